Context: an optimization exercise on an open-source flow, tuned for small area, a short achievable clock period and few clock cycles per item. The choices shown serve that exercise and are no tape-out recipe. The RTL was checked by simulation tests, not by an equivalence proof against the original design. Runs are listed by start time; runs that overlapped did not see each other's results, and the first one shown may already differ from the original design. Not every run is shown, and edits may drop behaviour that the tests do not exercise.

===== config.mk =====
export PLATFORM = sky130hd
export DESIGN_NAME = player_motion
export DESIGN_NICKNAME = player_motion
export VERILOG_FILES = /design/flow/design.v
export SDC_FILE = /design/flow/constraint.sdc
export NUM_CORES = 4
export LEC_CHECK = 0
export CAP_MARGIN = 20
export CORE_MARGIN = 2
export CORE_UTILIZATION = 40
export SLEW_MARGIN = 20

===== constraint.sdc =====
create_clock -name core_clock -period 11.5 [get_ports {clk}]
set_input_delay 2.3000 -clock core_clock [delete_from_list [all_inputs] [get_ports {clk}]]
set_output_delay 2.3000 -clock core_clock [all_outputs]
set_load 0.01 [all_outputs]

===== design.v =====
module player_motion #(
  parameter int QM         = 6,
  parameter int QN         = 10,
  parameter int MAP_BITS   = 4,
  parameter int MOVE_STEP  = 5,
  parameter int DIAG_SCALE = 724,
  parameter int ROT_COS    = 1020,
  parameter int ROT_SIN    = 89,
  parameter int START_X    = 1536,
  parameter int START_Y    = 11776,
  parameter int START_FX   = 0,
  parameter int START_FY   = -1024,
  parameter int START_VX   = 512,
  parameter int START_VY   = 0
) (
  input  logic                       clk,
  input  logic                       reset,
  input  logic                       tick,
  input  logic                       moveF,
  input  logic                       moveB,
  input  logic                       strafeL,
  input  logic                       strafeR,
  input  logic                       rotL,
  input  logic                       rotR,
  output logic                       map_req,
  output logic [MAP_BITS-1:0]        map_col,
  output logic [MAP_BITS-1:0]        map_row,
  input  logic                       map_ack,
  input  logic [1:0]                 map_val,
  output logic signed [QM+QN-1:0]    playerX,
  output logic signed [QM+QN-1:0]    playerY,
  output logic signed [QM+QN-1:0]    facingX,
  output logic signed [QM+QN-1:0]    facingY,
  output logic signed [QM+QN-1:0]    vplaneX,
  output logic signed [QM+QN-1:0]    vplaneY,
  output logic                       busy,
  output logic                       done,
  output logic                       missed
);
  localparam int W = QM + QN;
  localparam int W2 = 2 * W;
  localparam logic signed [W-1:0] K_STEP  = W'(MOVE_STEP);
  localparam logic signed [W-1:0] K_DIAG  = W'(DIAG_SCALE);
  localparam logic signed [W-1:0] K_COS   = W'(ROT_COS);
  localparam logic signed [W-1:0] K_SIN   = W'(ROT_SIN);
  typedef enum logic [2:0] {IDLE, CALC, ROT, CHKX, CHKY, COMMIT} state_t;
  state_t              state_q, state_d;
  logic [5:0]          ctrl_q;
  logic                done_q, missed_q;
  logic signed [W-1:0] px_q, py_q, fx_q, fy_q, vx_q, vy_q;
  logic signed [W-1:0] nx_q, ny_q, nfx_q, nfy_q, nvx_q, nvy_q;
  logic signed [W-1:0] fwd_x, fwd_y, side_x, side_y, sum_x, sum_y, dx, dy;
  logic signed [W-1:0] rot_s;
  logic                fwd_on, side_on, rot_on;
  function automatic logic signed [W-1:0] fx_mac(input logic signed [W-1:0] a, input logic signed [W-1:0] b,
                                                 input logic signed [W-1:0] c, input logic signed [W-1:0] d);
    logic signed [2*W-1:0] p;
    p = W2'(a) * W2'(b) + W2'(c) * W2'(d);
    p = p >>> QN;
    fx_mac = p[W-1:0];
  endfunction
  function automatic logic signed [W-1:0] fx_mul(input logic signed [W-1:0] a, input logic signed [W-1:0] b);
    fx_mul = fx_mac(a, b, '0, '0);
  endfunction
  always_comb begin
    fwd_on  = ctrl_q[5] ^ ctrl_q[4];
    side_on = ctrl_q[3] ^ ctrl_q[2];
    fwd_x   = '0;
    fwd_y   = '0;
    side_x  = '0;
    side_y  = '0;
    if (ctrl_q[5] && !ctrl_q[4]) begin
      fwd_x = fx_q;
      fwd_y = fy_q;
    end else if (ctrl_q[4] && !ctrl_q[5]) begin
      fwd_x = -fx_q;
      fwd_y = -fy_q;
    end
    if (ctrl_q[2] && !ctrl_q[3]) begin
      side_x = -fy_q;
      side_y = fx_q;
    end else if (ctrl_q[3] && !ctrl_q[2]) begin
      side_x = fy_q;
      side_y = -fx_q;
    end
    sum_x = fwd_x + side_x;
    sum_y = fwd_y + side_y;
    dx    = fx_mul(sum_x, K_STEP);
    dy    = fx_mul(sum_y, K_STEP);
    if (fwd_on && side_on) begin
      dx = fx_mul(dx, K_DIAG);
      dy = fx_mul(dy, K_DIAG);
    end
    rot_on = ctrl_q[1] ^ ctrl_q[0];
    rot_s  = ctrl_q[0] ? K_SIN : -K_SIN;
  end
  logic oob_x, oob_y, wall;
  function automatic logic [MAP_BITS-1:0] map_cell(input logic signed [W-1:0] v);
    map_cell = v[QN+MAP_BITS-1:QN];
  endfunction
  function automatic logic off_map(input logic signed [W-1:0] v);
    logic signed [W-1:0] t;
    t = v >>> (QN + MAP_BITS);
    off_map = t != '0;
  endfunction
  assign oob_x = off_map(nx_q);
  assign oob_y = off_map(ny_q);
  assign wall  = map_val != 2'b00;
  always_ff @(posedge clk or negedge reset) begin
    if (!reset) state_q <= IDLE;
    else        state_q <= state_d;
  end
  always_comb begin
    state_d = state_q;
    case (state_q)
      IDLE:   if (tick) state_d = CALC;
      CALC:   state_d = ROT;
      ROT:    state_d = CHKX;
      CHKX:   if (oob_x || map_ack) state_d = CHKY;
      CHKY:   if (oob_y || map_ack) state_d = COMMIT;
      COMMIT: state_d = IDLE;
      default: state_d = IDLE;
    endcase
  end
  always_comb begin
    busy    = state_q != IDLE;
    map_req = 1'b0;
    map_col = '0;
    map_row = '0;
    if (state_q == CHKX) begin
      map_req = !oob_x;
      map_col = map_cell(nx_q);
      map_row = map_cell(py_q);
    end else if (state_q == CHKY) begin
      map_req = !oob_y;
      map_col = map_cell(nx_q);
      map_row = map_cell(ny_q);
    end
  end
  always_ff @(posedge clk or negedge reset) begin
    if (!reset) begin
      ctrl_q   <= '0;
      done_q   <= 1'b0;
      missed_q <= 1'b0;
      px_q     <= W'(START_X);
      py_q     <= W'(START_Y);
      fx_q     <= W'(START_FX);
      fy_q     <= W'(START_FY);
      vx_q     <= W'(START_VX);
      vy_q     <= W'(START_VY);
    end else begin
      done_q   <= state_q == COMMIT;
      missed_q <= tick && (state_q != IDLE);
      if (state_q == IDLE && tick) ctrl_q <= {moveF, moveB, strafeL, strafeR, rotL, rotR};
      if (state_q == COMMIT) begin
        px_q <= nx_q;
        py_q <= ny_q;
        fx_q <= nfx_q;
        fy_q <= nfy_q;
        vx_q <= nvx_q;
        vy_q <= nvy_q;
      end
    end
  end
  always_ff @(posedge clk) begin
    case (state_q)
      CALC: begin
        nx_q <= px_q + dx;
        ny_q <= py_q + dy;
      end
      ROT: begin
        nfx_q <= rot_on ? fx_mac(fx_q, K_COS, fy_q, -rot_s) : fx_q;
        nfy_q <= rot_on ? fx_mac(fx_q, rot_s, fy_q, K_COS)  : fy_q;
        nvx_q <= rot_on ? fx_mac(vx_q, K_COS, vy_q, -rot_s) : vx_q;
        nvy_q <= rot_on ? fx_mac(vx_q, rot_s, vy_q, K_COS)  : vy_q;
      end
      CHKX: if (oob_x || (map_ack && wall)) nx_q <= px_q;
      CHKY: if (oob_y || (map_ack && wall)) ny_q <= py_q;
      default: ;
    endcase
  end
  assign playerX = px_q;
  assign playerY = py_q;
  assign facingX = fx_q;
  assign facingY = fy_q;
  assign vplaneX = vx_q;
  assign vplaneY = vy_q;
  assign done    = done_q;
  assign missed  = missed_q;
endmodule

===== run.sh =====
#!/bin/bash
# synth_recipe.tcl (not shown) runs the flow's synth.tcl, then flattens the netlist and writes it again
# the make line also repeats each setting of config.mk as NAME=value (left out here)
make -C /OpenROAD-flow-scripts/flow DESIGN_CONFIG=/design/flow/config.mk WORK_HOME=/design/flow/orfs CLKGATE_MAP_FILE= SYNTH_SCRIPT=/design/flow/synth_recipe.tcl finish

==> impl_metrics.ini, run 1 <==
[grt]
grt-busiest-layer = met2
met1_usage_pct = 29.6
grt_max_degree = 83
use_met3_pct = 2.35
grt_use_met2_pct = 36.5
grt_pass1_vias = 42587
grt_first_pass_wirelength_um = 243000
grt_usage_pct = 21.5
grt_overflow_total = 0
antenna_found_initial = 5

[routing]
via_per_inst = 4.96
drc = 0
wl_per_cell_um = 18.8
drt_iter0_markers = 2010
firstDrtPassIters = 5
num_vias = 39357
wirelength_um = 149000
postRouteAntennaNets = 0

[place]
dp_hpwl_um = 126000
place_ws_ps = 38.3
portBuffers = 119
place_congestion = 0.919

[yosys]
synth_area_per_cell_um2 = 9.46
synth.cell_area_um2 = 56400
yosysUniqueCellTypes = 87
synth_area_leaders = fa_1, ha_1, inv_1, edfxtp_1, dfrtp_1
synth_top_area_share_pct = 37.7
yosys.area.top_type = fa_1
synth_seq_area_share_pct = 9.88
synth_top_flop_cell = edfxtp_1
yosys_warnings = 1
synth-seq-cells = 203
synthArstFlopShare_pct = 52.7
synth_edf_count = 96
netlist_instances = 5962

[cells_and_area]
syn_to_final_growth_pct = 8.94
drive_above_1_share_pct = 5.47
final_common_cell = inv_1
fin_nets = 7967
final_cell_mix = inv_1, fa_1, ha_1

[critical_path]
regToRegSetupSlack_ps = 630
slowest_delay_ps = 530
startpoint = fx_q[2]
arrival_ps = 11210
rr_startpoint = fx_q[2]
worstSetupPathType = reg -> reg
critPathMaxFanout = 6
r2r_cells = 53
cp_slowest_cell = fa_1
critPathCapture = ny_q[15]
rr_endpoint = ny_q[15]
critPathLaunchType = register
crit_top_cell = ha_1
cp.required_ps = 11840
critPathCaptureType = register

[floorplanning]
num_io_pins = 120
die_h_um = 380
die_w_um = 380
rows = 137
die-area_um2 = 144000
start_util_pct = 40.4
core_um2 = 140000

[clock_network]
clk_pin_slew_worst_paths_ps = 70
root_buffer = clkbuf_16
hold_buffers = 0
cts_tree = built
clock-sinks = 203
clockBufferDepth = 3
cts_buffers = 27
clk_latency_ps = 600
cts-htree-levels = 1

[status]
status = timing/DRC/antenna clean

[sta]
fin_crit_ps = 10870
worstMarginPinSlew_ps = 1080
max_freq_mhz = 92.0
finalHoldViolCount = 0
setup-violations-final = 0
max-slew-margin-rel_pct = 27.7
drv_slew = 0
worst_slack_ps = 630
skew_ps = 30.0
final.period_utilization_pct = 94.5

[flow_run]
max_cap_viol_count = 0

[hold_path]
min_path_type = reg -> reg
==> cells in the mapped netlist (all sizes together) (8+ instances only) <==
cell    number
nand3       45
xnor2      240
nand2b      30
buf         25
o31ai       26
inv       1447
o21bai      29
a211oi      14
dfstp       13
o21a        40
xor2       101
ha         858
fa        1062
nor3        61
edfxtp      96
nor2b       60
a21oi      182
o21ai      227
o22ai       10
nand2      493
a31oi       32
nor2       259
and2        40
clkbuf     186
a22o        13
or3         17
or2         53
a21o        59
dfrtp       94
and3        20
nand4        8
o211ai      13
a21boi       8
==> stage by stage <==
stage                     std cells  setup TNS (ps)  utilization, %  cell area [µm²]  hold slack (ps)
final                          7933               0            44.0            61500              412
after global routing           7932            -251            44.0            61500              446
after CTS                      7923               0            43.7            61100              415
after global placement         7873               0            43.1            60200              418
after floorplan                5963               0               -            56400              415
after detailed placement       7873               0            43.1            60200              423
==> what timing repair did <==
item	in CTS	in global routing
pin swaps	0	18
setup buffers	0	9
endpoints found under the setup margin	1	16
gates resized for setup	1	74
==> cell type report <==
type | instances | area [µm²]
fillers | 13580 | 78200
multi-input cells | 4096 | 44900
flip-flops and latches | 203 | 5580
inverters | 1453 | 5460
well taps | 1876 | 2350
repair buffers | 254 | 2220
clock buffers | 31 | 711
clock inverters | 19 | 235
diodes | 1 | 2.50
==> cells by family after synthesis <==
family	share of synthesized area, %
AO/OA/AOI/OAI	7.96
other	0.00665
flip-flops	9.88
AND/OR/NAND/NOR	8.85
adder cells (fa/ha/maj)	56.7
multiplexers	0.113
XOR/XNOR	5.40
buffers and inverters	11.1
==> state kept, by name, summed over array words and instances, names as in the netlist <==
name	cells
fx_q	16
fy_q	16
nfx_q	16
nfy_q	16
nvx_q	16
nvy_q	16
nx_q	16
ny_q	16
px_q	16
py_q	16
vx_q	16
vy_q	16
ctrl_q	6
state_q	3
done_q	1
missed_q	1
==> worst min path at each step <==
stage               cells after the start       from        to  slack (ps)
finish                                  2  nvx_q[11]  vx_q[11]         410
detailed placement                      2    ny_q[6]   py_q[6]         420
floorplan                               2    nx_q[0]   px_q[0]         410
global route                            2  nvx_q[11]  vx_q[11]         450
global placement                        2   nvx_q[2]   vx_q[2]         420
CTS                                     2  nvx_q[11]  vx_q[11]         410
==> layer usage <==
layer | share of wire, % | routed length (µm) | vias up
met5 | 0.013 | 19 | -
met4 | 2.4 | 3540 | 2
met3 | 4.3 | 6400 | 147
met2 | 48 | 71800 | 759
met1 | 45 | 67300 | 19899
li1 | - | - | 18550
==> critical path: cells and delay by family, from the launching register on <==
family / cells / cell delay (ps)
AO/OA/AOI/OAI: 17 / 3570
XOR/XNOR: 4 / 680
adder cells (fa/ha/maj): 10 / 3610
buffers and inverters: 6 / 440
flip-flops: 1 / 450
AND/OR/NAND/NOR: 16 / 1910
Testbench counts, summed over its fixed seeds: cycles 21,413, ticks 3,200.
Power of run 1 is left out: the tool's default activity adds up to more than one toggle a clock period on the data nets, which glitch-free logic cannot reach.
==> inputs of run 2 (changes only) <==
==> design.v (replaced) <==
module player_motion #(
  parameter int QM         = 6,
  parameter int QN         = 10,
  parameter int MAP_BITS   = 4,
  parameter int MOVE_STEP  = 5,
  parameter int DIAG_SCALE = 724,
  parameter int ROT_COS    = 1020,
  parameter int ROT_SIN    = 89,
  parameter int START_X    = 1536,
  parameter int START_Y    = 11776,
  parameter int START_FX   = 0,
  parameter int START_FY   = -1024,
  parameter int START_VX   = 512,
  parameter int START_VY   = 0
) (
  input  logic                       clk,
  input  logic                       reset,
  input  logic                       tick,
  input  logic                       moveF,
  input  logic                       moveB,
  input  logic                       strafeL,
  input  logic                       strafeR,
  input  logic                       rotL,
  input  logic                       rotR,
  output logic                       map_req,
  output logic [MAP_BITS-1:0]        map_col,
  output logic [MAP_BITS-1:0]        map_row,
  input  logic                       map_ack,
  input  logic [1:0]                 map_val,
  output logic signed [QM+QN-1:0]    playerX,
  output logic signed [QM+QN-1:0]    playerY,
  output logic signed [QM+QN-1:0]    facingX,
  output logic signed [QM+QN-1:0]    facingY,
  output logic signed [QM+QN-1:0]    vplaneX,
  output logic signed [QM+QN-1:0]    vplaneY,
  output logic                       busy,
  output logic                       done,
  output logic                       missed
);
  localparam int W  = QM + QN;
  localparam int WS = 20;             
  localparam int WR = W + QN;         
  localparam int CB = 2 * MAP_BITS;   
  typedef enum logic [1:0] {IDLE, PX, PY} state_t;
  state_t              st_q;
  logic [5:0]          ctrl_q;
  logic                done_q, missed_q, xrej_q;
  logic signed [W-1:0] px_q, py_q, fx_q, fy_q, vx_q, vy_q;
  logic [CB-1:0]       probe_q;
  logic [CB-1:0]       ct_q [2];
  logic [1:0]          cw_q, cv_q;
  logic [5:0] btn;
  logic       bF, bB, bL, bR, rl, rr;
  assign btn = (st_q == IDLE) ? {moveF, moveB, strafeL, strafeR, rotL, rotR} : ctrl_q;
  assign {bF, bB, bL, bR, rl, rr} = btn;
  logic signed [WS-1:0] p5, q5, sx5, sy5, ax, bx, ay, by;
  logic signed [WS-QN-1:0] d1x, d1y;
  logic signed [W-1:0] dx, dy, nx, ny;
  logic fwd_p, fwd_n, sd_r, sd_l, diag;
  function automatic logic signed [W-1:0] diag_scale(input logic signed [WS-QN-1:0] d);
    logic signed [WS-1:0] t;
    t = WS'(d) * WS'(DIAG_SCALE);
    diag_scale = W'(t >>> QN);
  endfunction
  always_comb begin
    fwd_p = bF & ~bB;
    fwd_n = bB & ~bF;
    sd_r  = bR & ~bL;
    sd_l  = bL & ~bR;
    diag  = (bF ^ bB) & (bL ^ bR);
    p5 = WS'(fx_q) * WS'(MOVE_STEP);
    q5 = WS'(fy_q) * WS'(MOVE_STEP);
    ax  = fwd_p ? p5 : (fwd_n ? -p5 : '0);
    bx  = sd_r ? -q5 : (sd_l ? q5 : '0);
    ay  = fwd_p ? q5 : (fwd_n ? -q5 : '0);
    by  = sd_r ? p5 : (sd_l ? -p5 : '0);
    sx5 = ax + bx;
    sy5 = ay + by;
    d1x = sx5[WS-1:QN];
    d1y = sy5[WS-1:QN];
    dx  = diag ? diag_scale(d1x) : W'(d1x);
    dy  = diag ? diag_scale(d1y) : W'(d1y);
    nx  = px_q + dx;
    ny  = py_q + dy;
  end
  logic signed [W-1:0] nfx, nfy, nvx, nvy;
  function automatic logic signed [W-1:0] rot_pair(input logic signed [W-1:0] c, input logic signed [W-1:0] s,
                                                   input logic neg);
    logic signed [WR-1:0] tc, ts, t;
    tc = WR'(c) * WR'(ROT_COS);
    ts = WR'(s) * WR'(ROT_SIN);
    t  = neg ? tc - ts : tc + ts;
    rot_pair = t[WR-1:QN];
  endfunction
  always_comb begin
    if (rl ^ rr) begin
      nfx = rot_pair(fx_q, fy_q, rr);
      nfy = rot_pair(fy_q, fx_q, rl);
      nvx = rot_pair(vx_q, vy_q, rr);
      nvy = rot_pair(vy_q, vx_q, rl);
    end else begin
      nfx = fx_q;
      nfy = fy_q;
      nvx = vx_q;
      nvy = vy_q;
    end
  end
  function automatic logic off_map(input logic signed [W-1:0] v);
    off_map = v[W-1:QN+MAP_BITS] != '0;
  endfunction
  logic [CB-1:0] cell_x, cell_y;
  logic chg_x, chg_y, off_x, off_y;
  logic hx0, hx1, hy0, hy1, hit_x, hit_y, wc_x, wc_y, byp_y;
  logic known_x, rej_x, known_y, rej_y, wall_in, commit;
  logic signed [W-1:0] nxf;
  assign wall_in = map_val != 2'b00;
  always_comb begin
    chg_x  = dx != '0;
    chg_y  = dy != '0;
    off_x  = off_map(nx);
    off_y  = off_map(ny);
    cell_x = {nx[QN+MAP_BITS-1:QN], py_q[QN+MAP_BITS-1:QN]};
    hx0    = cv_q[0] && ct_q[0] == cell_x;
    hx1    = cv_q[1] && ct_q[1] == cell_x;
    hit_x  = hx0 | hx1;
    wc_x   = hx0 ? cw_q[0] : cw_q[1];
    case (st_q)
      PX:      begin known_x = map_ack; rej_x = wall_in; end
      PY:      begin known_x = 1'b1;    rej_x = xrej_q;  end
      default: begin known_x = !chg_x || off_x || hit_x; rej_x = chg_x && (off_x || (hit_x && wc_x)); end
    endcase
    nxf    = rej_x ? px_q : nx;
    cell_y = {nxf[QN+MAP_BITS-1:QN], ny[QN+MAP_BITS-1:QN]};
    hy0    = cv_q[0] && ct_q[0] == cell_y;
    hy1    = cv_q[1] && ct_q[1] == cell_y;
    byp_y  = st_q == PX && map_ack && cell_y == probe_q;
    hit_y  = hy0 | hy1 | byp_y;
    wc_y   = byp_y ? wall_in : (hy0 ? cw_q[0] : cw_q[1]);
    if (st_q == PY) begin
      known_y = map_ack;
      rej_y   = wall_in;
    end else begin
      known_y = !chg_y || off_y || hit_y;
      rej_y   = chg_y && (off_y || (hit_y && wc_y));
    end
    commit = known_x && known_y && (st_q != IDLE || tick);
  end
  always_ff @(posedge clk or negedge reset) begin
    if (!reset) begin
      st_q     <= IDLE;
      done_q   <= 1'b0;
      missed_q <= 1'b0;
      cv_q     <= '0;
      px_q     <= W'(START_X);
      py_q     <= W'(START_Y);
      fx_q     <= W'(START_FX);
      fy_q     <= W'(START_FY);
      vx_q     <= W'(START_VX);
      vy_q     <= W'(START_VY);
    end else begin
      done_q   <= commit;
      missed_q <= tick && (st_q != IDLE);
      if (commit) begin
        st_q <= IDLE;
        px_q <= nxf;
        py_q <= rej_y ? py_q : ny;
        fx_q <= nfx;
        fy_q <= nfy;
        vx_q <= nvx;
        vy_q <= nvy;
      end else if ((st_q == IDLE && tick) || (st_q == PX && map_ack)) begin
        st_q <= known_x ? PY : PX;
      end
      if (st_q == PX && map_ack) begin
        cv_q[0] <= 1'b1;
      end
      if (st_q == PY && map_ack) begin
        cv_q[1] <= 1'b1;
      end
    end
  end
  always_ff @(posedge clk) begin
    if (st_q == IDLE) ctrl_q <= {moveF, moveB, strafeL, strafeR, rotL, rotR};
    if (st_q != PY) xrej_q <= rej_x;
    if (st_q != PY) probe_q <= known_x ? cell_y : cell_x;
    if (st_q == PX && map_ack) begin
      ct_q[0] <= probe_q;
      cw_q[0] <= wall_in;
    end
    if (st_q == PY && map_ack) begin
      ct_q[1] <= probe_q;
      cw_q[1] <= wall_in;
    end
  end
  assign busy    = st_q != IDLE;
  assign map_req = st_q != IDLE;
  assign map_col = probe_q[CB-1:MAP_BITS];
  assign map_row = probe_q[MAP_BITS-1:0];
  assign playerX = px_q;
  assign playerY = py_q;
  assign facingX = fx_q;
  assign facingY = fy_q;
  assign vplaneX = vx_q;
  assign vplaneY = vy_q;
  assign done    = done_q;
  assign missed  = missed_q;
endmodule
==> impl_metrics.ini, run 2 <==
[cells_and_area]
drive_above_1_share_pct = 16.2
stdcell_area_um2 = 50300
final_common_cell = inv_1
fin_nets = 6634
final_cell_mix = inv_1, ha_1, buf_4
syn_to_final_growth_pct = 20.2

[routing]
drc = 0
firstDrtPassIters = 5
postRouteAntennaNets = 0
via_per_inst = 5.08
drt_iter0_markers = 1755
wirelength_um = 109000
num_vias = 34258
wl_per_cell_um = 16.1

[yosys]
synthXorXnorAreaFrac_pct = 7.76
yosysUniqueCellTypes = 94
yosys.area_share.simple_pct = 9.54
synth_top_flop_cell = dfrtp_1
ys_top_cells_by_count = inv_1, ha_1, fa_1, a21oi_1, xnor2_1
synth_edf_count = 27
synth_comb_area_leader = adder cells
yosys_warnings = 2
synth_area_per_cell_um2 = 8.90
synth-seq-cells = 135
yosysMostFrequentCell = inv_1
synth-compound-area-share_pct = 15.4
netlist_instances = 4702
synth_area_leaders = ha_1, fa_1, inv_1, xnor2_1, dfrtp_1
synthArstFlopShare_pct = 75.6
yosys.area.top_type = ha_1
synth.cell_area_um2 = 41900
synthMuxAreaShare_pct = 3.89
synthAdderAreaFrac_pct = 46.1
synth_top_area_share_pct = 24.4
synth_seq_area_share_pct = 8.36

[sta]
worstMarginPinSlew_ps = 963
fin_crit_ps = 13650
final.period_utilization_pct = 119
max-slew-margin-rel_pct = 35.8
max_freq_mhz = 73.3
skew_ps = 21.5
setup-violations-final = 108
drv_slew = 0
finalHoldViolCount = 0
rsz0062_at_grt = true
worst_slack_ps = -2150

[flow_run]
max_cap_viol_count = 0

[critical_path]
r2r_cells = 60
critPathMaxFanout = 14
critPathLaunchType = primary input
rr_endpoint = fx_q[4]
arrival_ps = 14010
slowest_delay_ps = 520
crit_buf_inv = 13
worstSetupPathType = in -> reg
crit_top_cell = buf_4
cp_slowest_cell = fa_1
critPathCapture = fx_q[4]
startpoint = moveF
crit_family = compound AO/OA/AOI/OAI gates
rr_startpoint = fx_q[3]
cp.depth = 60
critPathCaptureType = register
cp.required_ps = 11860
regToRegSetupSlack_ps = -2120

[place]
placed_area_um2 = 48900
dp_hpwl_um = 92200
place_congestion = 0.913
portBuffers = 119

[floorplanning]
core_um2 = 104000
num_io_pins = 120
rows = 118
start_util_pct = 40.4
die_h_um = 327
die-area_um2 = 107000
die_w_um = 327

[clock_network]
root_buffer = clkbuf_16
cts_tree = built
clockBufferDepth = 2
clock-sinks = 135
clk_pin_slew_worst_paths_ps = 70
cts_buffers = 17
cts-htree-levels = 4
clk_latency_ps = 490
hold_buffers = 0

[grt]
antenna_found_initial = 3
grt_pass1_vias = 34444
grt_max_degree = 64
grt_overflow_total = 0
grt_first_pass_wirelength_um = 180000
grt_usage_pct = 20.6

[hold_path]
min_path_type = reg -> reg

[status]
violations = negative setup slack
status = complete, but fails checks
==> run 2: layer usage <==
layer	share of wire [%]	track usage, %	vias up
li1	-	-	17152
met1	48	28.8	16465
met2	47	34.5	539
met3	3.4	2.37	100
met4	1.7	3.96	2
met5	0.012	0	-
==> run 2: how the worst min path moves through the flow <==
stage | from | end | slack [ps] | depth (start not counted)
finish | cv_q[0] | cv_q[0] | 530 | 1
global placement | ctrl_q[2] | ctrl_q[2] | 470 | 2
floorplan | ctrl_q[2] | ctrl_q[2] | 450 | 2
detailed placement | ctrl_q[2] | ctrl_q[2] | 480 | 2
global route | cv_q[0] | cv_q[0] | 560 | 1
CTS | ctrl_q[2] | ctrl_q[2] | 500 | 2
==> run 2: layout make-up <==
| class | count | area [µm²] |
|---|---|---|
| fill | 9885 | 53300 |
| multi-input combinational | 3598 | 35300 |
| timing repair buffer | 714 | 5920 |
| sequential | 135 | 3500 |
| inverter | 886 | 3330 |
| tap | 1380 | 1730 |
| clock buffer | 17 | 425 |
| clock inverter | 15 | 133 |
| antenna | 1 | 2.50 |
==> run 2: what timing repair did <==
item                                    4_1_cts  5_1_grt
pin swaps                                    13       28
endpoints found under the hold margin         0        0
setup buffers                                19       21
cloned                                        1        2
endpoints found under the setup margin      108      108
resized for setup                            27       70
==> run 2: logic make-up (layout without fill, tap and decap cells) <==
group | count (synthesis) | after routing
mux | 134 | 134
flops | 135 | 135
buf+inv | 969 | 1632
fa+ha+maj | 1270 | 1270
simple gates | 835 | 835
xor+xnor | 366 | 366
other cells | 0 | 1
compound gates | 993 | 993
==> run 2: stage by stage <==
stage	setup WS [ps]	hold WS, ps	util [%]	setup TNS (ps)	std cells
2_1_floorplan	-2050	454	-	-194750	4702
3_3_place_gp	-2620	473	47.2	-262550	6671
3_5_place_dp	-2950	479	47.2	-293650	6671
6_report	-2150	532	48.5	-209190	6746
4_1_cts	-2090	500	48.0	-202180	6723
5_1_grt	-2620	555	48.5	-261060	6746
Testbench counts for the RTL of run 2, summed over its fixed seeds: cycles 3,215, ticks 3,200.
Power of run 2 is left out for the same reason.
==> inputs of run 3 (changes only) <==
==> design.v (replaced) <==
module player_motion #(
  parameter int QM         = 6,
  parameter int QN         = 10,
  parameter int MAP_BITS   = 4,
  parameter int START_X    = 1536,
  parameter int START_Y    = 11776,
  parameter int START_FX   = 0,
  parameter int START_FY   = -1024,
  parameter int START_VX   = 512,
  parameter int START_VY   = 0
) (
  input  logic                       clk,
  input  logic                       reset,
  input  logic                       tick,
  input  logic                       moveF,
  input  logic                       moveB,
  input  logic                       strafeL,
  input  logic                       strafeR,
  input  logic                       rotL,
  input  logic                       rotR,
  output logic                       map_req,
  output logic [MAP_BITS-1:0]        map_col,
  output logic [MAP_BITS-1:0]        map_row,
  input  logic                       map_ack,
  input  logic [1:0]                 map_val,
  output logic signed [QM+QN-1:0]    playerX,
  output logic signed [QM+QN-1:0]    playerY,
  output logic signed [QM+QN-1:0]    facingX,
  output logic signed [QM+QN-1:0]    facingY,
  output logic signed [QM+QN-1:0]    vplaneX,
  output logic signed [QM+QN-1:0]    vplaneY,
  output logic                       busy,
  output logic                       done,
  output logic                       missed
);
  localparam int W  = QM + QN;
  localparam int WR = W + QN;         
  localparam int CB = 2 * MAP_BITS;   
  localparam int TB = QN + MAP_BITS;  
  typedef enum logic [1:0] {IDLE, PRE, PX, PY} state_t;
  state_t              st_q;
  logic [5:0]          ctrl_q;
  logic                done_q, missed_q, xrej_q, cur_ok_q;
  logic signed [W-1:0] px_q, py_q, fx_q, fy_q, vx_q, vy_q;
  logic [CB-1:0]       probe_q;
  logic [5:0] btn;
  logic       bF, bB, bL, bR, rl, rr;
  assign btn = (st_q == IDLE) ? {moveF, moveB, strafeL, strafeR, rotL, rotR} : ctrl_q;
  assign {bF, bB, bL, bR, rl, rr} = btn;
  localparam int WS = 18;
  localparam int WD = WS - QN;        
  logic [WS-1:0] p5, q5, s1, s2;
  logic signed [WD-1:0] dp, dnp, dq, dnq, d1p, d1n, d2p, d2n, e1p, e1n, e2p, e2n;
  logic signed [WD-1:0] cp_q, cnp_q, cq_q, cnq_q, c1p_q, c1n_q, c2p_q, c2n_q;
  logic                 cand_ok_q;
  logic signed [WD-1:0] dx8, dy8;
  logic signed [W-1:0]  dx, dy, nx, ny;
  logic                 fwd_p, fwd_n, sd_r, sd_l;
  pm_add #(WS) u_p5 (.a(WS'(fx_q) << 2), .b(WS'(fx_q)), .ci(1'b0), .y(p5));
  pm_add #(WS) u_q5 (.a(WS'(fy_q) << 2), .b(WS'(fy_q)), .ci(1'b0), .y(q5));
  pm_add #(WS) u_s1 (.a(p5), .b(q5), .ci(1'b0), .y(s1));
  pm_add #(WS) u_s2 (.a(p5), .b(~q5), .ci(1'b1), .y(s2));
  function automatic logic signed [WD-1:0] neg_step(input logic [WS-1:0] v);
    neg_step = ~v[WS-1:QN] + WD'(v[QN-1:0] == '0);
  endfunction
  always_comb begin
    dp  = p5[WS-1:QN];
    dq  = q5[WS-1:QN];
    d1p = s1[WS-1:QN];
    d2p = s2[WS-1:QN];
    dnp = neg_step(p5);
    dnq = neg_step(q5);
    d1n = neg_step(s1);
    d2n = neg_step(s2);
  end
  pm_diag #(WD) u_e1p (.d(d1p), .y(e1p));
  pm_diag #(WD) u_e1n (.d(d1n), .y(e1n));
  pm_diag #(WD) u_e2p (.d(d2p), .y(e2p));
  pm_diag #(WD) u_e2n (.d(d2n), .y(e2n));
  always_ff @(posedge clk) begin
    cp_q  <= dp;
    cnp_q <= dnp;
    cq_q  <= dq;
    cnq_q <= dnq;
    c1p_q <= e1p;
    c1n_q <= e1n;
    c2p_q <= e2p;
    c2n_q <= e2n;
  end
  always_comb begin
    fwd_p = bF & ~bB;
    fwd_n = bB & ~bF;
    sd_r  = bR & ~bL;
    sd_l  = bL & ~bR;
    dx8 = '0;
    dy8 = '0;
    case ({fwd_p, fwd_n, sd_r, sd_l})
      4'b1000: begin dx8 = cp_q;  dy8 = cq_q;  end
      4'b0100: begin dx8 = cnp_q; dy8 = cnq_q; end
      4'b0010: begin dx8 = cnq_q; dy8 = cp_q;  end
      4'b0001: begin dx8 = cq_q;  dy8 = cnp_q; end
      4'b1010: begin dx8 = c2p_q; dy8 = c1p_q; end
      4'b1001: begin dx8 = c1p_q; dy8 = c2n_q; end
      4'b0110: begin dx8 = c1n_q; dy8 = c2p_q; end
      4'b0101: begin dx8 = c2n_q; dy8 = c1n_q; end
      default: ;
    endcase
    dx = W'(dx8);
    dy = W'(dy8);
    nx = px_q + dx;
    ny = py_q + dy;
  end
  logic signed [W-1:0] nfx, nfy, nvx, nvy, rfx, rfy, rvx, rvy;
  pm_rot #(W, QN) u_rfx (.c(fx_q), .s(fy_q), .neg(rr), .y(rfx));
  pm_rot #(W, QN) u_rfy (.c(fy_q), .s(fx_q), .neg(rl), .y(rfy));
  pm_rot #(W, QN) u_rvx (.c(vx_q), .s(vy_q), .neg(rr), .y(rvx));
  pm_rot #(W, QN) u_rvy (.c(vy_q), .s(vx_q), .neg(rl), .y(rvy));
  always_comb begin
    if (rl ^ rr) begin
      nfx = rfx;
      nfy = rfy;
      nvx = rvx;
      nvy = rvy;
    end else begin
      nfx = fx_q;
      nfy = fy_q;
      nvx = vx_q;
      nvy = vy_q;
    end
  end
  logic [CB-1:0] cell_x, cell_y;
  logic chg_x, chg_y, off_x, off_y, same_cx, same_ry, same_y, byp_y, cur_x, cur_y;
  logic known_x, rej_x, known_y, rej_y, wall_in, commit, moved;
  logic signed [W-1:0] nxf, nyf;
  assign wall_in = map_val != 2'b00;
  always_comb begin
    chg_x   = dx != '0;
    chg_y   = dy != '0;
    off_x   = nx[W-1:TB] != '0;
    off_y   = ny[W-1:TB] != '0;
    same_cx = nx[TB-1:QN] == px_q[TB-1:QN];
    same_ry = ny[TB-1:QN] == py_q[TB-1:QN];
    cell_x  = {nx[TB-1:QN], py_q[TB-1:QN]};
    case (st_q)
      PX:      begin known_x = map_ack; rej_x = wall_in; end
      PY:      begin known_x = 1'b1;    rej_x = xrej_q;  end
      default: begin known_x = !chg_x || off_x || (same_cx && cur_ok_q); rej_x = chg_x && off_x; end
    endcase
    nxf    = rej_x ? px_q : nx;
    cell_y = {nxf[TB-1:QN], ny[TB-1:QN]};
    same_y = (rej_x || same_cx) && same_ry;
    byp_y  = st_q == PX && (!rej_x || same_cx) && same_ry;
    if (st_q == PY) begin
      known_y = map_ack;
      rej_y   = wall_in;
    end else begin
      known_y = !chg_y || off_y || (same_y && cur_ok_q) || (byp_y && map_ack);
      rej_y   = chg_y && (off_y || (byp_y && wall_in));
    end
    nyf    = rej_y ? py_q : ny;
    commit = known_x && known_y && (st_q != IDLE || (tick && cand_ok_q));
    moved  = nxf[TB-1:QN] != px_q[TB-1:QN] || nyf[TB-1:QN] != py_q[TB-1:QN];
    cur_x  = same_cx;
    cur_y  = same_y;
  end
  always_ff @(posedge clk or negedge reset) begin
    if (!reset) begin
      st_q     <= IDLE;
      done_q   <= 1'b0;
      missed_q <= 1'b0;
      cur_ok_q <= 1'b0;
      cand_ok_q <= 1'b0;
      px_q     <= W'(START_X);
      py_q     <= W'(START_Y);
      fx_q     <= W'(START_FX);
      fy_q     <= W'(START_FY);
      vx_q     <= W'(START_VX);
      vy_q     <= W'(START_VY);
    end else begin
      done_q   <= commit;
      cand_ok_q <= !(commit && (rl ^ rr));
      missed_q <= tick && (st_q != IDLE);
      if (commit) begin
        st_q <= IDLE;
        px_q <= nxf;
        py_q <= nyf;
        fx_q <= nfx;
        fy_q <= nfy;
        vx_q <= nvx;
        vy_q <= nvy;
      end else if (st_q == IDLE && tick && !cand_ok_q) begin
        st_q <= PRE;
      end else if ((st_q == IDLE && tick) || st_q == PRE || (st_q == PX && map_ack)) begin
        st_q <= known_x ? PY : PX;
      end
      if (commit && moved)
        cur_ok_q <= 1'b1;
      else if (map_ack && !wall_in && ((st_q == PX && cur_x) || (st_q == PY && cur_y)))
        cur_ok_q <= 1'b1;
    end
  end
  always_ff @(posedge clk) begin
    if (st_q == IDLE) ctrl_q <= {moveF, moveB, strafeL, strafeR, rotL, rotR};
    if (st_q != PY) xrej_q <= rej_x;
    if (st_q != PY) probe_q <= known_x ? cell_y : cell_x;
  end
  assign busy    = st_q != IDLE;
  assign map_req = st_q == PX || st_q == PY;
  assign map_col = probe_q[CB-1:MAP_BITS];
  assign map_row = probe_q[MAP_BITS-1:0];
  assign playerX = px_q;
  assign playerY = py_q;
  assign facingX = fx_q;
  assign facingY = fy_q;
  assign vplaneX = vx_q;
  assign vplaneY = vy_q;
  assign done    = done_q;
  assign missed  = missed_q;
endmodule
module pm_diag #(parameter int N = 8) (
  input  logic signed [N-1:0] d,
  output logic signed [N-1:0] y
);
  localparam int M = N + 8;
  logic [M-1:0] e, r0, r1, r2, r3, r4, s1, c1, s2, c2, s3, c3, t;
  always_comb begin
    e  = M'(d);
    r0 = e << 7;
    r1 = e << 5;
    r2 = e << 4;
    r3 = e << 2;
    r4 = e;
    s1 = r0 ^ r1 ^ r2;
    c1 = ((r0 & r1) | (r0 & r2) | (r1 & r2)) << 1;
    s2 = s1 ^ c1 ^ r3;
    c2 = ((s1 & c1) | (s1 & r3) | (c1 & r3)) << 1;
    s3 = s2 ^ c2 ^ r4;
    c3 = ((s2 & c2) | (s2 & r4) | (c2 & r4)) << 1;
  end
  pm_add #(M) u_t (.a(s3), .b(c3), .ci(1'b0), .y(t));
  assign y = t[M-1:8];
endmodule
module pm_rot #(parameter int N = 16, parameter int Q = 10) (
  input  logic signed [N-1:0] c,
  input  logic signed [N-1:0] s,
  input  logic                neg,
  output logic signed [N-1:0] y
);
  localparam int M = N + Q;
  logic [M-1:0] x, r0, r1, r2, r3, r4, r5, s1, c1, s2, c2, s3, c3, s4, c4, t;
  always_comb begin
    x  = M'(s) ^ {M{neg}};
    r0 = (M'(c) << 10) | (M'(neg) << 6);
    r1 = ((~(M'(c))) << 2) | M'(neg);
    r2 = (x << 6) | (M'({neg, neg, 1'b1}) << 2);
    r3 = x << 4;
    r4 = x << 3;
    r5 = x;
    s1 = r0 ^ r1 ^ r2;
    c1 = ((r0 & r1) | (r0 & r2) | (r1 & r2)) << 1;
    s2 = r3 ^ r4 ^ r5;
    c2 = ((r3 & r4) | (r3 & r5) | (r4 & r5)) << 1;
    s3 = s1 ^ c1 ^ s2;
    c3 = ((s1 & c1) | (s1 & s2) | (c1 & s2)) << 1;
    s4 = s3 ^ c3 ^ c2;
    c4 = ((s3 & c3) | (s3 & c2) | (c3 & c2)) << 1;
  end
  pm_add #(M) u_t (.a(s4), .b(c4), .ci(1'b0), .y(t));
  assign y = t[M-1:Q];
endmodule
module pm_add #(parameter int N = 16) (
  input  logic [N-1:0] a,
  input  logic [N-1:0] b,
  input  logic         ci,
  output logic [N-1:0] y
);
  localparam int L = (N > 16) ? 5 : (N > 8) ? 4 : (N > 4) ? 3 : (N > 2) ? 2 : 1;
  logic [N-1:0] gu [0:L];
  logic [N-1:0] pu [0:L];
  logic [N-1:0] gd [0:L];
  logic [N-1:0] pd [0:L];
  logic [N-1:0] p0;
  assign p0 = a ^ b;
  assign pu[0] = p0;
  assign gu[0] = (a & b) | {{(N-1){1'b0}}, p0[0] & ci};
  for (genvar l = 0; l < L; l++) begin : g_up
    for (genvar j = 0; j < N; j++) begin : g_bit
      if ((j + 1) % (2 << l) == 0) begin : g_op
        assign gu[l+1][j] = gu[l][j] | (pu[l][j] & gu[l][j - (1 << l)]);
        assign pu[l+1][j] = pu[l][j] & pu[l][j - (1 << l)];
      end else begin : g_pass
        assign gu[l+1][j] = gu[l][j];
        assign pu[l+1][j] = pu[l][j];
      end
    end
  end
  assign gd[L] = gu[L];
  assign pd[L] = pu[L];
  for (genvar l = L - 1; l >= 0; l--) begin : g_dn
    for (genvar j = 0; j < N; j++) begin : g_bit
      if (j >= 3 * (1 << l) - 1 && (j + 1 - 3 * (1 << l)) % (2 << l) == 0) begin : g_op
        assign gd[l][j] = gd[l+1][j] | (pd[l+1][j] & gd[l+1][j - (1 << l)]);
        assign pd[l][j] = pd[l+1][j] & pd[l+1][j - (1 << l)];
      end else begin : g_pass
        assign gd[l][j] = gd[l+1][j];
        assign pd[l][j] = pd[l+1][j];
      end
    end
  end
  assign y = p0 ^ {gd[0][N-2:0], ci};
endmodule
==> impl_metrics.ini, run 3 <==
[status]
status = timing/DRC/antenna clean

[cells_and_area]
final_cell_mix = inv_1, xnor2_1, fa_1
drive_above_1_share_pct = 4.86
final_common_cell = inv_1
fin_nets = 3615
fill_cells = 6533
stdcell_count = 3840
multi_input_area_um2 = 20600
regArea_um2 = 4240
syn_to_final_growth_pct = 9.97

[yosys]
netlist_instances = 2878
yosysMostFrequentCell = inv_1
synth-seq-cells = 181
ys_top_cells_by_count = inv_1, xnor2_1, fa_1, ha_1, a21oi_1
synth_area_leaders = fa_1, ha_1, xnor2_1, dfrtp_1, inv_1
yosys_warnings = 18
synth_area_per_cell_um2 = 9.46
synth.cell_area_um2 = 27200
yosys.area.top_type = fa_1
yosysUniqueCellTypes = 88
synth_edf_count = 9
synth_seq_area_share_pct = 15.6
synth_top_area_share_pct = 24.4
synthArstFlopShare_pct = 56.4
synth_top_flop_cell = dfrtp_1

[sta]
whs_ps = 490
rsz0062_at_grt = false
setup-violations-final = 0
final.period_utilization_pct = 83.0
finalHoldViolCount = 0
max-slew-margin-rel_pct = 30.6
fin_crit_ps = 9540
max_freq_mhz = 105
skew_ps = 18.9
drv_slew = 0
worstMarginPinSlew_ps = 1040
finalSetupTns_ps = 0

[routing]
firstDrtPassIters = 9
num_vias = 19797
wirelength_um = 69500
drc = 0
via_per_inst = 5.16
postRouteAntennaNets = 0
wl_per_cell_um = 18.1
drt_iter0_markers = 1346

[critical_path]
crit_top_cell = inv_1
arrival_ps = 9930
critPathMaxFanout = 9
critPathCaptureType = register
critPathLaunchType = register
cp.required_ps = 11890
cp_slowest_cell = xnor2_1
worstSetupPathType = reg -> reg
slowest_delay_ps = 800

[place]
portBuffers = 119
dp_hpwl_um = 55700
dp_cells = 3808
place_congestion = 0.861

[clock_network]
clock-sinks = 181
hold_buffers = 0
cts-htree-levels = 4
cts_resized = 0
cts_tree = built
clockBufferDepth = 2
postCtsSetupRepairBufs = 0
cts_buffers = 17
clk_latency_ps = 520
root_buffer = clkbuf_16
clk_pin_slew_worst_paths_ps = 90

[floorplanning]
num_io_pins = 120
start_util_pct = 40.5
die_h_um = 265
die-area_um2 = 70100
rows = 95
die_w_um = 265
core_um2 = 67300

[grt]
antenna_found_initial = 0
grt_max_degree = 66
grt_pass1_vias = 20390
grt_first_pass_wirelength_um = 114000
grt_usage_pct = 20.7
grt_overflow_total = 0

[flow_run]
max_cap_viol_count = 0

[hold_path]
min_path_type = reg -> reg
==> run 3: final cells by class <==
class	count	share of cell area (%)
sequential	181	14.2
multi-input combinational	2073	68.9
antenna	1	0.00836
timing repair buffer	136	4.40
clock inverter	13	0.514
tap	873	3.65
clock buffer	18	1.51
inverter	545	6.84
==> run 3: worst max-delay path: cells and delay by family, from the launching register on <==
family / cells / cell delay [ps]
adders and majority gates: 8 / 3570
and+or+nand+nor: 3 / 550
DFF: 1 / 580
AOI/OAI and AO/OA: 14 / 2060
buffers and inverters: 8 / 1230
xor gates and xnor gates: 3 / 1410
==> run 3: per-layer routing <==
| metal | track usage, % | part of all wire [%] |
|---|---|---|
| met1 | 29.1 | 47 |
| met2 | 33.8 | 47 |
| met3 | 2.95 | 4.3 |
| met4 | 4.87 | 1.8 |
| met5 | 0 | 0 |
==> run 3: stage by stage <==
stage	setup slack (ps)	util (%)	instance area, µm²
6_report	1960	44.5	29900
3_3_place_gp	1990	43.6	29300
3_5_place_dp	1900	43.6	29300
2_1_floorplan	2760	-	27200
4_1_cts	1880	44.5	29900
5_1_grt	1100	44.5	29900
==> run 3: final timing paths <==
check,slack [ps],depth (start not counted),start,endpoint
worst max-delay path,1960,36,fx_q[1],c1n_q[6]
worst min-delay path,490,2,px_q[9],px_q[9]
worst max register to register,1960,36,fx_q[1],c1n_q[6]
worst min register to register,490,2,px_q[9],px_q[9]
max in group asynchronous,8290,2,reset,fx_q[6]
min in group asynchronous,1850,1,reset,cur_ok_q
==> run 3: logic make-up after synthesis <==
kind of cell,synth area share [%]
xor+xnor,13.5
mux,2.65
buf+inv,8.78
fa+ha+maj,39.8
flops,15.6
compound gates,13.1
simple gates,6.59
Testbench counts for the RTL of run 3, summed over its fixed seeds: cycles 3,970, ticks 3,200.
Power of run 3 is left out for the same reason.
==> inputs of run 4 (changes only) <==
--- a/design.v
+++ b/design.v
@@ -73,10 +73,10 @@
     d1n = neg_step(s1);
     d2n = neg_step(s2);
   end
-  pm_diag #(WD) u_e1p (.d(d1p), .y(e1p));
-  pm_diag #(WD) u_e1n (.d(d1n), .y(e1n));
-  pm_diag #(WD) u_e2p (.d(d2p), .y(e2p));
-  pm_diag #(WD) u_e2n (.d(d2n), .y(e2n));
+  pm_diag u_e1p (.d(d1p), .y(e1p));
+  pm_diag u_e1n (.d(d1n), .y(e1n));
+  pm_diag u_e2p (.d(d2p), .y(e2p));
+  pm_diag u_e2n (.d(d2n), .y(e2n));
   always_ff @(posedge clk) begin
     cp_q  <= dp;
     cnp_q <= dnp;
@@ -110,24 +110,11 @@
     nx = px_q + dx;
     ny = py_q + dy;
   end
-  logic signed [W-1:0] nfx, nfy, nvx, nvy, rfx, rfy, rvx, rvy;
-  pm_rot #(W, QN) u_rfx (.c(fx_q), .s(fy_q), .neg(rr), .y(rfx));
-  pm_rot #(W, QN) u_rfy (.c(fy_q), .s(fx_q), .neg(rl), .y(rfy));
-  pm_rot #(W, QN) u_rvx (.c(vx_q), .s(vy_q), .neg(rr), .y(rvx));
-  pm_rot #(W, QN) u_rvy (.c(vy_q), .s(vx_q), .neg(rl), .y(rvy));
-  always_comb begin
-    if (rl ^ rr) begin
-      nfx = rfx;
-      nfy = rfy;
-      nvx = rvx;
-      nvy = rvy;
-    end else begin
-      nfx = fx_q;
-      nfy = fy_q;
-      nvx = vx_q;
-      nvy = vy_q;
-    end
-  end
+  logic signed [W-1:0] rfx, rfy, rvx, rvy;
+  pm_rot u_rfx (.c(fx_q), .s(fy_q), .neg(rr), .y(rfx));
+  pm_rot u_rfy (.c(fy_q), .s(fx_q), .neg(rl), .y(rfy));
+  pm_rot u_rvx (.c(vx_q), .s(vy_q), .neg(rr), .y(rvx));
+  pm_rot u_rvy (.c(vy_q), .s(vx_q), .neg(rl), .y(rvy));
   logic [CB-1:0] cell_x, cell_y;
   logic chg_x, chg_y, off_x, off_y, same_cx, same_ry, same_y, byp_y, cur_x, cur_y;
   logic known_x, rej_x, known_y, rej_y, wall_in, commit, moved;
@@ -180,14 +167,16 @@
       done_q   <= commit;
       cand_ok_q <= !(commit && (rl ^ rr));
       missed_q <= tick && (st_q != IDLE);
+      if (commit && !rej_x) px_q <= nx;
+      if (commit && !rej_y) py_q <= ny;
+      if (commit && (rl ^ rr)) begin
+        fx_q <= rfx;
+        fy_q <= rfy;
+        vx_q <= rvx;
+        vy_q <= rvy;
+      end
       if (commit) begin
         st_q <= IDLE;
-        px_q <= nxf;
-        py_q <= nyf;
-        fx_q <= nfx;
-        fy_q <= nfy;
-        vx_q <= nvx;
-        vy_q <= nvy;
       end else if (st_q == IDLE && tick && !cand_ok_q) begin
         st_q <= PRE;
       end else if ((st_q == IDLE && tick) || st_q == PRE || (st_q == PX && map_ack)) begin
@@ -217,56 +206,205 @@
   assign done    = done_q;
   assign missed  = missed_q;
 endmodule
-module pm_diag #(parameter int N = 8) (
-  input  logic signed [N-1:0] d,
-  output logic signed [N-1:0] y
+module pm_rot (
+  input  logic signed [15:0] c,
+  input  logic signed [15:0] s,
+  input  logic neg,
+  output logic signed [15:0] y
 );
-  localparam int M = N + 8;
-  logic [M-1:0] e, r0, r1, r2, r3, r4, s1, c1, s2, c2, s3, c3, t;
-  always_comb begin
-    e  = M'(d);
-    r0 = e << 7;
-    r1 = e << 5;
-    r2 = e << 4;
-    r3 = e << 2;
-    r4 = e;
-    s1 = r0 ^ r1 ^ r2;
-    c1 = ((r0 & r1) | (r0 & r2) | (r1 & r2)) << 1;
-    s2 = s1 ^ c1 ^ r3;
-    c2 = ((s1 & c1) | (s1 & r3) | (c1 & r3)) << 1;
-    s3 = s2 ^ c2 ^ r4;
-    c3 = ((s2 & c2) | (s2 & r4) | (c2 & r4)) << 1;
-  end
-  pm_add #(M) u_t (.a(s3), .b(c3), .ci(1'b0), .y(t));
-  assign y = t[M-1:8];
+  logic [14:0] x;
+  assign x = s[14:0] ^ {15{neg}};
+  logic r_s1, r_c2, r_s3, r_c4, r_s5, r_c6, r_s7, r_c8, r_s9, r_c10, r_s11, r_c12, r_s13, r_c14, r_s15, r_c16, r_s17, r_c18, r_s19, r_c20, r_s21, r_c22, r_s23, r_c24, r_s25, r_c26, r_s27, r_c28, r_s29, r_c30, r_s31, r_c32, r_s33, r_c34, r_s35, r_c36, r_s37, r_c38, r_s39, r_c40, r_s41, r_c42, r_s43, r_c44, r_s45, r_c46, r_s47, r_c48, r_s49, r_c50, r_s51, r_c52, r_s53, r_c54, r_s55, r_c56, r_s57, r_c58, r_s59, r_c60, r_s61, r_c62, r_s63, r_c64, r_s65, r_c66, r_s67, r_c68, r_s69, r_c70, r_s71, r_c72, r_s73, r_c74, r_s75, r_c76, r_s77, r_c78, r_s79, r_c80, r_s81, r_c82, r_s83, r_c84, r_s85, r_c86, r_s87, r_c88, r_s89, r_c90, r_s91, r_c92, r_s93, r_c94, r_s95, r_c96, r_s97, r_c98, r_s99, r_c100, r_s101, r_c102, r_s103, r_c104, r_s105, r_c106, r_s107, r_c108, r_s109, r_c110, r_s111, r_c112, r_s113, r_c114, r_s115, r_c116, r_s117, r_c118, r_s119, r_c120, r_s121, r_c122, r_s123, r_c124, r_s125, r_c126, r_s127, r_c128, r_s129, r_c130, r_s131, r_c132;
+  assign r_s1 = c[4] ^ x[8];
+  assign r_c2 = c[4] & x[8];
+  assign r_s3 = c[5] ^ x[9];
+  assign r_c4 = c[5] & x[9];
+  assign r_s5 = x[0] ^ x[1];
+  assign r_c6 = x[0] & x[1];
+  assign r_s7 = x[1] ^ x[2];
+  assign r_c8 = x[1] & x[2];
+  assign r_s9 = x[0] ^ x[2] ^ x[3];
+  assign r_c10 = (x[0] & x[2]) | (x[0] & x[3]) | (x[2] & x[3]);
+  assign r_s11 = ~c[4] ^ x[6];
+  assign r_c12 = ~c[4] & x[6];
+  assign r_s13 = x[1] ^ x[3] ^ x[4];
+  assign r_c14 = (x[1] & x[3]) | (x[1] & x[4]) | (x[3] & x[4]);
+  assign r_s15 = ~c[5] ^ x[7];
+  assign r_c16 = ~c[5] & x[7];
+  assign r_s17 = x[2] ^ x[4] ^ x[5];
+  assign r_c18 = (x[2] & x[4]) | (x[2] & x[5]) | (x[4] & x[5]);
+  assign r_s19 = ~c[6] ^ x[8];
+  assign r_c20 = ~c[6] & x[8];
+  assign r_s21 = x[3] ^ x[5] ^ x[6];
+  assign r_c22 = (x[3] & x[5]) | (x[3] & x[6]) | (x[5] & x[6]);
+  assign r_s23 = ~c[7] ^ x[9];
+  assign r_c24 = ~c[7] & x[9];
+  assign r_s25 = c[0] ^ x[4] ^ x[6];
+  assign r_c26 = (c[0] & x[4]) | (c[0] & x[6]) | (x[4] & x[6]);
+  assign r_s27 = x[7] ^ ~c[8] ^ x[10];
+  assign r_c28 = (x[7] & ~c[8]) | (x[7] & x[10]) | (~c[8] & x[10]);
+  assign r_s29 = c[1] ^ x[5] ^ x[7];
+  assign r_c30 = (c[1] & x[5]) | (c[1] & x[7]) | (x[5] & x[7]);
+  assign r_s31 = x[8] ^ ~c[9] ^ x[11];
+  assign r_c32 = (x[8] & ~c[9]) | (x[8] & x[11]) | (~c[9] & x[11]);
+  assign r_s33 = c[2] ^ x[6] ^ x[8];
+  assign r_c34 = (c[2] & x[6]) | (c[2] & x[8]) | (x[6] & x[8]);
+  assign r_s35 = x[9] ^ ~c[10] ^ x[12];
+  assign r_c36 = (x[9] & ~c[10]) | (x[9] & x[12]) | (~c[10] & x[12]);
+  assign r_s37 = c[3] ^ x[7] ^ x[9];
+  assign r_c38 = (c[3] & x[7]) | (c[3] & x[9]) | (x[7] & x[9]);
+  assign r_s39 = x[10] ^ ~c[11] ^ x[13];
+  assign r_c40 = (x[10] & ~c[11]) | (x[10] & x[13]) | (~c[11] & x[13]);
+  assign r_s41 = r_s1 ^ x[10] ^ x[11];
+  assign r_c42 = (r_s1 & x[10]) | (r_s1 & x[11]) | (x[10] & x[11]);
+  assign r_s43 = ~c[12] ^ ~x[14] ^ 1'b1;
+  assign r_c44 = (~c[12] & ~x[14]) | (~c[12] & 1'b1) | (~x[14] & 1'b1);
+  assign r_s45 = r_s3 ^ x[11] ^ x[12];
+  assign r_c46 = (r_s3 & x[11]) | (r_s3 & x[12]) | (x[11] & x[12]);
+  assign r_s47 = ~c[13] ^ 1'b1 ^ r_c2;
+  assign r_c48 = (~c[13] & 1'b1) | (~c[13] & r_c2) | (1'b1 & r_c2);
+  assign r_s49 = c[6] ^ x[10] ^ x[12];
+  assign r_c50 = (c[6] & x[10]) | (c[6] & x[12]) | (x[10] & x[12]);
+  assign r_s51 = x[13] ^ c[14] ^ r_c4;
+  assign r_c52 = (x[13] & c[14]) | (x[13] & r_c4) | (c[14] & r_c4);
+  assign r_s53 = c[7] ^ x[11] ^ x[13];
+  assign r_c54 = (c[7] & x[11]) | (c[7] & x[13]) | (x[11] & x[13]);
+  assign r_s55 = x[0] ^ ~c[1];
+  assign r_c56 = x[0] & ~c[1];
+  assign r_s57 = r_s5 ^ ~c[2] ^ x[4];
+  assign r_c58 = (r_s5 & ~c[2]) | (r_s5 & x[4]) | (~c[2] & x[4]);
+  assign r_s59 = r_s7 ^ ~c[3] ^ x[5];
+  assign r_c60 = (r_s7 & ~c[3]) | (r_s7 & x[5]) | (~c[3] & x[5]);
+  assign r_s61 = r_s9 ^ r_s11 ^ neg;
+  assign r_c62 = (r_s9 & r_s11) | (r_s9 & neg) | (r_s11 & neg);
+  assign r_s63 = r_s13 ^ r_s15 ^ r_c10;
+  assign r_c64 = (r_s13 & r_s15) | (r_s13 & r_c10) | (r_s15 & r_c10);
+  assign r_s65 = r_s17 ^ r_s19 ^ r_c14;
+  assign r_c66 = (r_s17 & r_s19) | (r_s17 & r_c14) | (r_s19 & r_c14);
+  assign r_s67 = r_s21 ^ r_s23 ^ r_c18;
+  assign r_c68 = (r_s21 & r_s23) | (r_s21 & r_c18) | (r_s23 & r_c18);
+  assign r_s69 = r_s25 ^ r_s27 ^ r_c22;
+  assign r_c70 = (r_s25 & r_s27) | (r_s25 & r_c22) | (r_s27 & r_c22);
+  assign r_s71 = r_s29 ^ r_s31 ^ r_c26;
+  assign r_c72 = (r_s29 & r_s31) | (r_s29 & r_c26) | (r_s31 & r_c26);
+  assign r_s73 = r_s33 ^ r_s35 ^ r_c30;
+  assign r_c74 = (r_s33 & r_s35) | (r_s33 & r_c30) | (r_s35 & r_c30);
+  assign r_s75 = r_s37 ^ r_s39 ^ r_c34;
+  assign r_c76 = (r_s37 & r_s39) | (r_s37 & r_c34) | (r_s39 & r_c34);
+  assign r_s77 = r_s41 ^ r_s43 ^ r_c38;
+  assign r_c78 = (r_s41 & r_s43) | (r_s41 & r_c38) | (r_s43 & r_c38);
+  assign r_s79 = r_s45 ^ r_s47 ^ r_c42;
+  assign r_c80 = (r_s45 & r_s47) | (r_s45 & r_c42) | (r_s47 & r_c42);
+  assign r_s81 = r_s49 ^ r_s51 ^ r_c46;
+  assign r_c82 = (r_s49 & r_s51) | (r_s49 & r_c46) | (r_s51 & r_c46);
+  assign r_s83 = r_s53 ^ ~x[14] ^ r_c50;
+  assign r_c84 = (r_s53 & ~x[14]) | (r_s53 & r_c50) | (~x[14] & r_c50);
+  assign r_s85 = c[8] ^ x[12] ^ ~x[14];
+  assign r_c86 = (c[8] & x[12]) | (c[8] & ~x[14]) | (x[12] & ~x[14]);
+  assign r_s87 = c[9] ^ x[13];
+  assign r_c88 = c[9] & x[13];
+  assign r_s89 = ~c[0] ^ x[2];
+  assign r_c90 = ~c[0] & x[2];
+  assign r_s91 = r_s55 ^ x[3] ^ neg;
+  assign r_c92 = (r_s55 & x[3]) | (r_s55 & neg) | (x[3] & neg);
+  assign r_s93 = r_s57 ^ neg ^ r_c56;
+  assign r_c94 = (r_s57 & neg) | (r_s57 & r_c56) | (neg & r_c56);
+  assign r_s95 = r_s59 ^ r_c6 ^ r_c58;
+  assign r_c96 = (r_s59 & r_c6) | (r_s59 & r_c58) | (r_c6 & r_c58);
+  assign r_s97 = r_s61 ^ r_c8 ^ r_c60;
+  assign r_c98 = (r_s61 & r_c8) | (r_s61 & r_c60) | (r_c8 & r_c60);
+  assign r_s99 = r_s63 ^ r_c12 ^ r_c62;
+  assign r_c100 = (r_s63 & r_c12) | (r_s63 & r_c62) | (r_c12 & r_c62);
+  assign r_s101 = r_s65 ^ r_c16 ^ r_c64;
+  assign r_c102 = (r_s65 & r_c16) | (r_s65 & r_c64) | (r_c16 & r_c64);
+  assign r_s103 = r_s67 ^ r_c20 ^ r_c66;
+  assign r_c104 = (r_s67 & r_c20) | (r_s67 & r_c66) | (r_c20 & r_c66);
+  assign r_s105 = r_s69 ^ r_c24 ^ r_c68;
+  assign r_c106 = (r_s69 & r_c24) | (r_s69 & r_c68) | (r_c24 & r_c68);
+  assign r_s107 = r_s71 ^ r_c28 ^ r_c70;
+  assign r_c108 = (r_s71 & r_c28) | (r_s71 & r_c70) | (r_c28 & r_c70);
+  assign r_s109 = r_s73 ^ r_c32 ^ r_c72;
+  assign r_c110 = (r_s73 & r_c32) | (r_s73 & r_c72) | (r_c32 & r_c72);
+  assign r_s111 = r_s75 ^ r_c36 ^ r_c74;
+  assign r_c112 = (r_s75 & r_c36) | (r_s75 & r_c74) | (r_c36 & r_c74);
+  assign r_s113 = r_s77 ^ r_c40 ^ r_c76;
+  assign r_c114 = (r_s77 & r_c40) | (r_s77 & r_c76) | (r_c40 & r_c76);
+  assign r_s115 = r_s79 ^ r_c44 ^ r_c78;
+  assign r_c116 = (r_s79 & r_c44) | (r_s79 & r_c78) | (r_c44 & r_c78);
+  assign r_s117 = r_s81 ^ r_c48 ^ r_c80;
+  assign r_c118 = (r_s81 & r_c48) | (r_s81 & r_c80) | (r_c48 & r_c80);
+  assign r_s119 = r_s83 ^ r_c52 ^ r_c82;
+  assign r_c120 = (r_s83 & r_c52) | (r_s83 & r_c82) | (r_c52 & r_c82);
+  assign r_s121 = r_s85 ^ r_c54 ^ r_c84;
+  assign r_c122 = (r_s85 & r_c54) | (r_s85 & r_c84) | (r_c54 & r_c84);
+  assign r_s123 = r_s87 ^ 1'b1 ^ r_c86;
+  assign r_c124 = (r_s87 & 1'b1) | (r_s87 & r_c86) | (1'b1 & r_c86);
+  assign r_s125 = c[10] ^ ~x[14] ^ r_c88;
+  assign r_c126 = (c[10] & ~x[14]) | (c[10] & r_c88) | (~x[14] & r_c88);
+  assign r_s127 = c[11] ^ 1'b1;
+  assign r_c128 = c[11] & 1'b1;
+  assign r_s129 = c[12] ^ 1'b1;
+  assign r_c130 = c[12] & 1'b1;
+  assign r_s131 = c[13] ^ 1'b1;
+  assign r_c132 = c[13] & 1'b1;
+  logic [24:0] ha, hb, t;
+  assign ha = {~c[14], r_s131, r_s129, r_s127, r_s125, r_s123, r_s121, r_s119, r_s117, r_s115, r_s113, r_s111, r_s109, r_s107, r_s105, r_s103, r_s101, r_s99, r_s97, r_s95, r_s93, r_s91, r_s89, x[1], x[0]};
+  assign hb = {r_c132, r_c130, r_c128, r_c126, r_c124, r_c122, r_c120, r_c118, r_c116, r_c114, r_c112, r_c110, r_c108, r_c106, r_c104, r_c102, r_c100, r_c98, r_c96, r_c94, r_c92, r_c90, 1'b1, 1'b0, neg};
+  pm_add #(25) u_t (.a(ha), .b(hb), .ci(1'b0), .y(t));
+  assign y = {t[24], t[24:10]};
 endmodule
-module pm_rot #(parameter int N = 16, parameter int Q = 10) (
-  input  logic signed [N-1:0] c,
-  input  logic signed [N-1:0] s,
-  input  logic                neg,
-  output logic signed [N-1:0] y
+module pm_diag (
+  input  logic signed [7:0] d,
+  output logic signed [7:0] y
 );
-  localparam int M = N + Q;
-  logic [M-1:0] x, r0, r1, r2, r3, r4, r5, s1, c1, s2, c2, s3, c3, s4, c4, t;
-  always_comb begin
-    x  = M'(s) ^ {M{neg}};
-    r0 = (M'(c) << 10) | (M'(neg) << 6);
-    r1 = ((~(M'(c))) << 2) | M'(neg);
-    r2 = (x << 6) | (M'({neg, neg, 1'b1}) << 2);
-    r3 = x << 4;
-    r4 = x << 3;
-    r5 = x;
-    s1 = r0 ^ r1 ^ r2;
-    c1 = ((r0 & r1) | (r0 & r2) | (r1 & r2)) << 1;
-    s2 = r3 ^ r4 ^ r5;
-    c2 = ((r3 & r4) | (r3 & r5) | (r4 & r5)) << 1;
-    s3 = s1 ^ c1 ^ s2;
-    c3 = ((s1 & c1) | (s1 & s2) | (c1 & s2)) << 1;
-    s4 = s3 ^ c3 ^ c2;
-    c4 = ((s3 & c3) | (s3 & c2) | (c3 & c2)) << 1;
-  end
-  pm_add #(M) u_t (.a(s4), .b(c4), .ci(1'b0), .y(t));
-  assign y = t[M-1:Q];
+  logic d_s1, d_c2, d_s3, d_c4, d_s5, d_c6, d_s7, d_c8, d_s9, d_c10, d_s11, d_c12, d_s13, d_c14, d_s15, d_c16, d_s17, d_c18, d_s19, d_c20, d_s21, d_c22, d_s23, d_c24, d_s25, d_c26, d_s27, d_c28, d_s29, d_c30, d_s31, d_c32, d_s33, d_c34, d_s35, d_c36, d_s37, d_c38, d_s39, d_c40, d_s41, d_c42;
+  assign d_s1 = d[0] ^ d[2] ^ d[3];
+  assign d_c2 = (d[0] & d[2]) | (d[0] & d[3]) | (d[2] & d[3]);
+  assign d_s3 = d[1] ^ d[3] ^ d[4];
+  assign d_c4 = (d[1] & d[3]) | (d[1] & d[4]) | (d[3] & d[4]);
+  assign d_s5 = d[2] ^ d[4];
+  assign d_c6 = d[2] & d[4];
+  assign d_s7 = d[3] ^ d[5];
+  assign d_c8 = d[3] & d[5];
+  assign d_s9 = d[0] ^ d[1];
+  assign d_c10 = d[0] & d[1];
+  assign d_s11 = d[1] ^ d[2] ^ d[4];
+  assign d_c12 = (d[1] & d[2]) | (d[1] & d[4]) | (d[2] & d[4]);
+  assign d_s13 = d_s1 ^ d[5] ^ ~d[7];
+  assign d_c14 = (d_s1 & d[5]) | (d_s1 & ~d[7]) | (d[5] & ~d[7]);
+  assign d_s15 = d_s3 ^ d[6] ^ 1'b1;
+  assign d_c16 = (d_s3 & d[6]) | (d_s3 & 1'b1) | (d[6] & 1'b1);
+  assign d_s17 = d_s5 ^ d[5] ^ ~d[7];
+  assign d_c18 = (d_s5 & d[5]) | (d_s5 & ~d[7]) | (d[5] & ~d[7]);
+  assign d_s19 = d_s7 ^ d[6] ^ 1'b1;
+  assign d_c20 = (d_s7 & d[6]) | (d_s7 & 1'b1) | (d[6] & 1'b1);
+  assign d_s21 = d[4] ^ d[6] ^ ~d[7];
+  assign d_c22 = (d[4] & d[6]) | (d[4] & ~d[7]) | (d[6] & ~d[7]);
+  assign d_s23 = d[0] ^ d[2];
+  assign d_c24 = d[0] & d[2];
+  assign d_s25 = d_s9 ^ d[3] ^ d[5];
+  assign d_c26 = (d_s9 & d[3]) | (d_s9 & d[5]) | (d[3] & d[5]);
+  assign d_s27 = d_s11 ^ d[6] ^ d_c10;
+  assign d_c28 = (d_s11 & d[6]) | (d_s11 & d_c10) | (d[6] & d_c10);
+  assign d_s29 = d_s13 ^ 1'b1 ^ d_c12;
+  assign d_c30 = (d_s13 & 1'b1) | (d_s13 & d_c12) | (1'b1 & d_c12);
+  assign d_s31 = d_s15 ^ d_c2 ^ d_c14;
+  assign d_c32 = (d_s15 & d_c2) | (d_s15 & d_c14) | (d_c2 & d_c14);
+  assign d_s33 = d_s17 ^ d_c4 ^ d_c16;
+  assign d_c34 = (d_s17 & d_c4) | (d_s17 & d_c16) | (d_c4 & d_c16);
+  assign d_s35 = d_s19 ^ d_c6 ^ d_c18;
+  assign d_c36 = (d_s19 & d_c6) | (d_s19 & d_c18) | (d_c6 & d_c18);
+  assign d_s37 = d_s21 ^ d_c8 ^ d_c20;
+  assign d_c38 = (d_s21 & d_c8) | (d_s21 & d_c20) | (d_c8 & d_c20);
+  assign d_s39 = d[5] ^ ~d[7] ^ d_c22;
+  assign d_c40 = (d[5] & ~d[7]) | (d[5] & d_c22) | (~d[7] & d_c22);
+  assign d_s41 = d[6] ^ 1'b1;
+  assign d_c42 = d[6] & 1'b1;
+  logic [14:0] ha, hb, t;
+  assign ha = {~d[7], d_s41, d_s39, d_s37, d_s35, d_s33, d_s31, d_s29, d_s27, d_s25, d_s23, d[1], d[0], d[1], d[0]};
+  assign hb = {d_c42, d_c40, d_c38, d_c36, d_c34, d_c32, d_c30, d_c28, d_c26, d_c24, d[4], d[3], d[2], 1'b0, 1'b0};
+  pm_add #(15) u_t (.a(ha), .b(hb), .ci(1'b0), .y(t));
+  assign y = {t[14], t[14:8]};
 endmodule
 module pm_add #(parameter int N = 16) (
   input  logic [N-1:0] a,
--- a/config.mk
+++ b/config.mk
@@ -5,6 +5,7 @@
 export SDC_FILE = /design/flow/constraint.sdc
 export NUM_CORES = 4
 export LEC_CHECK = 0
+export ABC_AREA = 1
 export CAP_MARGIN = 20
 export CORE_MARGIN = 2
 export CORE_UTILIZATION = 40
==> impl_metrics.ini, run 4 <==
[yosys]
yosys.area_share.simple_pct = 16.0
yosys_warnings = 16
synth.cell_area_um2 = 24600
synth_edf_count = 9
synthMuxAreaShare_pct = 0
yosysUniqueCellTypes = 53
synth_top_area_share_pct = 23.9
synthAdderAreaFrac_pct = 40.4
synth_comb_area_leader = adder cells
synth-compound-area-share_pct = 7.73
synth_top_flop_cell = dfrtp_1
yosys.area.top_type = fa_1
ys_top_cells_by_count = inv_1, nand2_1, ha_1, fa_1, nand3_1
synth_seq_area_share_pct = 16.5
synthXorXnorAreaFrac_pct = 7.11
synth_area_per_cell_um2 = 8.30
netlist_instances = 2970
synth-seq-cells = 173
synth_area_leaders = fa_1, ha_1, inv_1, dfrtp_1, nand2_1
yosysMostFrequentCell = inv_1
synthArstFlopShare_pct = 56.6

[clock_network]
cts-htree-levels = 4
cts_tree = built
postCtsSetupRepairBufs = 0
cts_buffers = 17
clockBufferDepth = 2
root_buffer = clkbuf_16
clk_pin_slew_worst_paths_ps = 80
hold_buffers = 0
cts_resized = 0
clk_latency_ps = 510
clock-sinks = 173

[sta]
setup-violations-final = 0
skew_ps = 18.4
worstMarginPinSlew_ps = 964
fin_crit_ps = 8600
final.period_utilization_pct = 74.7
finalHoldViolCount = 0
finalSetupTns_ps = 0
drv_slew = 0
max_freq_mhz = 116
max-slew-margin-rel_pct = 35.8
rsz0062_at_grt = false

[cells_and_area]
final_common_cell = inv_1
antenna_cells = 0
fill_cells = 6045
syn_to_final_growth_pct = 9.40
drive_above_1_share_pct = 3.27
fin_nets = 3670
final_cell_mix = inv_1, nand2_1, ha_1
reg.largest.list = px_q (16), py_q (16)

[place]
portBuffers = 119
place_congestion = 0.934
dp_hpwl_um = 50200

[floorplanning]
die_w_um = 252
die_h_um = 252
rows = 90
start_util_pct = 40.7
die-area_um2 = 63600
core_um2 = 60600
num_io_pins = 120

[grt]
antenna_found_initial = 0
grt_overflow_total = 0
grt_first_pass_wirelength_um = 101000
grt_max_degree = 60
grt_usage_pct = 20.3
grt_pass1_vias = 18949

[routing]
drt_iter0_markers = 1066
wirelength_um = 61400
firstDrtPassIters = 5
postRouteAntennaNets = 0
wl_per_cell_um = 16.0
drc = 0
via_per_inst = 4.88
num_vias = 18706

[critical_path]
crit_top_cell = inv_1
cp.required_ps = 11890
critPathCaptureType = register
critPathLaunchType = register
worstSetupPathType = reg -> reg
cp_slowest_cell = dfrtp_1
critPathMaxFanout = 8
slowest_delay_ps = 660
arrival_ps = 8980

[flow_run]
max_cap_viol_count = 0

[status]
status = timing/DRC/antenna clean

[hold_path]
min_path_type = reg -> reg
## run 4: cell count changes after synthesis, moves of 38 or more
| cell | previous run | this run |
|---|---|---|
| nand3_1 | 60 | 203 |
| inv_1 | 537 | 657 |
| fa_1 | 332 | 294 |
| clkbuf_1 | 51 | 12 |
| xor2_1 | 67 | 115 |
| nand2_1 | 112 | 526 |
| nor2_1 | 65 | 105 |
| o21ai_0 | 136 | 62 |
| a21oi_1 | 151 | 93 |
| xnor2_1 | 347 | 85 |
## run 4: routing by layer
| metal | up-vias | GRT usage [%] | wire [µm] |
|---|---|---|---|
| met2 | 342 | 33.3 | 28800 |
| li1 | 9431 | - | - |
| met4 | 0 | 6.17 | 1410 |
| met1 | 8862 | 27.6 | 28800 |
| met3 | 71 | 3.22 | 2420 |
| met5 | - | 0 | 0 |
## run 4: critical path, delay by kind of cell, from the launching register on
kind / cells / cell delay (ps)
AOI/OAI and AO/OA: 6 / 1280
buffers and inverters: 7 / 900
adders and majority gates: 10 / 3720
DFF: 1 / 660
and+or+nand+nor: 8 / 770
xor gates and xnor gates: 4 / 1120
## run 4: logic make-up (layout without fill, tap and decap cells)
logic type               Yosys count  count (layout)
flip-flops                       173             173
XOR/XNOR                         200             200
AO/OA/AOI/OAI                    316             316
buffers and inverters            736             821
adder cells (fa/ha/maj)          621             621
AND/OR/NAND/NOR                  924             924
## run 4: worst paths after layout
kind / depth (start not counted) / slack (ps) / startpoint / to
worst max register to register: 35 / 2900 / fy_q[1] / c1n_q[4]
worst max-delay path: 35 / 2900 / fy_q[1] / c1n_q[4]
worst min-delay path: 2 / 490 / px_q[9] / px_q[9]
worst min register to register: 2 / 490 / px_q[9] / px_q[9]
min in group asynchronous: 1 / 1910 / reset / px_q[5]
max in group asynchronous: 2 / 8400 / reset / vy_q[4]
## run 4: cell type report
class | instances | area, µm² | area share (%)
tap | 782 | 978 | 3.63
clock buffer | 17 | 425 | 1.58
timing repair buffer | 128 | 1260 | 4.66
inverter | 661 | 2480 | 9.20
multi-input combinational | 2061 | 17600 | 65.3
sequential | 173 | 4060 | 15.1
clock inverter | 15 | 146 | 0.543
## run 4: stage by stage
step / instances / area (µm²) / utilization, % / hold WS (ps) / setup WS, ps
floorplan: 2970 / 24600 / - / 451 / 3940
global placement: 3805 / 26400 / 43.5 / 473 / 2940
detailed placement: 3805 / 26400 / 43.5 / 480 / 2870
CTS: 3837 / 26900 / 44.5 / 492 / 2870
global route: 3837 / 27000 / 44.5 / 516 / 2200
finish: 3837 / 27000 / 44.5 / 489 / 2900
Testbench counts for the RTL of run 4, summed over its fixed seeds: cycles 3,970, ticks 3,200.
Power of run 4 is left out for the same reason.
==> inputs of run 5 (changes only) <==
--- a/design.v
+++ b/design.v
@@ -51,7 +51,7 @@
   localparam int WD = WS - QN;        
   logic [WS-1:0] p5, q5, s1, s2;
   logic signed [WD-1:0] dp, dnp, dq, dnq, d1p, d1n, d2p, d2n, e1p, e1n, e2p, e2n;
-  logic signed [WD-1:0] cp_q, cnp_q, cq_q, cnq_q, c1p_q, c1n_q, c2p_q, c2n_q;
+  logic signed [WD-1:0] c1p_q, c1n_q, c2p_q, c2n_q;
   logic                 cand_ok_q;
   logic signed [WD-1:0] dx8, dy8;
   logic signed [W-1:0]  dx, dy, nx, ny;
@@ -78,10 +78,6 @@
   pm_diag u_e2p (.d(d2p), .y(e2p));
   pm_diag u_e2n (.d(d2n), .y(e2n));
   always_ff @(posedge clk) begin
-    cp_q  <= dp;
-    cnp_q <= dnp;
-    cq_q  <= dq;
-    cnq_q <= dnq;
     c1p_q <= e1p;
     c1n_q <= e1n;
     c2p_q <= e2p;
@@ -95,10 +91,10 @@
     dx8 = '0;
     dy8 = '0;
     case ({fwd_p, fwd_n, sd_r, sd_l})
-      4'b1000: begin dx8 = cp_q;  dy8 = cq_q;  end
-      4'b0100: begin dx8 = cnp_q; dy8 = cnq_q; end
-      4'b0010: begin dx8 = cnq_q; dy8 = cp_q;  end
-      4'b0001: begin dx8 = cq_q;  dy8 = cnp_q; end
+      4'b1000: begin dx8 = dp;  dy8 = dq;  end
+      4'b0100: begin dx8 = dnp; dy8 = dnq; end
+      4'b0010: begin dx8 = dnq; dy8 = dp;  end
+      4'b0001: begin dx8 = dq;  dy8 = dnp; end
       4'b1010: begin dx8 = c2p_q; dy8 = c1p_q; end
       4'b1001: begin dx8 = c1p_q; dy8 = c2n_q; end
       4'b0110: begin dx8 = c1n_q; dy8 = c2p_q; end
@@ -117,7 +113,7 @@
   pm_rot u_rvy (.c(vy_q), .s(vx_q), .neg(rl), .y(rvy));
   logic [CB-1:0] cell_x, cell_y;
   logic chg_x, chg_y, off_x, off_y, same_cx, same_ry, same_y, byp_y, cur_x, cur_y;
-  logic known_x, rej_x, known_y, rej_y, wall_in, commit, moved;
+  logic known_x, rej_x, known_y, rej_y, wall_in, commit, moved, cand_use;
   logic signed [W-1:0] nxf, nyf;
   assign wall_in = map_val != 2'b00;
   always_comb begin
@@ -145,7 +141,8 @@
       rej_y   = chg_y && (off_y || (byp_y && wall_in));
     end
     nyf    = rej_y ? py_q : ny;
-    commit = known_x && known_y && (st_q != IDLE || (tick && cand_ok_q));
+    cand_use = (bF ^ bB) && (bL ^ bR);
+    commit = known_x && known_y && (st_q != IDLE || (tick && (cand_ok_q || !cand_use)));
     moved  = nxf[TB-1:QN] != px_q[TB-1:QN] || nyf[TB-1:QN] != py_q[TB-1:QN];
     cur_x  = same_cx;
     cur_y  = same_y;
@@ -177,7 +174,7 @@
       end
       if (commit) begin
         st_q <= IDLE;
-      end else if (st_q == IDLE && tick && !cand_ok_q) begin
+      end else if (st_q == IDLE && tick && !cand_ok_q && cand_use) begin
         st_q <= PRE;
       end else if ((st_q == IDLE && tick) || st_q == PRE || (st_q == PX && map_ack)) begin
         st_q <= known_x ? PY : PX;
==> impl_metrics.ini, run 5 <==
[sta]
rsz0062_at_grt = false
setup-violations-final = 0
skew_ps = 13.6
worstMarginPinSlew_ps = 1050
finalSetupTns_ps = 0
final.period_utilization_pct = 78.6
max_freq_mhz = 111
fin_crit_ps = 9040
max-slew-margin-rel_pct = 29.7
drv_slew = 0
finalHoldViolCount = 0

[grt]
grt_pass1_vias = 19111
antenna_found_initial = 0
grt_usage_pct = 21.5
grt_first_pass_wirelength_um = 101000
grt_max_degree = 95
grt_overflow_total = 0

[critical_path]
rr_endpoint = c2n_q[5]
cp.required_ps = 11870
slowest_delay_ps = 640
arrival_ps = 9410
cp_slowest_cell = dfrtp_1
worstSetupPathType = reg -> reg
crit_top_cell = fa_1
rr_startpoint = fx_q[3]
critPathCaptureType = register
regToRegSetupSlack_ps = 2460
critPathLaunchType = register
r2r_cells = 32
critPathMaxFanout = 9

[yosys]
synth.cell_area_um2 = 23100
synth-compound-area-share_pct = 8.50
synth_top_flop_cell = dfrtp_1
synth_seq_area_share_pct = 14.8
synth_comb_area_leader = adder cells
synth_edf_count = 9
synthAdderAreaFrac_pct = 43.5
ys_top_cells_by_count = inv_1, nand2_1, ha_1, fa_1, nand3_1
synth_area_per_cell_um2 = 8.49
netlist_instances = 2719
synth-seq-cells = 141
synthArstFlopShare_pct = 69.5
synthMuxAreaShare_pct = 0
yosysUniqueCellTypes = 58
yosysMostFrequentCell = inv_1
synth_area_leaders = fa_1, ha_1, inv_1, dfrtp_1, nand2_1
yosys_warnings = 16
yosys.area_share.simple_pct = 13.9
yosys.area.top_type = fa_1
synthXorXnorAreaFrac_pct = 7.43
synth_top_area_share_pct = 26.2

[hold_path]
worstHoldStart = px_q[9]
hold_end = px_q[9]
holdPathStages = 2
min_path_type = reg -> reg

[floorplanning]
die-area_um2 = 59600
rows = 88
core_um2 = 57400
start_util_pct = 40.2
num_io_pins = 120
die_h_um = 244
die_w_um = 244

[routing]
firstDrtPassIters = 5
via_per_inst = 4.97
postRouteAntennaNets = 0
num_vias = 17814
wirelength_um = 61000
wl_per_cell_um = 17.0
drt_iter0_markers = 1009
drc = 0

[cells_and_area]
regArea_um2 = 3420
fill_cells = 5575
reg.largest.list = px_q (16), py_q (16)
multi_input_area_um2 = 17000
antenna_cells = 0
fin_nets = 3434
drive_above_1_share_pct = 3.37
syn_to_final_growth_pct = 10.5
final_cell_mix = inv_1, nand2_1, ha_1
final_common_cell = inv_1

[clock_network]
hold_buffers = 0
cts_buffers = 17
cts-htree-levels = 4
clock-sinks = 141
clockBufferDepth = 2
postCtsSetupRepairBufs = 0
cts_resized = 0
clk_latency_ps = 490
root_buffer = clkbuf_16
clk_pin_slew_worst_paths_ps = 70
cts_tree = built

[place]
dp_hpwl_um = 50400
portBuffers = 119
place_congestion = 0.951

[status]
status = timing/DRC/antenna clean

[flow_run]
max_cap_viol_count = 0
## run 5: cell type report
class | instances | area share, %
clock buffers | 22 | 1.82
well taps | 765 | 3.75
flip-flops and latches | 141 | 13.4
repair buffers | 127 | 4.97
multi-input cells | 1895 | 66.5
inverters | 623 | 9.17
clock inverters | 10 | 0.358
## run 5: critical path: cells and delay by family, from the launching register on
family | cells | cell delay [ps]
and+or+nand+nor | 7 | 820
DFF | 1 | 640
adders and majority gates | 11 | 4140
AOI/OAI and AO/OA | 6 | 1820
buffers and inverters | 5 | 590
xor gates and xnor gates | 3 | 870
## run 5: metal layers
metal / track usage [%] / vias to the layer above / wire length (µm)
met3: 2.86 / 100 / 2200
met5: 0 / - / 0
li1: - / 8682 / -
met2: 37.5 / 342 / 30200
met1: 27.6 / 8690 / 27100
met4: 6.49 / 0 / 1460
## run 5: how the worst max path moves through the flow
stage                        from       end  slack [ps]
after CTS                 fy_q[1]  c2n_q[5]        2500
final                     fx_q[3]  c2n_q[5]        2460
after floorplan              rotL  fy_q[13]        3870
after global placement    fy_q[2]  c2n_q[5]        2600
after global routing      fx_q[3]  c2n_q[5]        1750
after detailed placement  fy_q[1]  c2n_q[5]        2530
## run 5: metrics by stage
stage,setup slack (ps),cells,hold WS [ps],utilization [%],cell area [µm²]
global route,1750,3583,506,44.5,25500
finish,2460,3583,484,44.5,25500
floorplan,3870,2719,460,-,23100
CTS,2500,3582,488,44.4,25500
global placement,2600,3550,477,43.4,24900
detailed placement,2530,3550,475,43.4,24900
## run 5: cell families after synthesis
logic type | Yosys count
xor+xnor | 195
fa+ha+maj | 623
flops | 141
simple gates | 751
buf+inv | 683
compound gates | 326
Testbench counts for the RTL of run 5, summed over its fixed seeds: cycles 3,403, ticks 3,200.
Power of run 5 is left out for the same reason.
==> inputs of run 6 (changes only) <==
--- a/config.mk
+++ b/config.mk
@@ -8,5 +8,7 @@
 export ABC_AREA = 1
 export CAP_MARGIN = 20
 export CORE_MARGIN = 2
-export CORE_UTILIZATION = 40
+export CORE_UTILIZATION = 65
+export CTS_BUF_LIST = sky130_fd_sc_hd__clkbuf_8
+export PLACE_DENSITY = 0.75
 export SLEW_MARGIN = 20
==> impl_metrics.ini, run 6 <==
[yosys]
synth_top_area_share_pct = 26.2
synth_area_leaders = fa_1, ha_1, inv_1, dfrtp_1, nand2_1
netlist_instances = 2719
synth-seq-cells = 141
synth_top_flop_cell = dfrtp_1
yosys.area.top_type = fa_1
ys_top_cells_by_count = inv_1, nand2_1, ha_1, fa_1, nand3_1
synth_edf_count = 9
yosysMostFrequentCell = inv_1
synth_area_per_cell_um2 = 8.49
yosys_warnings = 16
synth_seq_area_share_pct = 14.8
synthArstFlopShare_pct = 69.5
synth.cell_area_um2 = 23100
yosysUniqueCellTypes = 58

[grt]
grt_overflow_total = 0
antenna_found_initial = 0
grt_usage_pct = 33.0
grt_pass1_vias = 18792
grt_first_pass_wirelength_um = 95200
grt_max_degree = 95

[critical_path]
crit_top_cell = fa_1
regToRegSetupSlack_ps = 2380
cp_slowest_cell = a211oi_1
cp.required_ps = 11900
crit_buf_inv = 5
worstSetupPathType = reg -> reg
rr_startpoint = fx_q[1]
arrival_ps = 9520
startpoint = fx_q[1]
crit_family = adder cells
critPathCaptureType = register
critPathMaxFanout = 7
critPathLaunchType = register
slowest_delay_ps = 670
rr_endpoint = c2n_q[5]
r2r_cells = 32

[place]
portBuffers = 119
place_congestion = 0.983
dp_hpwl_um = 47500

[cells_and_area]
syn_to_final_growth_pct = 8.15
drive_above_1_share_pct = 3.41
reg.largest.list = px_q (16), py_q (16)
final_common_cell = inv_1
fin_nets = 3434
antenna_cells = 0
final_cell_mix = inv_1, nand2_1, ha_1

[sta]
setup-violations-final = 0
rsz0062_at_grt = false
max-slew-margin-rel_pct = 36.7
max_freq_mhz = 110
whs_ps = 492
drv_slew = 0
worstMarginPinSlew_ps = 947
final.period_utilization_pct = 79.3
skew_ps = 23.2
finalHoldViolCount = 0
finalSetupTns_ps = 0
fin_crit_ps = 9120

[clock_network]
cts_tree = built
root_buffer = clkbuf_8
cts-htree-levels = 4
postCtsSetupRepairBufs = 0
clk_pin_slew_worst_paths_ps = 90
clockBufferDepth = 2
cts_buffers = 17
hold_buffers = 0
clock-sinks = 141
cts_resized = 0
clk_latency_ps = 510

[hold_path]
min_path_type = reg -> reg
worstHoldStart = py_q[9]
holdPathStages = 2
hold_end = py_q[9]

[status]
status = timing/DRC/antenna clean

[flow_run]
max_cap_viol_count = 0

[routing]
drc = 0
firstDrtPassIters = 5
wl_per_cell_um = 17.7
wirelength_um = 57900
drt_iter0_markers = 1180
num_vias = 18296
postRouteAntennaNets = 0
via_per_inst = 5.58

[floorplanning]
die_h_um = 192
num_io_pins = 120
die-area_um2 = 37000
die_w_um = 192
core_um2 = 35300
start_util_pct = 65.4
rows = 69
run 6: cell families after synthesis:
group / synth area share [%]
AOI/OAI and AO/OA: 8.50
adders and majority gates: 43.5
DFF: 14.8
buffers and inverters: 11.8
xor gates and xnor gates: 7.43
and+or+nand+nor: 13.9
run 6: layout make-up:
class	count	area, µm²
Clock buffer	18	248
Clock inverter	14	145
Fill cell	2876	10300
Inverter	623	2340
Multi-Input combinational cell	1895	17000
Sequential cell	141	3420
Tap cell	461	577
Timing Repair Buffer	127	1270
run 6: layer usage:
layer	vias up	routed length, µm	GRT usage [%]
li1	8680	-	-
met1	8958	25600	45.3
met2	559	27500	54.3
met3	99	3200	4.71
met4	0	1580	10.4
met5	-	0	0
run 6: per-stage QoR:
stage          setup slack (ps)  cells  utilization, %  instance area, µm²
5_1_grt                    1780   3279            70.7               25000
2_1_floorplan              3870   2719               -               23100
6_report                   2380   3279            70.7               25000
3_5_place_dp               2480   3246            69.5               24500
4_1_cts                    2450   3278            70.6               24900
3_3_place_gp               2640   3246            69.5               24500
run 6: how the worst max path moves through the flow:
| stage | cells after the start | end | slack, ps |
|---|---|---|---|
| 6_report | 32 | c2n_q[5] | 2380 |
| 5_1_grt | 34 | c2n_q[4] | 1780 |
| 2_1_floorplan | 26 | fy_q[13] | 3870 |
| 4_1_cts | 34 | c2n_q[4] | 2450 |
| 3_5_place_dp | 34 | c2n_q[4] | 2480 |
| 3_3_place_gp | 32 | c2n_q[5] | 2640 |
run 6: worst min-delay path, delay by kind of cell, from the launching register on:
family	cells	cell delay, ps
flip-flops	1	390
AND/OR/NAND/NOR	2	110
Power of run 6 is left out for the same reason.
==> inputs of run 7 (changes only) <==
--- a/config.mk
+++ b/config.mk
@@ -8,7 +8,6 @@
 export ABC_AREA = 1
 export CAP_MARGIN = 20
 export CORE_MARGIN = 2
-export CORE_UTILIZATION = 65
-export CTS_BUF_LIST = sky130_fd_sc_hd__clkbuf_8
-export PLACE_DENSITY = 0.75
+export CORE_UTILIZATION = 40
+export SETUP_SLACK_MARGIN = 3.5
 export SLEW_MARGIN = 20
==> impl_metrics.ini, run 7 <==
[clock_network]
clk_pin_slew_worst_paths_ps = 70
cts_tree = built
clock-sinks = 141
root_buffer = clkbuf_16
cts_buffers = 17
cts-htree-levels = 4
clk_latency_ps = 490
clockBufferDepth = 2

[place]
place_ws_ps = 2530
place_congestion = 0.951
portBuffers = 119
dp_hpwl_um = 50400

[cells_and_area]
antenna_cells = 0
drive_above_1_share_pct = 7.81
syn_to_final_growth_pct = 14.4
fill_cells = 5492
reg.largest.list = px_q (16), py_q (16)
fin_nets = 3473
final_common_cell = inv_1
final_cell_mix = inv_1, nand2_1, ha_1

[critical_path]
critPathCaptureType = register
critPathLaunchType = register
slowest_delay_ps = 530
rr_endpoint = c2n_q[4]
crit_top_cell = inv_1
critPathMaxFanout = 6
cp.required_ps = 11860
critPathCapture = c2n_q[4]
crit_buf_inv = 7
regToRegSetupSlack_ps = 3720
cp.depth = 35
r2r_cells = 35
worstSetupPathType = reg -> reg
rr_startpoint = fx_q[0]
cp_slowest_cell = fa_1
arrival_ps = 8140
crit_family = adder cells
startpoint = fx_q[0]

[sta]
finalSetupTns_ps = 0
worst_slack_ps = 3720
finalHoldViolCount = 0
setup-violations-final = 0
max_freq_mhz = 129
drv_slew = 0
worstMarginPinSlew_ps = 766
fin_crit_ps = 7780
skew_ps = 13.6
rsz0062_at_grt = false
max-slew-margin-rel_pct = 48.8
final.period_utilization_pct = 67.6

[yosys]
synth_top_flop_cell = dfrtp_1
yosys_warnings = 16
synth-seq-cells = 141
yosysMostFrequentCell = inv_1
synth-compound-area-share_pct = 8.50
synth_top_area_share_pct = 26.2
synth_area_leaders = fa_1, ha_1, inv_1, dfrtp_1, nand2_1
yosysUniqueCellTypes = 58
synth_edf_count = 9
synthAdderAreaFrac_pct = 43.5
yosys.area.top_type = fa_1
synth_comb_area_leader = adder cells
synth_area_per_cell_um2 = 8.49
yosys.area_share.simple_pct = 13.9
synth.cell_area_um2 = 23100
synthMuxAreaShare_pct = 0
synthXorXnorAreaFrac_pct = 7.43
netlist_instances = 2719
synth_seq_area_share_pct = 14.8
synthArstFlopShare_pct = 69.5
ys_top_cells_by_count = inv_1, nand2_1, ha_1, fa_1, nand3_1

[grt]
grt_max_degree = 95
grt_overflow_total = 0
grt_first_pass_wirelength_um = 102000
antenna_found_initial = 0
grt_pass1_vias = 19265
grt_usage_pct = 21.6

[routing]
wirelength_um = 62200
postRouteAntennaNets = 0
drc = 0
firstDrtPassIters = 5
via_per_inst = 4.98
wl_per_cell_um = 17.2
num_vias = 18046
drt_iter0_markers = 1052

[floorplanning]
die_h_um = 244
start_util_pct = 40.2
core_um2 = 57400
die-area_um2 = 59600
die_w_um = 244
rows = 88
num_io_pins = 120

[hold_path]
holdPathStages = 2
min_path_type = reg -> reg

[status]
status = timing/DRC/antenna clean

[flow_run]
max_cap_viol_count = 0
==> run 7: worst min-delay path by stage <==
stage	start	to	slack (ps)
after CTS	px_q[9]	px_q[9]	490
after detailed placement	py_q[13]	py_q[13]	480
after global routing	px_q[9]	px_q[9]	510
final	px_q[9]	px_q[9]	480
after floorplan	py_q[13]	py_q[13]	460
after global placement	px_q[9]	px_q[9]	480
==> run 7: tightest hold or removal path, cell delays in order, from the launching register on <==
cell and delay, ps:
dfstp_2 380, nand2_1 50, o21ai_1 50
==> run 7: layer usage <==
metal  global-route usage (%)  share of wire [%]
met1                     27.6                 44
met5                        0                  0
met4                     6.65                2.4
met2                     38.0                 50
met3                     3.05                3.7
==> run 7: timing repair <==
item,4_1_cts,5_1_grt
setup endpoints to repair,108,112
hold buffers,0,0
gates cloned,1,0
setup buffers,10,28
pin swaps,1,32
gates resized for setup,30,89
endpoints found under the hold margin,0,0
==> run 7: final cells by class <==
class	instances	area [µm²]	area share [%]
inverter	623	2350	8.89
tap	765	957	3.62
sequential	141	3430	13.0
timing repair buffer	165	1590	6.02
clock buffer	22	465	1.76
multi-input combinational	1896	17500	66.4
clock inverter	10	91.3	0.346
==> run 7: per-stage QoR <==
stage	hold WS, ps	std cells	util [%]	instance area, µm²
after floorplan	460	2719	-	23100
after global placement	477	3550	43.4	24900
after detailed placement	475	3550	43.4	24900
after CTS	488	3593	44.8	25700
after global routing	506	3622	46.0	26400
final	484	3622	46.0	26400
==> run 7: cell families (layout without fill, tap and decap cells) <==
| group | count (synthesis) | in the layout |
|---|---|---|
| AO/OA/AOI/OAI | 326 | 327 |
| AND/OR/NAND/NOR | 751 | 751 |
| buffers and inverters | 683 | 820 |
| adder cells (fa/ha/maj) | 623 | 623 |
| XOR/XNOR | 195 | 195 |
| flip-flops | 141 | 141 |
Power of run 7 is left out for the same reason.
==> inputs of run 8 (changes only) <==
--- a/config.mk
+++ b/config.mk
@@ -9,5 +9,5 @@
 export CAP_MARGIN = 20
 export CORE_MARGIN = 2
 export CORE_UTILIZATION = 40
-export SETUP_SLACK_MARGIN = 3.5
+export SETUP_SLACK_MARGIN = 4.0
 export SLEW_MARGIN = 20
==> impl_metrics.ini, run 8 <==
[grt]
antenna_found_initial = 0
grt_usage_pct = 22.1
grt_max_degree = 95
grt_first_pass_wirelength_um = 103000
grt_pass1_vias = 19053
grt_overflow_total = 0

[critical_path]
cp_slowest_cell = fa_2
regToRegSetupSlack_ps = 4000
worstSetupPathType = reg -> reg
crit_top_cell = inv_2
cp.required_ps = 11870
critPathLaunchType = register
r2r_cells = 36
critPathMaxFanout = 3
arrival_ps = 7870
critPathCaptureType = register
slowest_delay_ps = 640

[clock_network]
clockBufferDepth = 2
root_buffer = clkbuf_16
clk_latency_ps = 490
cts_tree = built
cts_buffers = 17
clk_pin_slew_worst_paths_ps = 70
cts-htree-levels = 4
clock-sinks = 141

[floorplanning]
core_um2 = 57400
num_io_pins = 120
die-area_um2 = 59600
start_util_pct = 40.2
die_w_um = 244
die_h_um = 244
rows = 88

[sta]
setup-violations-final = 0
finalSetupTns_ps = 0
max_freq_mhz = 133
worst_slack_ps = 4000
finalHoldViolCount = 0
rsz0062_at_grt = true
max-slew-margin-rel_pct = 46.9
skew_ps = 15.7
worstMarginPinSlew_ps = 797
fin_crit_ps = 7500
final.period_utilization_pct = 65.2
drv_slew = 0

[cells_and_area]
drive_above_1_share_pct = 13.1
stdcell_area_um2 = 27700
final_cell_mix = inv_1, nand2_1, ha_1
fill_cells = 5378
antenna_cells = 0
stdcell_count = 3684
fin_nets = 3535
syn_to_final_growth_pct = 19.9
final_common_cell = inv_1
reg.largest.list = px_q (16), py_q (16)

[place]
portBuffers = 119
place_ws_ps = 2690
dp_hpwl_um = 51400
placed_area_um2 = 24900
place_congestion = 0.928
dp_cells = 3550

[yosys]
yosys_warnings = 16
synth_top_flop_cell = dfrtp_1
yosys.area.top_type = fa_1
yosysMostFrequentCell = inv_1
synth_seq_area_share_pct = 14.8
netlist_instances = 2719
synthArstFlopShare_pct = 69.5
synth.cell_area_um2 = 23100
synth_edf_count = 9
ys_top_cells_by_count = inv_1, nand2_1, ha_1, fa_1, nand3_1
synth_area_per_cell_um2 = 8.49
synth_area_leaders = fa_1, ha_1, inv_1, dfrtp_1, nand2_1
yosysUniqueCellTypes = 58
synth-seq-cells = 141
synth_top_area_share_pct = 26.2

[routing]
via_per_inst = 5.02
routedLengthMet1_um = 29100
top_layer = met4
num_vias = 18484
wirelength_um = 66400
wl_met3_um = 2680
wl_per_cell_um = 18.0
drt_iter0_markers = 1129
drc = 0
wl_met2_um = 32800
postRouteAntennaNets = 0
firstDrtPassIters = 7

[hold_path]
holdPathStages = 2
min_path_type = reg -> reg

[status]
status = timing/DRC/antenna clean

[flow_run]
max_cap_viol_count = 0
run 8: cell counts after synthesis:
Identical to the previous run, type by type.
run 8: layer usage:
layer	vias to the layer above	global-route usage (%)
li1	8880	-
met1	9108	28.8
met2	402	38.1
met3	94	3.08
met4	0	6.76
met5	-	0
run 8: final timing paths:
| path | start | to |
|---|---|---|
| max | fy_q[0] | c2n_q[1] |
| min | py_q[9] | py_q[9] |
| max reg2reg | fy_q[0] | c2n_q[1] |
| min reg2reg | py_q[9] | py_q[9] |
| max in group asynchronous | reset | fy_q[6] |
| min in group asynchronous | reset | py_q[15] |
run 8: critical path: cells and delay by family, from the launching register on:
kind,cells,cell delay [ps]
simple gates,4,480
buf+inv,12,840
compound gates,6,1150
flops,1,430
xor+xnor,2,310
fa+ha+maj,12,4160
run 8: what timing repair did:
item / CTS / global route
setup buffers: 38 / 54
gates cloned: 0 / 10
endpoints found under the hold margin: 0 / 0
endpoints found under the setup margin: 118 / 119
gates resized for setup: 120 / 129
pin swaps: 39 / 55
hold buffers: 0 / 0
run 8: cell families (layout without fill, tap and decap cells):
group	count (synthesis)	after routing	synth area share, %
flip-flops	141	141	14.8
buffers and inverters	683	883	11.8
AND/OR/NAND/NOR	751	751	13.9
AO/OA/AOI/OAI	326	326	8.50
XOR/XNOR	195	195	7.43
adder cells (fa/ha/maj)	623	623	43.5
run 8: cell type report:
cell class	count	area, µm²	share of cell area (%)
Multi-Input combinational cell	1895	18000	65.2
Sequential cell	141	3440	12.4
Inverter	623	2380	8.59
Timing Repair Buffer	226	2210	7.98
Tap cell	765	957	3.46
Clock buffer	26	586	2.12
Clock inverter	6	62.6	0.226
Timing Repair inverter	2	10.0	0.0362
run 8: stage by stage:
stage | utilization [%] | hold WS [ps]
global placement | 43.5 | 475
detailed placement | 43.5 | 476
global route | 48.2 | 503
CTS | 46.1 | 485
floorplan | - | 460
finish | 48.2 | 480
Power of run 8 is left out for the same reason.
==> inputs of run 9 (changes only) <==
--- a/config.mk
+++ b/config.mk
@@ -8,6 +8,6 @@
 export ABC_AREA = 1
 export CAP_MARGIN = 20
 export CORE_MARGIN = 2
-export CORE_UTILIZATION = 40
+export CORE_UTILIZATION = 60
 export SETUP_SLACK_MARGIN = 4.0
 export SLEW_MARGIN = 20
==> impl_metrics.ini, run 9 <==
[status]
status = timing/DRC/antenna clean

[yosys]
synth_seq_area_share_pct = 14.8
synth_comb_area_leader = adder cells
synthAdderAreaFrac_pct = 43.5
synthXorXnorAreaFrac_pct = 7.43
synth-seq-cells = 141
ys_top_cells_by_count = inv_1, nand2_1, ha_1, fa_1, nand3_1
synthMuxAreaShare_pct = 0
synthArstFlopShare_pct = 69.5
yosysMostFrequentCell = inv_1
synth.cell_area_um2 = 23100
yosys.area.top_type = fa_1
yosys_warnings = 16
synth_area_leaders = fa_1, ha_1, inv_1, dfrtp_1, nand2_1
synth_area_per_cell_um2 = 8.49
yosys.area_share.simple_pct = 13.9
synth_top_area_share_pct = 26.2
yosysUniqueCellTypes = 58
netlist_instances = 2719
synth_edf_count = 9
synth_top_flop_cell = dfrtp_1
synth-compound-area-share_pct = 8.50

[grt]
grt_usage_pct = 32.7
grt_pass1_vias = 19623
grt_overflow_total = 0
grt_max_degree = 58
grt_first_pass_wirelength_um = 103000
antenna_found_initial = 2

[hold_path]
holdPathStages = 2
hold_end = py_q[9]
min_path_type = reg -> reg
worstHoldStart = py_q[9]

[cells_and_area]
antenna_cells = 0
final_cell_mix = inv_1, nand2_1, fa_1, ha_1, clkdlybuf4s50_1
reg.largest.list = px_q (16), py_q (16)
stdcell_count = 3440
fill_cells = 2793
final_common_cell = inv_1
syn_to_final_growth_pct = 19.5
drive_above_1_share_pct = 14.0
fin_nets = 3545

[sta]
whs_ps = 500
setup-violations-final = 0
worstMarginPinSlew_ps = 827
rsz0062_at_grt = true
finalSetupTns_ps = 0
max-slew-margin-rel_pct = 44.8
finalHoldViolCount = 0
max_freq_mhz = 131
drv_slew = 0
fin_crit_ps = 7640
skew_ps = 9.56
final.period_utilization_pct = 66.5

[routing]
wl_per_cell_um = 19.6
drt_iter0_markers = 1437
drc = 0
num_vias = 19321
postRouteAntennaNets = 0
wirelength_um = 67300
firstDrtPassIters = 6
via_per_inst = 5.62

[critical_path]
slowest_delay_ps = 540
critPathMaxFanout = 3
critPathLaunchType = register
crit_family = adder cells
crit_top_cell = fa_1
crit_buf_inv = 6
arrival_ps = 8000
regToRegSetupSlack_ps = 3860
rr_endpoint = c2n_q[5]
worstSetupPathType = reg -> reg
rr_startpoint = fy_q[2]
cp.depth = 34
critPathCaptureType = register
cp_slowest_cell = fa_1
r2r_cells = 34
cp.required_ps = 11860

[clock_network]
cts_buffers = 17
hold_buffers = 0
cts_tree = built
clockBufferDepth = 2
cts-htree-levels = 4
clk_pin_slew_worst_paths_ps = 70
clock-sinks = 141
root_buffer = clkbuf_16
clk_latency_ps = 470

[place]
dp_hpwl_um = 48700
portBuffers = 119
dp_cells = 3295
place_congestion = 0.946

[flow_run]
max_cap_viol_count = 0

[floorplanning]
core_um2 = 37800
die_w_um = 200
num_io_pins = 120
start_util_pct = 61.1
rows = 71
die_h_um = 200
die-area_um2 = 40100
run 9: cell counts after synthesis:
No cell type changed its count.
run 9: metrics by stage:
step | area [µm²] | setup slack (ps) | util [%]
after floorplan | 23100 | 4040 | -
after global placement | 24600 | 2620 | 65.2
after CTS | 26200 | 3890 | 69.5
after global routing | 27600 | 3600 | 73.1
after detailed placement | 24600 | 2550 | 65.2
final | 27600 | 3860 | 73.1
run 9: repair_timing:
action | CTS | global route
setup endpoints to repair | 120 | 115
gates resized for setup | 136 | 140
hold endpoints to repair | 0 | 0
pin swaps | 36 | 53
gates cloned | 4 | 9
setup buffers | 43 | 57
run 9: worst max path at each step:
stage          slack [ps]    start       end
5_1_grt              3600  fy_q[0]  c2n_q[5]
3_3_place_gp         2620  fy_q[3]  c2n_q[5]
6_report             3860  fy_q[2]  c2n_q[5]
3_5_place_dp         2550  strafeR   py_q[5]
4_1_cts              3890  fy_q[0]  c2n_q[4]
2_1_floorplan        4040  fx_q[0]  c2n_q[5]
run 9: worst register-to-register path: cells and delay by family, from the launching register on:
kind / cells / cell delay (ps)
buffers and inverters: 6 / 550
adders and majority gates: 12 / 3900
AOI/OAI and AO/OA: 6 / 1210
DFF: 1 / 440
xor gates and xnor gates: 3 / 630
and+or+nand+nor: 7 / 810
run 9: cell families (layout without fill, tap and decap cells):
| family | Yosys count | count (layout) |
|---|---|---|
| AO/OA/AOI/OAI | 326 | 327 |
| XOR/XNOR | 195 | 195 |
| adder cells (fa/ha/maj) | 623 | 623 |
| buffers and inverters | 683 | 881 |
| flip-flops | 141 | 141 |
| AND/OR/NAND/NOR | 751 | 762 |
run 9: per-layer routing:
| layer | global-route usage (%) | up-vias | share of wire, % |
|---|---|---|---|
| li1 | - | 8929 | - |
| met1 | 43.4 | 9456 | 41 |
| met2 | 54.7 | 791 | 48 |
| met3 | 5.53 | 143 | 7.8 |
| met4 | 10.8 | 2 | 3.2 |
| met5 | 0 | - | 0.010 |
run 9: layout make-up:
| type | instances | area, µm² | area share [%] |
|---|---|---|---|
| tap | 511 | 639 | 2.32 |
| clock buffer | 18 | 429 | 1.56 |
| timing repair buffer | 226 | 2150 | 7.78 |
| clock inverter | 14 | 159 | 0.576 |
| inverter | 623 | 2360 | 8.56 |
| sequential | 141 | 3430 | 12.4 |
| multi-input combinational | 1907 | 18400 | 66.8 |
Power of run 9 is left out for the same reason.
==> inputs of run 10 (changes only) <==
--- a/design.v
+++ b/design.v
@@ -50,8 +50,9 @@
   localparam int WS = 18;
   localparam int WD = WS - QN;        
   logic [WS-1:0] p5, q5, s1, s2;
-  logic signed [WD-1:0] dp, dnp, dq, dnq, d1p, d1n, d2p, d2n, e1p, e1n, e2p, e2n;
-  logic signed [WD-1:0] c1p_q, c1n_q, c2p_q, c2n_q;
+  logic signed [WD-1:0] dp, dnp, dq, dnq, d1p, d1n, d2p, d2n, gx, gy, ex, ey;
+  logic signed [WD-2:0] cx_q, cy_q;   
+  logic [1:0]           cs_q;
   logic                 cand_ok_q;
   logic signed [WD-1:0] dx8, dy8;
   logic signed [W-1:0]  dx, dy, nx, ny;
@@ -72,16 +73,19 @@
     dnq = neg_step(q5);
     d1n = neg_step(s1);
     d2n = neg_step(s2);
+    case ({bB, bL})
+      2'b00:   begin gx = d2p; gy = d1p; end
+      2'b01:   begin gx = d1p; gy = d2n; end
+      2'b10:   begin gx = d1n; gy = d2p; end
+      default: begin gx = d2n; gy = d1n; end
+    endcase
   end
-  pm_diag u_e1p (.d(d1p), .y(e1p));
-  pm_diag u_e1n (.d(d1n), .y(e1n));
-  pm_diag u_e2p (.d(d2p), .y(e2p));
-  pm_diag u_e2n (.d(d2n), .y(e2n));
+  pm_diag u_ex (.d(gx), .y(ex));
+  pm_diag u_ey (.d(gy), .y(ey));
   always_ff @(posedge clk) begin
-    c1p_q <= e1p;
-    c1n_q <= e1n;
-    c2p_q <= e2p;
-    c2n_q <= e2n;
+    cx_q <= ex[WD-2:0];
+    cy_q <= ey[WD-2:0];
+    cs_q <= {bB, bL};
   end
   always_comb begin
     fwd_p = bF & ~bB;
@@ -95,10 +99,7 @@
       4'b0100: begin dx8 = dnp; dy8 = dnq; end
       4'b0010: begin dx8 = dnq; dy8 = dp;  end
       4'b0001: begin dx8 = dq;  dy8 = dnp; end
-      4'b1010: begin dx8 = c2p_q; dy8 = c1p_q; end
-      4'b1001: begin dx8 = c1p_q; dy8 = c2n_q; end
-      4'b0110: begin dx8 = c1n_q; dy8 = c2p_q; end
-      4'b0101: begin dx8 = c2n_q; dy8 = c1n_q; end
+      4'b1010, 4'b1001, 4'b0110, 4'b0101: begin dx8 = WD'(cx_q); dy8 = WD'(cy_q); end
       default: ;
     endcase
     dx = W'(dx8);
@@ -113,7 +114,7 @@
   pm_rot u_rvy (.c(vy_q), .s(vx_q), .neg(rl), .y(rvy));
   logic [CB-1:0] cell_x, cell_y;
   logic chg_x, chg_y, off_x, off_y, same_cx, same_ry, same_y, byp_y, cur_x, cur_y;
-  logic known_x, rej_x, known_y, rej_y, wall_in, commit, moved, cand_use;
+  logic known_x, rej_x, known_y, rej_y, wall_in, commit, moved, stale;
   logic signed [W-1:0] nxf, nyf;
   assign wall_in = map_val != 2'b00;
   always_comb begin
@@ -141,8 +142,8 @@
       rej_y   = chg_y && (off_y || (byp_y && wall_in));
     end
     nyf    = rej_y ? py_q : ny;
-    cand_use = (bF ^ bB) && (bL ^ bR);
-    commit = known_x && known_y && (st_q != IDLE || (tick && (cand_ok_q || !cand_use)));
+    stale  = (bF ^ bB) && (bL ^ bR) && (!cand_ok_q || cs_q != {bB, bL});
+    commit = known_x && known_y && (st_q != IDLE || (tick && !stale));
     moved  = nxf[TB-1:QN] != px_q[TB-1:QN] || nyf[TB-1:QN] != py_q[TB-1:QN];
     cur_x  = same_cx;
     cur_y  = same_y;
@@ -174,7 +175,7 @@
       end
       if (commit) begin
         st_q <= IDLE;
-      end else if (st_q == IDLE && tick && !cand_ok_q && cand_use) begin
+      end else if (st_q == IDLE && tick && stale) begin
         st_q <= PRE;
       end else if ((st_q == IDLE && tick) || st_q == PRE || (st_q == PX && map_ack)) begin
         st_q <= known_x ? PY : PX;
--- a/config.mk
+++ b/config.mk
@@ -8,6 +8,6 @@
 export ABC_AREA = 1
 export CAP_MARGIN = 20
 export CORE_MARGIN = 2
-export CORE_UTILIZATION = 60
+export CORE_UTILIZATION = 40
 export SETUP_SLACK_MARGIN = 4.0
 export SLEW_MARGIN = 20
==> impl_metrics.ini, run 10 <==
[status]
status = timing/DRC/antenna clean

[sta]
max_freq_mhz = 131
setup-violations-final = 0
finalHoldViolCount = 0
skew_ps = 11.2
rsz0062_at_grt = true
drv_slew = 0
finalSetupTns_ps = 0
max-slew-margin-rel_pct = 40.1
final.period_utilization_pct = 66.3
fin_crit_ps = 7620
worstMarginPinSlew_ps = 895

[yosys]
synth.cell_area_um2 = 21500
yosys_warnings = 16
yosysMostFrequentCell = inv_1
synth-seq-cells = 127
synth_edf_count = 9
ys_top_cells_by_count = inv_1, nand2_1, ha_1, fa_1, nand3_1
synth_seq_area_share_pct = 14.6
synth_area_leaders = fa_1, ha_1, inv_1, dfrtp_1, nand2_1
synth_top_area_share_pct = 25.1
yosys.area.top_type = fa_1
netlist_instances = 2593
synthArstFlopShare_pct = 77.2
synth_area_per_cell_um2 = 8.30
yosysUniqueCellTypes = 58
synth_top_flop_cell = dfrtp_1

[floorplanning]
num_io_pins = 120
die_h_um = 236
die-area_um2 = 55700
rows = 85
core_um2 = 53500
start_util_pct = 40.2
die_w_um = 236

[routing]
via_per_inst = 5.13
wl_per_cell_um = 17.8
postRouteAntennaNets = 0
wirelength_um = 62200
drc = 0
firstDrtPassIters = 5
num_vias = 17900
drt_iter0_markers = 1017

[cells_and_area]
stdcell_area_um2 = 25800
antenna_cells = 0
drive_above_1_share_pct = 13.7
final_cell_mix = inv_1, nand2_1, fa_1
fill_cells = 5124
final_common_cell = inv_1
reg.largest.list = px_q (16), py_q (16)
syn_to_final_growth_pct = 19.7
fin_nets = 3337

[critical_path]
slowest_delay_ps = 570
cp.required_ps = 11850
worstSetupPathType = reg -> reg
arrival_ps = 7970
regToRegSetupSlack_ps = 3880
cp_slowest_cell = fa_1
critPathCaptureType = register
critPathMaxFanout = 6
critPathLaunchType = register
crit_top_cell = inv_1

[clock_network]
hold_buffers = 0
cts-htree-levels = 4
root_buffer = clkbuf_16
clk_latency_ps = 470
clock-sinks = 127
cts_tree = built
clk_pin_slew_worst_paths_ps = 60
cts_buffers = 17
clockBufferDepth = 2

[grt]
grt_pass1_vias = 18639
grt_overflow_total = 0
grt_first_pass_wirelength_um = 98400
antenna_found_initial = 0
grt_max_degree = 94
grt_usage_pct = 22.2

[flow_run]
max_cap_viol_count = 0

[place]
placed_area_um2 = 23300
dp_hpwl_um = 47700
portBuffers = 119
place_congestion = 0.930

[hold_path]
min_path_type = reg -> reg
[run 10: cell count changes in the layout (fill, tap and decap cells not counted), moves of 14 or more]
cell | previous run | this run
fa_1 | 287 | 257
o21ai_0 | 59 | 84
ha_1 | 287 | 251
nand3_1 | 116 | 132
inv_1 | 580 | 560
dfxtp_1 | 34 | 20
o21ai_1 | 47 | 22
[run 10: stage by stage]
stage | hold WS (ps) | setup slack, ps | utilization, % | cells
6_report | 481 | 3880 | 48.2 | 3488
5_1_grt | 508 | 3570 | 48.2 | 3488
4_1_cts | 477 | 3790 | 46.2 | 3434
3_5_place_dp | 466 | 2360 | 43.5 | 3354
3_3_place_gp | 472 | 2400 | 43.5 | 3354
2_1_floorplan | 460 | 4010 | - | 2593
[run 10: path summary, 6_finish.rpt]
kind,from,to,cells past startpoint
worst min register to register,py_q[9],py_q[9],2
min in group asynchronous,reset,fx_q[10],1
worst min-delay path,py_q[9],py_q[9],2
max in group asynchronous,reset,px_q[1],2
worst max register to register,fy_q[2],cx_q[3],35
worst max-delay path,fy_q[2],cx_q[3],35
[run 10: cells by family (layout without fill, tap and decap cells)]
kind of cell | count (synthesis) | after routing | share of synthesized area [%]
AOI/OAI and AO/OA | 334 | 334 | 9.36
xor gates and xnor gates | 186 | 186 | 7.67
DFF | 127 | 127 | 14.6
adders and majority gates | 552 | 552 | 41.4
and+or+nand+nor | 736 | 736 | 14.6
buffers and inverters | 658 | 857 | 12.3
[run 10: final cells by class]
type / instances / area, µm² / share of cell area, %
Tap cell: 696 / 871 / 3.38
Timing Repair Buffer: 229 / 2190 / 8.49
Sequential cell: 127 / 3160 / 12.2
Clock buffer: 23 / 488 / 1.89
Clock inverter: 9 / 108 / 0.417
Inverter: 596 / 2270 / 8.80
Multi-Input combinational cell: 1808 / 16700 / 64.8
[run 10: critical path, delay by kind of cell (launching register included)]
family	cells	cell delay, ps
XOR/XNOR	4	1010
adder cells (fa/ha/maj)	11	3810
buffers and inverters	11	1030
AND/OR/NAND/NOR	5	600
flip-flops	1	410
AO/OA/AOI/OAI	4	650
[run 10: repair_timing]
item	CTS	global route
gates resized for setup	119	116
cloned	0	4
setup buffers	48	50
pin swaps	49	55
endpoints found under the setup margin	111	115
[run 10: layer usage]
| layer | track usage, % | routed length [µm] |
|---|---|---|
| met1 | 29.4 | 27900 |
| met2 | 38.2 | 30200 |
| met3 | 3.62 | 2890 |
| met4 | 4.98 | 1150 |
| met5 | 0 | 0 |
Testbench counts for the RTL of run 10, summed over its fixed seeds: cycles 3,473, ticks 3,200.
Power of run 10 is left out for the same reason.
==> inputs of run 11 (changes only) <==
--- a/design.v
+++ b/design.v
@@ -108,8 +108,8 @@
     ny = py_q + dy;
   end
   logic signed [W-1:0] rfx, rfy, rvx, rvy;
-  pm_rot u_rfx (.c(fx_q), .s(fy_q), .neg(rr), .y(rfx));
-  pm_rot u_rfy (.c(fy_q), .s(fx_q), .neg(rl), .y(rfy));
+  pm_rot5 u_rfx (.c(fx_q), .s(fy_q), .q(q5), .neg(rr), .y(rfx));
+  pm_rot5 u_rfy (.c(fy_q), .s(fx_q), .q(p5), .neg(rl), .y(rfy));
   pm_rot u_rvx (.c(vx_q), .s(vy_q), .neg(rr), .y(rvx));
   pm_rot u_rvy (.c(vy_q), .s(vx_q), .neg(rl), .y(rvy));
   logic [CB-1:0] cell_x, cell_y;
@@ -351,6 +351,132 @@
   pm_add #(25) u_t (.a(ha), .b(hb), .ci(1'b0), .y(t));
   assign y = {t[24], t[24:10]};
 endmodule
+module pm_rot5 (
+  input  logic signed [15:0] c,
+  input  logic signed [15:0] s,
+  input  logic [17:0] q,
+  input  logic neg,
+  output logic signed [15:0] y
+);
+  logic [14:0] x;
+  logic [16:0] xq;
+  assign x = s[14:0] ^ {15{neg}};
+  assign xq = q[16:0] ^ {17{neg}};
+  logic q_s1, q_c2, q_s3, q_c4, q_s5, q_c6, q_s7, q_c8, q_s9, q_c10, q_s11, q_c12, q_s13, q_c14, q_s15, q_c16, q_s17, q_c18, q_s19, q_c20, q_s21, q_c22, q_s23, q_c24, q_s25, q_c26, q_s27, q_c28, q_s29, q_c30, q_s31, q_c32, q_s33, q_c34, q_s35, q_c36, q_s37, q_c38, q_s39, q_c40, q_s41, q_c42, q_s43, q_c44, q_s45, q_c46, q_s47, q_c48, q_s49, q_c50, q_s51, q_c52, q_s53, q_c54, q_s55, q_c56, q_s57, q_c58, q_s59, q_c60, q_s61, q_c62, q_s63, q_c64, q_s65, q_c66, q_s67, q_c68, q_s69, q_c70, q_s71, q_c72, q_s73, q_c74, q_s75, q_c76, q_s77, q_c78, q_s79, q_c80, q_s81, q_c82, q_s83, q_c84, q_s85, q_c86, q_s87, q_c88, q_s89, q_c90, q_s91, q_c92, q_s93, q_c94, q_s95, q_c96, q_s97, q_c98, q_s99, q_c100, q_s101, q_c102, q_s103, q_c104, q_s105, q_c106, q_s107, q_c108;
+  assign q_s1 = x[1] ^ ~c[2];
+  assign q_c2 = x[1] & ~c[2];
+  assign q_s3 = x[2] ^ ~c[3];
+  assign q_c4 = x[2] & ~c[3];
+  assign q_s5 = x[3] ^ ~c[4];
+  assign q_c6 = x[3] & ~c[4];
+  assign q_s7 = x[4] ^ ~c[5];
+  assign q_c8 = x[4] & ~c[5];
+  assign q_s9 = x[5] ^ ~c[6];
+  assign q_c10 = x[5] & ~c[6];
+  assign q_s11 = x[6] ^ ~c[7];
+  assign q_c12 = x[6] & ~c[7];
+  assign q_s13 = c[0] ^ x[7] ^ ~c[8];
+  assign q_c14 = (c[0] & x[7]) | (c[0] & ~c[8]) | (x[7] & ~c[8]);
+  assign q_s15 = c[1] ^ x[8] ^ ~c[9];
+  assign q_c16 = (c[1] & x[8]) | (c[1] & ~c[9]) | (x[8] & ~c[9]);
+  assign q_s17 = c[2] ^ x[9] ^ ~c[10];
+  assign q_c18 = (c[2] & x[9]) | (c[2] & ~c[10]) | (x[9] & ~c[10]);
+  assign q_s19 = c[3] ^ x[10] ^ ~c[11];
+  assign q_c20 = (c[3] & x[10]) | (c[3] & ~c[11]) | (x[10] & ~c[11]);
+  assign q_s21 = c[4] ^ x[11] ^ ~c[12];
+  assign q_c22 = (c[4] & x[11]) | (c[4] & ~c[12]) | (x[11] & ~c[12]);
+  assign q_s23 = ~x[14] ^ xq[10];
+  assign q_c24 = ~x[14] & xq[10];
+  assign q_s25 = c[5] ^ x[12] ^ ~c[13];
+  assign q_c26 = (c[5] & x[12]) | (c[5] & ~c[13]) | (x[12] & ~c[13]);
+  assign q_s27 = xq[11] ^ 1'b1;
+  assign q_c28 = xq[11] & 1'b1;
+  assign q_s29 = c[6] ^ x[13] ^ c[14];
+  assign q_c30 = (c[6] & x[13]) | (c[6] & c[14]) | (x[13] & c[14]);
+  assign q_s31 = x[0] ^ ~c[1];
+  assign q_c32 = x[0] & ~c[1];
+  assign q_s33 = q_s1 ^ x[4] ^ xq[0];
+  assign q_c34 = (q_s1 & x[4]) | (q_s1 & xq[0]) | (x[4] & xq[0]);
+  assign q_s35 = q_s3 ^ x[5] ^ xq[1];
+  assign q_c36 = (q_s3 & x[5]) | (q_s3 & xq[1]) | (x[5] & xq[1]);
+  assign q_s37 = q_s5 ^ x[6] ^ xq[2];
+  assign q_c38 = (q_s5 & x[6]) | (q_s5 & xq[2]) | (x[6] & xq[2]);
+  assign q_s39 = q_s7 ^ x[7] ^ xq[3];
+  assign q_c40 = (q_s7 & x[7]) | (q_s7 & xq[3]) | (x[7] & xq[3]);
+  assign q_s41 = q_s9 ^ x[8] ^ xq[4];
+  assign q_c42 = (q_s9 & x[8]) | (q_s9 & xq[4]) | (x[8] & xq[4]);
+  assign q_s43 = q_s11 ^ x[9] ^ xq[5];
+  assign q_c44 = (q_s11 & x[9]) | (q_s11 & xq[5]) | (x[9] & xq[5]);
+  assign q_s45 = q_s13 ^ x[10] ^ xq[6];
+  assign q_c46 = (q_s13 & x[10]) | (q_s13 & xq[6]) | (x[10] & xq[6]);
+  assign q_s47 = q_s15 ^ x[11] ^ xq[7];
+  assign q_c48 = (q_s15 & x[11]) | (q_s15 & xq[7]) | (x[11] & xq[7]);
+  assign q_s49 = q_s17 ^ x[12] ^ xq[8];
+  assign q_c50 = (q_s17 & x[12]) | (q_s17 & xq[8]) | (x[12] & xq[8]);
+  assign q_s51 = q_s19 ^ x[13] ^ xq[9];
+  assign q_c52 = (q_s19 & x[13]) | (q_s19 & xq[9]) | (x[13] & xq[9]);
+  assign q_s53 = q_s21 ^ q_s23 ^ 1'b1;
+  assign q_c54 = (q_s21 & q_s23) | (q_s21 & 1'b1) | (q_s23 & 1'b1);
+  assign q_s55 = q_s25 ^ q_s27 ^ q_c22;
+  assign q_c56 = (q_s25 & q_s27) | (q_s25 & q_c22) | (q_s27 & q_c22);
+  assign q_s57 = q_s29 ^ xq[12] ^ q_c26;
+  assign q_c58 = (q_s29 & xq[12]) | (q_s29 & q_c26) | (xq[12] & q_c26);
+  assign q_s59 = c[7] ^ ~x[14] ^ xq[13];
+  assign q_c60 = (c[7] & ~x[14]) | (c[7] & xq[13]) | (~x[14] & xq[13]);
+  assign q_s61 = c[8] ^ xq[14];
+  assign q_c62 = c[8] & xq[14];
+  assign q_s63 = c[9] ^ xq[15];
+  assign q_c64 = c[9] & xq[15];
+  assign q_s65 = ~c[0] ^ x[2];
+  assign q_c66 = ~c[0] & x[2];
+  assign q_s67 = q_s31 ^ x[3] ^ neg;
+  assign q_c68 = (q_s31 & x[3]) | (q_s31 & neg) | (x[3] & neg);
+  assign q_s69 = q_s33 ^ neg ^ q_c32;
+  assign q_c70 = (q_s33 & neg) | (q_s33 & q_c32) | (neg & q_c32);
+  assign q_s71 = q_s35 ^ q_c2 ^ q_c34;
+  assign q_c72 = (q_s35 & q_c2) | (q_s35 & q_c34) | (q_c2 & q_c34);
+  assign q_s73 = q_s37 ^ q_c4 ^ q_c36;
+  assign q_c74 = (q_s37 & q_c4) | (q_s37 & q_c36) | (q_c4 & q_c36);
+  assign q_s75 = q_s39 ^ q_c6 ^ q_c38;
+  assign q_c76 = (q_s39 & q_c6) | (q_s39 & q_c38) | (q_c6 & q_c38);
+  assign q_s77 = q_s41 ^ q_c8 ^ q_c40;
+  assign q_c78 = (q_s41 & q_c8) | (q_s41 & q_c40) | (q_c8 & q_c40);
+  assign q_s79 = q_s43 ^ q_c10 ^ q_c42;
+  assign q_c80 = (q_s43 & q_c10) | (q_s43 & q_c42) | (q_c10 & q_c42);
+  assign q_s81 = q_s45 ^ q_c12 ^ q_c44;
+  assign q_c82 = (q_s45 & q_c12) | (q_s45 & q_c44) | (q_c12 & q_c44);
+  assign q_s83 = q_s47 ^ q_c14 ^ q_c46;
+  assign q_c84 = (q_s47 & q_c14) | (q_s47 & q_c46) | (q_c14 & q_c46);
+  assign q_s85 = q_s49 ^ q_c16 ^ q_c48;
+  assign q_c86 = (q_s49 & q_c16) | (q_s49 & q_c48) | (q_c16 & q_c48);
+  assign q_s87 = q_s51 ^ q_c18 ^ q_c50;
+  assign q_c88 = (q_s51 & q_c18) | (q_s51 & q_c50) | (q_c18 & q_c50);
+  assign q_s89 = q_s53 ^ q_c20 ^ q_c52;
+  assign q_c90 = (q_s53 & q_c20) | (q_s53 & q_c52) | (q_c20 & q_c52);
+  assign q_s91 = q_s55 ^ q_c24 ^ q_c54;
+  assign q_c92 = (q_s55 & q_c24) | (q_s55 & q_c54) | (q_c24 & q_c54);
+  assign q_s93 = q_s57 ^ q_c28 ^ q_c56;
+  assign q_c94 = (q_s57 & q_c28) | (q_s57 & q_c56) | (q_c28 & q_c56);
+  assign q_s95 = q_s59 ^ q_c30 ^ q_c58;
+  assign q_c96 = (q_s59 & q_c30) | (q_s59 & q_c58) | (q_c30 & q_c58);
+  assign q_s97 = q_s61 ^ 1'b1 ^ q_c60;
+  assign q_c98 = (q_s61 & 1'b1) | (q_s61 & q_c60) | (1'b1 & q_c60);
+  assign q_s99 = q_s63 ^ 1'b1 ^ q_c62;
+  assign q_c100 = (q_s63 & 1'b1) | (q_s63 & q_c62) | (1'b1 & q_c62);
+  assign q_s101 = c[10] ^ ~xq[16] ^ q_c64;
+  assign q_c102 = (c[10] & ~xq[16]) | (c[10] & q_c64) | (~xq[16] & q_c64);
+  assign q_s103 = c[11] ^ 1'b1;
+  assign q_c104 = c[11] & 1'b1;
+  assign q_s105 = c[12] ^ 1'b1;
+  assign q_c106 = c[12] & 1'b1;
+  assign q_s107 = c[13] ^ 1'b1;
+  assign q_c108 = c[13] & 1'b1;
+  logic [24:0] ha, hb, t;
+  assign ha = {~c[14], q_s107, q_s105, q_s103, q_s101, q_s99, q_s97, q_s95, q_s93, q_s91, q_s89, q_s87, q_s85, q_s83, q_s81, q_s79, q_s77, q_s75, q_s73, q_s71, q_s69, q_s67, q_s65, x[1], x[0]};
+  assign hb = {q_c108, q_c106, q_c104, q_c102, q_c100, q_c98, q_c96, q_c94, q_c92, q_c90, q_c88, q_c86, q_c84, q_c82, q_c80, q_c78, q_c76, q_c74, q_c72, q_c70, q_c68, q_c66, 1'b1, 1'b0, neg};
+  pm_add #(25) u_t (.a(ha), .b(hb), .ci(1'b0), .y(t));
+  assign y = {t[24], t[24:10]};
+endmodule
 module pm_diag (
   input  logic signed [7:0] d,
   output logic signed [7:0] y
--- a/config.mk
+++ b/config.mk
@@ -8,6 +8,6 @@
 export ABC_AREA = 1
 export CAP_MARGIN = 20
 export CORE_MARGIN = 2
-export CORE_UTILIZATION = 40
-export SETUP_SLACK_MARGIN = 4.0
+export CORE_UTILIZATION = 60
+export SETUP_SLACK_MARGIN = 3.5
 export SLEW_MARGIN = 20
==> impl_metrics.ini, run 11 <==
[yosys]
yosysUniqueCellTypes = 61
synthArstFlopShare_pct = 77.2
yosys_warnings = 16
ys_top_cells_by_count = inv_1, nand2_1, ha_1, fa_1, xor2_1
synth_area_per_cell_um2 = 8.22
synth_seq_area_share_pct = 14.7
yosys.area.top_type = fa_1
synth_edf_count = 9
yosysMostFrequentCell = inv_1
synth_top_area_share_pct = 23.7
synth_area_leaders = fa_1, ha_1, inv_1, dfrtp_1, nand2_1
netlist_instances = 2590
synth.cell_area_um2 = 21300
synth_top_flop_cell = dfrtp_1
synth-seq-cells = 127

[grt]
use_met3_pct = 5.44
met1_usage_pct = 44.7
grt_overflow_total = 0
grt_pass1_vias = 17821
grt_usage_pct = 32.4
antenna_found_initial = 0
grt_use_met2_pct = 51.9
grt-busiest-layer = met2
grt_max_degree = 53
grt_first_pass_wirelength_um = 92800

[sta]
whs_ps = 511
setup-violations-final = 0
finalHoldViolCount = 0
max-slew-margin-rel_pct = 39.4
fin_crit_ps = 7830
rsz0062_at_grt = true
drv_slew = 0
worstMarginPinSlew_ps = 906
finalSetupTns_ps = 0
skew_ps = 15.1
final.period_utilization_pct = 68.1
max_freq_mhz = 128

[cells_and_area]
reg.largest.list = px_q (16), py_q (16)
regArea_um2 = 3160
final_cell_mix = inv_1, nand2_1, ha_1
multi_input_area_um2 = 15900
drive_above_1_share_pct = 7.85
antenna_cells = 0
fin_nets = 3251
fill_cells = 2871
syn_to_final_growth_pct = 12.9
final_common_cell = inv_1
stdcell_area_um2 = 24000

[floorplanning]
die-area_um2 = 37000
rows = 68
num_io_pins = 120
start_util_pct = 61.3
die_h_um = 192
core_um2 = 34700
die_w_um = 192

[critical_path]
critPathMaxFanout = 6
critPathCaptureType = register
regToRegSetupSlack_ps = 3670
cp.required_ps = 11840
rr_endpoint = cx_q[5]
worstSetupPathType = reg -> reg
critPathLaunchType = register
cp_slowest_cell = fa_1
crit_top_cell = ha_1
r2r_cells = 32
slowest_delay_ps = 540
rr_startpoint = fx_q[5]
arrival_ps = 8170

[routing]
num_vias = 17885
via_per_inst = 5.62
wl_per_cell_um = 18.7
wirelength_um = 59500
firstDrtPassIters = 5
drc = 0
drt_iter0_markers = 1338
postRouteAntennaNets = 0

[clock_network]
cts_buffers = 17
root_buffer = clkbuf_16
clock-sinks = 127
clk_latency_ps = 460
clockBufferDepth = 2
cts_tree = built
clk_pin_slew_worst_paths_ps = 60
cts-htree-levels = 4
hold_buffers = 0

[hold_path]
min_path_type = reg -> reg
worstHoldStart = px_q[9]
hold_end = px_q[9]
holdPathStages = 2

[place]
dp_hpwl_um = 45400
placed_area_um2 = 22700
portBuffers = 119
place_congestion = 0.986

[status]
status = timing/DRC/antenna clean

[flow_run]
max_cap_viol_count = 0
-- run 11: cell families (layout without fill, tap and decap cells) --
group | count (synthesis) | in the layout | synth area share (%)
buf+inv | 664 | 793 | 12.5
xor+xnor | 206 | 206 | 8.54
compound gates | 358 | 358 | 10.1
flops | 127 | 127 | 14.7
fa+ha+maj | 528 | 528 | 39.9
simple gates | 707 | 714 | 14.2
-- run 11: cell type report --
cell class	count	area share, %
clock inverter	12	0.557
tap	455	2.37
timing repair buffer	164	6.38
multi-input combinational	1806	66.3
inverter	597	9.38
clock buffer	20	1.90
sequential	127	13.1
-- run 11: worst max-delay path by stage --
stage             from       to  slack [ps]  depth (start not counted)
6_report       fx_q[5]  cx_q[5]        3670                         32
5_1_grt        fx_q[5]  cx_q[5]        3380                         38
3_3_place_gp   fy_q[2]  cy_q[5]        2750                         36
2_1_floorplan  fy_q[1]  cy_q[5]        3980                         30
3_5_place_dp   strafeL  fx_q[9]        2670                         30
4_1_cts        fx_q[0]  cx_q[5]        3500                         35
-- run 11: routing by layer --
metal,routed length (µm),up-vias
li1,-,8381
met1,26100,8694
met2,27500,698
met3,4210,112
met4,1740,0
met5,0,-
-- run 11: worst max-delay path, delay by kind of cell, from the launching register on --
| family | cells | cell delay (ps) |
|---|---|---|
| buffers and inverters | 3 | 180 |
| and+or+nand+nor | 7 | 810 |
| adders and majority gates | 11 | 4000 |
| xor gates and xnor gates | 3 | 800 |
| AOI/OAI and AO/OA | 8 | 1450 |
| DFF | 1 | 480 |
-- run 11: metrics by stage --
step | util [%] | std cells | setup WS (ps)
finish | 69.3 | 3181 | 3670
CTS | 67.6 | 3144 | 3500
global route | 69.3 | 3181 | 3380
global placement | 65.5 | 3104 | 2750
detailed placement | 65.5 | 3104 | 2670
floorplan | - | 2590 | 3980
-- run 11: timing repair --
action                                  CTS  global route
setup buffers                             7            31
pin swaps                                 3            17
resized for setup                        29            68
endpoints found under the hold margin     0             0
gates cloned                              1             6
endpoints found under the setup margin  110           108
Testbench counts for the RTL of run 11, summed over its fixed seeds: cycles 3,473, ticks 3,200.
Power of run 11 is left out for the same reason.
==> inputs of run 12 (changes only) <==
--- a/config.mk
+++ b/config.mk
@@ -8,6 +8,6 @@
 export ABC_AREA = 1
 export CAP_MARGIN = 20
 export CORE_MARGIN = 2
-export CORE_UTILIZATION = 60
-export SETUP_SLACK_MARGIN = 3.5
+export CORE_UTILIZATION = 40
+export SETUP_SLACK_MARGIN = 4.0
 export SLEW_MARGIN = 20
==> impl_metrics.ini, run 12 <==
[sta]
rsz0062_at_grt = true
finalHoldViolCount = 0
max_freq_mhz = 136
fin_crit_ps = 7350
finalSetupTns_ps = 0
setup-violations-final = 0
drv_slew = 0
worstMarginPinSlew_ps = 1100
final.period_utilization_pct = 63.9
max-slew-margin-rel_pct = 25.1
skew_ps = 12.2

[place]
dp_hpwl_um = 48100
portBuffers = 119
place_congestion = 0.928

[yosys]
synth_edf_count = 9
synth_area_leaders = fa_1, ha_1, inv_1, dfrtp_1, nand2_1
yosysUniqueCellTypes = 61
yosysMostFrequentCell = inv_1
synth.cell_area_um2 = 21300
synth_area_per_cell_um2 = 8.22
yosys_warnings = 16
synth-seq-cells = 127
synthArstFlopShare_pct = 77.2
synth_top_flop_cell = dfrtp_1
ys_top_cells_by_count = inv_1, nand2_1, ha_1, fa_1, xor2_1
synth_seq_area_share_pct = 14.7
synth_top_area_share_pct = 23.7
yosys.area.top_type = fa_1
netlist_instances = 2590

[grt]
grt_overflow_total = 0
grt_first_pass_wirelength_um = 101000
grt_max_degree = 67
grt_usage_pct = 23.3
antenna_found_initial = 1
grt_pass1_vias = 18413

[clock_network]
clock-sinks = 127
clockBufferDepth = 2
cts_buffers = 17
cts-htree-levels = 4
clk_latency_ps = 490
cts_tree = built
hold_buffers = 0
root_buffer = clkbuf_16
clk_pin_slew_worst_paths_ps = 70

[cells_and_area]
syn_to_final_growth_pct = 21.5
fin_nets = 3317
postLayoutCoreUtil_pct = 49.2
antenna_cells = 0
drive_above_1_share_pct = 14.0
final_common_cell = inv_1
reg.largest.list = px_q (16), py_q (16)
final_cell_mix = inv_1, nand2_1, ha_1
fill_cells = 4993

[floorplanning]
start_util_pct = 40.5
num_io_pins = 120
die_h_um = 235
die-area_um2 = 55100
core_um2 = 52600
die_w_um = 235
rows = 84

[routing]
postRouteAntennaNets = 0
drt_iter0_markers = 1170
firstDrtPassIters = 5
num_vias = 17970
wirelength_um = 65200
drc = 0
via_per_inst = 5.16
wl_per_cell_um = 18.7

[hold_path]
min_path_type = reg -> reg

[critical_path]
critPathLaunchType = register
slowest_delay_ps = 540
crit_buf_inv = 5
crit_family = adder cells
worstSetupPathType = reg -> reg
critPathMaxFanout = 5
arrival_ps = 7710
cp_slowest_cell = fa_1
cp.required_ps = 11860
critPathCaptureType = register

[status]
status = timing/DRC/antenna clean

[flow_run]
max_cap_viol_count = 0
run 12: cell counts after synthesis:
No cell type changed its count.
run 12: worst paths after layout:
kind                           from        to  slack [ps]  cells past startpoint
min                        px_q[14]  px_q[14]         530                      2
min reg2reg                px_q[14]  px_q[14]         530                      2
max in group asynchronous     reset  fy_q[13]        8660                      3
max                         fy_q[2]   cy_q[5]        4150                     33
min in group asynchronous     reset  px_q[11]        1770                      1
max reg2reg                 fy_q[2]   cy_q[5]        4150                     33
run 12: area by class of cell:
cell class / instances / area, µm² / area share, %
tap: 688 / 861 / 3.33
clock inverter: 10 / 183 / 0.706
multi-input combinational: 1810 / 16700 / 64.7
sequential: 127 / 3160 / 12.2
inverter: 597 / 2260 / 8.75
timing repair buffer: 226 / 2180 / 8.44
clock buffer: 22 / 474 / 1.83
run 12: through the flow:
step | std cells | hold WS (ps) | instance area (µm²) | setup slack, ps
after CTS | 3421 | 519 | 24600 | 3970
after global placement | 3337 | 497 | 23000 | 2510
final | 3480 | 530 | 25900 | 4150
after detailed placement | 3337 | 509 | 23000 | 2410
after floorplan | 2590 | 482 | 21300 | 4010
after global routing | 3480 | 546 | 25900 | 3800
run 12: cells by family (layout without fill, tap and decap cells):
kind of cell	count (synthesis)	in the layout	synth area share [%]
AO/OA/AOI/OAI	358	358	10.1
XOR/XNOR	206	206	8.54
adder cells (fa/ha/maj)	528	528	39.9
buffers and inverters	664	855	12.5
flip-flops	127	127	14.7
AND/OR/NAND/NOR	707	718	14.2
run 12: routing by layer:
layer / share of wire, % / track usage, % / vias up
met5: 0 / 0 / -
met4: 2.9 / 7.31 / 0
met3: 5.7 / 3.24 / 111
met2: 48 / 39.7 / 532
met1: 43 / 30.6 / 8802
li1: - / - / 8525
run 12: what timing repair did:
| item | in CTS | in global routing |
|---|---|---|
| setup endpoints to repair | 115 | 115 |
| resized for setup | 110 | 161 |
| gates cloned | 7 | 6 |
| pin swaps | 50 | 92 |
| setup buffers | 45 | 52 |
run 12: worst min-delay path, cell delays in order (launching register included):
cell	delay, ps
dfrtp_1	380
nand2_1	60
o21ai_0	60
Power of run 12 is left out for the same reason.
==> inputs of run 13 (changes only) <==
--- a/config.mk
+++ b/config.mk
@@ -8,6 +8,6 @@
 export ABC_AREA = 1
 export CAP_MARGIN = 20
 export CORE_MARGIN = 2
-export CORE_UTILIZATION = 40
-export SETUP_SLACK_MARGIN = 4.0
+export CORE_UTILIZATION = 60
+export SETUP_SLACK_MARGIN = 3.0
 export SLEW_MARGIN = 20
==> impl_metrics.ini, run 13 <==
[hold_path]
min_path_type = reg -> reg

[yosys]
synthAdderAreaFrac_pct = 39.9
synth-seq-cells = 127
synth_area_leaders = fa_1, ha_1, inv_1, dfrtp_1, nand2_1
yosysMostFrequentCell = inv_1
synthArstFlopShare_pct = 77.2
synth-compound-area-share_pct = 10.1
synth.cell_area_um2 = 21300
synth_edf_count = 9
yosysUniqueCellTypes = 61
synth_comb_area_leader = adder cells
synth_top_area_share_pct = 23.7
netlist_instances = 2590
synthMuxAreaShare_pct = 0
synth_seq_area_share_pct = 14.7
yosys.area_share.simple_pct = 14.2
yosys_warnings = 16
synthXorXnorAreaFrac_pct = 8.54
yosys.area.top_type = fa_1
ys_top_cells_by_count = inv_1, nand2_1, ha_1, fa_1, xor2_1
synth_area_per_cell_um2 = 8.22
synth_top_flop_cell = dfrtp_1

[critical_path]
cp_slowest_cell = fa_1
worstSetupPathType = reg -> reg
cp.required_ps = 11820
crit_buf_inv = 6
critPathMaxFanout = 7
critPathLaunchType = register
regToRegSetupSlack_ps = 3330
crit_family = adder cells
slowest_delay_ps = 540
arrival_ps = 8490
critPathCaptureType = register

[place]
place_congestion = 0.986
portBuffers = 119
dp_hpwl_um = 45400

[cells_and_area]
reg.largest.list = px_q (16), py_q (16)
fill_cells = 2928
final_cell_mix = inv_1, nand2_1, ha_1
drive_above_1_share_pct = 4.91
final_common_cell = inv_1
antenna_cells = 0
syn_to_final_growth_pct = 10.6
fin_nets = 3214

[routing]
via_per_inst = 5.51
drc = 0
wirelength_um = 55800
num_vias = 17326
wl_per_cell_um = 17.8
firstDrtPassIters = 5
drt_iter0_markers = 1209
postRouteAntennaNets = 0

[grt]
antenna_found_initial = 0
grt_usage_pct = 31.8
grt_overflow_total = 0
grt_max_degree = 96
grt_pass1_vias = 17657
grt_first_pass_wirelength_um = 91500

[sta]
finalSetupTns_ps = 0
rsz0062_at_grt = false
final.period_utilization_pct = 71.0
worstMarginPinSlew_ps = 876
max-slew-margin-rel_pct = 40.1
fin_crit_ps = 8170
finalHoldViolCount = 0
max_freq_mhz = 122
setup-violations-final = 0
skew_ps = 14.3
drv_slew = 0

[clock_network]
clk_latency_ps = 450
clock-sinks = 127
clk_pin_slew_worst_paths_ps = 70
cts_tree = built
cts-htree-levels = 4
root_buffer = clkbuf_16
hold_buffers = 0
clockBufferDepth = 2
cts_buffers = 17

[floorplanning]
num_io_pins = 120
die-area_um2 = 37000
core_um2 = 34700
start_util_pct = 61.3
die_w_um = 192
die_h_um = 192
rows = 68

[status]
status = timing/DRC/antenna clean

[flow_run]
max_cap_viol_count = 0
run 13: cell families (layout without fill, tap and decap cells):
family | after synthesis | after routing
AO/OA/AOI/OAI | 358 | 358
XOR/XNOR | 206 | 206
adder cells (fa/ha/maj) | 528 | 528
buffers and inverters | 664 | 763
flip-flops | 127 | 127
AND/OR/NAND/NOR | 707 | 707
run 13: worst register-to-register path: cells and delay by family (launching register included):
| kind | cells | cell delay (ps) |
|---|---|---|
| DFF | 1 | 480 |
| AOI/OAI and AO/OA | 7 | 1350 |
| buffers and inverters | 6 | 360 |
| adders and majority gates | 12 | 4190 |
| xor gates and xnor gates | 2 | 450 |
| and+or+nand+nor | 8 | 1210 |
run 13: path summary, 6_finish.rpt:
check                      startpoint  endpoint  cells past startpoint
min                           px_q[9]   px_q[9]                      2
max reg2reg                   fy_q[2]   cy_q[4]                     35
min in group asynchronous       reset   vy_q[3]                      1
min reg2reg                   px_q[9]   px_q[9]                      2
max in group asynchronous       reset   fx_q[2]                      2
max                           fy_q[2]   cy_q[4]                     35
run 13: through the flow:
stage	cells	hold WS (ps)	area (µm²)	util [%]	worst slack (ps)
final	3144	511	23600	67.9	3330
after global routing	3144	556	23600	67.9	2970
after CTS	3136	509	23300	67.2	2960
after detailed placement	3104	500	22700	65.5	2670
after global placement	3104	497	22700	65.5	2750
after floorplan	2590	482	21300	-	3980
run 13: layer usage:
metal | global-route usage (%) | share of wire, % | wire [µm]
met2 | 51.5 | 47 | 26100
met5 | 0 | 0 | 0
met4 | 9.04 | 2.6 | 1450
met3 | 5.09 | 5.5 | 3090
met1 | 44.3 | 45 | 25200
run 13: area by class of cell:
class / count / area [µm²] / area share [%]
clock buffers: 20 / 457 / 1.94
clock inverters: 12 / 134 / 0.568
inverters: 597 / 2240 / 9.53
multi-input cells: 1799 / 15700 / 66.5
flip-flops and latches: 127 / 3150 / 13.4
well taps: 455 / 569 / 2.42
repair buffers: 134 / 1330 / 5.64
run 13: timing repair:
item	4_1_cts	5_1_grt
setup buffers	0	7
endpoints found under the setup margin	17	90
endpoints found under the hold margin	0	0
pin swaps	0	1
resized for setup	5	40
Power of run 13 is left out for the same reason.
==> inputs of run 14 (changes only) <==
--- a/config.mk
+++ b/config.mk
@@ -9,5 +9,6 @@
 export CAP_MARGIN = 20
 export CORE_MARGIN = 2
 export CORE_UTILIZATION = 60
-export SETUP_SLACK_MARGIN = 3.0
+export CTS_BUF_LIST = sky130_fd_sc_hd__clkbuf_8
+export SETUP_SLACK_MARGIN = 4.0
 export SLEW_MARGIN = 20
==> impl_metrics.ini, run 14 <==
[hold_path]
hold_end = px_q[9]
holdPathStages = 2
worstHoldStart = px_q[9]
min_path_type = reg -> reg

[critical_path]
rr_startpoint = fy_q[0]
critPathMaxFanout = 4
rr_endpoint = cx_q[4]
cp_slowest_cell = fa_2
critPathCaptureType = register
r2r_cells = 31
arrival_ps = 7740
regToRegSetupSlack_ps = 4140
worstSetupPathType = reg -> reg
crit_top_cell = fa_2
critPathLaunchType = register
cp.required_ps = 11880
slowest_delay_ps = 640

[yosys]
yosys_warnings = 16
yosysUniqueCellTypes = 61
synth_top_flop_cell = dfrtp_1
synth-seq-cells = 127
yosys.area.top_type = fa_1
synth_top_area_share_pct = 23.7
netlist_instances = 2590
yosysMostFrequentCell = inv_1
synthArstFlopShare_pct = 77.2
ys_top_cells_by_count = inv_1, nand2_1, ha_1, fa_1, xor2_1
synth.cell_area_um2 = 21300
synth_seq_area_share_pct = 14.7
synth_edf_count = 9
synth_area_per_cell_um2 = 8.22
synth_area_leaders = fa_1, ha_1, inv_1, dfrtp_1, nand2_1

[sta]
final.period_utilization_pct = 64.0
drv_slew = 0
rsz0062_at_grt = true
worst_slack_ps = 4140
worstMarginPinSlew_ps = 932
finalHoldViolCount = 0
fin_crit_ps = 7360
max-slew-margin-rel_pct = 37.6
max_freq_mhz = 136
skew_ps = 26.3
finalSetupTns_ps = 0
setup-violations-final = 0

[floorplanning]
die-area_um2 = 37000
die_w_um = 192
start_util_pct = 61.3
die_h_um = 192
rows = 68
num_io_pins = 120
core_um2 = 34700

[routing]
wl_per_cell_um = 19.5
wirelength_um = 63400
firstDrtPassIters = 5
num_vias = 18398
via_per_inst = 5.67
drc = 0
drt_iter0_markers = 1506
postRouteAntennaNets = 0

[grt]
antenna_found_initial = 1
grt_pass1_vias = 18389
grt_overflow_total = 0
grt_usage_pct = 34.3
grt_first_pass_wirelength_um = 97500
grt_max_degree = 53

[cells_and_area]
final_common_cell = inv_1
regArea_um2 = 3160
final_cell_mix = inv_1, nand2_1, ha_1
fill_cells = 2724
reg.largest.list = px_q (16), py_q (16)
drive_above_1_share_pct = 14.2
syn_to_final_growth_pct = 19.1
fin_nets = 3316
multi_input_area_um2 = 16800

[status]
status = timing/DRC/antenna clean

[clock_network]
clk_latency_ps = 500
clk_pin_slew_worst_paths_ps = 100
cts-htree-levels = 4
hold_buffers = 0
clockBufferDepth = 2
clock-sinks = 127
cts_tree = built
cts_buffers = 17
root_buffer = clkbuf_8

[place]
place_ws_ps = 2560
place_congestion = 0.945
dp_hpwl_um = 46000
portBuffers = 119

[flow_run]
max_cap_viol_count = 0
[run 14: cell counts after synthesis]
No cell type changed its count.
[run 14: area by class of cell]
class                           instances  share of cell area [%]
Tap cell                              455                    2.25
Multi-Input combinational cell       1810                    66.1
Inverter                              597                    8.93
Antenna cell                            1                 0.00987
Timing Repair Buffer                  225                    8.62
Clock buffer                           19                    1.03
Sequential cell                       127                    12.5
Clock inverter                         13                   0.548
[run 14: timing repair]
item                       CTS  global route
setup buffers               37            59
resized for setup          105           177
setup endpoints to repair  111           115
cloned                       7             7
pin swaps                   30            97
[run 14: stage by stage]
| stage | utilization [%] | cell area [µm²] | cells | hold slack, ps |
|---|---|---|---|---|
| final | 73.0 | 25400 | 3247 | 500 |
| after global routing | 73.0 | 25300 | 3246 | 531 |
| after CTS | 68.9 | 23900 | 3180 | 523 |
| after detailed placement | 65.5 | 22700 | 3104 | 512 |
| after global placement | 65.5 | 22700 | 3104 | 496 |
| after floorplan | - | 21300 | 2590 | 482 |
[run 14: cell families (layout without fill, tap and decap cells)]
group / after synthesis / in the layout / synth area share, %
compound gates: 358 / 359 / 10.1
xor+xnor: 206 / 206 / 8.54
fa+ha+maj: 528 / 528 / 39.9
buf+inv: 664 / 854 / 12.5
flops: 127 / 127 / 14.7
other cells: 0 / 1 / 0
simple gates: 707 / 717 / 14.2
[run 14: per-layer routing]
metal	part of all wire [%]	GRT usage (%)
met1	42	45.7
met5	0.013	0
met4	3.5	10.7
met3	7.7	6.67
met2	47	56.6
[run 14: worst max-delay path by stage]
stage | from | to | slack [ps] | cells after the start
5_1_grt | fy_q[2] | cy_q[5] | 3850 | 37
6_report | fy_q[0] | cx_q[4] | 4140 | 31
4_1_cts | moveB | py_q[14] | 3990 | 31
3_3_place_gp | moveB | vx_q[3] | 2650 | 27
3_5_place_dp | moveB | fy_q[14] | 2560 | 27
2_1_floorplan | fy_q[1] | cy_q[5] | 4010 | 35
[run 14: critical path: cells and delay by family, from the launching register on]
kind / cells / cell delay (ps)
buffers and inverters: 4 / 420
flip-flops: 1 / 390
AO/OA/AOI/OAI: 10 / 1400
XOR/XNOR: 1 / 180
AND/OR/NAND/NOR: 4 / 420
adder cells (fa/ha/maj): 12 / 4420
Power of run 14 is left out for the same reason.

[separate check: timing with driven ports]
How much do the figures lean on ideal ports? The routed layouts below were timed once more, with nothing changed but the port constraints. Step 1: set_driving_cell puts a clkbuf_16 on clk and a buf_2 on each other input, an assumption about the parent block. Step 2, shift: input delay + t, output delay - t, t = (earliest + latest rising clock arrival at the registers) / 2. This alone moves slack from input paths to output paths. Slacks: ideal ports / drivers / drivers and shift; pairs: ideal ports / drivers.
| run | t (ns) | slack for setup (ns) | worst hold slack (ns) | worst setup path at the end | latest minus earliest clock arrival (ns) |
|---|---|---|---|---|---|
| run 1 | 0.655 | 0.630 / 0.630 / 0.630 | 0.412 / 0.412 / 0.412 | register to register | 0.035 / 0.035 |
| run 2 | 0.548 | -2.151 / -2.134 / -2.681 | 0.532 / 0.532 / 0.532 | input to register | 0.021 / 0.021 |
| run 3 | 0.566 | 1.958 / 1.958 / 1.951 | 0.490 / 0.490 / 0.490 | input to register | 0.019 / 0.019 |
| run 4 | 0.565 | 2.905 / 2.905 / 2.902 | 0.489 / 0.489 / 0.489 | input to register | 0.018 / 0.018 |
| run 5 | 0.538 | 2.461 / 2.461 / 2.461 | 0.484 / 0.484 / 0.484 | register to register | 0.014 / 0.013 |
| run 6 | 0.555 | 2.378 / 2.378 / 2.378 | 0.492 / 0.492 / 0.492 | register to register | 0.023 / 0.024 |
| run 7 | 0.538 | 3.721 / 3.721 / 3.360 | 0.484 / 0.484 / 0.484 | input to register | 0.013 / 0.014 |
| run 8 | 0.535 | 4.003 / 4.003 / 3.608 | 0.480 / 0.480 / 0.480 | input to register | 0.016 / 0.016 |
| run 9 | 0.522 | 3.856 / 3.856 / 3.681 | 0.500 / 0.500 / 0.500 | input to register | 0.009 / 0.010 |
| run 10 | 0.514 | 3.881 / 3.881 / 3.705 | 0.481 / 0.481 / 0.481 | input to register | 0.011 / 0.012 |
| run 11 | 0.504 | 3.672 / 3.672 / 3.286 | 0.511 / 0.511 / 0.511 | input to register | 0.015 / 0.015 |
| run 12 | 0.530 | 4.151 / 4.151 / 3.755 | 0.530 / 0.530 / 0.530 | input to register | 0.012 / 0.012 |
| run 13 | 0.498 | 3.333 / 3.333 / 3.000 | 0.511 / 0.511 / 0.511 | input to register | 0.014 / 0.014 |
| run 14 | 0.538 | 4.137 / 4.137 / 3.667 | 0.500 / 0.500 / 0.500 | input to register | 0.026 / 0.027 |
The setup slack of run 2, which loses most, moves by +0.017 ns with the drivers and by -0.530 ns with both steps.
